This design comes from an exercise in tuning for a short achievable clock period and few clock cycles per item on the open sky130 flow, not from production work.
Function was checked by simulation only, so behaviour that the tests miss may differ from the original.
The runs stand in the order in which they began. Some may have run side by side, so a run need not build on the results above it, and the first need not be the original design.
The series may have gaps, and a smaller design here may also do less where the tests do not look.
Power and IR drop assume default switching activity.

### flow/design.v
`timescale 1ns/1ps
module alu_unit (
   input  logic [3:0]  aluop,
   input  logic [31:0] porta,
   input  logic [31:0] portb,
   output logic [31:0] result,
   output logic        zero
);
   localparam logic [3:0] ALU_ADD  = 4'h0;
   localparam logic [3:0] ALU_SUB  = 4'h1;
   localparam logic [3:0] ALU_AND  = 4'h2;
   localparam logic [3:0] ALU_OR   = 4'h3;
   localparam logic [3:0] ALU_XOR  = 4'h4;
   localparam logic [3:0] ALU_NOR  = 4'h5;
   localparam logic [3:0] ALU_SLL  = 4'h6;
   localparam logic [3:0] ALU_SRL  = 4'h7;
   localparam logic [3:0] ALU_SLT  = 4'h8;
   localparam logic [3:0] ALU_SLTU = 4'h9;
   logic [4:0] shamt;
   assign shamt = porta[4:0];  
   always_comb begin
      case (aluop)
         ALU_ADD:  result = porta + portb;
         ALU_SUB:  result = porta - portb;
         ALU_AND:  result = porta & portb;
         ALU_OR:   result = porta | portb;
         ALU_XOR:  result = porta ^ portb;
         ALU_NOR:  result = ~(porta | portb);
         ALU_SLL:  result = portb << shamt;
         ALU_SRL:  result = portb >> shamt;
         ALU_SLT:  result = {31'b0, $signed(porta) < $signed(portb)};
         ALU_SLTU: result = {31'b0, porta < portb};
         default:  result = '0;
      endcase
   end
   assign zero = (result == '0);
endmodule
`timescale 1ns/1ps
module branch_resolve (
   input  logic        CLK,
   input  logic        nRST,
   input  logic        accept,
   input  logic [1:0]  br_kind,
   input  logic [31:0] rs_val,
   input  logic [31:0] rt_val,
   input  logic [31:0] pcn,
   input  logic [31:0] imm,
   output logic        taken,
   output logic [31:0] target,
   output logic        flush
);
   localparam logic [1:0] BR_EQ   = 2'd1;
   localparam logic [1:0] BR_NE   = 2'd2;
   localparam logic [1:0] BR_JUMP = 2'd3;
   logic eq;
   logic cond;
   logic squash_q;
   assign eq = (rs_val == rt_val);  
   always_comb begin
      case (br_kind)
         BR_EQ:   cond = eq;
         BR_NE:   cond = !eq;
         BR_JUMP: cond = 1'b1;
         default: cond = 1'b0;
      endcase
   end
   assign target = pcn + (imm << 2);
   assign taken = accept && cond && !squash_q;  
   always_ff @(posedge CLK, negedge nRST) begin
      if (!nRST) begin
         squash_q <= 1'b0;
      end else if (accept) begin
         squash_q <= taken;
      end
   end
   assign flush = squash_q;
endmodule
`timescale 1ns/1ps
module pl_ex_mem (
   input  logic        CLK,
   input  logic        nRST,
   input  logic        wen,
   input  logic        flush,
   input  logic [1:0]  wb_memtoreg_in,
   input  logic        wb_regwrite_in,
   input  logic        m_branch_in,
   input  logic        m_memread_in,
   input  logic        m_memwrite_in,
   input  logic        alu_zero_in,
   input  logic [31:0] alu_output_in,
   input  logic [31:0] adder_result_in,
   input  logic [31:0] regfile_rdat2_in,
   input  logic [4:0]  reg_instr_in,
   input  logic        halt_in,
   input  logic [31:0] pcn_in,
   output logic [1:0]  wb_memtoreg_out,
   output logic        wb_regwrite_out,
   output logic        m_branch_out,
   output logic        m_memread_out,
   output logic        m_memwrite_out,
   output logic        alu_zero_out,
   output logic [31:0] alu_output_out,
   output logic [31:0] adder_result_out,
   output logic [31:0] regfile_rdat2_out,
   output logic [4:0]  reg_instr_out,
   output logic        halt_out,
   output logic [31:0] pcn_out,
   output logic        entry_valid
);
   localparam logic [1:0]  MTR_ALU  = 2'd0;
   localparam logic [31:0] RESET_PC = 32'h0000_0000;  
   always_ff @(posedge CLK, negedge nRST) begin
      if (!nRST) begin
         wb_memtoreg_out <= MTR_ALU;
         wb_regwrite_out <= 1'b0;
         m_branch_out <= 1'b0;
         m_memread_out <= 1'b0;
         m_memwrite_out <= 1'b0;
         alu_zero_out <= 1'b0;
         alu_output_out <= '0;
         adder_result_out <= '0;
         regfile_rdat2_out <= '0;
         reg_instr_out <= '0;
         halt_out <= 1'b0;
         pcn_out <= RESET_PC;
         entry_valid <= 1'b0;  
      end else if (flush) begin
         m_memread_out <= 1'b0;
         m_memwrite_out <= 1'b0;
         wb_regwrite_out <= 1'b0;
         halt_out <= 1'b0;
         pcn_out <= '0;
         entry_valid <= 1'b0;
      end else if (wen) begin
         wb_memtoreg_out <= wb_memtoreg_in;
         wb_regwrite_out <= wb_regwrite_in;
         m_branch_out <= m_branch_in;
         m_memread_out <= m_memread_in;
         m_memwrite_out <= m_memwrite_in;
         alu_zero_out <= alu_zero_in;
         alu_output_out <= alu_output_in;
         adder_result_out <= adder_result_in;
         regfile_rdat2_out <= regfile_rdat2_in;
         reg_instr_out <= reg_instr_in;
         halt_out <= halt_in;
         pcn_out <= pcn_in;
         entry_valid <= 1'b1;
      end
   end
endmodule
`timescale 1ns/1ps
module mem_access (
   input  logic        CLK,
   input  logic        nRST,
   input  logic [1:0]  wb_memtoreg_out,
   input  logic        wb_regwrite_out,
   input  logic        m_memread_out,
   input  logic        m_memwrite_out,
   input  logic [31:0] alu_output_out,
   input  logic [31:0] regfile_rdat2_out,
   input  logic [4:0]  reg_instr_out,
   input  logic        halt_out,
   input  logic [31:0] pcn_out,
   output logic        wen,
   input  logic        entry_valid,
   output logic        ex_ready,
   output logic        cyc,
   output logic        stb,
   output logic        we,
   output logic [31:0] adr,
   output logic [31:0] wdata,
   output logic [3:0]  sel,
   input  logic [31:0] rdata,
   input  logic        ack,
   output logic        retire_valid,
   output logic        retire_regwrite,
   output logic        retire_halt,
   output logic [4:0]  retire_dest,
   output logic [31:0] retire_data
);
   localparam logic [1:0] MTR_MEM  = 2'd1;
   localparam logic [1:0] MTR_LINK = 2'd2;  
   localparam logic MEM_IDLE = 1'b0;
   localparam logic MEM_BUSY = 1'b1;
   logic        state;
   logic        bubble_q;  
   logic        consumed;  
   logic        is_mem;
   logic        issue;
   logic [31:0] load_q;
   assign is_mem = entry_valid && (m_memread_out || m_memwrite_out);
   assign issue = (state == MEM_IDLE) && is_mem && !consumed && !bubble_q;
   assign cyc = issue || (state == MEM_BUSY);
   assign stb = cyc;
   assign we = cyc && m_memwrite_out;
   assign adr = alu_output_out;
   assign wdata = regfile_rdat2_out;
   assign sel = 4'hf;  
   assign ex_ready = !cyc;
   assign wen = ex_ready;
   always_ff @(posedge CLK, negedge nRST) begin
      if (!nRST) begin
         state <= MEM_IDLE;
         bubble_q <= 1'b1;
         consumed <= 1'b0;
      end else begin
         if (wen) begin
            bubble_q <= 1'b0;  
            consumed <= 1'b0;
         end
         case (state)
            MEM_IDLE: begin
               if (issue && ack) begin
                  consumed <= 1'b1;  
               end else if (issue) begin
                  state <= MEM_BUSY;
               end
            end
            MEM_BUSY: begin
               if (ack) begin
                  state <= MEM_IDLE;
                  consumed <= 1'b1;
               end
            end
            default: state <= MEM_IDLE;
         endcase
      end
   end
   always_ff @(posedge CLK) begin
      if (cyc && ack) begin
         load_q <= rdata;
      end
   end
   assign retire_valid = ex_ready && !bubble_q;
   assign retire_regwrite = retire_valid && entry_valid && wb_regwrite_out;
   assign retire_halt = retire_valid && entry_valid && halt_out;
   assign retire_dest = reg_instr_out;
   always_comb begin
      case (wb_memtoreg_out)
         MTR_MEM:  retire_data = load_q;
         MTR_LINK: retire_data = pcn_out;
         default:  retire_data = alu_output_out;
      endcase
   end
endmodule
`timescale 1ns/1ps
module ex_mem_top (
   input  logic        CLK,
   input  logic        nRST,
   input  logic [3:0]  aluop,
   input  logic [31:0] porta,
   input  logic [31:0] portb,
   input  logic [31:0] imm,
   input  logic [31:0] pcn,
   input  logic [1:0]  br_kind,
   input  logic [1:0]  memtoreg,
   input  logic        regwrite,
   input  logic        memread,
   input  logic        memwrite,
   input  logic        halt,
   input  logic [4:0]  dest,
   output logic        ex_ready,
   output logic        branch_taken,
   output logic [31:0] branch_target,
   output logic        cyc,
   output logic        stb,
   output logic        we,
   output logic [31:0] adr,
   output logic [31:0] wdata,
   output logic [3:0]  sel,
   input  logic [31:0] rdata,
   input  logic        ack,
   output logic        retire_valid,
   output logic        retire_regwrite,
   output logic        retire_halt,
   output logic [4:0]  retire_dest,
   output logic [31:0] retire_data
);
   logic [31:0] alu_b;
   logic        entry_valid;
   logic [31:0] alu_output_in, alu_output_out;
   logic        alu_zero_in, alu_zero_out;
   logic [1:0]  wb_memtoreg_out;
   logic        wb_regwrite_out, m_branch_out, m_memread_out, m_memwrite_out;
   logic [31:0] adder_result_out, regfile_rdat2_out, pcn_out;
   logic [4:0]  reg_instr_out;
   logic        halt_out;
   logic        wen, flush;
   assign alu_b = (memread || memwrite) ? imm : portb;
   alu_unit u_alu (
      .aluop  (aluop),
      .porta  (porta),
      .portb  (alu_b),
      .result (alu_output_in),
      .zero   (alu_zero_in)
   );
   branch_resolve u_branch (
      .CLK     (CLK),
      .nRST    (nRST),
      .accept  (ex_ready),
      .br_kind (br_kind),
      .rs_val  (porta),
      .rt_val  (portb),
      .pcn     (pcn),
      .imm     (imm),
      .taken   (branch_taken),
      .target  (branch_target),
      .flush   (flush)
   );
   pl_ex_mem u_ex_mem (
      .CLK               (CLK),
      .nRST              (nRST),
      .wen               (wen),
      .flush             (flush),
      .wb_memtoreg_in    (memtoreg),
      .wb_regwrite_in    (regwrite),
      .m_branch_in       (branch_taken),
      .m_memread_in      (memread),
      .m_memwrite_in     (memwrite),
      .alu_zero_in       (alu_zero_in),
      .alu_output_in     (alu_output_in),
      .adder_result_in   (branch_target),
      .regfile_rdat2_in  (portb),
      .reg_instr_in      (dest),
      .halt_in           (halt),
      .pcn_in            (pcn),
      .wb_memtoreg_out   (wb_memtoreg_out),
      .wb_regwrite_out   (wb_regwrite_out),
      .m_branch_out      (m_branch_out),
      .m_memread_out     (m_memread_out),
      .m_memwrite_out    (m_memwrite_out),
      .alu_zero_out      (alu_zero_out),
      .alu_output_out    (alu_output_out),
      .adder_result_out  (adder_result_out),
      .regfile_rdat2_out (regfile_rdat2_out),
      .reg_instr_out     (reg_instr_out),
      .halt_out          (halt_out),
      .pcn_out           (pcn_out),
      .entry_valid       (entry_valid)
   );
   mem_access u_mem (
      .CLK               (CLK),
      .nRST              (nRST),
      .wb_memtoreg_out   (wb_memtoreg_out),
      .wb_regwrite_out   (wb_regwrite_out),
      .m_memread_out     (m_memread_out),
      .m_memwrite_out    (m_memwrite_out),
      .alu_output_out    (alu_output_out),
      .regfile_rdat2_out (regfile_rdat2_out),
      .reg_instr_out     (reg_instr_out),
      .halt_out          (halt_out),
      .pcn_out           (pcn_out),
      .wen               (wen),
      .entry_valid       (entry_valid),
      .ex_ready          (ex_ready),
      .cyc               (cyc),
      .stb               (stb),
      .we                (we),
      .adr               (adr),
      .wdata             (wdata),
      .sel               (sel),
      .rdata             (rdata),
      .ack               (ack),
      .retire_valid      (retire_valid),
      .retire_regwrite   (retire_regwrite),
      .retire_halt       (retire_halt),
      .retire_dest       (retire_dest),
      .retire_data       (retire_data)
   );
endmodule
### flow/run.sh
#!/bin/bash
# synth_recipe.tcl (not shown) runs the flow's synth.tcl, then flattens the netlist and writes it again
# the make line also repeats each setting of config.mk as NAME=value (left out here)
make -C /OpenROAD-flow-scripts/flow DESIGN_CONFIG=/design/flow/config.mk WORK_HOME=/design/flow/orfs CLKGATE_MAP_FILE= SYNTH_SCRIPT=/design/flow/synth_recipe.tcl finish
### flow/config.mk
export PLATFORM = sky130hd
export DESIGN_NAME = ex_mem_top
export DESIGN_NICKNAME = ex_mem_top
export VERILOG_FILES = /design/flow/design.v
export SDC_FILE = /design/flow/constraint.sdc
export NUM_CORES = 4
export LEC_CHECK = 0
export CAP_MARGIN = 20
export CORE_MARGIN = 2
export CORE_UTILIZATION = 40
export SLEW_MARGIN = 20
### flow/constraint.sdc
create_clock -name core_clock -period 6.5 [get_ports {CLK}]
set_input_delay 1.3000 -clock core_clock [delete_from_list [all_inputs] [get_ports {CLK}]]
set_output_delay 1.3000 -clock core_clock [all_outputs]
set_load 0.01 [all_outputs]
==> results.py, run 1 <==
metrics = {
    "route": {
        "routed_wl_um": 82900,
        "detail-route-antenna-nets": 0,
        "drt_iter0_drc": 1897,
        "routedWlPerCell_um": 28.4,
        "vias_per_cell": 6.28,
        "num_vias": 18300,
        "drc": 0,
        "dr.pass1.iters": 6,
    },
    "synthesis": {
        "synth_area_um2": 16600,
        "syn_inst": 2084,
        "ys_async_sr_fraction": 0.778,
        "synth_edf_count": 32,
        "syn_area_per_cell_um2": 7.95,
        "synth_ff_type": "dfrtp_1",
        "synthDistinctLibCells": 88,
        "ys_ff_latch": 144,
        "yosys_warnings": 4,
        "yosys.area.top_type": "dfrtp_1",
        "seq_area_frac_synth": 0.227,
        "yosys-top-cells-area": "dfrtp_1 17%, ha_1 9.8%, nand2_1 8.2%",
        "synth_top_area_share": 0.168,
    },
    "die": {
        "die_h_um": 208,
        "rows": 74,
        "dieArea_um2": 43100,
        "start_util": 0.406,
        "die_w_um": 208,
        "core_area_um2": 40800,
        "io_pins": 325,
    },
    "worst_setup_path": {
        "arrival_ps": 5030,
        "worstSetupEndpointType": "output port",
        "critPathKind": "in -> out",
        "start_kind": "primary input",
        "critPathSlowestCell": "clkdlybuf4s50_1",
        "crit_chain": "clkdlybuf4s50_1 > ha_1 > a21oi_1 > nand2_1 > a31oi_2 > o21ai_1 > a31oi_2 > buf_4 > o31ai_2 > o41ai_2 > buf_4 > o2111ai_1 > a21oi_1 > xnor2_1 > clkdlybuf4s50_1",
        "critPathMaxStageDelay_ps": 550,
        "critPathMaxFanout": 5,
        "cp_data_required_time_ps": 5200,
    },
    "sta": {
        "slew_headroom": 0.278,
        "finalSetupViolations": 0,
        "fin_hold_ws_ps": 474,
        "period_needed_ps": 6330,
        "fin_skew_ps": 13.3,
        "worstMarginPinSlew_ps": 1080,
        "finalHoldViolCount": 0,
        "finalCritPeriodShare": 0.974,
        "finalMaxSlewViolations": 0,
        "clock.fmax_mhz": 158,
        "fin_setup_tns_ps": 0,
    },
    "job": {
        "cap_violations": 0,
    },
    "final_layout": {
        "layout.nets": 2682,
        "layout_commonest_cell": "nand2_1",
        "drive_gt1_frac": 0.0932,
        "areaGrowthSynthToFinish_pct": 27.5,
        "final_cell_mix": "362 x nand2_1, 316 x clkdlybuf4s50_1, 173 x a21oi_1",
    },
    "global_routing": {
        "antenna_found_initial": 4,
        "grt_max_degree": 65,
        "grt_use_total": 0.375,
        "grt_overflow": 0,
        "grt_pass1_vias": 17600,
        "grt_pass1_wl_um": 121000,
    },
    "pwr": {
        "power_per_cell_area_nw_per_um2": 312,
        "peakVddDrop_uv": 286,
        "power_leakage_nw": 9.01,
    },
    "clock_network": {
        "cts_num_sinks": 144,
        "numCtsBuffers": 17,
        "insertion_delay_ps": 470,
        "cts_tree": "built",
        "clk_path_buf_depth": 2,
        "clk_pin_slew_worst_paths_ps": 60,
        "root_buffer": "clkbuf_16",
        "cts_max_level": 4,
    },
    "placed_design": {
        "gp_congestion": 1.02,
        "dp_hpwl_um": 64300,
        "port_buffers": 320,
    },
    "worst_hold_path": {
        "hold_path.class": "reg -> reg",
    },
    "status": {
        "status": "complete, no violations",
    },
}
[cell usage after synthesis (33+ instances only)]
cell,number
nand2_1,362
a22oi_1,48
xnor2_1,35
ha_1,130
clkbuf_1,104
nor2_1,133
a221oi_1,33
mux2i_1,106
dfrtp_1,111
inv_1,106
o21ai_0,140
xor2_1,39
a21oi_1,173
nor3_1,34
[power by group]
group / internal (mW) / total, mW / switching (mW)
clock: 0.569 / 1.03 / 0.460
combinational: 1.58 / 3.97 / 2.38
sequential: 1.30 / 1.59 / 0.289
[critical path: cells and delay by family]
family / cells / cell delay (ps)
xor+xnor: 1 / 130
buf+inv: 4 / 1430
simple gates: 1 / 80
compound gates: 8 / 1680
fa+ha+maj: 1 / 400
[state kept, by name (all words and copies together) (netlist names)]
name / cells
u_ex_mem.alu_output_out: 32
u_ex_mem.wb_regwrite_out: 1
u_ex_mem.pcn_out: 32
u_ex_mem.wb_memtoreg_out: 2
u_ex_mem.reg_instr_out: 5
u_ex_mem.regfile_rdat2_out: 32
u_ex_mem.entry_valid: 1
u_branch.squash_q: 1
u_mem.consumed: 1
u_ex_mem.m_memwrite_out: 1
u_mem.state: 1
u_ex_mem.m_memread_out: 1
u_mem.bubble_q: 1
u_mem.load_q: 32
u_ex_mem.halt_out: 1
[cells by family (layout without fill, tap and decap cells)]
family / Yosys count / after routing / share of synthesized area
AOI/OAI and AO/OA: 644 / 644 / 0.255
DFF: 144 / 144 / 0.227
other: 1 / 5 / 0.000226
and+or+nand+nor: 657 / 657 / 0.170
xor gates and xnor gates: 74 / 74 / 0.0391
muxes: 175 / 175 / 0.142
buffers and inverters: 256 / 551 / 0.0633
adders and majority gates: 133 / 133 / 0.102
[final timing paths]
path / start / endpoint / slack [ps] / depth (start not counted)
max: pcn[6] / branch_target[31] / 170 / 15
min: u_ex_mem.regfile_rdat2_out[23] / u_ex_mem.regfile_rdat2_out[23] / 470 / 2
max reg2reg: u_ex_mem.m_memread_out / u_ex_mem.alu_output_out[23] / 3060 / 11
min reg2reg: u_ex_mem.regfile_rdat2_out[23] / u_ex_mem.regfile_rdat2_out[23] / 470 / 2
max in group asynchronous: nRST / u_ex_mem.regfile_rdat2_out[10] / 4200 / 2
min in group asynchronous: nRST / u_ex_mem.pcn_out[30] / 970 / 1
[metrics by stage]
| step | instance area, um^2 | setup WS (ps) | utilization | power (mW) | instances |
|---|---|---|---|---|---|
| 2_1_floorplan | 16600 | 1560 | - | 3.52 | 2087 |
| 3_3_place_gp | 20500 | 144 | 0.502 | 5.48 | 2881 |
| 3_5_place_dp | 20500 | 63.2 | 0.502 | 5.49 | 2881 |
| 4_1_cts | 21100 | 58.4 | 0.516 | 6.54 | 2913 |
| 5_1_grt | 21100 | -1.02 | 0.517 | 6.92 | 2915 |
| 6_report | 21100 | 166 | 0.517 | 6.58 | 2915 |
[what timing repair did]
item	4_1_cts	5_1_grt
resized for setup	0	4
setup buffers	0	1
endpoints found under the hold margin	0	0
endpoints found under the setup margin	0	3
hold buffers	0	0
[per-layer routing]
metal	wire length [um]	global-route usage
met1	34100	0.485
met2	37000	0.580
met3	7520	0.0980
met4	4280	0.183
met5	42	0
[cell type report]
class | count | area [um^2]
multi-input combinational | 1687 | 11800
inverter | 114 | 428
antenna | 1 | 2.50
fill | 4040 | 19700
clock buffer | 17 | 425
timing repair buffer | 405 | 3840
clock inverter | 15 | 159
tap | 532 | 666
sequential | 144 | 3760
Testbench counts, summed over its fixed seeds: cycles 228,520, items 160,000.
==> run 2, diff against run 1 <==
==> flow/design.v (replaced) <==
`timescale 1ns/1ps
module alu_unit (
   input  logic [31:0] a,
   input  logic [31:0] b,
   input  logic        cin,
   input  logic        s_add,
   input  logic        s_slt,
   input  logic        s_sltu,
   input  logic        sdiff,    
   input  logic        a31,
   input  logic [31:0] oth,
   output logic [31:0] result
);
   logic [32:0] sum;
   logic        lt_s, lt_u;
   assign sum = {1'b0, a} + {1'b0, b} + {32'b0, cin};
   assign lt_u = !sum[32];
   assign lt_s = sdiff ? a31 : sum[31];
   assign result = (s_add ? sum[31:0] : 32'b0)
                 | {31'b0, (s_slt & lt_s) | (s_sltu & lt_u)}
                 | oth;
endmodule
`timescale 1ns/1ps
module branch_resolve (
   input  logic        CLK,
   input  logic        nRST,
   input  logic [1:0]  br_kind,
   input  logic [31:0] porta,
   input  logic [31:0] portb,
   input  logic [31:0] pcn,
   input  logic [31:0] imm,
   input  logic        hand,
   input  logic        full,
   output logic        stage_q,
   output logic        cond_q,
   output logic        squash_q,
   output logic [31:0] target_q
);
   logic cond;
   always_comb begin
      case (br_kind)
         2'd1:    cond = (porta == portb);
         2'd2:    cond = (porta != portb);
         2'd3:    cond = 1'b1;
         default: cond = 1'b0;
      endcase
   end
   always_ff @(posedge CLK, negedge nRST) begin
      if (!nRST) begin
         stage_q <= 1'b0;
         squash_q <= 1'b0;
      end else if (hand) begin
         stage_q <= 1'b0;
         squash_q <= stage_q && cond_q && !full;
      end else if ((br_kind != 2'd0) && !squash_q && !stage_q) begin
         stage_q <= 1'b1;
      end
   end
   always_ff @(posedge CLK) begin
      if (!stage_q) begin
         cond_q <= cond;
         target_q <= pcn + {imm[29:0], 2'b00};
      end
   end
endmodule
`timescale 1ns/1ps
`timescale 1ns/1ps
`timescale 1ns/1ps
module ex_mem_top (
   input  logic        CLK,
   input  logic        nRST,
   input  logic [3:0]  aluop,
   input  logic [31:0] porta,
   input  logic [31:0] portb,
   input  logic [31:0] imm,
   input  logic [31:0] pcn,
   input  logic [1:0]  br_kind,
   input  logic [1:0]  memtoreg,
   input  logic        regwrite,
   input  logic        memread,
   input  logic        memwrite,
   input  logic        halt,
   input  logic [4:0]  dest,
   output logic        ex_ready,
   output logic        branch_taken,
   output logic [31:0] branch_target,
   output logic        cyc,
   output logic        stb,
   output logic        we,
   output logic [31:0] adr,
   output logic [31:0] wdata,
   output logic [3:0]  sel,
   input  logic [31:0] rdata,
   input  logic        ack,
   output logic        retire_valid,
   output logic        retire_regwrite,
   output logic        retire_halt,
   output logic [4:0]  retire_dest,
   output logic [31:0] retire_data
);
   localparam int D  = 8;           
   localparam int AW = 3;            
   logic        stage_q, cond_q, squash_q, full_q;
   logic [31:0] target_q;
   logic        is_br, hand;
   branch_resolve u_branch (
      .CLK      (CLK),
      .nRST     (nRST),
      .br_kind  (br_kind),
      .porta    (porta),
      .portb    (portb),
      .pcn      (pcn),
      .imm      (imm),
      .hand     (hand),
      .full     (full_q),
      .stage_q  (stage_q),
      .cond_q   (cond_q),
      .squash_q (squash_q),
      .target_q (target_q)
   );
   assign is_br = br_kind[0] | br_kind[1];
   assign ex_ready = !full_q && (!is_br || stage_q || squash_q);
   assign hand = ex_ready;
   assign branch_taken = stage_q && cond_q && !full_q;
   assign branch_target = target_q;
   logic        v1;
   logic [31:0] a1, b1, oth1, pcn1, wd1;
   logic        cin1, s_add1, s_slt1, s_sltu1, sdiff1;
   logic        rw1, halt1, mem1, we1, ld1, pcsel1;
   logic [4:0]  dest1;
   logic [31:0] bsel, logic_r, shift_r;
   logic        sub_in, mem_in;
   assign mem_in = memread | memwrite;
   assign bsel = mem_in ? imm : portb;
   assign sub_in = (aluop == 4'd1) || (aluop == 4'd8) || (aluop == 4'd9);
   always_comb begin
      case (aluop)
         4'd2:    logic_r = porta & bsel;
         4'd3:    logic_r = porta | bsel;
         4'd4:    logic_r = porta ^ bsel;
         4'd5:    logic_r = ~(porta | bsel);
         default: logic_r = '0;
      endcase
      case (aluop)
         4'd6:    shift_r = bsel << porta[4:0];
         4'd7:    shift_r = bsel >> porta[4:0];
         default: shift_r = '0;
      endcase
   end
   always_ff @(posedge CLK, negedge nRST) begin
      if (!nRST) v1 <= 1'b0;
      else       v1 <= hand;
   end
   always_ff @(posedge CLK) begin
      a1      <= porta;
      b1      <= sub_in ? ~bsel : bsel;
      cin1    <= sub_in;
      s_add1  <= (aluop == 4'd0) || (aluop == 4'd1);
      s_slt1  <= (aluop == 4'd8);
      s_sltu1 <= (aluop == 4'd9);
      sdiff1  <= porta[31] ^ bsel[31];
      oth1    <= logic_r | shift_r;
      pcn1    <= pcn;
      wd1     <= portb;
      rw1     <= regwrite & !squash_q;
      halt1   <= halt & !squash_q;
      mem1    <= mem_in & !squash_q;
      we1     <= memwrite;
      ld1     <= (memtoreg == 2'd1);
      pcsel1  <= (memtoreg == 2'd2);
      dest1   <= dest;
   end
   logic [31:0] res1, data1;
   alu_unit u_alu (
      .a      (a1),
      .b      (b1),
      .cin    (cin1),
      .s_add  (s_add1),
      .s_slt  (s_slt1),
      .s_sltu (s_sltu1),
      .sdiff  (sdiff1),
      .a31    (a1[31]),
      .oth    (oth1),
      .result (res1)
   );
   assign data1 = pcsel1 ? pcn1 : res1;
   logic [31:0] q_data [D];
   logic [4:0]  q_dest [D];
   logic        q_rw [D], q_halt [D], q_mem [D], q_ld [D], q_done [D];
   logic [AW-1:0] wp, rp;
   logic [AW:0]   cnt, cnt_next;
   logic        cyc_q, we_q, ld_q;
   logic [31:0] adr_q, wdata_q;
   logic [AW-1:0] idx_q;
   logic [31:0] m_adr [D], m_wd [D];
   logic        m_we [D], m_ld [D];
   logic [AW-1:0] m_idx [D];
   logic [AW-1:0] mwp, mrp;
   logic [AW:0]   mcnt;
   logic ackd, bus_free, head_ok, push_m, pop_m, load_s1;
   assign ackd = cyc_q & ack;
   assign bus_free = !cyc_q || ack;
   assign pop_m = bus_free && (mcnt != 0);
   assign load_s1 = bus_free && (mcnt == 0) && v1 && mem1;
   assign push_m = v1 && mem1 && !load_s1;
   assign head_ok = (cnt != 0) && (!q_mem[rp] || q_done[rp] || ackd);
   assign cnt_next = cnt + {{AW{1'b0}}, v1} - {{AW{1'b0}}, head_ok};
   always_ff @(posedge CLK, negedge nRST) begin
      if (!nRST) begin
         wp <= '0;
         rp <= '0;
         cnt <= '0;
         full_q <= 1'b0;
         mwp <= '0;
         mrp <= '0;
         mcnt <= '0;
         cyc_q <= 1'b0;
         we_q <= 1'b0;
      end else begin
         if (v1) wp <= wp + 1'b1;
         if (head_ok) rp <= rp + 1'b1;
         cnt <= cnt_next;
         full_q <= ({1'b0, cnt_next} + {{(AW+1){1'b0}}, hand}) >= (AW+2)'(D);
         if (push_m) mwp <= mwp + 1'b1;
         if (pop_m) mrp <= mrp + 1'b1;
         mcnt <= mcnt + {{AW{1'b0}}, push_m} - {{AW{1'b0}}, pop_m};
         if (bus_free) begin
            if (pop_m) begin
               cyc_q <= 1'b1;
               we_q <= m_we[mrp];
            end else if (load_s1) begin
               cyc_q <= 1'b1;
               we_q <= we1;
            end else begin
               cyc_q <= 1'b0;
               we_q <= 1'b0;
            end
         end
      end
   end
   always_ff @(posedge CLK) begin
      if (bus_free) begin
         if (pop_m) begin
            adr_q <= m_adr[mrp];
            wdata_q <= m_wd[mrp];
            ld_q <= m_ld[mrp];
            idx_q <= m_idx[mrp];
         end else begin
            adr_q <= res1;
            wdata_q <= wd1;
            ld_q <= ld1;
            idx_q <= wp;
         end
      end
      if (push_m) begin
         m_adr[mwp] <= res1;
         m_wd[mwp] <= wd1;
         m_we[mwp] <= we1;
         m_ld[mwp] <= ld1;
         m_idx[mwp] <= wp;
      end
   end
   always_ff @(posedge CLK) begin
      for (int i = 0; i < D; i++) begin
         if (v1 && wp == AW'(i)) begin
            q_data[i] <= data1;
            q_dest[i] <= dest1;
            q_rw[i]   <= rw1;
            q_halt[i] <= halt1;
            q_mem[i]  <= mem1;
            q_ld[i]   <= ld1;
            q_done[i] <= 1'b0;
         end else if (ackd && idx_q == AW'(i)) begin
            q_done[i] <= 1'b1;
            if (ld_q) q_data[i] <= rdata;
         end
      end
   end
   logic rv_q, rrw_q, rh_q;
   logic [4:0] rdest_q;
   logic [31:0] rdata_q;
   always_ff @(posedge CLK, negedge nRST) begin
      if (!nRST) begin
         rv_q <= 1'b0;
         rrw_q <= 1'b0;
         rh_q <= 1'b0;
      end else begin
         rv_q <= head_ok;
         rrw_q <= head_ok && q_rw[rp];
         rh_q <= head_ok && q_halt[rp];
      end
   end
   always_ff @(posedge CLK) begin
      rdest_q <= q_dest[rp];
      rdata_q <= (q_ld[rp] && q_mem[rp] && !q_done[rp]) ? rdata : q_data[rp];
   end
   assign cyc = cyc_q;
   assign stb = cyc_q;
   assign we = we_q;
   assign adr = adr_q;
   assign wdata = wdata_q;
   assign sel = 4'hf;
   assign retire_valid = rv_q;
   assign retire_regwrite = rrw_q;
   assign retire_halt = rh_q;
   assign retire_dest = rdest_q;
   assign retire_data = rdata_q;
endmodule
==> results.py, run 2 <==
metrics = {
    "final_layout": {
        "layout_commonest_cell": "edfxtp_1",
        "regArea_um2": 34600,
        "layout.nets": 4739,
        "reg_top3": "m_adr: 256 flops, m_wd: 256 flops, q_data: 256 flops",
        "areaGrowthSynthToFinish_pct": 17.9,
        "multi_input_area_um2": 19500,
        "fin_util": 0.475,
        "drive_gt1_frac": 0.132,
        "final_cell_mix": "981 x edfxtp_1, 490 x nand2_1, 401 x o21ai_0",
        "n_fill_cell": 12000,
    },
    "route": {
        "routed_wl_um": 176000,
        "dr.pass1.iters": 6,
        "routedWlPerCell_um": 27.8,
        "num_vias": 36200,
        "drc": 0,
        "vias_per_cell": 5.73,
        "detail-route-antenna-nets": 0,
        "drt_iter0_drc": 4084,
    },
    "sta": {
        "setup_slack_ps": 1630,
        "finalSetupViolations": 0,
        "worstMarginPinSlew_ps": 1160,
        "rsz0062_at_grt": "false",
        "finalCritPeriodShare": 0.749,
        "finalHoldViolCount": 0,
        "period_needed_ps": 4870,
        "slew_headroom": 0.226,
        "clock.fmax_mhz": 205,
        "finalMaxSlewViolations": 0,
        "fin_skew_ps": 33.9,
    },
    "status": {
        "status": "complete, no violations",
    },
    "die": {
        "dieArea_um2": 141000,
        "start_util": 0.403,
        "core_area_um2": 137000,
        "io_pins": 325,
        "rows": 136,
        "die_h_um": 376,
        "die_w_um": 376,
    },
    "placed_design": {
        "gp_congestion": 0.976,
        "dp_slack_ps": 1180,
        "dp_hpwl_um": 118000,
        "port_buffers": 320,
    },
    "worst_setup_path": {
        "crit_start": "rp[2]",
        "critPathMaxFanout": 12,
        "start_kind": "register",
        "critPathKind": "reg -> reg",
        "rr_startpoint": "rp[2]",
        "worstSetupEndpointType": "register",
        "cp_data_required_time_ps": 7140,
        "arrival_ps": 5500,
    },
    "pwr": {
        "power_leakage_nw": 23.7,
        "total_power_mw": 26.5,
        "power_per_cell_area_nw_per_um2": 405,
        "switchingPower_mw": 8.72,
        "seq_power_share": 0.409,
        "p_int_mw": 17.7,
        "clkPwrFrac": 0.291,
        "p_comb_frac": 0.300,
        "switching_share": 0.330,
        "peakVddDrop_uv": 318,
    },
    "worst_hold_path": {
        "hold_path.class": "reg -> reg",
        "min_from": "q_done[1]",
    },
    "synthesis": {
        "yosys-top-cells-area": "edfxtp_1 53%, dfxtp_1 8.0%, mux4_2 6.8%",
        "yosys.area.top_type": "edfxtp_1",
        "synthDistinctLibCells": 90,
        "yosys-top-cells-count": "981 x edfxtp_1, 497 x nand2_1, 409 x o21ai_0",
        "seq_area_frac_synth": 0.625,
        "ys_async_sr_fraction": 0.0236,
        "yosys_warnings": 9,
        "ys_ff_latch": 1231,
        "yosys.cell_count.top_type": "edfxtp_1",
        "synth_top_area_share": 0.532,
        "syn_inst": 4107,
        "synth_edf_count": 981,
        "syn_area_per_cell_um2": 13.5,
        "synth_area_um2": 55400,
        "synth_ff_type": "edfxtp_1",
    },
    "global_routing": {
        "grt_use_total": 0.245,
        "grt_pass1_wl_um": 250000,
        "grt_max_degree": 70,
        "grt_overflow": 0,
        "antenna_found_initial": 17,
        "grt_pass1_vias": 34900,
    },
    "clock_network": {
        "cts_num_sinks": 1231,
        "clk_pin_slew_worst_paths_ps": 60,
        "clk_path_buf_depth": 3,
        "insertion_delay_ps": 780,
        "cts_hold_buffers": 0,
        "numCtsBuffers": 135,
        "cts_setup_buffers": 0,
        "root_buffer": "clkbuf_16",
        "cts_tree": "built",
        "post_cts_resized": 0,
        "cts_max_level": 4,
    },
    "job": {
        "cap_violations": 0,
    },
}
## run 2: changes by cell type in the layout (fill, tap and decap cells not counted), sizes merged, moves of 23 or more
cell,before,now
nand4,9,40
clkbuf,17,187
mux2i,120,228
dfrtp,111,29
a21oi,174,124
edfxtp,32,981
mux2,16,39
dfxtp,0,221
nand2,362,497
a222oi,0,42
xnor2,35,63
mux4,39,168
clkinv,6,51
o21ai,147,419
## run 2: cell type report
class,count,area share
sequential,1231,0.530
multi-input combinational,2489,0.298
timing repair buffer,416,0.0616
clock buffer,187,0.0571
tap,1794,0.0344
clock inverter,63,0.0109
inverter,130,0.00747
antenna,6,0.000230
## run 2: final timing paths
kind | depth (start not counted) | slack (ps) | end
setup / recovery | 15 | 1630 | full_q
hold / removal | 2 | 470 | q_done[1]
setup reg to reg | 15 | 1630 | full_q
hold reg to reg | 2 | 470 | q_done[1]
max in group asynchronous | 1 | 5270 | mrp[0]
min in group asynchronous | 1 | 620 | u_branch.squash_q
## run 2: routing by layer
metal | global-route usage | wire length (um) | share of wire | vias to the layer above
met2 | 0.380 | 80600 | 0.46 | 1539
li1 | - | - | - | 16300
met4 | 0.0783 | 5350 | 0.030 | 10
met1 | 0.342 | 73700 | 0.42 | 18200
met5 | 0 | 66 | 0.00038 | -
met3 | 0.0558 | 16000 | 0.091 | 223
## run 2: critical path: stages (launching register included)
cell,delay [ps]
dfrtp_1,740
ha_1,660
nor2_1,170
and2_1,390
a31oi_1,490
a21oi_1,180
nor2_1,510
ha_1,350
inv_1,60
ha_1,160
inv_1,60
fa_1,500
inv_1,70
ha_1,200
nor2_1,100
mux2i_1,90
## run 2: cells by family after synthesis
logic type	Yosys count	share of synthesized area
compound gates	929	0.107
xor+xnor	110	0.0174
fa+ha+maj	156	0.0359
buf+inv	390	0.0292
flops	1231	0.625
mux	435	0.118
other cells	1	0.0000677
simple gates	855	0.0678
## run 2: power groups by stage
stage	combinational [mW]	sequential, mW	clock, mW
3_5_place_dp	7.98	11.0	0
5_1_grt	8.57	10.9	8.12
3_3_place_gp	7.91	10.9	0
4_1_cts	8.02	10.8	7.82
6_report	7.95	10.8	7.70
2_1_floorplan	4.81	10.8	0
## run 2: metrics by stage
stage,instance area (um^2),hold WS [ps],TNS (ps),instances
6_report,65300,475,0,6316
5_1_grt,65300,498,0,6311
4_1_cts,65200,475,0,6309
3_3_place_gp,60800,446,0,6059
3_5_place_dp,60800,462,0,6059
2_1_floorplan,55400,435,-137860,4110
Testbench counts for the RTL of run 2, summed over its fixed seeds: cycles 184,260, items 160,000.
==> run 3, diff against run 2 <==
--- a/flow/design.v
+++ b/flow/design.v
@@ -30,11 +30,9 @@
    input  logic [31:0] pcn,
    input  logic [31:0] imm,
    input  logic        hand,
-   input  logic        full,
-   output logic        stage_q,
-   output logic        cond_q,
    output logic        squash_q,
-   output logic [31:0] target_q
+   output logic        taken,
+   output logic [31:0] target
 );
    logic cond;
    always_comb begin
@@ -45,21 +43,13 @@
          default: cond = 1'b0;
       endcase
    end
+   assign taken = hand && cond && !squash_q;
+   assign target = pcn + {imm[29:0], 2'b00};
    always_ff @(posedge CLK, negedge nRST) begin
       if (!nRST) begin
-         stage_q <= 1'b0;
          squash_q <= 1'b0;
       end else if (hand) begin
-         stage_q <= 1'b0;
-         squash_q <= stage_q && cond_q && !full;
-      end else if ((br_kind != 2'd0) && !squash_q && !stage_q) begin
-         stage_q <= 1'b1;
-      end
-   end
-   always_ff @(posedge CLK) begin
-      if (!stage_q) begin
-         cond_q <= cond;
-         target_q <= pcn + {imm[29:0], 2'b00};
+         squash_q <= taken;
       end
    end
 endmodule
@@ -100,9 +90,8 @@
 );
    localparam int D  = 8;           
    localparam int AW = 3;            
-   logic        stage_q, cond_q, squash_q, full_q;
-   logic [31:0] target_q;
-   logic        is_br, hand;
+   logic        squash_q, full_q;
+   logic        hand;
    branch_resolve u_branch (
       .CLK      (CLK),
       .nRST     (nRST),
@@ -112,17 +101,12 @@
       .pcn      (pcn),
       .imm      (imm),
       .hand     (hand),
-      .full     (full_q),
-      .stage_q  (stage_q),
-      .cond_q   (cond_q),
       .squash_q (squash_q),
-      .target_q (target_q)
+      .taken    (branch_taken),
+      .target   (branch_target)
    );
-   assign is_br = br_kind[0] | br_kind[1];
-   assign ex_ready = !full_q && (!is_br || stage_q || squash_q);
+   assign ex_ready = !full_q;
    assign hand = ex_ready;
-   assign branch_taken = stage_q && cond_q && !full_q;
-   assign branch_target = target_q;
    logic        v1;
    logic [31:0] a1, b1, oth1, pcn1, wd1;
    logic        cin1, s_add1, s_slt1, s_sltu1, sdiff1;
==> results.py, run 3 <==
metrics = {
    "global_routing": {
        "grt_pass1_wl_um": 241000,
        "antenna_found_initial": 14,
        "grt_use_total": 0.240,
        "grt_overflow": 0,
        "grt_pass1_vias": 34100,
        "grt_max_degree": 88,
    },
    "clock_network": {
        "numCtsBuffers": 131,
        "clk_path_buf_depth": 3,
        "clk_pin_slew_worst_paths_ps": 50,
        "cts_hold_buffers": 0,
        "root_buffer": "clkbuf_16",
        "insertion_delay_ps": 780,
        "cts_num_sinks": 1197,
        "cts_tree": "built",
        "cts_max_level": 4,
    },
    "sta": {
        "fin_hold_ws_ps": 472,
        "fin_setup_tns_ps": 0,
        "worstMarginPinSlew_ps": 1130,
        "finalHoldViolCount": 0,
        "fin_skew_ps": 51.7,
        "period_needed_ps": 6210,
        "slew_headroom": 0.226,
        "finalMaxSlewViolations": 0,
        "rsz0062_at_grt": "false",
        "finalSetupViolations": 0,
        "finalCritPeriodShare": 0.955,
        "clock.fmax_mhz": 161,
    },
    "route": {
        "detail-route-antenna-nets": 0,
        "vias_per_cell": 5.69,
        "routed_wl_um": 169000,
        "drc": 0,
        "routedWlPerCell_um": 27.0,
        "num_vias": 35600,
        "drt_iter0_drc": 3519,
        "dr.pass1.iters": 6,
    },
    "die": {
        "die_w_um": 372,
        "rows": 135,
        "die_h_um": 372,
        "io_pins": 325,
        "start_util": 0.402,
        "core_area_um2": 135000,
        "dieArea_um2": 139000,
    },
    "pwr": {
        "p_comb_frac": 0.304,
        "p_int_mw": 17.4,
        "power_leakage_nw": 23.5,
        "switchingPower_mw": 8.58,
        "peakVddDrop_uv": 313,
        "power_per_cell_area_nw_per_um2": 405,
        "clkPwrFrac": 0.281,
        "seq_power_share": 0.415,
        "switching_share": 0.331,
        "total_power_mw": 26.0,
    },
    "worst_setup_path": {
        "rr_startpoint": "a1[0]",
        "crit_chain": "clkdlybuf4s50_1 > ha_1 > inv_1 > fa_1 > nor2b_1 > o31a_1 > o2111ai_2 > a21oi_2 > buf_4 > a31oi_1 > o21ai_2 > a311o_1 > a21oi_1 > xnor2_1 > clkdlybuf4s50_1",
        "cpMostUsedCell": "clkdlybuf4s50_1",
        "arrival_ps": 4910,
        "crit_start": "imm[0]",
        "path_buf_inv": 4,
        "start_kind": "primary input",
        "crit_family": "compound AO/OA/AOI/OAI gates",
        "critPathMaxStageDelay_ps": 550,
        "critPathMaxFanout": 4,
        "worstSetupEndpointType": "output port",
        "critPathSlowestCell": "clkdlybuf4s50_1",
        "critPathKind": "in -> out",
        "cp_data_required_time_ps": 5200,
    },
    "status": {
        "status": "complete, no violations",
    },
    "synthesis": {
        "ys_ff_latch": 1197,
        "synth_top_area_share": 0.524,
        "yosys_warnings": 9,
        "synth_area_um2": 54300,
        "seq_area_frac_synth": 0.618,
        "yosys.area.top_type": "edfxtp_1",
        "yosys.cell_count.top_type": "edfxtp_1",
        "syn_inst": 4067,
        "ys_async_sr_fraction": 0.0234,
        "yosys-top-cells-count": "948 x edfxtp_1, 441 x nand2_1, 307 x o21ai_0",
        "synth_ff_type": "edfxtp_1",
        "syn_area_per_cell_um2": 13.4,
        "yosys-top-cells-area": "edfxtp_1 52%, dfxtp_1 8.1%, mux4_2 6.1%",
        "synth_edf_count": 948,
        "synthDistinctLibCells": 96,
    },
    "final_layout": {
        "layout_commonest_cell": "edfxtp_1",
        "layout.nets": 4706,
        "layout.cells.non_filler": 6261,
        "drive_gt1_frac": 0.134,
        "final_cell_mix": "948 x edfxtp_1, 435 x nand2_1, 319 x clkdlybuf4s50_1",
        "areaGrowthSynthToFinish_pct": 18.0,
        "reg_top3": "m_adr: 256 flops, m_wd: 256 flops, q_data: 256 flops",
    },
    "worst_hold_path": {
        "hold_path.class": "reg -> reg",
        "min_from": "q_done[0]",
    },
    "placed_design": {
        "port_buffers": 320,
        "gp_congestion": 0.953,
        "dp_hpwl_um": 111000,
        "dpl.cell_count": 6016,
    },
    "job": {
        "cap_violations": 0,
    },
}
## run 3: per-layer routing
metal  GRT usage  share of wire  vias up
li1            -              -    16000
met1       0.325           0.42    17900
met2       0.386           0.47     1450
met3      0.0463          0.072      238
met4      0.0838          0.035       18
met5           0        0.00070        -
## run 3: power by group through the flow
stage          Clock, mW  Combinational, mW  Sequential (mW)
6_report            7.29               7.90             10.8
5_1_grt             7.71               8.55             10.9
4_1_cts             7.42               7.96             10.8
3_5_place_dp           0               7.93             10.9
3_3_place_gp           0               7.89             10.9
2_1_floorplan          0               5.07             10.6
## run 3: logic make-up after synthesis
group | count (synthesis) | share of synthesized area
DFF | 1197 | 0.618
AOI/OAI and AO/OA | 904 | 0.108
and+or+nand+nor | 827 | 0.0660
muxes | 467 | 0.121
buffers and inverters | 401 | 0.0311
adders and majority gates | 156 | 0.0366
xor gates and xnor gates | 114 | 0.0184
other | 1 | 0.0000690
## run 3: path summary, 6_finish.rpt
check | end | slack, ps | cells past startpoint
worst max-delay path | branch_target[30] | 290 | 15
worst min-delay path | q_done[0] | 470 | 2
worst max register to register | q_data[5][10] | 2050 | 12
worst min register to register | q_done[0] | 470 | 2
max in group asynchronous | mrp[0] | 5210 | 2
min in group asynchronous | full_q | 950 | 2
## run 3: cell type report
cell class	instances	area, um^2
diodes	2	5.00
clock buffers	186	3660
clock inverters	55	573
fillers	11800	71000
inverters	129	488
multi-input cells	2472	19300
flip-flops and latches	1197	33600
well taps	1781	2230
repair buffers	439	4220
## run 3: what timing repair did
item,CTS,global route
resized for setup,0,6
endpoints found under the setup margin,0,6
setup buffers,0,2
## run 3: metrics by stage
stage          area (um^2)  setup slack [ps]   util
3_3_place_gp         59800              -306  0.442
4_1_cts              64000              34.4  0.474
2_1_floorplan        54300              -833      -
6_report             64100               292  0.474
3_5_place_dp         59800              68.4  0.442
5_1_grt              64100              27.8  0.474
## run 3: worst min-delay path, delay by kind of cell (launching register included)
family        cells  cell delay [ps]
flops             1              320
simple gates      2              120
Testbench counts for the RTL of run 3, summed over its fixed seeds: cycles 160,400, items 160,000.
==> run 4, diff against run 3 <==
--- a/flow/design.v
+++ b/flow/design.v
@@ -30,9 +30,11 @@
    input  logic [31:0] pcn,
    input  logic [31:0] imm,
    input  logic        hand,
+   input  logic        full,
+   output logic        stage_q,
+   output logic        cond_q,
    output logic        squash_q,
-   output logic        taken,
-   output logic [31:0] target
+   output logic [31:0] target_q
 );
    logic cond;
    always_comb begin
@@ -43,13 +45,21 @@
          default: cond = 1'b0;
       endcase
    end
-   assign taken = hand && cond && !squash_q;
-   assign target = pcn + {imm[29:0], 2'b00};
    always_ff @(posedge CLK, negedge nRST) begin
       if (!nRST) begin
+         stage_q <= 1'b0;
          squash_q <= 1'b0;
       end else if (hand) begin
-         squash_q <= taken;
+         stage_q <= 1'b0;
+         squash_q <= stage_q && cond_q && !full;
+      end else if ((br_kind != 2'd0) && !squash_q && !stage_q) begin
+         stage_q <= 1'b1;
+      end
+   end
+   always_ff @(posedge CLK) begin
+      if (!stage_q) begin
+         cond_q <= cond;
+         target_q <= pcn + {imm[29:0], 2'b00};
       end
    end
 endmodule
@@ -90,8 +100,9 @@
 );
    localparam int D  = 8;           
    localparam int AW = 3;            
-   logic        squash_q, full_q;
-   logic        hand;
+   logic        stage_q, cond_q, squash_q, full_q;
+   logic [31:0] target_q;
+   logic        is_br, hand;
    branch_resolve u_branch (
       .CLK      (CLK),
       .nRST     (nRST),
@@ -101,12 +112,17 @@
       .pcn      (pcn),
       .imm      (imm),
       .hand     (hand),
+      .full     (full_q),
+      .stage_q  (stage_q),
+      .cond_q   (cond_q),
       .squash_q (squash_q),
-      .taken    (branch_taken),
-      .target   (branch_target)
+      .target_q (target_q)
    );
-   assign ex_ready = !full_q;
+   assign is_br = br_kind[0] | br_kind[1];
+   assign ex_ready = !full_q && (!is_br || stage_q || squash_q);
    assign hand = ex_ready;
+   assign branch_taken = stage_q && cond_q && !full_q;
+   assign branch_target = target_q;
    logic        v1;
    logic [31:0] a1, b1, oth1, pcn1, wd1;
    logic        cin1, s_add1, s_slt1, s_sltu1, sdiff1;
--- a/flow/config.mk
+++ b/flow/config.mk
@@ -5,7 +5,10 @@
 export SDC_FILE = /design/flow/constraint.sdc
 export NUM_CORES = 4
 export LEC_CHECK = 0
+export ABC_CLOCK_PERIOD_IN_PS = 3000
 export CAP_MARGIN = 20
 export CORE_MARGIN = 2
 export CORE_UTILIZATION = 40
+export SETUP_SLACK_MARGIN = 3.5
 export SLEW_MARGIN = 20
+export TNS_END_PERCENT = 100
==> results.py, run 4 <==
metrics = {
    "final_layout": {
        "areaGrowthSynthToFinish_pct": 27.3,
        "layout_commonest_cell": "edfxtp_1",
        "drive_gt1_frac": 0.256,
        "layout.cells.non_filler": 6546,
        "layout.nets": 4969,
        "n_fill_cell": 11500,
        "reg_top3": "m_adr: 256 flops, m_wd: 256 flops, q_data: 256 flops",
        "fin_util": 0.513,
        "final_cell_mix": "981 x edfxtp_1, 485 x nand2_1, 260 x o21ai_0",
    },
    "sta": {
        "finalSetupViolations": 0,
        "fin_setup_tns_ps": 0,
        "clock.fmax_mhz": 288,
        "slew_headroom": 0.207,
        "finalCritPeriodShare": 0.534,
        "fin_skew_ps": 39.8,
        "finalMaxSlewViolations": 0,
        "rsz0062_at_grt": "true",
        "worstMarginPinSlew_ps": 1190,
        "finalHoldViolCount": 0,
        "period_needed_ps": 3470,
    },
    "route": {
        "num_vias": 38800,
        "dr_wl_met3_um": 18000,
        "vias_per_cell": 5.92,
        "routed_wl_um": 187000,
        "drc": 0,
        "route.met2.wl_um": 86400,
        "detail-route-antenna-nets": 0,
        "dr.pass1.iters": 7,
        "wl_met1_um": 74900,
        "top_layer": "met5",
        "drt_iter0_drc": 4837,
        "routedWlPerCell_um": 28.6,
    },
    "worst_setup_path": {
        "rrSetupSlack_ps": 3030,
        "critPathMaxFanout": 6,
        "worstSetupEndpointType": "register",
        "worstSetupEndpoint": "rp[2]",
        "timing.rr.end": "rp[2]",
        "critPathKind": "reg -> reg",
        "cp_data_required_time_ps": 7170,
        "start_kind": "register",
        "crit_start": "rp[0]",
        "rr_worst_depth": 22,
        "arrival_ps": 4140,
        "rr_startpoint": "rp[0]",
    },
    "placed_design": {
        "gp_congestion": 0.957,
        "dpl.cell_count": 6051,
        "dp_hpwl_um": 119000,
        "port_buffers": 320,
    },
    "synthesis": {
        "yosys_warnings": 9,
        "synthDistinctLibCells": 90,
        "yosys-top-cells-area": "edfxtp_1 53%, dfxtp_1 8.0%, mux4_2 6.8%",
        "ys_ff_latch": 1231,
        "syn_inst": 4107,
        "seq_area_frac_synth": 0.625,
        "ys_async_sr_fraction": 0.0236,
        "synth_area_um2": 55400,
        "yosys.cell_count.top_type": "edfxtp_1",
        "yosys.area.top_type": "edfxtp_1",
        "synth_edf_count": 981,
        "syn_area_per_cell_um2": 13.5,
        "yosys-top-cells-count": "981 x edfxtp_1, 497 x nand2_1, 409 x o21ai_0",
        "synth_top_area_share": 0.532,
        "synth_ff_type": "edfxtp_1",
    },
    "status": {
        "status": "complete, no violations",
    },
    "clock_network": {
        "insertion_delay_ps": 800,
        "clk_pin_slew_worst_paths_ps": 60,
        "cts_max_level": 4,
        "cts_tree": "built",
        "root_buffer": "clkbuf_16",
        "cts_num_sinks": 1231,
        "numCtsBuffers": 135,
        "clk_path_buf_depth": 3,
        "cts_hold_buffers": 0,
    },
    "pwr": {
        "power_leakage_nw": 25.9,
        "total_power_mw": 28.0,
        "power_per_cell_area_nw_per_um2": 397,
        "peakVddDrop_uv": 342,
    },
    "global_routing": {
        "grt_pass1_vias": 36900,
        "grt_use_total": 0.259,
        "grt_max_degree": 109,
        "antenna_found_initial": 31,
        "grt_pass1_wl_um": 264000,
        "grt_overflow": 0,
    },
    "die": {
        "core_area_um2": 137000,
        "start_util": 0.403,
        "rows": 136,
        "dieArea_um2": 141000,
        "io_pins": 325,
        "die_w_um": 376,
        "die_h_um": 376,
    },
    "job": {
        "cap_violations": 0,
    },
    "worst_hold_path": {
        "hold_path.class": "reg -> reg",
    },
}
run 4: cell count changes after synthesis, moves of 33 or more:
| cell | change |
|---|---|
| nor2_1 | -57 |
| edfxtp_1 | +33 |
| o21ai_1 | -51 |
| o21ai_0 | +102 |
| mux2i_1 | -50 |
| nand2_1 | +56 |
| a21oi_1 | -62 |
run 4: how the worst min path moves through the flow:
stage          depth (start not counted)  slack (ps)   endpoint       from
2_1_floorplan                          2         430  q_done[6]  q_done[6]
3_3_place_gp                           2         450  q_done[2]  q_done[2]
3_5_place_dp                           2         460  q_done[0]  q_done[0]
4_1_cts                                2         470  q_done[0]  q_done[0]
5_1_grt                                2         510  q_done[6]  q_done[6]
6_report                               2         470  q_done[5]  q_done[5]
run 4: cell families after synthesis:
kind of cell               Yosys count  share of synthesized area
DFF                               1231                      0.625
buffers and inverters              390                     0.0292
adders and majority gates          156                     0.0359
and+or+nand+nor                    855                     0.0678
muxes                              435                      0.118
xor gates and xnor gates           110                     0.0174
other                                1                  0.0000677
AOI/OAI and AO/OA                  929                      0.107
run 4: timing repair:
action / CTS / global route
hold endpoints to repair: 0 / 0
pin swaps: 154 / 123
setup endpoints to repair: 1081 / 501
setup buffers: 167 / 56
resized for setup: 593 / 362
cloned: 14 / 2
run 4: metal layers:
metal,up-vias,global-route usage
met1,19600,0.353
met2,2030,0.405
met3,399,0.0530
li1,16800,-
met5,-,0
met4,6,0.104
run 4: critical path, stage by stage, from the launching register on:
cell	delay, ps
dfrtp_2	440
ha_4	200
ha_4	170
buf_12	130
a222oi_1	340
nand3_1	160
a31oi_2	220
a31oi_4	80
a21oi_4	180
nor2_4	60
buf_4	140
buf_6	100
buf_6	100
buf_6	100
buf_6	100
buf_6	100
buf_6	100
buf_6	110
buf_6	100
buf_6	100
buf_6	120
nor2_1	130
a21oi_1	50
run 4: per-stage QoR:
stage	setup slack (ps)	area [um^2]	hold WS (ps)
floorplan	2230	56000	435
global placement	1580	61100	451
detailed placement	1540	61100	461
CTS	3020	68800	474
global route	2960	70500	508
finish	3030	70500	475
run 4: area by class of cell:
cell class | instances | area, um^2 | area share
multi-input cells | 2493 | 22100 | 0.314
inverters | 130 | 549 | 0.00779
clock buffers | 195 | 3820 | 0.0543
repair buffers | 641 | 6550 | 0.0929
repair inverters | 1 | 8.76 | 0.000124
flip-flops and latches | 1231 | 34600 | 0.491
diodes | 9 | 22.5 | 0.000320
clock inverters | 52 | 548 | 0.00777
well taps | 1794 | 2240 | 0.0318
run 4: power by group:
part           total (mW)  switching [mW]  internal (mW)
logic                9.60            5.51           4.09
registers            10.8           0.691           10.1
clock network        7.59            3.23           4.37
total                28.0            9.43           18.5
Testbench counts for the RTL of run 4, summed over its fixed seeds: cycles 184,260, items 160,000.
==> run 5, diff against run 4 <==
--- a/flow/design.v
+++ b/flow/design.v
@@ -30,11 +30,9 @@
    input  logic [31:0] pcn,
    input  logic [31:0] imm,
    input  logic        hand,
-   input  logic        full,
-   output logic        stage_q,
-   output logic        cond_q,
    output logic        squash_q,
-   output logic [31:0] target_q
+   output logic        taken,
+   output logic [31:0] target
 );
    logic cond;
    always_comb begin
@@ -45,21 +43,13 @@
          default: cond = 1'b0;
       endcase
    end
+   assign taken = hand && cond && !squash_q;
+   assign target = pcn + {imm[29:0], 2'b00};
    always_ff @(posedge CLK, negedge nRST) begin
       if (!nRST) begin
-         stage_q <= 1'b0;
          squash_q <= 1'b0;
       end else if (hand) begin
-         stage_q <= 1'b0;
-         squash_q <= stage_q && cond_q && !full;
-      end else if ((br_kind != 2'd0) && !squash_q && !stage_q) begin
-         stage_q <= 1'b1;
-      end
-   end
-   always_ff @(posedge CLK) begin
-      if (!stage_q) begin
-         cond_q <= cond;
-         target_q <= pcn + {imm[29:0], 2'b00};
+         squash_q <= taken;
       end
    end
 endmodule
@@ -100,9 +90,8 @@
 );
    localparam int D  = 8;           
    localparam int AW = 3;            
-   logic        stage_q, cond_q, squash_q, full_q;
-   logic [31:0] target_q;
-   logic        is_br, hand;
+   logic        squash_q, full_q;
+   logic        hand;
    branch_resolve u_branch (
       .CLK      (CLK),
       .nRST     (nRST),
@@ -112,17 +101,12 @@
       .pcn      (pcn),
       .imm      (imm),
       .hand     (hand),
-      .full     (full_q),
-      .stage_q  (stage_q),
-      .cond_q   (cond_q),
       .squash_q (squash_q),
-      .target_q (target_q)
+      .taken    (branch_taken),
+      .target   (branch_target)
    );
-   assign is_br = br_kind[0] | br_kind[1];
-   assign ex_ready = !full_q && (!is_br || stage_q || squash_q);
+   assign ex_ready = !full_q;
    assign hand = ex_ready;
-   assign branch_taken = stage_q && cond_q && !full_q;
-   assign branch_target = target_q;
    logic        v1;
    logic [31:0] a1, b1, oth1, pcn1, wd1;
    logic        cin1, s_add1, s_slt1, s_sltu1, sdiff1;
==> results.py, run 5 <==
metrics = {
    "status": {
        "status": "complete, no violations",
    },
    "clock_network": {
        "clk_pin_slew_worst_paths_ps": 60,
        "cts_tree": "built",
        "clk_path_buf_depth": 3,
        "insertion_delay_ps": 770,
        "cts_hold_buffers": 0,
        "cts_num_sinks": 1197,
        "root_buffer": "clkbuf_16",
        "numCtsBuffers": 131,
        "cts_max_level": 4,
    },
    "synthesis": {
        "synth_comb_area_leader": "multiplexers",
        "ys_ff_latch": 1197,
        "yosys-top-cells-count": "948 x edfxtp_1, 441 x nand2_1, 307 x o21ai_0",
        "synthDistinctLibCells": 96,
        "synthAdderAreaFrac": 0.0366,
        "yosys.cell_count.top_type": "edfxtp_1",
        "ys_async_sr_fraction": 0.0234,
        "synth_xor_area_frac": 0.0184,
        "seq_area_frac_synth": 0.618,
        "yosys-top-cells-area": "edfxtp_1 52%, dfxtp_1 8.1%, mux4_2 6.1%",
        "synth_top_area_share": 0.524,
        "syn_inst": 4067,
        "yosys_warnings": 9,
        "synth_edf_count": 948,
        "synth_ff_type": "edfxtp_1",
        "synth-simple-area-share": 0.0660,
        "synth_compound_area_frac": 0.108,
        "syn_area_per_cell_um2": 13.4,
        "yosys.area.top_type": "edfxtp_1",
        "synth_area_um2": 54300,
        "synthMuxAreaShare": 0.121,
    },
    "die": {
        "die_h_um": 372,
        "core_area_um2": 135000,
        "rows": 135,
        "die_w_um": 372,
        "io_pins": 325,
        "dieArea_um2": 139000,
        "start_util": 0.402,
    },
    "route": {
        "detail-route-antenna-nets": 0,
        "routedWlPerCell_um": 28.3,
        "drc": 0,
        "vias_per_cell": 5.79,
        "dr.pass1.iters": 8,
        "drt_iter0_drc": 4312,
        "num_vias": 38200,
        "routed_wl_um": 187000,
    },
    "global_routing": {
        "grt_overflow": 0,
        "grt_use_total": 0.261,
        "grt_pass1_wl_um": 259000,
        "grt_pass1_vias": 36100,
        "antenna_found_initial": 17,
        "grt_max_degree": 79,
    },
    "placed_design": {
        "port_buffers": 320,
        "gp_congestion": 1.01,
        "dpl.cell_count": 6043,
        "dp_hpwl_um": 119000,
    },
    "final_layout": {
        "regArea_um2": 33600,
        "multi_input_area_um2": 23400,
        "drive_gt1_frac": 0.341,
        "layout_commonest_cell": "edfxtp_1",
        "final_cell_mix": "948 x edfxtp_1, 415 x nand2_1, 302 x buf_4",
        "areaGrowthSynthToFinish_pct": 31.6,
        "n_fill_cell": 11100,
        "layout.nets": 5038,
        "layout.cells.non_filler": 6594,
        "reg_top3": "m_adr: 256 flops, m_wd: 256 flops, q_data: 256 flops",
    },
    "sta": {
        "finalCritPeriodShare": 0.797,
        "period_needed_ps": 5180,
        "rsz0062_at_grt": "true",
        "fin_skew_ps": 36.2,
        "worstMarginPinSlew_ps": 990,
        "finalMaxSlewViolations": 0,
        "finalHoldViolCount": 0,
        "slew_headroom": 0.340,
        "fin_setup_tns_ps": 0,
        "finalSetupViolations": 0,
        "clock.fmax_mhz": 193,
    },
    "worst_hold_path": {
        "hold_path.class": "reg -> reg",
        "min_from": "q_done[0]",
        "worstHoldPathCells": 2,
        "min_to": "q_done[0]",
    },
    "pwr": {
        "power_per_cell_area_nw_per_um2": 394,
        "power_leakage_nw": 26.2,
        "peakVddDrop_uv": 296,
    },
    "worst_setup_path": {
        "critPathKind": "in -> out",
        "start_kind": "primary input",
        "cp_data_required_time_ps": 5200,
        "timing.rr.end": "adr_q[30]",
        "rr_startpoint": "b1[14]",
        "rrSetupSlack_ps": 3000,
        "arrival_ps": 3880,
        "worstSetupEndpointType": "output port",
        "rr_worst_depth": 10,
        "critPathMaxFanout": 3,
    },
    "job": {
        "cap_violations": 0,
    },
}
-- run 5: changes by cell type in the layout (fill, tap and decap cells not counted), sizes merged, moves of 44 or more --
cell,before,now
nor2,127,185
mux2i,229,279
buf,331,548
a21oi,124,189
o21ai,419,375
nand2,497,441
-- run 5: layout make-up --
type / instances / share of cell area
multi-input combinational: 2473 / 0.327
timing repair buffer: 768 / 0.103
clock inverter: 67 / 0.00942
tap: 1781 / 0.0312
clock buffer: 173 / 0.0505
timing repair inverter: 2 / 0.000193
inverter: 129 / 0.00762
antenna: 4 / 0.000140
sequential: 1197 / 0.470
-- run 5: worst max path at each step --
stage / from / endpoint / slack (ps) / cells past startpoint
2_1_floorplan: imm[0] / branch_target[30] / 1860 / 12
3_5_place_dp: pcn[4] / branch_target[30] / 120 / 13
6_report: pcn[2] / branch_target[28] / 1320 / 16
5_1_grt: pcn[2] / branch_target[28] / 1250 / 16
4_1_cts: pcn[2] / branch_target[30] / 1340 / 15
3_3_place_gp: pcn[4] / branch_target[30] / 140 / 13
-- run 5: cells by family after synthesis --
kind of cell	count (synthesis)
AND/OR/NAND/NOR	827
AO/OA/AOI/OAI	904
adder cells (fa/ha/maj)	156
XOR/XNOR	114
flip-flops	1197
buffers and inverters	401
other	1
multiplexers	467
-- run 5: where the power goes --
| part | internal (mW) | total (mW) | switching (mW) | leakage (nW) |
|---|---|---|---|---|
| combinational | 4.34 | 10.1 | 5.77 | 13.2 |
| clock | 4.34 | 7.44 | 3.10 | 2.10 |
| sequential | 9.95 | 10.6 | 0.679 | 10.9 |
-- run 5: routing by layer --
metal  up-vias  GRT usage  wire, um
li1      16800          -         -
met1     19300      0.353     75700
met2      1713      0.417     87200
met3       347     0.0532     15900
met4        14     0.0928      7980
met5         -          0       104
-- run 5: critical path, stage by stage --
cell	delay, ps
buf_8	80
ha_4	160
inv_2	40
fa_2	340
nor2b_2	160
o31a_1	230
o2111ai_4	240
a21oi_4	260
a31oi_4	130
buf_12	150
o21ai_4	140
buf_6	120
a21boi_1	50
o21bai_1	170
xor2_1	150
buf_2	140
-- run 5: stage by stage --
step | cell area, um^2 | hold slack (ps) | setup slack, ps | util | power, mW
finish | 71500 | 479 | 1320 | 0.529 | 28.2
global route | 71500 | 505 | 1250 | 0.529 | 29.3
CTS | 68700 | 470 | 1340 | 0.509 | 27.5
detailed placement | 60500 | 457 | 120 | 0.448 | 19.1
global placement | 60500 | 443 | 142 | 0.448 | 19.0
floorplan | 55200 | 431 | 1860 | - | 15.9
-- run 5: what timing repair did --
| action | 4_1_cts | 5_1_grt |
|---|---|---|
| pin swaps | 196 | 236 |
| resized for setup | 1155 | 478 |
| setup buffers | 189 | 111 |
| setup endpoints to repair | 726 | 511 |
| gates cloned | 5 | 2 |
Testbench counts for the RTL of run 5, summed over its fixed seeds: cycles 160,400, items 160,000.
==> run 6, diff against run 5 <==
--- a/flow/design.v
+++ b/flow/design.v
@@ -23,18 +23,14 @@
 `timescale 1ns/1ps
 module branch_resolve (
    input  logic        CLK,
-   input  logic        nRST,
    input  logic [1:0]  br_kind,
    input  logic [31:0] porta,
    input  logic [31:0] portb,
    input  logic [31:0] pcn,
    input  logic [31:0] imm,
-   input  logic        hand,
-   output logic        squash_q,
-   output logic        taken,
-   output logic [31:0] target
+   output logic        cond,
+   output logic [31:0] target_q
 );
-   logic cond;
    always_comb begin
       case (br_kind)
          2'd1:    cond = (porta == portb);
@@ -43,14 +39,8 @@
          default: cond = 1'b0;
       endcase
    end
-   assign taken = hand && cond && !squash_q;
-   assign target = pcn + {imm[29:0], 2'b00};
-   always_ff @(posedge CLK, negedge nRST) begin
-      if (!nRST) begin
-         squash_q <= 1'b0;
-      end else if (hand) begin
-         squash_q <= taken;
-      end
+   always_ff @(posedge CLK) begin
+      target_q <= pcn + {imm[29:0], 2'b00};
    end
 endmodule
 `timescale 1ns/1ps
@@ -88,25 +78,50 @@
    output logic [4:0]  retire_dest,
    output logic [31:0] retire_data
 );
-   localparam int D  = 8;           
-   localparam int AW = 3;            
-   logic        squash_q, full_q;
-   logic        hand;
+   localparam int D    = 8;         
+   localparam int AW   = 3;         
+   localparam int OMAX = D;         
+   logic        stage_q, squash_q, go_nb_q, go_any_q, bt_q;
+   logic        stage_n, squash_n, full_n;
+   logic [3:0]  occ, occ_n;         
+   logic        is_br, hand, cond_in, head_ok;
+   logic [31:0] target_q;
    branch_resolve u_branch (
       .CLK      (CLK),
-      .nRST     (nRST),
       .br_kind  (br_kind),
       .porta    (porta),
       .portb    (portb),
       .pcn      (pcn),
       .imm      (imm),
-      .hand     (hand),
-      .squash_q (squash_q),
-      .taken    (branch_taken),
-      .target   (branch_target)
+      .cond     (cond_in),
+      .target_q (target_q)
    );
-   assign ex_ready = !full_q;
+   assign is_br = br_kind[0] | br_kind[1];
+   assign ex_ready = go_any_q | (go_nb_q & !is_br);
    assign hand = ex_ready;
+   assign branch_taken = bt_q;
+   assign branch_target = target_q;
+   assign stage_n = hand ? 1'b0 : (stage_q | (is_br & !squash_q));
+   assign squash_n = hand ? bt_q : squash_q;
+   assign occ_n = occ + {3'b0, hand} - {3'b0, head_ok};
+   assign full_n = (occ_n >= 4'(OMAX));
+   always_ff @(posedge CLK, negedge nRST) begin
+      if (!nRST) begin
+         stage_q <= 1'b0;
+         squash_q <= 1'b0;
+         go_nb_q <= 1'b1;
+         go_any_q <= 1'b0;
+         bt_q <= 1'b0;
+         occ <= '0;
+      end else begin
+         stage_q <= stage_n;
+         squash_q <= squash_n;
+         go_nb_q <= !full_n;
+         go_any_q <= !full_n & (stage_n | squash_n);
+         bt_q <= !full_n & stage_n & cond_in;
+         occ <= occ_n;
+      end
+   end
    logic        v1;
    logic [31:0] a1, b1, oth1, pcn1, wd1;
    logic        cin1, s_add1, s_slt1, s_sltu1, sdiff1;
@@ -131,10 +146,6 @@
          default: shift_r = '0;
       endcase
    end
-   always_ff @(posedge CLK, negedge nRST) begin
-      if (!nRST) v1 <= 1'b0;
-      else       v1 <= hand;
-   end
    always_ff @(posedge CLK) begin
       a1      <= porta;
       b1      <= sub_in ? ~bsel : bsel;
@@ -154,7 +165,7 @@
       pcsel1  <= (memtoreg == 2'd2);
       dest1   <= dest;
    end
-   logic [31:0] res1, data1;
+   logic [31:0] res1;
    alu_unit u_alu (
       .a      (a1),
       .b      (b1),
@@ -167,12 +178,35 @@
       .oth    (oth1),
       .result (res1)
    );
-   assign data1 = pcsel1 ? pcn1 : res1;
+   logic        v2;
+   logic [31:0] res2, data2, wd2;
+   logic        rw2, halt2, mem2, we2, ld2;
+   logic [4:0]  dest2;
+   always_ff @(posedge CLK, negedge nRST) begin
+      if (!nRST) begin
+         v1 <= 1'b0;
+         v2 <= 1'b0;
+      end else begin
+         v1 <= hand;
+         v2 <= v1;
+      end
+   end
+   always_ff @(posedge CLK) begin
+      res2  <= res1;
+      data2 <= pcsel1 ? pcn1 : res1;
+      wd2   <= wd1;
+      rw2   <= rw1;
+      halt2 <= halt1;
+      mem2  <= mem1;
+      we2   <= we1;
+      ld2   <= ld1;
+      dest2 <= dest1;
+   end
    logic [31:0] q_data [D];
    logic [4:0]  q_dest [D];
    logic        q_rw [D], q_halt [D], q_mem [D], q_ld [D], q_done [D];
+   logic [D-1:0] q_val;
    logic [AW-1:0] wp, rp;
-   logic [AW:0]   cnt, cnt_next;
    logic        cyc_q, we_q, ld_q;
    logic [31:0] adr_q, wdata_q;
    logic [AW-1:0] idx_q;
@@ -181,30 +215,30 @@
    logic [AW-1:0] m_idx [D];
    logic [AW-1:0] mwp, mrp;
    logic [AW:0]   mcnt;
-   logic ackd, bus_free, head_ok, push_m, pop_m, load_s1;
+   logic ackd, bus_free, push_m, pop_m, load_s2;
    assign ackd = cyc_q & ack;
    assign bus_free = !cyc_q || ack;
    assign pop_m = bus_free && (mcnt != 0);
-   assign load_s1 = bus_free && (mcnt == 0) && v1 && mem1;
-   assign push_m = v1 && mem1 && !load_s1;
-   assign head_ok = (cnt != 0) && (!q_mem[rp] || q_done[rp] || ackd);
-   assign cnt_next = cnt + {{AW{1'b0}}, v1} - {{AW{1'b0}}, head_ok};
+   assign load_s2 = bus_free && (mcnt == 0) && v2 && mem2;
+   assign push_m = v2 && mem2 && !load_s2;
+   assign head_ok = q_val[rp] && (!q_mem[rp] || q_done[rp] || ackd);
    always_ff @(posedge CLK, negedge nRST) begin
       if (!nRST) begin
          wp <= '0;
          rp <= '0;
-         cnt <= '0;
-         full_q <= 1'b0;
+         q_val <= '0;
          mwp <= '0;
          mrp <= '0;
          mcnt <= '0;
          cyc_q <= 1'b0;
          we_q <= 1'b0;
       end else begin
-         if (v1) wp <= wp + 1'b1;
+         if (v2) wp <= wp + 1'b1;
          if (head_ok) rp <= rp + 1'b1;
-         cnt <= cnt_next;
-         full_q <= ({1'b0, cnt_next} + {{(AW+1){1'b0}}, hand}) >= (AW+2)'(D);
+         for (int i = 0; i < D; i++) begin
+            if (v2 && wp == AW'(i)) q_val[i] <= 1'b1;
+            else if (head_ok && rp == AW'(i)) q_val[i] <= 1'b0;
+         end
          if (push_m) mwp <= mwp + 1'b1;
          if (pop_m) mrp <= mrp + 1'b1;
          mcnt <= mcnt + {{AW{1'b0}}, push_m} - {{AW{1'b0}}, pop_m};
@@ -212,9 +246,9 @@
             if (pop_m) begin
                cyc_q <= 1'b1;
                we_q <= m_we[mrp];
-            end else if (load_s1) begin
+            end else if (load_s2) begin
                cyc_q <= 1'b1;
-               we_q <= we1;
+               we_q <= we2;
             end else begin
                cyc_q <= 1'b0;
                we_q <= 1'b0;
@@ -230,29 +264,29 @@
             ld_q <= m_ld[mrp];
             idx_q <= m_idx[mrp];
          end else begin
-            adr_q <= res1;
-            wdata_q <= wd1;
-            ld_q <= ld1;
+            adr_q <= res2;
+            wdata_q <= wd2;
+            ld_q <= ld2;
             idx_q <= wp;
          end
       end
       if (push_m) begin
-         m_adr[mwp] <= res1;
-         m_wd[mwp] <= wd1;
-         m_we[mwp] <= we1;
-         m_ld[mwp] <= ld1;
+         m_adr[mwp] <= res2;
+         m_wd[mwp] <= wd2;
+         m_we[mwp] <= we2;
+         m_ld[mwp] <= ld2;
          m_idx[mwp] <= wp;
       end
    end
    always_ff @(posedge CLK) begin
       for (int i = 0; i < D; i++) begin
-         if (v1 && wp == AW'(i)) begin
-            q_data[i] <= data1;
-            q_dest[i] <= dest1;
-            q_rw[i]   <= rw1;
-            q_halt[i] <= halt1;
-            q_mem[i]  <= mem1;
-            q_ld[i]   <= ld1;
+         if (v2 && wp == AW'(i)) begin
+            q_data[i] <= data2;
+            q_dest[i] <= dest2;
+            q_rw[i]   <= rw2;
+            q_halt[i] <= halt2;
+            q_mem[i]  <= mem2;
+            q_ld[i]   <= ld2;
             q_done[i] <= 1'b0;
          end else if (ackd && idx_q == AW'(i)) begin
             q_done[i] <= 1'b1;
==> results.py, run 6 <==
metrics = {
    "die": {
        "dieArea_um2": 148000,
        "die_h_um": 384,
        "io_pins": 325,
        "start_util": 0.403,
        "die_w_um": 384,
        "rows": 139,
        "core_area_um2": 144000,
    },
    "synthesis": {
        "ys_async_sr_fraction": 0.0297,
        "yosys-top-cells-count": "948 x edfxtp_1, 458 x nand2_1, 357 x dfxtp_1",
        "synth_area_um2": 57900,
        "synth_ff_type": "edfxtp_1",
        "yosys-top-cells-area": "edfxtp_1 49%, dfxtp_1 12%, mux4_2 6.7%",
        "ys_ff_latch": 1345,
        "synthDistinctLibCells": 86,
        "seq_area_frac_synth": 0.633,
        "yosys_warnings": 9,
        "syn_area_per_cell_um2": 14.1,
        "syn_inst": 4098,
        "yosys.cell_count.top_type": "edfxtp_1",
        "synth_top_area_share": 0.492,
        "yosys.area.top_type": "edfxtp_1",
        "synth_edf_count": 948,
    },
    "global_routing": {
        "antenna_found_initial": 25,
        "grt_overflow": 0,
        "grt_use_total": 0.246,
        "grt_max_degree": 121,
        "grt_pass1_vias": 36200,
        "grt_pass1_wl_um": 262000,
    },
    "route": {
        "drc": 0,
        "drt_iter0_drc": 3900,
        "num_vias": 37400,
        "routedWlPerCell_um": 28.1,
        "detail-route-antenna-nets": 0,
        "dr.pass1.iters": 19,
        "vias_per_cell": 5.67,
        "routed_wl_um": 185000,
    },
    "clock_network": {
        "root_buffer": "clkbuf_16",
        "numCtsBuffers": 147,
        "cts_tree": "built",
        "clk_path_buf_depth": 3,
        "insertion_delay_ps": 820,
        "clk_pin_slew_worst_paths_ps": 60,
        "cts_max_level": 4,
        "cts_num_sinks": 1345,
    },
    "placed_design": {
        "port_buffers": 320,
        "placed_area_um2": 63300,
        "dp_hpwl_um": 115000,
        "gp_congestion": 0.943,
    },
    "final_layout": {
        "reg_top3": "m_adr: 256 flops, m_wd: 256 flops, q_data: 256 flops",
        "layout.nets": 4891,
        "n_fill_cell": 12300,
        "multi_input_area_um2": 21500,
        "final_cell_area_um2": 71600,
        "drive_gt1_frac": 0.250,
        "areaGrowthSynthToFinish_pct": 23.6,
        "fin_util": 0.498,
        "final_cell_mix": "948 x edfxtp_1, 453 x nand2_1, 354 x dfxtp_1",
        "layout_commonest_cell": "edfxtp_1",
        "regArea_um2": 36600,
    },
    "sta": {
        "worstMarginPinSlew_ps": 1090,
        "slew_headroom": 0.266,
        "finalHoldViolCount": 0,
        "fin_skew_ps": 55.9,
        "finalSetupViolations": 0,
        "fin_setup_tns_ps": 0,
        "finalCritPeriodShare": 0.511,
        "clock.fmax_mhz": 301,
        "fin_hold_ws_ps": 322,
        "period_needed_ps": 3320,
        "rsz0062_at_grt": "true",
        "finalMaxSlewViolations": 0,
    },
    "pwr": {
        "p_comb_frac": 0.310,
        "power_per_cell_area_nw_per_um2": 413,
        "total_power_mw": 29.6,
        "switchingPower_mw": 9.67,
        "peakVddDrop_uv": 494,
        "switching_share": 0.327,
        "p_int_mw": 19.9,
        "power_leakage_nw": 26.6,
        "seq_power_share": 0.396,
        "clkPwrFrac": 0.294,
    },
    "worst_setup_path": {
        "arrival_ps": 4000,
        "worstSetupEndpointType": "register",
        "cp_data_required_time_ps": 7180,
        "critPathMaxStageDelay_ps": 460,
        "critPathMaxFanout": 4,
        "crit_chain": "ha_4 > ha_4 > buf_12 > a222oi_1 > nand3_1 > a31oi_1 > a31oi_2 > o221ai_4 > inv_4 > ha_4 > inv_2 > ha_4 > a21o_1 > a21oi_2 > xnor2_2 > inv_2 > o21a_1",
        "start_kind": "register",
        "critPathKind": "reg -> reg",
        "cpMostUsedCell": "ha_4",
        "critPathSlowestCell": "dfrtp_2",
    },
    "status": {
        "status": "complete, no violations",
    },
    "worst_hold_path": {
        "hold_path.class": "reg -> reg",
    },
    "job": {
        "cap_violations": 0,
    },
}
==> run 6: cell families (layout without fill, tap and decap cells) <==
family	count (synthesis)	in the layout	synth area share
xor+xnor	120	120	0.0182
fa+ha+maj	153	153	0.0337
flops	1345	1345	0.633
other cells	1	10	0.0000648
buf+inv	382	952	0.0273
compound gates	649	652	0.0759
mux	601	605	0.150
simple gates	847	853	0.0625
==> run 6: final cells by class <==
| type | count | area share |
|---|---|---|
| clock buffer | 206 | 0.0581 |
| tap | 1903 | 0.0333 |
| sequential | 1345 | 0.512 |
| antenna | 6 | 0.000210 |
| inverter | 124 | 0.00699 |
| timing repair buffer | 553 | 0.0748 |
| clock inverter | 69 | 0.0141 |
| multi-input combinational | 2387 | 0.301 |
==> run 6: path summary, 6_finish.rpt <==
path | start | end | slack, ps | depth (start not counted)
max | rp[0] | go_any_q | 3180 | 17
min | dest1[3] | dest2[3] | 320 | 0
max reg2reg | rp[0] | go_any_q | 3180 | 17
min reg2reg | dest1[3] | dest2[3] | 320 | 0
max in group asynchronous | nRST | mrp[0] | 5490 | 1
min in group asynchronous | nRST | occ[3] | 500 | 1
==> run 6: timing repair <==
action / 4_1_cts / 5_1_grt
gates cloned: 15 / 5
hold buffers: 0 / 0
setup buffers: 90 / 63
setup endpoints to repair: 932 / 171
resized for setup: 450 / 195
pin swaps: 47 / 64
==> run 6: worst max-delay path: cells and delay by family, from the launching register on <==
family | cells | cell delay (ps)
compound gates | 7 | 1320
fa+ha+maj | 4 | 780
flops | 1 | 460
buf+inv | 4 | 320
xor+xnor | 1 | 160
simple gates | 1 | 150
==> run 6: layer usage <==
layer	routed length, um	GRT usage
met2	85000	0.379
met4	7780	0.0985
met3	15100	0.0539
met1	77300	0.337
met5	102	0
==> run 6: through the flow <==
step	worst slack (ps)	instances
finish	3180	6593
global route	2990	6587
CTS	3200	6518
detailed placement	1430	6138
global placement	1510	6138
floorplan	1710	4101
==> run 6: power by group through the flow <==
stage                     combinational (mW)  clock, mW  sequential (mW)
after floorplan                         5.07          0             11.7
after global placement                  8.07          0             11.9
after detailed placement                8.13          0             11.9
after CTS                               8.84       8.85             11.7
after global routing                    9.86       9.19             11.8
final                                   9.17       8.69             11.7
Testbench counts for the RTL of run 6, summed over its fixed seeds: cycles 184,447, items 160,000.
==> run 7, diff against run 6 <==
--- a/flow/design.v
+++ b/flow/design.v
@@ -9,6 +9,8 @@
    input  logic        sdiff,    
    input  logic        a31,
    input  logic [31:0] oth,
+   input  logic        s_sll,
+   input  logic        s_srl,
    output logic [31:0] result
 );
    logic [32:0] sum;
@@ -18,6 +20,8 @@
    assign lt_s = sdiff ? a31 : sum[31];
    assign result = (s_add ? sum[31:0] : 32'b0)
                  | {31'b0, (s_slt & lt_s) | (s_sltu & lt_u)}
+                 | (s_sll ? (b << a[4:0]) : 32'b0)
+                 | (s_srl ? (b >> a[4:0]) : 32'b0)
                  | oth;
 endmodule
 `timescale 1ns/1ps
@@ -78,13 +82,14 @@
    output logic [4:0]  retire_dest,
    output logic [31:0] retire_data
 );
-   localparam int D    = 8;         
-   localparam int AW   = 3;         
+   localparam int D    = 16;        
+   localparam int AW   = 4;         
    localparam int OMAX = D;         
-   logic        stage_q, squash_q, go_nb_q, go_any_q, bt_q;
+   logic        stage_q, squash_q, full_q, nogo_any_q, bt_q;
    logic        stage_n, squash_n, full_n;
-   logic [3:0]  occ, occ_n;         
+   logic [AW:0] occ, occ_n;         
    logic        is_br, hand, cond_in, head_ok;
+   logic        rv_q;
    logic [31:0] target_q;
    branch_resolve u_branch (
       .CLK      (CLK),
@@ -97,37 +102,37 @@
       .target_q (target_q)
    );
    assign is_br = br_kind[0] | br_kind[1];
-   assign ex_ready = go_any_q | (go_nb_q & !is_br);
+   assign ex_ready = !((br_kind[0] | br_kind[1] | full_q) & nogo_any_q);
    assign hand = ex_ready;
    assign branch_taken = bt_q;
    assign branch_target = target_q;
    assign stage_n = hand ? 1'b0 : (stage_q | (is_br & !squash_q));
    assign squash_n = hand ? bt_q : squash_q;
-   assign occ_n = occ + {3'b0, hand} - {3'b0, head_ok};
-   assign full_n = (occ_n >= 4'(OMAX));
+   assign occ_n = occ + {{AW{1'b0}}, hand} - {{AW{1'b0}}, rv_q};
+   assign full_n = (occ >= (AW+1)'(OMAX - 1));
    always_ff @(posedge CLK, negedge nRST) begin
       if (!nRST) begin
          stage_q <= 1'b0;
          squash_q <= 1'b0;
-         go_nb_q <= 1'b1;
-         go_any_q <= 1'b0;
+         full_q <= 1'b0;
+         nogo_any_q <= 1'b1;
          bt_q <= 1'b0;
          occ <= '0;
       end else begin
          stage_q <= stage_n;
          squash_q <= squash_n;
-         go_nb_q <= !full_n;
-         go_any_q <= !full_n & (stage_n | squash_n);
+         full_q <= full_n;
+         nogo_any_q <= full_n | !(stage_n | squash_n);
          bt_q <= !full_n & stage_n & cond_in;
          occ <= occ_n;
       end
    end
    logic        v1;
    logic [31:0] a1, b1, oth1, pcn1, wd1;
-   logic        cin1, s_add1, s_slt1, s_sltu1, sdiff1;
+   logic        cin1, s_add1, s_slt1, s_sltu1, sdiff1, s_sll1, s_srl1;
    logic        rw1, halt1, mem1, we1, ld1, pcsel1;
    logic [4:0]  dest1;
-   logic [31:0] bsel, logic_r, shift_r;
+   logic [31:0] bsel, logic_r;
    logic        sub_in, mem_in;
    assign mem_in = memread | memwrite;
    assign bsel = mem_in ? imm : portb;
@@ -140,11 +145,6 @@
          4'd5:    logic_r = ~(porta | bsel);
          default: logic_r = '0;
       endcase
-      case (aluop)
-         4'd6:    shift_r = bsel << porta[4:0];
-         4'd7:    shift_r = bsel >> porta[4:0];
-         default: shift_r = '0;
-      endcase
    end
    always_ff @(posedge CLK) begin
       a1      <= porta;
@@ -154,7 +154,9 @@
       s_slt1  <= (aluop == 4'd8);
       s_sltu1 <= (aluop == 4'd9);
       sdiff1  <= porta[31] ^ bsel[31];
-      oth1    <= logic_r | shift_r;
+      oth1    <= logic_r;
+      s_sll1  <= (aluop == 4'd6);
+      s_srl1  <= (aluop == 4'd7);
       pcn1    <= pcn;
       wd1     <= portb;
       rw1     <= regwrite & !squash_q;
@@ -176,6 +178,8 @@
       .sdiff  (sdiff1),
       .a31    (a1[31]),
       .oth    (oth1),
+      .s_sll  (s_sll1),
+      .s_srl  (s_srl1),
       .result (res1)
    );
    logic        v2;
@@ -215,12 +219,12 @@
    logic [AW-1:0] m_idx [D];
    logic [AW-1:0] mwp, mrp;
    logic [AW:0]   mcnt;
-   logic ackd, bus_free, push_m, pop_m, load_s2;
+   logic          mq_empty;
+   logic ackd, bus_free, push_m, pop_m;
    assign ackd = cyc_q & ack;
    assign bus_free = !cyc_q || ack;
-   assign pop_m = bus_free && (mcnt != 0);
-   assign load_s2 = bus_free && (mcnt == 0) && v2 && mem2;
-   assign push_m = v2 && mem2 && !load_s2;
+   assign push_m = v2 && mem2;
+   assign pop_m = bus_free && (!mq_empty || push_m);
    assign head_ok = q_val[rp] && (!q_mem[rp] || q_done[rp] || ackd);
    always_ff @(posedge CLK, negedge nRST) begin
       if (!nRST) begin
@@ -230,6 +234,7 @@
          mwp <= '0;
          mrp <= '0;
          mcnt <= '0;
+         mq_empty <= 1'b1;
          cyc_q <= 1'b0;
          we_q <= 1'b0;
       end else begin
@@ -242,11 +247,12 @@
          if (push_m) mwp <= mwp + 1'b1;
          if (pop_m) mrp <= mrp + 1'b1;
          mcnt <= mcnt + {{AW{1'b0}}, push_m} - {{AW{1'b0}}, pop_m};
+         mq_empty <= (mcnt + {{AW{1'b0}}, push_m} - {{AW{1'b0}}, pop_m}) == '0;
          if (bus_free) begin
-            if (pop_m) begin
+            if (!mq_empty) begin
                cyc_q <= 1'b1;
                we_q <= m_we[mrp];
-            end else if (load_s2) begin
+            end else if (push_m) begin
                cyc_q <= 1'b1;
                we_q <= we2;
             end else begin
@@ -258,7 +264,7 @@
    end
    always_ff @(posedge CLK) begin
       if (bus_free) begin
-         if (pop_m) begin
+         if (!mq_empty) begin
             adr_q <= m_adr[mrp];
             wdata_q <= m_wd[mrp];
             ld_q <= m_ld[mrp];
@@ -294,7 +300,7 @@
          end
       end
    end
-   logic rv_q, rrw_q, rh_q;
+   logic rrw_q, rh_q;
    logic [4:0] rdest_q;
    logic [31:0] rdata_q;
    always_ff @(posedge CLK, negedge nRST) begin
==> flow/config.mk (replaced) <==
export PLATFORM = sky130hd
export DESIGN_NAME = ex_mem_top
export DESIGN_NICKNAME = ex_mem_top
export VERILOG_FILES = /design/flow/design.v
export SDC_FILE = /design/flow/constraint.sdc
export NUM_CORES = 4
export LEC_CHECK = 0
export ABC_CLOCK_PERIOD_IN_PS = 2300
export CAP_MARGIN = 20
export CORE_MARGIN = 2
export CORE_UTILIZATION = 40
export SETUP_SLACK_MARGIN = 4.2
export SLEW_MARGIN = 20
export TNS_END_PERCENT = 100
==> results.py, run 7 <==
metrics = {
    "worst_setup_path": {
        "arrival_ps": 1790,
        "rr_startpoint": "b1[0]",
        "worstSetupEndpointType": "output port",
        "cp_data_required_time_ps": 5200,
        "start_kind": "primary input",
        "critPathMaxFanout": 3,
        "crit_start": "br_kind[0]",
        "critPathKind": "in -> out",
    },
    "synthesis": {
        "syn_area_per_cell_um2": 14.5,
        "yosys_warnings": 9,
        "yosys-top-cells-count": "1,845 x edfxtp_1, 1,333 x nand2_1, 399 x mux4_2",
        "synth_area_um2": 96100,
        "synth_top_area_share": 0.576,
        "synthDistinctLibCells": 86,
        "yosys-top-cells-area": "edfxtp_1 58%, mux4_2 9.3%, dfxtp_1 7.6%",
        "syn_inst": 6607,
        "ys_ff_latch": 2267,
        "seq_area_frac_synth": 0.667,
        "ys_async_sr_fraction": 0.0243,
        "yosys.cell_count.top_type": "edfxtp_1",
        "synth_ff_type": "edfxtp_1",
        "yosys.area.top_type": "edfxtp_1",
        "synth_edf_count": 1845,
    },
    "final_layout": {
        "layout.nets": 7686,
        "final_cell_area_um2": 123000,
        "reg_top3": "m_adr: 512 flops, m_wd: 512 flops, q_data: 512 flops",
        "n_fill_cell": 19300,
        "regArea_um2": 64400,
        "drive_gt1_frac": 0.338,
        "multi_input_area_um2": 34000,
        "layout_commonest_cell": "edfxtp_1",
        "areaGrowthSynthToFinish_pct": 27.6,
        "final_cell_mix": "1,845 x edfxtp_1, 1,300 x nand2_1, 399 x mux4_2",
    },
    "sta": {
        "clock.fmax_mhz": 324,
        "slew_headroom": 0.233,
        "fin_setup_tns_ps": 0,
        "fin_hold_ws_ps": 292,
        "finalSetupViolations": 0,
        "rsz0062_at_grt": "true",
        "finalHoldViolCount": 0,
        "fin_skew_ps": 101,
        "period_needed_ps": 3090,
        "finalMaxSlewViolations": 0,
        "finalCritPeriodShare": 0.475,
        "worstMarginPinSlew_ps": 1150,
    },
    "route": {
        "drc": 0,
        "wl_met1_um": 137000,
        "route.met2.wl_um": 164000,
        "num_vias": 65500,
        "routedWlPerCell_um": 34.3,
        "detail-route-antenna-nets": 0,
        "top_layer": "met5",
        "dr_wl_met3_um": 42200,
        "routed_wl_um": 369000,
        "dr.pass1.iters": 8,
        "drt_iter0_drc": 9961,
        "vias_per_cell": 6.10,
    },
    "global_routing": {
        "grt_pass1_wl_um": 499000,
        "grt_max_degree": 65,
        "antenna_found_initial": 32,
        "grt_use_total": 0.292,
        "grt_pass1_vias": 62800,
        "grt_overflow": 0,
    },
    "placed_design": {
        "placed_area_um2": 104000,
        "dp_hpwl_um": 188000,
        "port_buffers": 320,
        "gp_congestion": 0.953,
    },
    "die": {
        "start_util": 0.403,
        "io_pins": 325,
        "dieArea_um2": 244000,
        "die_h_um": 494,
        "die_w_um": 494,
        "rows": 179,
        "core_area_um2": 238000,
    },
    "clock_network": {
        "root_buffer": "clkbuf_16",
        "cts_tree": "built",
        "cts_num_sinks": 2267,
        "insertion_delay_ps": 930,
        "clk_path_buf_depth": 3,
        "numCtsBuffers": 230,
        "clk_pin_slew_worst_paths_ps": 60,
        "cts_max_level": 4,
    },
    "worst_hold_path": {
        "min_from": "wd1[9]",
        "hold_path.class": "reg -> reg",
    },
    "job": {
        "cap_violations": 0,
    },
    "pwr": {
        "power_per_cell_area_nw_per_um2": 431,
        "power_leakage_nw": 44.4,
        "peakVddDrop_uv": 283,
    },
    "status": {
        "status": "complete, no violations",
    },
}
==> run 7: cell count changes in the layout (fill, tap and decap cells not counted), sizes merged, moves of 132 or more <==
cell / previous run / this run
clkbuf: 225 / 370
a22oi: 53 / 185
nand2: 460 / 1333
edfxtp: 948 / 1845
mux4: 180 / 399
buf: 247 / 765
==> run 7: layer usage <==
metal,vias up,global-route usage
met4,14,0.167
met1,33400,0.390
met2,4548,0.442
li1,26600,-
met3,1021,0.0651
met5,-,0
==> run 7: final cells by class <==
| cell class | instances | share of cell area |
|---|---|---|
| flip-flops and latches | 2267 | 0.525 |
| repair buffers | 936 | 0.0942 |
| clock buffers | 329 | 0.0541 |
| multi-input cells | 3774 | 0.277 |
| inverters | 141 | 0.00545 |
| well taps | 3167 | 0.0323 |
| diodes | 13 | 0.000265 |
| clock inverters | 109 | 0.0119 |
==> run 7: metrics by stage <==
step / utilization / setup slack (ps) / total power [mW] / cells
4_1_cts: 0.504 / 3420 / 51.3 / 10600
6_report: 0.515 / 3410 / 52.9 / 10700
5_1_grt: 0.515 / 3390 / 54.3 / 10700
3_5_place_dp: 0.436 / 1880 / 33.0 / 9750
2_1_floorplan: - / 2810 / 27.9 / 6610
3_3_place_gp: 0.436 / 1860 / 32.9 / 9750
==> run 7: worst paths after layout <==
path	to	slack, ps	cells past startpoint
worst max register to register	data2[19]	3500	14
min in group asynchronous	full_q	610	2
worst max-delay path	ex_ready	3410	3
worst min-delay path	wd2[9]	290	0
max in group asynchronous	wp[0]	5180	2
worst min register to register	wd2[9]	290	0
==> run 7: power breakdown <==
| group | internal, mW | total [mW] | switching (mW) |
|---|---|---|---|
| registers | 18.1 | 19.5 | 1.47 |
| logic | 9.14 | 19.3 | 10.2 |
| clock network | 8.06 | 14.0 | 5.94 |
==> run 7: what timing repair did <==
| action | in CTS | in global routing |
|---|---|---|
| cloned | 110 | 19 |
| setup buffers | 294 | 112 |
| endpoints found under the setup margin | 2701 | 1118 |
| hold buffers | 0 | 0 |
| resized for setup | 1728 | 389 |
| pin swaps | 178 | 143 |
==> run 7: logic make-up (layout without fill, tap and decap cells) <==
| family | count (synthesis) | after routing | synth area share |
|---|---|---|---|
| buf+inv | 613 | 1515 | 0.0255 |
| flops | 2267 | 2267 | 0.667 |
| simple gates | 1785 | 1825 | 0.0766 |
| mux | 760 | 760 | 0.134 |
| compound gates | 900 | 904 | 0.0641 |
| xor+xnor | 125 | 125 | 0.0114 |
| other cells | 1 | 17 | 0.0000390 |
| fa+ha+maj | 156 | 156 | 0.0207 |
==> run 7: worst max-delay path: stages <==
cell and delay [ps]:
buf_8 100, o31ai_4 220, buf_2 170
Testbench counts for the RTL of run 7, summed over its fixed seeds: cycles 184,091, items 160,000.
==> run 8, diff against run 7 <==
--- a/flow/config.mk
+++ b/flow/config.mk
@@ -8,7 +8,8 @@
 export ABC_CLOCK_PERIOD_IN_PS = 2300
 export CAP_MARGIN = 20
 export CORE_MARGIN = 2
-export CORE_UTILIZATION = 40
+export CORE_UTILIZATION = 55
+export PLACE_DENSITY = 0.7
 export SETUP_SLACK_MARGIN = 4.2
 export SLEW_MARGIN = 20
 export TNS_END_PERCENT = 100
==> results.py, run 8 <==
metrics = {
    "status": {
        "status": "complete, no violations",
    },
    "synthesis": {
        "ys_async_sr_fraction": 0.0243,
        "yosys_warnings": 9,
        "synthDistinctLibCells": 86,
        "synth_ff_type": "edfxtp_1",
        "synth_top_area_share": 0.576,
        "ys_ff_latch": 2267,
        "yosys.cell_count.top_type": "edfxtp_1",
        "yosys-top-cells-count": "1,845 x edfxtp_1, 1,333 x nand2_1, 399 x mux4_2",
        "syn_inst": 6607,
        "synth_area_um2": 96100,
        "seq_area_frac_synth": 0.667,
        "yosys.area.top_type": "edfxtp_1",
        "yosys-top-cells-area": "edfxtp_1 58%, mux4_2 9.3%, dfxtp_1 7.6%",
        "synth_edf_count": 1845,
        "syn_area_per_cell_um2": 14.5,
    },
    "route": {
        "drc": 0,
        "detail-route-antenna-nets": 0,
        "routedWlPerCell_um": 36.0,
        "dr.pass1.iters": 10,
        "num_vias": 66500,
        "drt_iter0_drc": 10500,
        "vias_per_cell": 6.74,
        "routed_wl_um": 355000,
    },
    "sta": {
        "fin_skew_ps": 67.2,
        "rsz0062_at_grt": "true",
        "fin_setup_tns_ps": 0,
        "clock.fmax_mhz": 325,
        "worstMarginPinSlew_ps": 1110,
        "finalHoldViolCount": 0,
        "slew_headroom": 0.257,
        "finalMaxSlewViolations": 0,
        "period_needed_ps": 3080,
        "finalCritPeriodShare": 0.474,
        "finalSetupViolations": 0,
    },
    "worst_hold_path": {
        "worstHoldPathCells": 0,
        "min_from": "ld1",
        "hold_path.class": "reg -> reg",
        "min_to": "ld2",
    },
    "worst_setup_path": {
        "critPathSlowestCell": "o31ai_4",
        "arrival_ps": 1780,
        "timing.rr.end": "data2[19]",
        "rr_startpoint": "a1[0]",
        "start_kind": "primary input",
        "worstSetupEndpointType": "output port",
        "crit_start": "br_kind[0]",
        "critPathMaxStageDelay_ps": 210,
        "rr_worst_depth": 11,
        "crit_chain": "buf_8 > o31ai_4 > buf_2",
        "rrSetupSlack_ps": 3480,
        "critPathKind": "in -> out",
        "critPathMaxFanout": 3,
        "cp_data_required_time_ps": 5200,
    },
    "final_layout": {
        "regArea_um2": 64400,
        "layout_commonest_cell": "edfxtp_1",
        "drive_gt1_frac": 0.332,
        "final_cell_area_um2": 120000,
        "areaGrowthSynthToFinish_pct": 25.2,
        "layout.nets": 7652,
        "final_cell_mix": "1,845 x edfxtp_1, 1,292 x nand2_1, 399 x mux4_2",
        "multi_input_area_um2": 34200,
        "reg_top3": "m_adr: 512 flops, m_wd: 512 flops, q_data: 512 flops",
        "n_fill_cell": 11300,
    },
    "die": {
        "core_area_um2": 174000,
        "die_h_um": 422,
        "die_w_um": 422,
        "dieArea_um2": 178000,
        "rows": 153,
        "start_util": 0.553,
        "io_pins": 325,
    },
    "global_routing": {
        "grt_max_degree": 61,
        "grt_pass1_vias": 64500,
        "grt_use_total": 0.387,
        "grt_pass1_wl_um": 485000,
        "antenna_found_initial": 29,
        "grt_overflow": 0,
    },
    "clock_network": {
        "insertion_delay_ps": 920,
        "cts_num_sinks": 2267,
        "cts_hold_buffers": 0,
        "root_buffer": "clkbuf_16",
        "numCtsBuffers": 221,
        "clk_pin_slew_worst_paths_ps": 70,
        "clk_path_buf_depth": 3,
        "cts_max_level": 4,
        "cts_tree": "built",
    },
    "pwr": {
        "power_per_cell_area_nw_per_um2": 432,
        "peakVddDrop_uv": 324,
        "power_leakage_nw": 43.8,
    },
    "placed_design": {
        "placed_area_um2": 103000,
        "dp_hpwl_um": 180000,
        "port_buffers": 320,
        "gp_congestion": 0.947,
    },
    "job": {
        "cap_violations": 0,
    },
}
-- run 8: cell counts after synthesis --
Identical to the previous run, type by type.
-- run 8: cells by family (layout without fill, tap and decap cells) --
group	after synthesis	after routing	share of synthesized area
buffers and inverters	613	1471	0.0255
other	1	18	0.0000390
XOR/XNOR	125	125	0.0114
adder cells (fa/ha/maj)	156	156	0.0207
AND/OR/NAND/NOR	1785	1824	0.0766
AO/OA/AOI/OAI	900	907	0.0641
multiplexers	760	760	0.134
flip-flops	2267	2267	0.667
-- run 8: final cells by class --
cell class,count,area share
clock buffer,303,0.0521
sequential,2267,0.535
tap,2325,0.0242
timing repair buffer,909,0.0878
clock inverter,118,0.0115
antenna,14,0.000291
inverter,141,0.00542
multi-input combinational,3776,0.284
-- run 8: what timing repair did --
action | 4_1_cts | 5_1_grt
endpoints found under the setup margin | 2649 | 1607
pin swaps | 200 | 142
setup buffers | 307 | 94
resized for setup | 1705 | 365
gates cloned | 95 | 13
-- run 8: how the worst max path moves through the flow --
| stage | endpoint |
|---|---|
| floorplan | mq_empty |
| global placement | u_branch.target_q[30] |
| detailed placement | u_branch.target_q[30] |
| CTS | ex_ready |
| global route | ex_ready |
| finish | ex_ready |
-- run 8: routing by layer --
metal	routed length [um]	share of wire	up-vias	GRT usage
li1	-	-	26500	-
met1	120000	0.34	33000	0.495
met4	29800	0.084	12	0.252
met3	46400	0.13	1361	0.104
met2	159000	0.45	5549	0.587
met5	80	0.00023	-	0
-- run 8: critical path: cells and delay by family --
family / cells / cell delay, ps
AO/OA/AOI/OAI: 1 / 210
buffers and inverters: 2 / 270
-- run 8: power breakdown --
part           internal (mW)  switching, mW  leakage, nW
Combinational           8.75           10.2         19.5
Sequential              18.1           1.51         20.5
Clock                   7.61           5.84         3.75
-- run 8: metrics by stage --
step	hold WS [ps]	util	instances	worst slack [ps]	total power, mW
4_1_cts	328	0.678	9732	3420	50.0
6_report	324	0.693	9853	3420	52.0
3_5_place_dp	314	0.592	8909	2150	32.7
5_1_grt	329	0.692	9843	3400	53.1
3_3_place_gp	312	0.592	8908	2260	32.5
2_1_floorplan	310	-	6610	2810	27.9
==> run 9, diff against run 8 <==
--- a/flow/design.v
+++ b/flow/design.v
@@ -103,7 +103,7 @@
    );
    assign is_br = br_kind[0] | br_kind[1];
    assign ex_ready = !((br_kind[0] | br_kind[1] | full_q) & nogo_any_q);
-   assign hand = ex_ready;
+   assign hand = !full_q && (!is_br || stage_q || squash_q);
    assign branch_taken = bt_q;
    assign branch_target = target_q;
    assign stage_n = hand ? 1'b0 : (stage_q | (is_br & !squash_q));
--- a/flow/config.mk
+++ b/flow/config.mk
@@ -8,8 +8,7 @@
 export ABC_CLOCK_PERIOD_IN_PS = 2300
 export CAP_MARGIN = 20
 export CORE_MARGIN = 2
-export CORE_UTILIZATION = 55
-export PLACE_DENSITY = 0.7
+export CORE_UTILIZATION = 40
 export SETUP_SLACK_MARGIN = 4.2
 export SLEW_MARGIN = 20
 export TNS_END_PERCENT = 100
==> results.py, run 9 <==
metrics = {
    "synthesis": {
        "ys_ff_latch": 2267,
        "syn_inst": 6209,
        "ys_async_sr_fraction": 0.0243,
        "synth_edf_count": 1845,
        "yosys-top-cells-area": "edfxtp_1 58%, mux4_2 8.8%, dfxtp_1 7.7%",
        "yosys.area.top_type": "edfxtp_1",
        "synth_ff_type": "edfxtp_1",
        "yosys_warnings": 9,
        "synthDistinctLibCells": 90,
        "seq_area_frac_synth": 0.671,
        "yosys-top-cells-count": "1,845 x edfxtp_1, 760 x nand2_1, 443 x mux2_2",
        "synth_top_area_share": 0.580,
        "yosys.cell_count.top_type": "edfxtp_1",
        "synth_area_um2": 95500,
        "syn_area_per_cell_um2": 15.4,
    },
    "worst_setup_path": {
        "start_kind": "register",
        "crit_family": "compound AO/OA/AOI/OAI gates",
        "critPathSlowestCell": "a221o_2",
        "rrSetupSlack_ps": 3310,
        "rr_worst_depth": 10,
        "critPathMaxFanout": 2,
        "cpMostUsedCell": "o211ai_2",
        "crit_start": "cin1",
        "path_buf_inv": 0,
        "cp_data_required_time_ps": 7260,
        "arrival_ps": 3950,
        "critPathMaxStageDelay_ps": 460,
        "timing.rr.end": "data2[29]",
        "critPathKind": "reg -> reg",
        "crit_chain": "fa_2 > a21o_4 > a221oi_4 > o211ai_2 > a22oi_2 > o211ai_2 > a31oi_2 > mux2i_1 > a221o_2 > mux2_4",
        "rr_startpoint": "cin1",
        "worstSetupEndpointType": "register",
    },
    "placed_design": {
        "dp_hpwl_um": 186000,
        "port_buffers": 320,
        "gp_congestion": 0.961,
    },
    "final_layout": {
        "drive_gt1_frac": 0.386,
        "layout.nets": 7403,
        "final_cell_mix": "1,845 x edfxtp_1, 730 x nand2_1, 374 x mux4_2",
        "layout_commonest_cell": "edfxtp_1",
        "fin_util": 0.514,
        "areaGrowthSynthToFinish_pct": 27.9,
        "reg_top3": "m_adr: 512 flops, m_wd: 512 flops, q_data: 512 flops",
    },
    "clock_network": {
        "cts_max_level": 4,
        "clk_pin_slew_worst_paths_ps": 60,
        "cts_tree": "built",
        "root_buffer": "clkbuf_16",
        "clk_path_buf_depth": 3,
        "numCtsBuffers": 232,
        "insertion_delay_ps": 910,
        "cts_num_sinks": 2267,
    },
    "die": {
        "core_area_um2": 238000,
        "die_w_um": 493,
        "die_h_um": 493,
        "dieArea_um2": 243000,
        "start_util": 0.402,
        "rows": 179,
        "io_pins": 325,
    },
    "route": {
        "dr.pass1.iters": 6,
        "routedWlPerCell_um": 34.8,
        "vias_per_cell": 6.16,
        "routed_wl_um": 364000,
        "drt_iter0_drc": 9503,
        "detail-route-antenna-nets": 0,
        "num_vias": 64400,
        "drc": 0,
    },
    "sta": {
        "period_needed_ps": 3190,
        "rsz0062_at_grt": "true",
        "worstMarginPinSlew_ps": 1060,
        "fin_skew_ps": 92.5,
        "finalHoldViolCount": 0,
        "finalCritPeriodShare": 0.491,
        "finalSetupViolations": 0,
        "slew_headroom": 0.292,
        "finalMaxSlewViolations": 0,
        "fin_setup_tns_ps": 0,
        "clock.fmax_mhz": 313,
    },
    "worst_hold_path": {
        "min_to": "wd2[23]",
        "hold_path.class": "reg -> reg",
        "min_from": "wd1[23]",
        "worstHoldPathCells": 0,
    },
    "job": {
        "cap_violations": 0,
    },
    "global_routing": {
        "antenna_found_initial": 49,
        "grt_max_degree": 57,
        "grt_pass1_wl_um": 493000,
        "grt_pass1_vias": 61200,
        "grt_use_total": 0.289,
        "grt_overflow": 0,
    },
    "status": {
        "status": "complete, no violations",
    },
    "pwr": {
        "peakVddDrop_uv": 296,
        "power_per_cell_area_nw_per_um2": 424,
        "power_leakage_nw": 43.2,
    },
}
run 9: cell count changes in the layout (fill, tap and decap cells not counted), moves of 14 or more:
cell           before  now
mux2_2            185  371
clkbuf_1           44   64
o21ai_2            12   26
buf_4             277  313
clkinv_1           20   40
clkbuf_2            2   16
nor2_1            119  155
mux4_2            399  374
nand2_1          1292  730
dlygate4sd2_1      54   38
inv_1             115  101
buf_6             170  186
run 9: power by group:
| part | switching [mW] | internal (mW) | total, mW | leakage (nW) |
|---|---|---|---|---|
| clock network | 5.90 | 7.41 | 13.3 | 3.71 |
| logic | 10.2 | 8.83 | 19.1 | 19.0 |
| registers | 1.42 | 18.0 | 19.4 | 20.5 |
| total | 17.6 | 34.2 | 51.8 | 43.2 |
run 9: final cells by class:
class                   count  area [um^2]
flip-flops and latches   2267        64400
well taps                3167         3960
clock inverters           113         1090
repair inverters            3         25.0
fillers                 19200       115000
repair buffers            981        11400
multi-input cells        3450        34200
inverters                 132          603
diodes                     16         40.0
clock buffers             331         6550
run 9: worst max-delay path by stage:
stage | slack (ps) | depth (start not counted) | endpoint
after global routing | 3260 | 10 | data2[29]
after floorplan | 2810 | 13 | mq_empty
after global placement | 1920 | 14 | mq_empty
final | 3310 | 10 | data2[29]
after detailed placement | 1940 | 13 | u_branch.target_q[30]
after CTS | 3320 | 11 | data2[29]
run 9: metrics by stage:
step	hold WS (ps)	total power, mW	instances	worst slack (ps)	cell area [um^2]
after floorplan	310	27.6	6212	2810	97500
after global placement	310	32.5	9400	1920	104000
after detailed placement	312	32.6	9402	1940	104000
after CTS	323	50.2	10300	3320	119000
after global routing	329	53.2	10500	3260	122000
final	319	51.8	10500	3310	122000
run 9: logic make-up (layout without fill, tap and decap cells):
| logic type | after synthesis | after routing | synth area share |
|---|---|---|---|
| xor+xnor | 123 | 123 | 0.0113 |
| mux | 932 | 932 | 0.152 |
| other cells | 1 | 20 | 0.0000392 |
| simple gates | 1242 | 1298 | 0.0553 |
| flops | 2267 | 2267 | 0.671 |
| fa+ha+maj | 156 | 156 | 0.0208 |
| compound gates | 934 | 937 | 0.0662 |
| buf+inv | 554 | 1560 | 0.0228 |
run 9: timing repair:
item | in CTS | in global routing
setup endpoints to repair | 2735 | 1079
cloned | 113 | 20
hold endpoints to repair | 0 | 0
setup buffers | 350 | 115
hold buffers | 0 | 0
pin swaps | 206 | 134
gates resized for setup | 1744 | 415
run 9: routing by layer:
metal,part of all wire,GRT usage
met1,0.38,0.395
met2,0.44,0.438
met3,0.12,0.0659
met4,0.059,0.135
met5,0.00050,0
Testbench counts for the RTL of run 9, summed over its fixed seeds: cycles 184,091, items 160,000.
==> run 10, diff against run 9 <==
--- a/flow/design.v
+++ b/flow/design.v
@@ -3,26 +3,33 @@
    input  logic [31:0] a,
    input  logic [31:0] b,
    input  logic        cin,
+   input  logic [31:0] oth,
+   input  logic        s_sll,
+   input  logic        s_srl,
+   output logic [32:0] sum,
+   output logic [31:0] so
+);
+   assign sum = {1'b0, a} + {1'b0, b} + {32'b0, cin};
+   assign so = (s_sll ? (b << a[4:0]) : 32'b0)
+             | (s_srl ? (b >> a[4:0]) : 32'b0)
+             | oth;
+endmodule
+module alu_merge (
+   input  logic [32:0] sum,
+   input  logic [31:0] so,
    input  logic        s_add,
    input  logic        s_slt,
    input  logic        s_sltu,
    input  logic        sdiff,    
    input  logic        a31,
-   input  logic [31:0] oth,
-   input  logic        s_sll,
-   input  logic        s_srl,
    output logic [31:0] result
 );
-   logic [32:0] sum;
-   logic        lt_s, lt_u;
-   assign sum = {1'b0, a} + {1'b0, b} + {32'b0, cin};
+   logic lt_s, lt_u;
    assign lt_u = !sum[32];
    assign lt_s = sdiff ? a31 : sum[31];
    assign result = (s_add ? sum[31:0] : 32'b0)
                  | {31'b0, (s_slt & lt_s) | (s_sltu & lt_u)}
-                 | (s_sll ? (b << a[4:0]) : 32'b0)
-                 | (s_srl ? (b >> a[4:0]) : 32'b0)
-                 | oth;
+                 | so;
 endmodule
 `timescale 1ns/1ps
 module branch_resolve (
@@ -167,23 +174,22 @@
       pcsel1  <= (memtoreg == 2'd2);
       dest1   <= dest;
    end
-   logic [31:0] res1;
+   logic [32:0] sum1;
+   logic [31:0] so1;
    alu_unit u_alu (
       .a      (a1),
       .b      (b1),
       .cin    (cin1),
-      .s_add  (s_add1),
-      .s_slt  (s_slt1),
-      .s_sltu (s_sltu1),
-      .sdiff  (sdiff1),
-      .a31    (a1[31]),
       .oth    (oth1),
       .s_sll  (s_sll1),
       .s_srl  (s_srl1),
-      .result (res1)
+      .sum    (sum1),
+      .so     (so1)
    );
    logic        v2;
-   logic [31:0] res2, data2, wd2;
+   logic [32:0] sum2;
+   logic [31:0] so2, pcn2, res2, data2, wd2;
+   logic        s_add2, s_slt2, s_sltu2, sdiff2, a31_2, pcsel2;
    logic        rw2, halt2, mem2, we2, ld2;
    logic [4:0]  dest2;
    always_ff @(posedge CLK, negedge nRST) begin
@@ -196,8 +202,15 @@
       end
    end
    always_ff @(posedge CLK) begin
-      res2  <= res1;
-      data2 <= pcsel1 ? pcn1 : res1;
+      sum2    <= sum1;
+      so2     <= so1;
+      s_add2  <= s_add1;
+      s_slt2  <= s_slt1;
+      s_sltu2 <= s_sltu1;
+      sdiff2  <= sdiff1;
+      a31_2   <= a1[31];
+      pcn2    <= pcn1;
+      pcsel2  <= pcsel1;
       wd2   <= wd1;
       rw2   <= rw1;
       halt2 <= halt1;
@@ -206,6 +219,17 @@
       ld2   <= ld1;
       dest2 <= dest1;
    end
+   alu_merge u_merge (
+      .sum    (sum2),
+      .so     (so2),
+      .s_add  (s_add2),
+      .s_slt  (s_slt2),
+      .s_sltu (s_sltu2),
+      .sdiff  (sdiff2),
+      .a31    (a31_2),
+      .result (res2)
+   );
+   assign data2 = pcsel2 ? pcn2 : res2;
    logic [31:0] q_data [D];
    logic [4:0]  q_dest [D];
    logic        q_rw [D], q_halt [D], q_mem [D], q_ld [D], q_done [D];
--- a/flow/config.mk
+++ b/flow/config.mk
@@ -8,7 +8,8 @@
 export ABC_CLOCK_PERIOD_IN_PS = 2300
 export CAP_MARGIN = 20
 export CORE_MARGIN = 2
-export CORE_UTILIZATION = 40
+export CORE_UTILIZATION = 55
+export PLACE_DENSITY = 0.7
 export SETUP_SLACK_MARGIN = 4.2
 export SLEW_MARGIN = 20
 export TNS_END_PERCENT = 100
==> results.py, run 10 <==
metrics = {
    "status": {
        "status": "complete, no violations",
    },
    "placed_design": {
        "dpl.cell_count": 8731,
        "dp_hpwl_um": 178000,
        "dp_slack_ps": 1970,
        "port_buffers": 320,
        "gp_congestion": 0.940,
        "placed_area_um2": 104000,
    },
    "final_layout": {
        "areaGrowthSynthToFinish_pct": 24.8,
        "layout.cells.non_filler": 9673,
        "layout_commonest_cell": "edfxtp_1",
        "reg_top3": "m_adr: 512 flops, m_wd: 512 flops, q_data: 512 flops",
        "final_cell_mix": "1,845 x edfxtp_1, 683 x nand2_1, 615 x o21ai_0",
        "final_cell_area_um2": 120000,
        "layout.nets": 7457,
        "drive_gt1_frac": 0.327,
    },
    "global_routing": {
        "top_usage_layer": "met2",
        "grt_use_total": 0.373,
        "use_met3": 0.0968,
        "grt_pass1_wl_um": 471000,
        "gr-usage-met1": 0.487,
        "met2_usage": 0.567,
        "grt_max_degree": 70,
        "grt_overflow": 0,
        "grt_pass1_vias": 62500,
        "antenna_found_initial": 27,
    },
    "synthesis": {
        "yosys.area.top_type": "edfxtp_1",
        "synthDistinctLibCells": 87,
        "yosys.cell_count.top_type": "edfxtp_1",
        "yosys_warnings": 9,
        "ys_ff_latch": 2306,
        "syn_inst": 6446,
        "synth_top_area_share": 0.574,
        "yosys-top-cells-count": "1,845 x edfxtp_1, 712 x nand2_1, 676 x o21ai_0",
        "synth_edf_count": 1845,
        "synth_area_um2": 96500,
        "yosys-top-cells-area": "edfxtp_1 57%, mux4_2 9.4%, dfxtp_1 8.4%",
        "synth_ff_type": "edfxtp_1",
        "ys_async_sr_fraction": 0.0239,
        "seq_area_frac_synth": 0.673,
        "syn_area_per_cell_um2": 15.0,
    },
    "worst_setup_path": {
        "crit_family": "buffers and inverters",
        "rr_worst_depth": 12,
        "cp_data_required_time_ps": 7240,
        "critPathSlowestCell": "dfrtp_2",
        "start_kind": "register",
        "critPathMaxFanout": 14,
        "path_buf_inv": 5,
        "crit_chain": "inv_4 > ha_4 > buf_4 > and2_1 > buf_12 > a221oi_1 > o211ai_1 > and3_4 > o221ai_4 > buf_12 > buf_16 > mux2_4",
        "worstSetupEndpointType": "register",
        "critPathMaxStageDelay_ps": 500,
        "rr_startpoint": "rp[1]",
        "critPathKind": "reg -> reg",
        "cpMostUsedCell": "buf_12",
        "timing.rr.end": "rdata_q[12]",
        "arrival_ps": 3920,
        "rrSetupSlack_ps": 3320,
        "crit_start": "rp[1]",
    },
    "sta": {
        "clock.fmax_mhz": 315,
        "finalCritPeriodShare": 0.489,
        "fin_setup_tns_ps": 0,
        "fin_skew_ps": 50.5,
        "finalSetupViolations": 0,
        "fin_hold_ws_ps": 308,
        "worstMarginPinSlew_ps": 1060,
        "finalHoldViolCount": 0,
        "period_needed_ps": 3180,
        "rsz0062_at_grt": "true",
        "finalMaxSlewViolations": 0,
        "setup_slack_ps": 3320,
        "slew_headroom": 0.290,
    },
    "clock_network": {
        "cts_max_level": 4,
        "numCtsBuffers": 222,
        "cts_hold_buffers": 0,
        "cts_num_sinks": 2306,
        "clk_pin_slew_worst_paths_ps": 70,
        "root_buffer": "clkbuf_16",
        "clk_path_buf_depth": 3,
        "insertion_delay_ps": 900,
        "cts_tree": "built",
    },
    "route": {
        "drc": 0,
        "num_vias": 65700,
        "vias_per_cell": 6.79,
        "drt_iter0_drc": 12200,
        "routedWlPerCell_um": 35.9,
        "routed_wl_um": 347000,
        "dr.pass1.iters": 8,
        "detail-route-antenna-nets": 0,
    },
    "pwr": {
        "peakVddDrop_uv": 357,
        "power_leakage_nw": 43.2,
        "power_per_cell_area_nw_per_um2": 449,
    },
    "die": {
        "start_util": 0.555,
        "rows": 153,
        "die_h_um": 423,
        "dieArea_um2": 179000,
        "core_area_um2": 174000,
        "io_pins": 325,
        "die_w_um": 423,
    },
    "worst_hold_path": {
        "min_from": "pcn1[4]",
        "min_to": "pcn2[4]",
        "worstHoldPathCells": 0,
        "hold_path.class": "reg -> reg",
    },
    "job": {
        "cap_violations": 0,
    },
}
==> run 10: worst max path at each step <==
stage	end	slack, ps	cells after the start
after floorplan	mq_empty	2810	13
after CTS	rdata_q[12]	3450	11
after global placement	mq_empty	1960	14
final	rdata_q[12]	3320	12
after detailed placement	mq_empty	1970	14
after global routing	rdata_q[11]	3370	12
==> run 10: layout make-up <==
type                       count  area, um^2
tap                         2325        2910
sequential                  2306       65100
antenna                       26        65.1
multi-input combinational   3537       33400
fill                       11000       53600
clock buffer                 331        6540
clock inverter                94        1120
inverter                     139         593
timing repair buffer         915       10700
==> run 10: metrics by stage <==
stage / util / power [mW]
6_report: 0.692 / 54.0
5_1_grt: 0.692 / 55.1
4_1_cts: 0.674 / 51.7
3_5_place_dp: 0.595 / 34.6
3_3_place_gp: 0.595 / 34.4
2_1_floorplan: - / 29.2
==> run 10: layer usage <==
| metal | up-vias | routed length (um) |
|---|---|---|
| met5 | - | 261 |
| met4 | 20 | 25500 |
| met3 | 1215 | 47700 |
| met2 | 5381 | 155000 |
| met1 | 32800 | 118000 |
| li1 | 26300 | - |
==> run 10: repair_timing <==
item	CTS	global route
endpoints found under the setup margin	2650	1482
pin swaps	139	146
gates cloned	92	18
hold endpoints to repair	0	0
setup buffers	237	144
resized for setup	1491	457
==> run 10: logic make-up after synthesis <==
family | count (synthesis) | share of synthesized area
muxes | 704 | 0.128
xor gates and xnor gates | 140 | 0.0127
and+or+nand+nor | 1068 | 0.0468
other | 1 | 0.0000389
buffers and inverters | 642 | 0.0270
adders and majority gates | 156 | 0.0206
DFF | 2306 | 0.673
AOI/OAI and AO/OA | 1429 | 0.0922
==> run 10: power by group <==
part | internal (mW) | switching, mW
clock network | 7.60 | 5.89
registers | 18.3 | 1.18
logic | 9.62 | 11.5
total | 35.5 | 18.5
Testbench counts for the RTL of run 10, summed over its fixed seeds: cycles 184,091, items 160,000.
==> run 11, diff against run 10 <==
==> flow/config.mk (replaced) <==
export PLATFORM = sky130hd
export DESIGN_NAME = ex_mem_top
export DESIGN_NICKNAME = ex_mem_top
export VERILOG_FILES = /design/flow/design.v
export SDC_FILE = /design/flow/constraint.sdc
export NUM_CORES = 4
export LEC_CHECK = 0
export ABC_CLOCK_PERIOD_IN_PS = 2200
export CAP_MARGIN = 20
export CORE_MARGIN = 2
export CORE_UTILIZATION = 60
export PLACE_DENSITY = 0.8
export SETUP_SLACK_MARGIN = 4.4
export SLEW_MARGIN = 20
export TNS_END_PERCENT = 100
==> results.py, run 11 <==
metrics = {
    "status": {
        "tool.error": "[ERROR GRT-0228] Horizontal edge usage exceeds the maximum allowed. (0, 50) usage=65535 limit=3200",
        "lastStage": "global routing",
        "status": "aborted with a tool error",
    },
    "synthesis": {
        "synth-simple-area-share": 0.0468,
        "yosys_warnings": 9,
        "synth_xor_area_frac": 0.0127,
        "seq_area_frac_synth": 0.673,
        "synth_edf_count": 1845,
        "synthAdderAreaFrac": 0.0206,
        "yosys.area.top_type": "edfxtp_1",
        "synth_ff_type": "edfxtp_1",
        "synthDistinctLibCells": 87,
        "syn_inst": 6446,
        "synth_area_um2": 96500,
        "syn_area_per_cell_um2": 15.0,
        "synth_compound_area_frac": 0.0922,
        "synth_top_area_share": 0.574,
        "synth_comb_area_leader": "multiplexers",
        "synthMuxAreaShare": 0.128,
        "ys_async_sr_fraction": 0.0239,
        "yosys.cell_count.top_type": "edfxtp_1",
        "yosys-top-cells-count": "1,845 x edfxtp_1, 712 x nand2_1, 676 x o21ai_0",
        "yosys-top-cells-area": "edfxtp_1 57%, mux4_2 9.4%, dfxtp_1 8.4%",
        "ys_ff_latch": 2306,
    },
    "die": {
        "die_w_um": 405,
        "start_util": 0.602,
        "rows": 147,
        "die_h_um": 405,
        "io_pins": 325,
    },
    "clock_network": {
        "clk_path_buf_depth": 3,
        "cts_max_level": 4,
        "root_buffer": "clkbuf_16",
        "numCtsBuffers": 215,
        "cts_num_sinks": 2306,
    },
    "placed_design": {
        "dp_hpwl_um": 177000,
        "gp_congestion": 0.952,
        "dpl.cell_count": 8551,
        "port_buffers": 320,
    },
    "global_routing": {
        "grt_max_degree": 75,
    },
}
==> run 11: cells by family after synthesis <==
logic type               count (synthesis)
flip-flops                            2306
AO/OA/AOI/OAI                         1429
AND/OR/NAND/NOR                       1068
multiplexers                           704
buffers and inverters                  642
adder cells (fa/ha/maj)                156
XOR/XNOR                               140
other                                    1
==> run 11: through the flow <==
stage	total power, mW	util	cell area (um^2)	setup WS [ps]
2_1_floorplan	29.5	-	99100	2810
3_3_place_gp	34.1	0.645	103000	1870
3_5_place_dp	34.5	0.645	103000	1840
4_1_cts	51.8	0.746	120000	3420
==> run 11: worst min path at each step <==
stage	startpoint	to
floorplan	mem1	mem2
global placement	pcn1[19]	pcn2[19]
detailed placement	mem1	mem2
CTS	pcn1[9]	pcn2[9]
==> run 11: repair_timing <==
action,in CTS
gates cloned,111
hold buffers,0
pin swaps,212
setup buffers,373
resized for setup,2035
endpoints found under the setup margin,2807
==> run 11: power groups by stage <==
stage / Combinational, mW / Sequential [mW] / Clock [mW]
after CTS: 19.5 / 19.4 / 12.9
after floorplan: 10.3 / 19.2 / 0
after global placement: 14.2 / 19.9 / 0
after detailed placement: 14.5 / 20.0 / 0
==> run 12, diff against run 11 <==
--- a/flow/design.v
+++ b/flow/design.v
@@ -232,8 +232,8 @@
    assign data2 = pcsel2 ? pcn2 : res2;
    logic [31:0] q_data [D];
    logic [4:0]  q_dest [D];
-   logic        q_rw [D], q_halt [D], q_mem [D], q_ld [D], q_done [D];
-   logic [D-1:0] q_val;
+   logic        q_rw [D], q_halt [D];
+   logic [D-1:0] q_rdy;             
    logic [AW-1:0] wp, rp;
    logic        cyc_q, we_q, ld_q;
    logic [31:0] adr_q, wdata_q;
@@ -249,12 +249,12 @@
    assign bus_free = !cyc_q || ack;
    assign push_m = v2 && mem2;
    assign pop_m = bus_free && (!mq_empty || push_m);
-   assign head_ok = q_val[rp] && (!q_mem[rp] || q_done[rp] || ackd);
+   assign head_ok = q_rdy[rp];
    always_ff @(posedge CLK, negedge nRST) begin
       if (!nRST) begin
          wp <= '0;
          rp <= '0;
-         q_val <= '0;
+         q_rdy <= '0;
          mwp <= '0;
          mrp <= '0;
          mcnt <= '0;
@@ -265,8 +265,9 @@
          if (v2) wp <= wp + 1'b1;
          if (head_ok) rp <= rp + 1'b1;
          for (int i = 0; i < D; i++) begin
-            if (v2 && wp == AW'(i)) q_val[i] <= 1'b1;
-            else if (head_ok && rp == AW'(i)) q_val[i] <= 1'b0;
+            if (v2 && wp == AW'(i)) q_rdy[i] <= !mem2;
+            else if (ackd && idx_q == AW'(i)) q_rdy[i] <= 1'b1;
+            else if (head_ok && rp == AW'(i)) q_rdy[i] <= 1'b0;
          end
          if (push_m) mwp <= mwp + 1'b1;
          if (pop_m) mrp <= mrp + 1'b1;
@@ -315,12 +316,8 @@
             q_dest[i] <= dest2;
             q_rw[i]   <= rw2;
             q_halt[i] <= halt2;
-            q_mem[i]  <= mem2;
-            q_ld[i]   <= ld2;
-            q_done[i] <= 1'b0;
-         end else if (ackd && idx_q == AW'(i)) begin
-            q_done[i] <= 1'b1;
-            if (ld_q) q_data[i] <= rdata;
+         end else if (ackd && ld_q && idx_q == AW'(i)) begin
+            q_data[i] <= rdata;
          end
       end
    end
@@ -340,7 +337,7 @@
    end
    always_ff @(posedge CLK) begin
       rdest_q <= q_dest[rp];
-      rdata_q <= (q_ld[rp] && q_mem[rp] && !q_done[rp]) ? rdata : q_data[rp];
+      rdata_q <= q_data[rp];
    end
    assign cyc = cyc_q;
    assign stb = cyc_q;
==> flow/config.mk (replaced) <==
export PLATFORM = sky130hd
export DESIGN_NAME = ex_mem_top
export DESIGN_NICKNAME = ex_mem_top
export VERILOG_FILES = /design/flow/design.v
export SDC_FILE = /design/flow/constraint.sdc
export NUM_CORES = 4
export LEC_CHECK = 0
export ABC_CLOCK_PERIOD_IN_PS = 2300
export CAP_MARGIN = 20
export CORE_MARGIN = 2
export CORE_UTILIZATION = 55
export PLACE_DENSITY = 0.7
export SETUP_SLACK_MARGIN = 4.2
export SLEW_MARGIN = 20
export TNS_END_PERCENT = 100
==> results.py, run 12 <==
metrics = {
    "final_layout": {
        "fin_util": 0.701,
        "layout.nets": 7314,
        "final_cell_mix": "1,813 x edfxtp_1, 676 x nand2_1, 604 x o21ai_0",
        "areaGrowthSynthToFinish_pct": 26.4,
        "layout_commonest_cell": "edfxtp_1",
        "reg_top3": "m_adr: 512 flops, m_wd: 512 flops, q_data: 512 flops",
        "drive_gt1_frac": 0.332,
    },
    "pwr": {
        "switching_share": 0.341,
        "power_leakage_nw": 42.8,
        "p_comb_frac": 0.370,
        "seq_power_share": 0.370,
        "power_per_cell_area_nw_per_um2": 436,
        "switchingPower_mw": 17.7,
        "clkPwrFrac": 0.260,
        "peakVddDrop_uv": 345,
        "p_int_mw": 34.1,
    },
    "job": {
        "cap_violations": 0,
    },
    "route": {
        "vias_per_cell": 7.10,
        "drt_iter0_drc": 12900,
        "detail-route-antenna-nets": 0,
        "routed_wl_um": 363000,
        "drc": 0,
        "num_vias": 66900,
        "dr.pass1.iters": 17,
        "routedWlPerCell_um": 38.6,
    },
    "synthesis": {
        "synth_top_area_share": 0.580,
        "synth_ff_type": "edfxtp_1",
        "synthDistinctLibCells": 80,
        "synth_area_um2": 93900,
        "seq_area_frac_synth": 0.678,
        "yosys-top-cells-area": "edfxtp_1 58%, mux4_2 9.8%, dfxtp_1 8.3%",
        "yosys_warnings": 6,
        "ys_async_sr_fraction": 0.0244,
        "yosys.area.top_type": "edfxtp_1",
        "yosys.cell_count.top_type": "edfxtp_1",
        "syn_inst": 6240,
        "ys_ff_latch": 2258,
        "syn_area_per_cell_um2": 15.0,
        "synth_edf_count": 1813,
        "yosys-top-cells-count": "1,813 x edfxtp_1, 714 x nand2_1, 668 x o21ai_0",
    },
    "sta": {
        "fin_setup_tns_ps": 0,
        "slew_headroom": 0.247,
        "worstMarginPinSlew_ps": 1120,
        "fin_hold_ws_ps": 229,
        "finalMaxSlewViolations": 0,
        "period_needed_ps": 3060,
        "finalHoldViolCount": 0,
        "fin_skew_ps": 48.0,
        "rsz0062_at_grt": "true",
        "finalCritPeriodShare": 0.470,
        "finalSetupViolations": 0,
        "clock.fmax_mhz": 327,
    },
    "placed_design": {
        "dp_hpwl_um": 173000,
        "port_buffers": 320,
        "gp_congestion": 0.943,
    },
    "clock_network": {
        "root_buffer": "clkbuf_16",
        "insertion_delay_ps": 910,
        "numCtsBuffers": 219,
        "clk_pin_slew_worst_paths_ps": 60,
        "clk_path_buf_depth": 3,
        "cts_num_sinks": 2258,
        "cts_hold_buffers": 0,
        "cts_max_level": 4,
        "cts_tree": "built",
    },
    "die": {
        "die_h_um": 417,
        "io_pins": 325,
        "rows": 151,
        "core_area_um2": 169000,
        "die_w_um": 417,
        "start_util": 0.554,
        "dieArea_um2": 174000,
    },
    "worst_setup_path": {
        "cp_data_required_time_ps": 5200,
        "start_kind": "primary input",
        "worstSetupEndpointType": "output port",
        "rr_worst_depth": 8,
        "critPathKind": "in -> out",
        "critPathMaxFanout": 2,
        "arrival_ps": 1760,
    },
    "global_routing": {
        "grt_pass1_wl_um": 480000,
        "antenna_found_initial": 44,
        "grt_max_degree": 68,
        "grt_overflow": 0,
        "grt_pass1_vias": 62900,
        "grt_use_total": 0.397,
    },
    "worst_hold_path": {
        "hold_path.class": "in -> async",
    },
    "status": {
        "status": "complete, no violations",
    },
}
==> run 12: layout make-up <==
cell class              instances  area [um^2]
repair buffers                955        11600
inverters                     125          522
diodes                         26         65.1
clock inverters               114         1460
well taps                    2218         2780
fillers                     10500        50700
flip-flops and latches       2258        63900
multi-input cells            3419        32300
clock buffers                 305         6080
==> run 12: power groups by stage <==
stage               logic (mW)  registers, mW  clock network, mW
floorplan                 8.23           18.7                  0
global placement          12.3           19.3                  0
detailed placement        12.5           19.4                  0
CTS                       16.5           19.0               13.3
global route              19.3           19.2               14.0
finish                    19.2           19.2               13.5
==> run 12: per-stage QoR <==
step | cells | instance area (um^2) | power (mW) | setup WS [ps]
after floorplan | 6243 | 95300 | 27.0 | 2810
after global placement | 8425 | 100000 | 31.6 | 1930
after detailed placement | 8426 | 100000 | 31.8 | 1860
after CTS | 9218 | 115000 | 48.8 | 3430
after global routing | 9405 | 119000 | 52.5 | 3410
final | 9420 | 119000 | 51.8 | 3440
==> run 12: worst max-delay path: stages <==
cell and delay [ps]:
buf_8 100, o31ai_4 200, buf_2 160
==> run 12: repair_timing <==
item / in CTS / in global routing
pin swaps: 124 / 166
setup endpoints to repair: 2710 / 1241
gates cloned: 103 / 20
gates resized for setup: 1734 / 505
setup buffers: 270 / 156
==> run 12: final timing paths <==
path	startpoint	end	slack (ps)
setup / recovery	br_kind[1]	ex_ready	3440
hold / removal	nRST	stage_q	230
setup reg to reg	mrp[0]	adr_q[25]	3770
hold reg to reg	wd1[3]	wd2[3]	320
max in group asynchronous	nRST	mrp[3]	5040
min in group core_clock	wd1[3]	wd2[3]	320
==> run 12: per-layer routing <==
metal | up-vias | track usage | share of wire
li1 | 25700 | - | -
met1 | 33000 | 0.497 | 0.32
met2 | 6322 | 0.590 | 0.44
met3 | 1840 | 0.131 | 0.15
met4 | 44 | 0.270 | 0.091
met5 | - | 0.00111 | 0.0017
==> run 12: kinds of logic (layout without fill, tap and decap cells) <==
logic type | count (synthesis) | after routing | share of synthesized area
AOI/OAI and AO/OA | 1330 | 1331 | 0.0894
xor gates and xnor gates | 135 | 135 | 0.0126
adders and majority gates | 156 | 156 | 0.0212
buffers and inverters | 608 | 1499 | 0.0258
DFF | 2258 | 2258 | 0.678
muxes | 635 | 638 | 0.123
other | 1 | 30 | 0.0000399
and+or+nand+nor | 1117 | 1155 | 0.0502
Testbench counts for the RTL of run 12, summed over its fixed seeds: cycles 184,104, items 160,000.
==> run 13, diff against run 12 <==
--- a/flow/config.mk
+++ b/flow/config.mk
@@ -8,8 +8,7 @@
 export ABC_CLOCK_PERIOD_IN_PS = 2300
 export CAP_MARGIN = 20
 export CORE_MARGIN = 2
-export CORE_UTILIZATION = 55
-export PLACE_DENSITY = 0.7
+export CORE_UTILIZATION = 40
 export SETUP_SLACK_MARGIN = 4.2
 export SLEW_MARGIN = 20
 export TNS_END_PERCENT = 100
==> results.py, run 13 <==
metrics = {
    "route": {
        "vias_per_cell": 6.04,
        "drt_iter0_drc": 9112,
        "num_vias": 62300,
        "detail-route-antenna-nets": 0,
        "drc": 0,
        "routed_wl_um": 347000,
        "dr.pass1.iters": 10,
        "routedWlPerCell_um": 33.5,
    },
    "final_layout": {
        "reg_top3": "m_adr: 512 flops, m_wd: 512 flops, q_data: 512 flops",
        "final_cell_mix": "1,813 x edfxtp_1, 690 x nand2_1, 612 x o21ai_0",
        "drive_gt1_frac": 0.333,
        "regArea_um2": 63900,
        "layout_commonest_cell": "edfxtp_1",
        "areaGrowthSynthToFinish_pct": 27.1,
        "layout.nets": 7314,
        "fin_util": 0.512,
        "n_fill_cell": 19100,
        "multi_input_area_um2": 32000,
    },
    "placed_design": {
        "dp_hpwl_um": 193000,
        "port_buffers": 320,
        "gp_congestion": 0.922,
        "dp_slack_ps": 2220,
    },
    "synthesis": {
        "yosys-top-cells-area": "edfxtp_1 58%, mux4_2 9.8%, dfxtp_1 8.3%",
        "synth_ff_type": "edfxtp_1",
        "yosys_warnings": 6,
        "synth_edf_count": 1813,
        "synthDistinctLibCells": 80,
        "ys_ff_latch": 2258,
        "syn_area_per_cell_um2": 15.0,
        "yosys.cell_count.top_type": "edfxtp_1",
        "synth_top_area_share": 0.580,
        "syn_inst": 6240,
        "synth_area_um2": 93900,
        "seq_area_frac_synth": 0.678,
        "yosys-top-cells-count": "1,813 x edfxtp_1, 714 x nand2_1, 668 x o21ai_0",
        "ys_async_sr_fraction": 0.0244,
        "yosys.area.top_type": "edfxtp_1",
    },
    "pwr": {
        "power_leakage_nw": 42.6,
        "power_per_cell_area_nw_per_um2": 421,
        "peakVddDrop_uv": 322,
    },
    "die": {
        "dieArea_um2": 239000,
        "start_util": 0.403,
        "core_area_um2": 233000,
        "io_pins": 325,
        "die_w_um": 489,
        "rows": 177,
        "die_h_um": 489,
    },
    "worst_setup_path": {
        "cp_data_required_time_ps": 5200,
        "arrival_ps": 1760,
        "timing.rr.end": "wdata_q[24]",
        "critPathKind": "in -> out",
        "rr_startpoint": "mrp[0]",
        "crit_start": "br_kind[0]",
        "critPathMaxFanout": 2,
        "start_kind": "primary input",
        "worstSetupEndpoint": "ex_ready",
        "worstSetupEndpointType": "output port",
        "rr_worst_depth": 9,
        "rrSetupSlack_ps": 3740,
    },
    "sta": {
        "fin_skew_ps": 59.9,
        "setup_slack_ps": 3440,
        "rsz0062_at_grt": "true",
        "fin_setup_tns_ps": 0,
        "period_needed_ps": 3060,
        "worstMarginPinSlew_ps": 1160,
        "finalCritPeriodShare": 0.471,
        "clock.fmax_mhz": 327,
        "finalSetupViolations": 0,
        "finalMaxSlewViolations": 0,
        "finalHoldViolCount": 0,
        "slew_headroom": 0.220,
    },
    "global_routing": {
        "grt_pass1_wl_um": 470000,
        "antenna_found_initial": 50,
        "grt_pass1_vias": 59100,
        "grt_max_degree": 67,
        "grt_overflow": 0,
        "grt_use_total": 0.282,
    },
    "clock_network": {
        "clk_path_buf_depth": 3,
        "cts_num_sinks": 2258,
        "cts_hold_buffers": 0,
        "clk_pin_slew_worst_paths_ps": 70,
        "insertion_delay_ps": 900,
        "cts_max_level": 4,
        "root_buffer": "clkbuf_16",
        "numCtsBuffers": 223,
        "cts_tree": "built",
    },
    "status": {
        "status": "complete, no violations",
    },
    "worst_hold_path": {
        "hold_path.class": "reg -> reg",
    },
    "job": {
        "cap_violations": 0,
    },
}
==> run 13: cell counts after synthesis <==
No cell type changed its count.
==> run 13: worst min-delay path by stage <==
stage,to,slack [ps],from,depth (start not counted)
6_report,pcn2[26],290,pcn1[26],0
5_1_grt,pcn2[26],280,pcn1[26],0
4_1_cts,pcn2[26],280,pcn1[26],0
3_5_place_dp,pcn2[26],310,pcn1[26],0
3_3_place_gp,wd2[9],310,wd1[9],0
2_1_floorplan,dest2[0],310,dest1[0],0
==> run 13: cells by family after synthesis <==
logic type | share of synthesized area
other cells | 0.0000399
flops | 0.678
simple gates | 0.0502
fa+ha+maj | 0.0212
compound gates | 0.0894
mux | 0.123
xor+xnor | 0.0126
buf+inv | 0.0258
==> run 13: routing by layer <==
layer	track usage	wire, um
met5	0	175
met4	0.128	19800
met3	0.0575	36900
met2	0.432	155000
met1	0.388	134000
==> run 13: repair_timing <==
action,4_1_cts,5_1_grt
cloned,70,16
endpoints found under the setup margin,2629,914
pin swaps,165,163
setup buffers,296,118
gates resized for setup,1824,449
==> run 13: cell type report <==
class,instances,share of cell area
diodes,21,0.000440
clock buffers,309,0.0524
clock inverters,115,0.0107
inverters,125,0.00449
multi-input cells,3398,0.268
flip-flops and latches,2258,0.535
well taps,3132,0.0328
repair buffers,972,0.0954
==> run 13: worst max-delay path: stages <==
cell	delay (ps)
buf_8	100
o31ai_4	200
buf_2	160
==> run 13: power by group <==
part / total [mW] / internal, mW / switching, mW / leakage, nW
clock: 13.3 / 7.51 / 5.75 / 3.67
combinational: 17.9 / 8.39 / 9.51 / 18.5
sequential: 19.1 / 17.9 / 1.17 / 20.4
==> run 13: through the flow <==
stage          hold slack [ps]  cell area, um^2  instances  power, mW
6_report                   295           119000      10300       50.2
4_1_cts                    275           116000      10200       48.8
3_3_place_gp               310           102000       9383       32.1
3_5_place_dp               312           102000       9385       32.3
5_1_grt                    283           119000      10300       51.6
2_1_floorplan              310            95300       6243       27.0
==> run 14, diff against run 13 <==
==> flow/config.mk (replaced) <==
export PLATFORM = sky130hd
export DESIGN_NAME = ex_mem_top
export DESIGN_NICKNAME = ex_mem_top
export VERILOG_FILES = /design/flow/design.v
export SDC_FILE = /design/flow/constraint.sdc
export NUM_CORES = 4
export LEC_CHECK = 0
export ABC_CLOCK_PERIOD_IN_PS = 2000
export CAP_MARGIN = 20
export CORE_MARGIN = 2
export CORE_UTILIZATION = 40
export SETUP_SLACK_MARGIN = 4.6
export SLEW_MARGIN = 20
export TNS_END_PERCENT = 100
==> results.py, run 14 <==
metrics = {
    "synthesis": {
        "synth_compound_area_frac": 0.0894,
        "ys_async_sr_fraction": 0.0244,
        "ys_ff_latch": 2258,
        "yosys-top-cells-area": "edfxtp_1 58%, mux4_2 9.8%, dfxtp_1 8.3%",
        "yosys.cell_count.top_type": "edfxtp_1",
        "synth-simple-area-share": 0.0502,
        "synth_edf_count": 1813,
        "synthAdderAreaFrac": 0.0212,
        "synth_comb_area_leader": "multiplexers",
        "syn_inst": 6240,
        "synth_top_area_share": 0.580,
        "synth_ff_type": "edfxtp_1",
        "synth_area_um2": 93900,
        "synth_xor_area_frac": 0.0126,
        "syn_area_per_cell_um2": 15.0,
        "seq_area_frac_synth": 0.678,
        "yosys_warnings": 6,
        "yosys-top-cells-count": "1,813 x edfxtp_1, 714 x nand2_1, 668 x o21ai_0",
        "synthMuxAreaShare": 0.123,
        "synthDistinctLibCells": 80,
        "yosys.area.top_type": "edfxtp_1",
    },
    "clock_network": {
        "clk_path_buf_depth": 3,
        "cts_max_level": 4,
        "root_buffer": "clkbuf_16",
        "cts_hold_buffers": 0,
        "cts_num_sinks": 2258,
        "numCtsBuffers": 229,
    },
    "global_routing": {
        "grt_max_degree": 66,
    },
    "die": {
        "io_pins": 325,
        "rows": 177,
        "die_h_um": 489,
        "start_util": 0.403,
        "die_w_um": 489,
    },
    "placed_design": {
        "dp_hpwl_um": 189000,
        "port_buffers": 320,
        "dp_slack_ps": 2050,
        "gp_congestion": 0.918,
    },
    "status": {
        "lastStage": "global routing",
        "status": "aborted with a tool error",
        "tool.error": "[ERROR RSZ-0074] Failed to build tree from global routes for pin 'rebuffer3831/X' and net 'net3829' at grid (272550, 182850): found route to 6 pins, expected 7",
    },
}
[run 14: metrics by stage]
step	utilization	power [mW]	std cells	hold WS [ps]	area, um^2
3_5_place_dp	0.439	32.7	9379	312	102000
4_1_cts	0.569	54.4	10900	321	133000
3_3_place_gp	0.439	32.6	9376	311	102000
2_1_floorplan	-	27.6	6243	310	97100
[run 14: power by group through the flow]
| stage | logic (mW) | registers (mW) | clock network (mW) |
|---|---|---|---|
| 2_1_floorplan | 8.78 | 18.8 | 0 |
| 3_3_place_gp | 13.1 | 19.5 | 0 |
| 3_5_place_dp | 13.2 | 19.5 | 0 |
| 4_1_cts | 21.7 | 19.0 | 13.8 |
[run 14: logic make-up after synthesis]
kind of cell    count (synthesis)
flops                        2258
mux                           635
fa+ha+maj                     156
buf+inv                       608
xor+xnor                      135
other cells                     1
compound gates               1330
simple gates                 1117
[run 14: worst min path at each step]
stage	start	endpoint	slack [ps]
floorplan	dest1[0]	dest2[0]	310
CTS	pcn1[23]	pcn2[23]	320
global placement	wd1[10]	wd2[10]	310
detailed placement	dest1[3]	dest2[3]	310
[run 14: timing repair]
item / 4_1_cts
cloned: 303
setup endpoints to repair: 2744
pin swaps: 403
gates resized for setup: 3270
setup buffers: 804
==> run 15, diff against run 14 <==
==> flow/config.mk (replaced) <==
export PLATFORM = sky130hd
export DESIGN_NAME = ex_mem_top
export DESIGN_NICKNAME = ex_mem_top
export VERILOG_FILES = /design/flow/design.v
export SDC_FILE = /design/flow/constraint.sdc
export NUM_CORES = 4
export LEC_CHECK = 0
export ABC_CLOCK_PERIOD_IN_PS = 2100
export CAP_MARGIN = 20
export CORE_MARGIN = 2
export CORE_UTILIZATION = 40
export SETUP_SLACK_MARGIN = 4.4
export SLEW_MARGIN = 20
export TNS_END_PERCENT = 100
==> results.py, run 15 <==
metrics = {
    "status": {
        "status": "complete, no violations",
    },
    "sta": {
        "worstMarginPinSlew_ps": 1100,
        "fin_setup_tns_ps": 0,
        "finalCritPeriodShare": 0.473,
        "clock.fmax_mhz": 325,
        "slew_headroom": 0.266,
        "finalSetupViolations": 0,
        "period_needed_ps": 3070,
        "fin_skew_ps": 88.6,
        "finalMaxSlewViolations": 0,
        "finalHoldViolCount": 0,
        "rsz0062_at_grt": "true",
    },
    "global_routing": {
        "grt_pass1_wl_um": 494000,
        "grt_pass1_vias": 62300,
        "antenna_found_initial": 54,
        "grt_overflow": 0,
        "grt_use_total": 0.297,
        "grt_max_degree": 67,
    },
    "synthesis": {
        "syn_area_per_cell_um2": 15.0,
        "ys_ff_latch": 2258,
        "synth_top_area_share": 0.580,
        "yosys-top-cells-area": "edfxtp_1 58%, mux4_2 9.8%, dfxtp_1 8.3%",
        "ys_async_sr_fraction": 0.0244,
        "synthDistinctLibCells": 80,
        "syn_inst": 6240,
        "yosys.cell_count.top_type": "edfxtp_1",
        "yosys-top-cells-count": "1,813 x edfxtp_1, 714 x nand2_1, 668 x o21ai_0",
        "synth_ff_type": "edfxtp_1",
        "yosys.area.top_type": "edfxtp_1",
        "synth_edf_count": 1813,
        "yosys_warnings": 6,
        "synth_area_um2": 93900,
        "seq_area_frac_synth": 0.678,
    },
    "worst_setup_path": {
        "start_kind": "primary input",
        "crit_chain": "buf_8 > o31ai_4 > buf_2",
        "cp_data_required_time_ps": 5200,
        "path_buf_inv": 2,
        "critPathSlowestCell": "o31ai_4",
        "crit_family": "buffers and inverters",
        "critPathKind": "in -> out",
        "arrival_ps": 1770,
        "critPathMaxStageDelay_ps": 210,
        "worstSetupEndpointType": "output port",
        "critPathMaxFanout": 2,
    },
    "pwr": {
        "p_comb_frac": 0.394,
        "switchingPower_mw": 18.9,
        "p_int_mw": 36.1,
        "switching_share": 0.343,
        "power_per_cell_area_nw_per_um2": 437,
        "clkPwrFrac": 0.259,
        "total_power_mw": 54.9,
        "peakVddDrop_uv": 365,
        "power_leakage_nw": 45.3,
        "seq_power_share": 0.348,
    },
    "clock_network": {
        "numCtsBuffers": 234,
        "insertion_delay_ps": 950,
        "cts_tree": "built",
        "cts_hold_buffers": 0,
        "root_buffer": "clkbuf_16",
        "cts_max_level": 4,
        "cts_num_sinks": 2258,
        "clk_path_buf_depth": 3,
        "clk_pin_slew_worst_paths_ps": 60,
    },
    "route": {
        "route.met2.wl_um": 164000,
        "drc": 0,
        "routedWlPerCell_um": 36.8,
        "dr_wl_met3_um": 57700,
        "wl_met1_um": 138000,
        "num_vias": 68100,
        "drt_iter0_drc": 12200,
        "top_layer": "met5",
        "detail-route-antenna-nets": 0,
        "routed_wl_um": 391000,
        "vias_per_cell": 6.40,
        "dr.pass1.iters": 13,
    },
    "final_layout": {
        "reg_top3": "m_adr: 512 flops, m_wd: 512 flops, q_data: 512 flops",
        "layout_commonest_cell": "edfxtp_1",
        "fin_util": 0.540,
        "drive_gt1_frac": 0.379,
        "areaGrowthSynthToFinish_pct": 34.0,
        "layout.nets": 7602,
        "final_cell_area_um2": 126000,
        "final_cell_mix": "1,813 x edfxtp_1, 667 x nand2_1, 599 x o21ai_0",
    },
    "die": {
        "dieArea_um2": 239000,
        "rows": 177,
        "start_util": 0.403,
        "io_pins": 325,
        "die_h_um": 489,
        "core_area_um2": 233000,
        "die_w_um": 489,
    },
    "placed_design": {
        "placed_area_um2": 102000,
        "gp_congestion": 0.943,
        "port_buffers": 320,
        "dp_hpwl_um": 190000,
    },
    "job": {
        "cap_violations": 0,
    },
    "worst_hold_path": {
        "hold_path.class": "reg -> reg",
    },
}
run 15: worst paths after layout:
check                                start       end  slack [ps]  cells past startpoint
worst min-delay path              pcn1[26]  pcn2[26]         320                      0
min in group asynchronous             nRST    occ[0]         540                      1
worst max register to register       a1[0]  sum2[32]        3630                     10
worst min register to register    pcn1[26]  pcn2[26]         320                      0
worst max-delay path            br_kind[0]  ex_ready        3430                      3
max in group asynchronous             nRST    mrp[0]        5110                      1
run 15: cell type report:
type / count / area (um^2)
Fill cell: 18200 / 107000
Sequential cell: 2258 / 63900
Multi-Input combinational cell: 3415 / 33300
Timing Repair Buffer: 1232 / 16000
Clock buffer: 318 / 6600
Tap cell: 3132 / 3920
Clock inverter: 127 / 1590
Inverter: 125 / 541
Antenna cell: 24 / 60.1
run 15: power groups by stage:
stage	clock, mW	combinational [mW]	sequential (mW)
finish	14.2	21.6	19.1
global route	14.9	21.9	19.2
CTS	14.2	18.8	19.0
detailed placement	0	13.0	19.5
global placement	0	12.9	19.4
floorplan	0	8.47	18.8
run 15: timing repair:
action                                  CTS  global route
setup endpoints to repair              2759          1363
pin swaps                               299           196
cloned                                  117            54
endpoints found under the hold margin     0             0
resized for setup                      2236           487
setup buffers                           440           195
run 15: cell families after synthesis:
family | after synthesis | synth area share
simple gates | 1117 | 0.0502
compound gates | 1330 | 0.0894
other cells | 1 | 0.0000399
fa+ha+maj | 156 | 0.0212
flops | 2258 | 0.678
xor+xnor | 135 | 0.0126
buf+inv | 608 | 0.0258
mux | 635 | 0.123
run 15: metrics by stage:
step	setup WS (ps)	cells	hold WS (ps)
after floorplan	2810	6243	310
after global placement	1720	9354	311
after detailed placement	2140	9356	312
after CTS	3420	10400	321
after global routing	3380	10600	325
final	3430	10600	322
run 15: layer usage:
metal / GRT usage / vias up
met4: 0.164 / 62
met1: 0.395 / 34200
met3: 0.0862 / 1686
met5: 0.000612 / -
li1: - / 26300
met2: 0.437 / 5787

-- separate check: timing with driven ports --
The flow's constraints put no driver on any port. The routed layouts listed below were extracted and timed again, unchanged, in two steps. Step 1 assumes that a clkbuf_16 drives the clock port and a buf_2 every other input. Step 2 times the ports against the registers' clock, not the clock port: input delays grow and output delays shrink by t, the midpoint of the rising clock arrivals with the driver on. Three values: ideal, step 1, step 2; two values: the first two.
run | shift t [ns] | setup slack, ns | worst setup path at the end
run 1 | 0.516 | 0.166 / 0.144 / 0.144 | input to output
run 2 | 0.835 | 1.632 / 1.632 / 1.213 | input to register
run 3 | 0.827 | 0.292 / 0.261 / 0.261 | input to output
run 4 | 0.859 | 3.028 / 3.028 / 2.474 | input to register
run 5 | 0.837 | 1.317 / 1.262 / 1.262 | input to output
run 6 | 0.865 | 3.179 / 3.179 / 2.542 | input to register
run 7 | 0.967 | 3.412 / 3.371 / 2.881 | input to register
run 8 | 0.974 | 3.418 / 3.379 / 2.902 | input to register
run 9 | 0.970 | 3.310 / 3.310 / 2.689 | input to register
run 10 | 0.959 | 3.321 / 3.321 / 2.925 | input to register
run 12 | 0.972 | 3.442 / 3.390 / 2.876 | input to register
run 13 | 0.968 | 3.441 / 3.402 / 2.939 | input to register
run 15 | 0.989 | 3.427 / 3.383 / 2.774 | input to register
After both steps every run listed still meets setup and hold. The setup slack of run 15, which loses most, moves by -0.044 ns with the drivers and by -0.653 ns with both steps.
